What follows belongs to an exercise in optimizing a design on an open flow for small area, a short achievable clock period and few clock cycles per item; a production flow would make more cautious choices. At most, simulation tests tie the RTL to the original design; equivalence was not proved. Runs are listed by start time; runs that overlapped did not see each other's results, and the first one shown may already differ from the original design. Some runs may be left out. An edit can pass the tests and still lose a function that they never use. The RTL of runs 4, 5, 10, 11, 13 to 15, 17 to 19, 21, 27 and 29 was laid out without a check of its function. No activity file was given, so power comes from the tool's default toggle rates.

<file path="flow/design.v">
package bsis_pkg;
  localparam int unsigned LW   = 5;    
  localparam int unsigned STW  = 7;    
  localparam int unsigned CHW  = 24;   
  localparam int unsigned PW   = 31;   
  localparam int unsigned TW   = 32;   
  localparam int unsigned IDXW = 16;   
  localparam int unsigned PC_W = 4;
  localparam logic REG_LOG_SIZE    = 1'b0;
  localparam logic REG_STEP_LENGTH = 1'b1;
  typedef logic [PC_W-1:0] pc_t;
  localparam pc_t PC_IDLE       = 4'd0;
  localparam pc_t PC_MUL        = 4'd1;
  localparam pc_t PC_CHECK      = 4'd2;
  localparam pc_t PC_SEEK_INIT  = 4'd3;
  localparam pc_t PC_SORT       = 4'd4;
  localparam pc_t PC_MERGE_INIT = 4'd5;
  localparam pc_t PC_MERGE_A    = 4'd6;
  localparam pc_t PC_MERGE_B    = 4'd7;
  localparam pc_t PC_FINISH     = 4'd8;
  localparam pc_t PC_EMIT       = 4'd9;
  localparam pc_t PC_END        = 4'd10;
  typedef logic [3:0] dp_op_e;
  localparam dp_op_e OP_NOP = 0;
  localparam dp_op_e OP_CAPTURE = 1;
  localparam dp_op_e OP_MUL = 2;
  localparam dp_op_e OP_SEEK_INIT = 3;
  localparam dp_op_e OP_SORT_STEP = 4;
  localparam dp_op_e OP_MERGE_INIT = 5;
  localparam dp_op_e OP_MERGE_A = 6;
  localparam dp_op_e OP_MERGE_B = 7;
  localparam dp_op_e OP_SEEK_END = 8;
  localparam dp_op_e OP_EMIT = 9;
  localparam dp_op_e OP_END = 10;
  typedef logic [2:0] jump_cond_e;
  localparam jump_cond_e C_NEVER = 0;
  localparam jump_cond_e C_ALWAYS = 1;
  localparam jump_cond_e C_NO_ITEM = 2;
  localparam jump_cond_e C_SKIP_SEEK = 3;
  localparam jump_cond_e C_SORT_MORE = 4;
  localparam jump_cond_e C_MERGE_DONE = 5;
  localparam jump_cond_e C_EMIT_MORE = 6;
  typedef struct packed {
    dp_op_e     op;
    jump_cond_e cond;
    pc_t        target;
  } uword_t;
  typedef struct packed {
    logic skip_seek;
    logic sort_more;
    logic merge_done;
    logic last;
  } dp_status_t;
  function automatic logic [TW-1:0] sort_len_f(input logic [LW-1:0] s);
    logic [TW-1:0] len;
    unique case (s)
      5'd0:    len = 32'd0;
      5'd1:    len = 32'd2;
      5'd2:    len = 32'd12;
      5'd3:    len = 32'd48;
      5'd4:    len = 32'd160;
      5'd5:    len = 32'd480;
      5'd6:    len = 32'd1344;
      5'd7:    len = 32'd3584;
      5'd8:    len = 32'd9216;
      5'd9:    len = 32'd23040;
      5'd10:   len = 32'd56320;
      5'd11:   len = 32'd135168;
      5'd12:   len = 32'd319488;
      5'd13:   len = 32'd745472;
      5'd14:   len = 32'd1720320;
      5'd15:   len = 32'd3932160;
      5'd16:   len = 32'd8912896;
      5'd17:   len = 32'd20054016;
      5'd18:   len = 32'd44826624;
      5'd19:   len = 32'd99614720;
      5'd20:   len = 32'd220200960;
      default: len = 32'd0;
    endcase
    sort_len_f = len;
  endfunction
  function automatic uword_t ucode_rom(input pc_t pc);
    uword_t w;
    unique case (pc)
      PC_IDLE:       w = {OP_CAPTURE, C_NO_ITEM, PC_IDLE};
      PC_MUL:        w = {OP_MUL, C_NEVER, PC_IDLE};
      PC_CHECK:      w = {OP_NOP, C_SKIP_SEEK, PC_EMIT};
      PC_SEEK_INIT:  w = {OP_SEEK_INIT, C_NEVER, PC_IDLE};
      PC_SORT:       w = {OP_SORT_STEP, C_SORT_MORE, PC_SORT};
      PC_MERGE_INIT: w = {OP_MERGE_INIT, C_NEVER, PC_IDLE};
      PC_MERGE_A:    w = {OP_MERGE_A, C_MERGE_DONE, PC_FINISH};
      PC_MERGE_B:    w = {OP_MERGE_B, C_ALWAYS, PC_MERGE_A};
      PC_FINISH:     w = {OP_SEEK_END, C_NEVER, PC_IDLE};
      PC_EMIT:       w = {OP_EMIT, C_EMIT_MORE, PC_EMIT};
      PC_END:        w = {OP_END, C_ALWAYS, PC_IDLE};
      default:       w = {OP_NOP, C_ALWAYS, PC_IDLE};
    endcase
    ucode_rom = w;
  endfunction
endpackage
module bsis_sequencer
(
  input  logic       clk_i,
  input  logic       rst_ni,
  input  logic       in_valid_i,
  input  logic       out_stall_i,
  input  bsis_pkg::dp_status_t status_i,
  output bsis_pkg::uword_t     uword_o
);
  bsis_pkg::pc_t    pc_q, pc_d;
  bsis_pkg::uword_t uword;
  logic   take;
  assign uword   = bsis_pkg::ucode_rom(pc_q);
  assign uword_o = uword;
  always_comb begin
    unique case (uword.cond)
      bsis_pkg::C_NEVER:      take = 1'b0;
      bsis_pkg::C_ALWAYS:     take = 1'b1;
      bsis_pkg::C_NO_ITEM:    take = !in_valid_i;
      bsis_pkg::C_SKIP_SEEK:  take = status_i.skip_seek;
      bsis_pkg::C_SORT_MORE:  take = status_i.sort_more;
      bsis_pkg::C_MERGE_DONE: take = status_i.merge_done;
      bsis_pkg::C_EMIT_MORE:  take = out_stall_i || !status_i.last;
      default:      take = 1'b1;
    endcase
    pc_d = take ? uword.target : bsis_pkg::pc_t'(pc_q + 1'b1);
  end
  always_ff @(posedge clk_i or negedge rst_ni) begin
    if (!rst_ni) begin
      pc_q <= bsis_pkg::PC_IDLE;
    end else begin
      pc_q <= pc_d;
    end
  end
endmodule
module bsis_datapath
#(
  parameter int unsigned MAX_LOG_SIZE = 16,
  parameter int unsigned MAX_STEP     = 64
) (
  input  logic                              clk_i,
  input  logic                              rst_ni,
  input  bsis_pkg::uword_t                            uword_i,
  input  logic                              out_stall_i,
  input  logic                              resume_clr_i,
  input  logic [bsis_pkg::LW-1:0]                     n_i,
  input  logic [$clog2(MAX_STEP+1)-1:0]     step_i,
  input  logic [bsis_pkg::CHW-1:0]                    chunk_index_i,
  output bsis_pkg::dp_status_t                        status_o,
  output logic [bsis_pkg::IDXW-1:0]                   element_index_o,
  output logic                              past_end_o,
  output logic                              last_o
);
  localparam int unsigned AW = MAX_LOG_SIZE;
  localparam int unsigned BW = AW + 1;
  localparam int unsigned SW = $clog2(MAX_STEP + 1);
  localparam logic [BW-1:0] ONE_B = BW'(1);
  logic [bsis_pkg::CHW-1:0] chunk_q, chunk_d;
  logic [bsis_pkg::PW-1:0]  pos_q, pos_d;
  logic [bsis_pkg::TW-1:0]  total_q, total_d;
  logic [bsis_pkg::PW-1:0]  p_q, p_d;
  logic [bsis_pkg::LW-1:0]  s_q, s_d;
  logic [bsis_pkg::LW-1:0]  m_q, m_d;
  logic [BW-1:0]  b_q, b_d;
  logic [AW-1:0]  j_q, j_d;
  logic           flip_q, flip_d;
  logic           sec_q, sec_d;
  logic [SW-1:0]  k_q, k_d;
  logic [bsis_pkg::PW-1:0]  resume_q, resume_d;
  logic           resume_valid_q, resume_valid_d;
  logic [bsis_pkg::PW-1:0]  prod;
  logic [bsis_pkg::PW+1:0]  sub, sub2, p_ext;
  logic           lt_sub, lt_sub2;
  logic [bsis_pkg::PW-1:0]  span_p, half_p;
  logic [BW-1:0]  bit_s1, bit_m1;
  logic           in_range;
  logic           merge_done;
  logic [AW:0]    stage_cnt;
  logic           stage_end;
  logic [BW-1:0]  pw_s, mask_s, low_s, low2_s, base_s;
  logic           merge_end, upper_half;
  logic [bsis_pkg::LW-1:0]  ctz;
  logic [BW-1:0]  span_b, idx;
  assign prod    = bsis_pkg::PW'(chunk_q) * bsis_pkg::PW'(step_i);
  assign sub     = (bsis_pkg::PW+2)'(bsis_pkg::sort_len_f(bsis_pkg::LW'(s_q - 1'b1)));
  assign sub2    = sub << 1;
  assign p_ext   = (bsis_pkg::PW+2)'(p_q);
  assign lt_sub  = p_ext < sub;
  assign lt_sub2 = p_ext < sub2;
  assign bit_s1  = ONE_B << bsis_pkg::LW'(s_q - 1'b1);
  assign span_p     = bsis_pkg::PW'(1) << m_q;
  assign half_p     = bsis_pkg::PW'(bsis_pkg::LW'(m_q - 1'b1)) << bsis_pkg::LW'(m_q - 1'b1);
  assign bit_m1     = ONE_B << bsis_pkg::LW'(m_q - 1'b1);
  assign merge_done = (m_q <= bsis_pkg::LW'(1)) || (p_q < span_p);
  assign in_range = bsis_pkg::TW'(pos_q) < total_q;
  assign stage_cnt  = (AW+1)'(1) << bsis_pkg::LW'(m_q - 1'b1);
  assign stage_end  = ((AW+1)'(j_q) + 1'b1) == stage_cnt;
  assign pw_s       = ONE_B << s_q;
  assign mask_s     = pw_s - ONE_B;
  assign low_s      = b_q & mask_s;
  assign low2_s     = low_s + BW'(2);
  assign base_s     = b_q & ~mask_s;
  assign merge_end  = low2_s == pw_s;
  assign upper_half = |(b_q & pw_s);
  always_comb begin
    ctz = '0;
    for (int i = BW - 1; i >= 0; i--) begin
      if (low2_s[i]) begin
        ctz = bsis_pkg::LW'(i);
      end
    end
  end
  assign span_b = ONE_B << m_q;
  always_comb begin
    if (!sec_q) begin
      idx = b_q + BW'(j_q);
    end else if (flip_q) begin
      idx = b_q + span_b - ONE_B - BW'(j_q);
    end else begin
      idx = b_q + BW'(j_q) + (span_b >> 1);
    end
  end
  assign element_index_o = in_range ? bsis_pkg::IDXW'(idx) : '0;
  assign past_end_o      = !in_range;
  assign last_o          = k_q == SW'(step_i - 1'b1);
  assign status_o.skip_seek  = (resume_valid_q && (pos_q == resume_q)) || !in_range;
  assign status_o.sort_more  = (s_q > bsis_pkg::LW'(1)) && lt_sub2;
  assign status_o.merge_done = merge_done;
  assign status_o.last       = last_o;
  always_comb begin
    chunk_d        = chunk_q;
    pos_d          = pos_q;
    total_d        = total_q;
    p_d            = p_q;
    s_d            = s_q;
    m_d            = m_q;
    b_d            = b_q;
    j_d            = j_q;
    flip_d         = flip_q;
    sec_d          = sec_q;
    k_d            = k_q;
    resume_d       = resume_q;
    resume_valid_d = resume_valid_q;
    unique case (uword_i.op)
      bsis_pkg::OP_CAPTURE: begin
        chunk_d = chunk_index_i;
      end
      bsis_pkg::OP_MUL: begin
        pos_d   = prod;
        total_d = bsis_pkg::sort_len_f(n_i);
        k_d     = '0;
      end
      bsis_pkg::OP_SEEK_INIT: begin
        p_d = pos_q;
        s_d = n_i;
        b_d = '0;
      end
      bsis_pkg::OP_SORT_STEP: begin
        if (s_q > bsis_pkg::LW'(1)) begin
          if (lt_sub) begin
            s_d = bsis_pkg::LW'(s_q - 1'b1);
          end else if (lt_sub2) begin
            p_d = p_q - bsis_pkg::PW'(sub);
            b_d = b_q + bit_s1;
            s_d = bsis_pkg::LW'(s_q - 1'b1);
          end else begin
            p_d = p_q - bsis_pkg::PW'(sub2);
          end
        end
      end
      bsis_pkg::OP_MERGE_INIT: begin
        m_d    = s_q;
        flip_d = 1'b1;
      end
      bsis_pkg::OP_MERGE_A: begin
        if (!merge_done) begin
          p_d = p_q - span_p;
        end
      end
      bsis_pkg::OP_MERGE_B: begin
        if (p_q >= half_p) begin
          p_d = p_q - half_p;
          b_d = b_q + bit_m1;
        end
        m_d    = bsis_pkg::LW'(m_q - 1'b1);
        flip_d = 1'b0;
      end
      bsis_pkg::OP_SEEK_END: begin
        j_d   = p_q[AW:1];
        sec_d = p_q[0];
      end
      bsis_pkg::OP_EMIT: begin
        if (!out_stall_i) begin
          k_d   = SW'(k_q + 1'b1);
          pos_d = bsis_pkg::PW'(pos_q + 1'b1);
          if (in_range) begin
            if (!sec_q) begin
              sec_d = 1'b1;
            end else begin
              sec_d = 1'b0;
              if (!stage_end) begin
                j_d = AW'(j_q + 1'b1);
              end else begin
                j_d = '0;
                if (m_q > bsis_pkg::LW'(1)) begin
                  m_d    = bsis_pkg::LW'(m_q - 1'b1);
                  flip_d = 1'b0;
                end else if (merge_end) begin
                  flip_d = 1'b1;
                  if (!upper_half) begin
                    s_d = bsis_pkg::LW'(1);
                    m_d = bsis_pkg::LW'(1);
                    b_d = base_s + pw_s;
                  end else begin
                    s_d = bsis_pkg::LW'(s_q + 1'b1);
                    m_d = bsis_pkg::LW'(s_q + 1'b1);
                    b_d = base_s - pw_s;
                  end
                end else begin
                  m_d    = ctz;
                  b_d    = base_s + low2_s;
                  flip_d = 1'b0;
                end
              end
            end
          end
        end
      end
      bsis_pkg::OP_END: begin
        resume_d       = pos_q;
        resume_valid_d = 1'b1;
      end
      default: begin
      end
    endcase
    if (resume_clr_i) begin
      resume_valid_d = 1'b0;
    end
  end
  always_ff @(posedge clk_i) begin
    chunk_q <= chunk_d;
    pos_q   <= pos_d;
    total_q <= total_d;
    p_q     <= p_d;
  end
  always_ff @(posedge clk_i or negedge rst_ni) begin
    if (!rst_ni) begin
      s_q            <= bsis_pkg::LW'(1);
      m_q            <= bsis_pkg::LW'(1);
      b_q            <= '0;
      j_q            <= '0;
      flip_q         <= 1'b1;
      sec_q          <= 1'b0;
      k_q            <= '0;
      resume_q       <= '0;
      resume_valid_q <= 1'b1;
    end else begin
      s_q            <= s_d;
      m_q            <= m_d;
      b_q            <= b_d;
      j_q            <= j_d;
      flip_q         <= flip_d;
      sec_q          <= sec_d;
      k_q            <= k_d;
      resume_q       <= resume_d;
      resume_valid_q <= resume_valid_d;
    end
  end
endmodule
module bitonic_sort_index_sequencer_core
#(
  parameter int unsigned MAX_LOG_SIZE = 16,
  parameter int unsigned MAX_STEP     = 64
) (
  input  logic            clk_i,
  input  logic            rst_ni,
  input  logic            psel,
  input  logic            penable,
  input  logic            pwrite,
  input  logic [2:0]      paddr,
  input  logic [31:0]     pwdata,
  output logic [31:0]     prdata,
  output logic            pready,
  input  logic            in_valid_i,
  output logic            in_stall_o,
  input  logic [bsis_pkg::CHW-1:0]  chunk_index_i,
  output logic            out_valid_o,
  input  logic            out_stall_i,
  output logic [bsis_pkg::IDXW-1:0] element_index_o,
  output logic            past_end_o,
  output logic            last_o
);
  localparam int unsigned SW = $clog2(MAX_STEP + 1);
  logic [bsis_pkg::LW-1:0]  log_size_q;
  logic [bsis_pkg::STW-1:0] step_length_q;
  logic           cfg_wr;
  logic [bsis_pkg::LW-1:0]  n_eff;
  logic [SW-1:0]  step_eff;
  bsis_pkg::uword_t         uword;
  bsis_pkg::dp_status_t     status;
  assign pready = 1'b1;
  assign cfg_wr = psel && penable && pwrite;
  always_ff @(posedge clk_i or negedge rst_ni) begin
    if (!rst_ni) begin
      log_size_q    <= bsis_pkg::LW'(4);
      step_length_q <= bsis_pkg::STW'(8);
    end else if (cfg_wr) begin
      if (paddr[2] == bsis_pkg::REG_LOG_SIZE) begin
        log_size_q <= pwdata[bsis_pkg::LW-1:0];
      end else begin
        step_length_q <= pwdata[bsis_pkg::STW-1:0];
      end
    end
  end
  assign prdata = (paddr[2] == bsis_pkg::REG_STEP_LENGTH) ? 32'(step_length_q) : 32'(log_size_q);
  assign n_eff = (log_size_q > bsis_pkg::LW'(MAX_LOG_SIZE)) ? bsis_pkg::LW'(MAX_LOG_SIZE) : log_size_q;
  always_comb begin
    priority if (step_length_q == '0) begin
      step_eff = SW'(1);
    end else if (step_length_q > bsis_pkg::STW'(MAX_STEP)) begin
      step_eff = SW'(MAX_STEP);
    end else begin
      step_eff = SW'(step_length_q);
    end
  end
  assign in_stall_o  = uword.op != bsis_pkg::OP_CAPTURE;
  assign out_valid_o = uword.op == bsis_pkg::OP_EMIT;
  bsis_sequencer u_seq (
    .clk_i       (clk_i),
    .rst_ni      (rst_ni),
    .in_valid_i  (in_valid_i),
    .out_stall_i (out_stall_i),
    .status_i    (status),
    .uword_o     (uword)
  );
  bsis_datapath #(
    .MAX_LOG_SIZE (MAX_LOG_SIZE),
    .MAX_STEP     (MAX_STEP)
  ) u_dp (
    .clk_i           (clk_i),
    .rst_ni          (rst_ni),
    .uword_i         (uword),
    .out_stall_i     (out_stall_i),
    .resume_clr_i    (cfg_wr),
    .n_i             (n_eff),
    .step_i          (step_eff),
    .chunk_index_i   (chunk_index_i),
    .status_o        (status),
    .element_index_o (element_index_o),
    .past_end_o      (past_end_o),
    .last_o          (last_o)
  );
endmodule
</file>
<file path="flow/run.sh">
#!/bin/bash
# synth_recipe.tcl (not shown) runs the flow's synth.tcl, then flattens the netlist and writes it again
# the make line also repeats each setting of config.mk as NAME=value (left out here)
make -C /OpenROAD-flow-scripts/flow DESIGN_CONFIG=/design/flow/config.mk WORK_HOME=/design/flow/orfs CLKGATE_MAP_FILE= SYNTH_SCRIPT=/design/flow/synth_recipe.tcl finish
</file>
<file path="flow/config.mk">
export PLATFORM = sky130hd
export DESIGN_NAME = bitonic_sort_index_sequencer_core
export DESIGN_NICKNAME = bitonic_sort_index_sequencer_core
export VERILOG_FILES = /design/flow/design.v
export SDC_FILE = /design/flow/constraint.sdc
export NUM_CORES = 4
export LEC_CHECK = 0
export CAP_MARGIN = 20
export CORE_MARGIN = 2
export CORE_UTILIZATION = 40
export SLEW_MARGIN = 20
</file>
<file path="flow/constraint.sdc">
create_clock -name core_clock -period 8.0 [get_ports {clk_i}]
set_input_delay 1.6000 -clock core_clock [delete_from_list [all_inputs] [get_ports {clk_i}]]
set_output_delay 1.6000 -clock core_clock [all_outputs]
set_load 0.01 [all_outputs]
</file>
==> flow_summary.yaml, run 1 <==
yosys:
  ys_seq_elements: 211
  synthFlopType: "edfxtp_1"
  yosysSeqAreaShare_pct: 18.93
  synth_edf_count: 111
  yosys.area.top_type: "ha_1"
  syn_area_per_cell_um2: 8.008
  syn_area_um2: 30860
  synth_cells: 3854
  synth_async_sr_flop_share_pct: 47.39
  synth_area_leaders: "ha_1 (12%), edfxtp_1 (11%), fa_1 (8.6%)"
  yosys_warnings: 3
  yosysTopAreaCellShare_pct: 12.12
  synth_commonest_cells: "nand2_1 (451), ha_1 (299), nor2_1 (290), inv_1 (284)"
  synth_cell_types: 104
  yosysMostFrequentCell: "nand2_1"
worst_hold_path:
  hold_depth: 1
  hold_path_class: "reg2reg"
floorplan:
  die-width_um: 281.8
  initial_core_util_pct: 40.50
  floorplan.core_area_um2: 76200
  die-area_um2: 79390
  dieHeight_um: 281.8
  rows: 101
  ioPinCount: 119
setup_path:
  worstSetupEndpointType: "output port"
  cp-start-kind: "flip-flop"
  cp_cell_sequence: "ha_1 -> fa_1 -> a21o_1 -> a21oi_1 -> o21bai_1 -> a21oi_1 -> o21bai_1 -> a21oi_1 -> nor2b_1 -> o21a_1 -> o41ai_1 -> xnor2_1 -> ha_1 -> a21oi_1 -> o21ai_0 -> a21o_1 -> a21oi_1 -> xnor2_1 -> or4_1 -> nand3_1 -> clkdlybuf4s50_1"
  crit_arrival_ns: 6.08
  critPathRequiredTime_ns: 6.40
  r2r_cells: 27
  slowest_stage: "clkdlybuf4s50_1"
  cp_max_fo: 10
  crit_family: "compound AO/OA/AOI/OAI gates"
  slowest_delay_ns: 0.53
  cp.depth: 21
  crit_type: "reg2out"
  crit_path_frequent_cell: "a21oi_1"
  path_buf_inv: 1
route:
  num_vias: 28630
  drc: 0
  wl_per_cell_um: 20.81
  dr.first_iter.drc_count: 2526
  wirelength_um: 103000
  via_per_inst: 5.787
  first_pass_iters: 7
  antenna_left: 0
timing:
  fin_crit_sh_pct: 96.04
  fin_setup_tns_ns: 0
  max_freq_mhz: 130.2
  slew_violations: 0
  skew_ns: 0.05614
  min_period_ns: 7.683
  hold_viol: 0
  rsz0062_at_grt: "no"
  relSlewSlack_pct: 18.41
  setup_viol: 0
  worst_pin_slew_ns: 1.215
outcome:
  status: "no timing/DRC/antenna violations"
cts:
  htreeDepth: 1
  cts_sinks: 211
  cts_tree: "done"
  postCtsSetupBuffers: 0
  clk_latency_ns: 0.62
  cts.clk_slew.worst_paths_ns: 0.06
  cts_buffers: 28
  cts-root-buf: "clkbuf_16"
  cts_max_path_buffers: 3
  ctsResizeCount: 0
  hold_buffers: 0
grt:
  grt_usage_pct: 25.57
  antenna_found_initial: 0
  grt_overflow: 0
  grt_pass1_vias: 27430
  grt_max_degree: 66
  grt_first_pass_wirelength_um: 158600
finish:
  area_delta_synth_final_pct: 10.11
  nets: 4392
  diodes: 0
  drive_gt1_share_pct: 7.404
placement:
  place_hpwl_um: 81510
  gp_congestion: 0.9950
  numPortBuffers: 65
job:
  maxCapViolations: 0
==> flip-flops by register name, indices dropped and copies added (netlist names) <==
name / cells
log_size_q: 5
u_dp.chunk_q: 24
u_dp.total_q: 25
u_dp.k_q: 7
u_seq.pc_q: 4
u_dp.b_q: 17
u_dp.flip_q: 1
u_dp.pos_q: 31
u_dp.s_q: 5
u_dp.resume_q: 31
u_dp.sec_q: 1
u_dp.p_q: 31
step_length_q: 7
u_dp.m_q: 5
u_dp.resume_valid_q: 1
u_dp.j_q: 16
==> worst paths after layout <==
check	startpoint	to	slack, ns
worst max-delay path	u_dp.j_q[0]	element_index_o[15]	0.32
worst min-delay path	u_dp.resume_q[0]	u_dp.resume_q[0]	0.53
worst max register to register	u_dp.s_q[0]	u_dp.b_q[16]	0.58
worst min register to register	u_dp.resume_q[0]	u_dp.resume_q[0]	0.53
max in group asynchronous	rst_ni	u_dp.s_q[1]	5.62
min in group asynchronous	rst_ni	u_dp.resume_q[21]	0.98
==> layout by cell type (no fill, tap or decap), types with 13 or more instances in the layout <==
| cell | netlist | routed |
|---|---|---|
| a211oi_1 | 38 | 38 |
| xor2_1 | 115 | 115 |
| nand4_1 | 38 | 38 |
| a31oi_1 | 33 | 33 |
| nand2b_1 | 62 | 62 |
| and3_1 | 31 | 31 |
| a32oi_1 | 13 | 13 |
| o22ai_1 | 17 | 17 |
| or3_1 | 32 | 32 |
| edfxtp_1 | 111 | 111 |
| mux2_2 | 57 | 57 |
| inv_1 | 284 | 284 |
| a22oi_1 | 24 | 24 |
| buf_4 | 28 | 110 |
| or2_2 | 17 | 17 |
| nand2_1 | 451 | 451 |
| ha_1 | 299 | 299 |
| mux2i_1 | 35 | 34 |
| nor3_1 | 97 | 94 |
| conb_1 | 2 | 28 |
| nor4_1 | 30 | 27 |
| a222oi_1 | 14 | 14 |
| o211ai_1 | 36 | 36 |
| o21bai_1 | 24 | 24 |
| o21ai_0 | 238 | 233 |
| o21a_1 | 32 | 32 |
| a21oi_1 | 238 | 238 |
| a21o_1 | 93 | 92 |
| nand3_1 | 105 | 105 |
| o31ai_1 | 15 | 15 |
| and2_1 | 69 | 69 |
| xnor2_1 | 214 | 213 |
| fa_1 | 132 | 132 |
| clkbuf_16 | 0 | 32 |
| nor2b_1 | 59 | 53 |
| clkdlybuf4s50_1 | 0 | 64 |
| nor2_1 | 290 | 285 |
| dfrtp_1 | 94 | 94 |
==> area by class of cell <==
| class | count | area (µm²) |
|---|---|---|
| fill | 7595 | 42220 |
| multi-input combinational | 3193 | 23340 |
| sequential | 211 | 5843 |
| timing repair buffer | 174 | 1466 |
| tap | 1030 | 1289 |
| inverter | 287 | 1077 |
| clock buffer | 41 | 854.6 |
| clock inverter | 11 | 113.9 |
==> kinds of logic after synthesis <==
family / after synthesis / synth area share, %
compound gates: 963 / 20.23
fa+ha+maj: 431 / 20.68
mux: 93 / 3.251
flops: 211 / 18.93
xor+xnor: 331 / 9.483
buf+inv: 476 / 6.223
other cells: 2 / 0.02433
simple gates: 1347 / 21.17
==> metal layers <==
metal  GRT usage (%)  wire length (µm)  vias up  share of wire, %
met5               0                 0        -                 0
met4           9.997              4724        0               4.6
met3           2.453              5968      197               5.8
met2           43.19             47820      996                46
met1           33.66             44440    13730                43
li1                -                 -    13710                 -
==> worst register-to-register path, cell delays in order (launching register included) <==
cell and delay [ns]:
dfstp_2 0.56, ha_1 0.29, ha_1 0.26, or3b_1 0.41, or4_4 0.47, a2111oi_4 0.46, buf_4 0.22, o21ai_2 0.09
nor3_2 0.28, and2_1 0.31, xnor3_1 0.27, a2111oi_2 0.27, nand4_2 0.24, mux2_1 0.42, fa_1 0.42, nand2b_1 0.18
a21boi_1 0.19, o21ai_0 0.13, a211o_1 0.29, nand4_1 0.15, a31oi_1 0.14, o21ai_1 0.18, nor4_1 0.07, a311o_1 0.36
or4_1 0.40, o221ai_1 0.08, nor3_1 0.07, mux2i_1 0.14
==> through the flow <==
| stage | setup WS (ns) | area [µm²] | utilization, % | cells | hold slack (ns) |
|---|---|---|---|---|---|
| after global routing | 0.001356 | 33980 | 44.60 | 4947 | 0.5437 |
| after global placement | 0.4058 | 32950 | 43.24 | 4895 | 0.5089 |
| final | 0.3171 | 33980 | 44.60 | 4947 | 0.5258 |
| after CTS | 0.1630 | 33920 | 44.51 | 4947 | 0.5291 |
| after detailed placement | 0.3918 | 32950 | 43.24 | 4895 | 0.5158 |
| after floorplan | 0.0006342 | 30960 | - | 3880 | 0.5008 |
Testbench counts, summed over its fixed seeds: cycles 156,811, items 135,995.
Power of run 1 is not shown: the default activity estimate is doubtful for this run.
==> inputs of run 2 (changes only) <==
==> flow/design.v (replaced) <==
package bsis_pkg;
  localparam int unsigned LW   = 5;    
  localparam int unsigned STW  = 7;    
  localparam int unsigned CHW  = 24;   
  localparam int unsigned IDXW = 16;   
endpackage
module bitonic_sort_index_sequencer_core
#(
  parameter int unsigned MAX_LOG_SIZE = 16,
  parameter int unsigned MAX_STEP     = 64
) (
  input  logic            clk_i,
  input  logic            rst_ni,
  input  logic            psel,
  input  logic            penable,
  input  logic            pwrite,
  input  logic [2:0]      paddr,
  input  logic [31:0]     pwdata,
  output logic [31:0]     prdata,
  output logic            pready,
  input  logic            in_valid_i,
  output logic            in_stall_o,
  input  logic [bsis_pkg::CHW-1:0]  chunk_index_i,
  output logic            out_valid_o,
  input  logic            out_stall_i,
  output logic [bsis_pkg::IDXW-1:0] element_index_o,
  output logic            past_end_o,
  output logic            last_o
);
  logic [4:0] log_q;
  logic [6:0] step_q;
  logic       sel_q;
  logic       cfg_wr;
  assign cfg_wr = psel && penable && pwrite;
  always_ff @(posedge clk_i or negedge rst_ni) begin
    if (!rst_ni) begin
      log_q  <= 5'd4;
      step_q <= 7'd8;
    end else if (cfg_wr) begin
      if (paddr[2]) step_q <= pwdata[6:0];
      else          log_q  <= pwdata[4:0];
    end
  end
  always_ff @(posedge clk_i) sel_q <= paddr[2];
  assign prdata = sel_q ? {25'd0, step_q} : {27'd0, log_q};
  assign pready = 1'b1;
  logic [4:0] n_eff;
  logic [6:0] s_eff;
  logic [5:0] km1;      
  assign n_eff = (log_q > 5'd16) ? 5'd16 : log_q;
  assign s_eff = (step_q == 7'd0) ? 7'd1 : (step_q > 7'd64) ? 7'd64 : step_q;
  assign km1   = 6'(s_eff - 7'd1);
  logic       valid_q, act_q, pend_q, pseek_q, mbusy_q, einc_q, ev_q;
  logic [2:0] ds_q;
  logic [15:0] o_q;
  logic        past_o_q, last_q;
  logic [5:0]  k_q;
  logic [15:0] lo_q;
  logic [14:0] m_q;       
  logic [16:0] sm_q;      
  logic        flip_q, sec_q, past_q;
  logic [24:0] e_q;       
  logic [30:0] p_q;       
  logic [4:0]  mc_q;
  logic [3:0]  ac_q;      
  localparam logic [2:0] D_IDLE = 3'd0, D_S1 = 3'd1, D_S2 = 3'd2, D_M1 = 3'd3, D_M2 = 3'd4,
                         D_FILL = 3'd5;
  assign in_stall_o      = pend_q;
  assign out_valid_o     = valid_q;
  assign element_index_o = o_q;
  assign past_end_o      = past_o_q;
  assign last_o          = last_q;
  logic accept, consec, advance, produce, chunk_end, wfree, start_c, start_s;
  assign accept    = in_valid_i && !pend_q;
  assign consec    = ev_q && ({1'b0, chunk_index_i} == e_q);
  assign advance   = !valid_q || !out_stall_i;
  assign produce   = advance && act_q;
  assign chunk_end = produce && (k_q == 6'd0);
  assign wfree     = !act_q || chunk_end;
  assign start_c   = pend_q && !pseek_q && wfree;
  assign start_s   = pend_q && pseek_q && !mbusy_q && wfree && (ds_q == D_IDLE);
  logic [15:0] mf, topm, hi;
  logic        stage_end;
  assign mf        = {m_q, 1'b1};
  assign topm      = mf & ~{1'b0, m_q};
  assign hi        = flip_q ? (lo_q ^ mf) : (lo_q | topm);
  assign stage_end = &(lo_q[14:0] | ~m_q);
  logic [14:0] lp1, t1;
  logic [15:0] ohs;
  logic        b1, bit_s, s_eq_n, s_gt_n;
  assign lp1    = lo_q[15:1] + 15'd1;
  assign t1     = lo_q[15:1] & ~lp1;
  assign b1     = &(lo_q[15:1] | ~sm_q[15:1]);
  assign ohs    = {sm_q[14:0], 1'b1} & ~sm_q[15:0];
  assign bit_s  = |(lo_q & ohs);
  assign s_gt_n = sm_q[n_eff];
  assign s_eq_n = (n_eff != 5'd0) && sm_q[n_eff - 5'd1] && !sm_q[n_eff];
  logic [9:0]  w;
  logic [14:0] st;
  logic [9:0]  x;
  logic [10:0] d;
  logic        neg, shok;
  logic [16:0] ohsm;      
  logic [14:0] ohm;       
  logic [9:0]  xs;
  logic [4:0]  xm;
  assign w    = p_q[24:15];
  assign st   = p_q[14:0];
  assign shok = ac_q != 4'd0;
  assign ohsm = sm_q & ~{1'b0, sm_q[16:1]};
  assign ohm  = m_q & ~{1'b0, m_q[14:1]};
  always_comb begin
    xs = '0;
    for (int i = 1; i < 17; i++) begin
      if (ohsm[i]) xs = xs | 10'((i + 1) * i);
    end
    xm = '0;
    for (int i = 0; i < 15; i++) begin
      if (ohm[i]) xm = xm | 5'(2 * (i + 1));
    end
    case (ds_q)
      D_M1:    x = 10'd4;
      D_M2:    x = {5'd0, xm};
      default: x = xs;
    endcase
  end
  assign d   = {1'b0, w} - {1'b0, x};
  assign neg = d[10];
  logic ddone;
  always_comb begin
    ddone = 1'b0;
    case (ds_q)
      D_S1:   ddone = !neg && s_gt_n;
      D_M1:   ddone = (w[9:2] == 8'd0) && !m_q[0];
      D_FILL: ddone = !shok;
      default: ddone = 1'b0;
    endcase
    if (start_s && ((|p_q[30:25]) || (n_eff == 5'd0))) ddone = 1'b1;
  end
  always_ff @(posedge clk_i or negedge rst_ni) begin
    if (!rst_ni) begin
      valid_q <= 1'b0;
      act_q   <= 1'b0;
      pend_q  <= 1'b0;
      pseek_q <= 1'b0;
      mbusy_q <= 1'b0;
      einc_q  <= 1'b0;
      ev_q    <= 1'b0;
      ds_q    <= D_IDLE;
    end else begin
      if (advance) valid_q <= produce;
      einc_q <= accept;
      if (accept) begin
        pend_q  <= 1'b1;
        pseek_q <= !consec;
        mbusy_q <= !consec;
      end else if (mbusy_q && mc_q == 5'd23) begin
        mbusy_q <= 1'b0;
      end
      if (ddone) begin
        act_q  <= 1'b1;
        pend_q <= 1'b0;
        ds_q   <= D_IDLE;
        ev_q   <= 1'b1;
      end else begin
        if (start_c) begin
          act_q  <= 1'b1;
          pend_q <= 1'b0;
        end else if (chunk_end) begin
          act_q <= 1'b0;
        end
        if (start_s) begin
          act_q <= 1'b0;
          ds_q  <= D_S1;
        end else begin
          case (ds_q)
            D_S1: if (neg && sm_q[1] && !sm_q[2]) ds_q <= D_M1;
                  else if (!neg) ds_q <= D_S2;
            D_S2: if (neg && !(sm_q[1] && !sm_q[2])) ds_q <= D_S1;
                  else ds_q <= D_M1;
            D_M1: if (w[9:2] == 8'd0) ds_q <= D_FILL;
                  else ds_q <= D_M2;
            D_M2: ds_q <= D_M1;
            default: ;
          endcase
        end
      end
      if (cfg_wr) ev_q <= 1'b0;
    end
  end
  logic [7:0] msum;
  assign msum = {1'b0, p_q[30:24]} + (p_q[0] ? {1'b0, s_eff} : 8'd0);
  always_ff @(posedge clk_i) begin
    if (accept)      e_q <= {1'b0, chunk_index_i};
    else if (einc_q) e_q <= e_q + 25'd1;
    if (produce) begin
      last_q <= (k_q == 6'd0);
      k_q    <= k_q - 6'd1;
      if (past_q) begin
        o_q      <= '0;
        past_o_q <= 1'b1;
      end else begin
        past_o_q <= 1'b0;
        if (!sec_q) begin
          o_q   <= lo_q;
          sec_q <= 1'b1;
        end else begin
          o_q   <= hi;
          sec_q <= 1'b0;
          if (!stage_end) begin
            lo_q <= lo_q + 16'd1;
          end else if (m_q[0]) begin
            lo_q   <= lo_q & ~{1'b0, m_q};
            m_q    <= m_q >> 1;
            flip_q <= 1'b0;
          end else if (b1) begin
            if (s_eq_n) begin
              past_q <= 1'b1;
            end else if (!bit_s) begin
              lo_q   <= {lp1, 1'b0};
              m_q    <= '0;
              sm_q   <= 17'd1;
              flip_q <= 1'b1;
            end else begin
              lo_q   <= lo_q & ~{sm_q[14:0], 1'b1};
              m_q    <= sm_q[14:0];
              sm_q   <= {sm_q[15:0], 1'b1};
              flip_q <= 1'b1;
            end
          end else begin
            lo_q   <= {lp1, 1'b0};
            m_q    <= t1;
            flip_q <= 1'b0;
          end
        end
      end
    end
    if (start_c || ddone) k_q <= km1;
    if (accept) begin
      p_q  <= {7'd0, chunk_index_i};
      mc_q <= '0;
    end else if (mbusy_q) begin
      p_q  <= {msum, p_q[23:1]};
      mc_q <= mc_q + 5'd1;
    end else if (start_s) begin
      lo_q   <= '0;
      sm_q   <= '1;
      ac_q   <= 4'd15;
      past_q <= 1'b1;    
      if (!((|p_q[30:25]) || (n_eff == 5'd0))) past_q <= 1'b0;
    end else begin
      case (ds_q)
        D_S1: begin
          if (neg) begin
            sm_q <= sm_q >> 1;
            if (shok) begin
              p_q[24:0] <= {w[8:0], st, 1'b0};
              ac_q      <= ac_q - 4'd1;
            end
            if (sm_q[1] && !sm_q[2]) begin
              m_q    <= '0;
              flip_q <= 1'b1;
            end
          end else if (s_gt_n) begin
            past_q <= 1'b1;
          end else begin
            p_q[24:15] <= d[9:0];
          end
        end
        D_S2: begin
          if (neg) begin
            lo_q <= lo_q | ohsm[15:0];
            sm_q <= sm_q >> 1;
            if (shok) begin
              p_q[24:0] <= {w[8:0], st, 1'b0};
              ac_q      <= ac_q - 4'd1;
            end
            if (sm_q[1] && !sm_q[2]) begin
              m_q    <= '0;
              flip_q <= 1'b1;
            end
          end else begin
            p_q[24:15] <= d[9:0];
            m_q        <= sm_q[15:1];
            flip_q     <= 1'b1;
          end
        end
        D_M1: begin
          if (w[9:2] == 8'd0) begin
            if (!m_q[0]) sec_q <= w[0];
          end else begin
            p_q[24:15] <= d[9:0];
          end
        end
        D_M2: begin
          if (!neg) lo_q <= lo_q | {ohm, 1'b0};
          m_q    <= m_q >> 1;
          flip_q <= 1'b0;
          if (shok) begin
            p_q[24:0] <= {(neg ? w[8:0] : d[8:0]), st, 1'b0};
            ac_q      <= ac_q - 4'd1;
          end else if (!neg) begin
            p_q[24:15] <= d[9:0];
          end
        end
        D_FILL: begin
          lo_q[14:0] <= (lo_q[14:0] & ~m_q) | ({lo_q[13:0], w[1]} & m_q);
          if (!shok) begin
            sec_q <= w[0];
          end else begin
            p_q[24:0] <= {8'd0, w[0], st, 1'b0};
            ac_q      <= ac_q - 4'd1;
          end
        end
        default: ;
      endcase
    end
  end
endmodule
==> run 2 against run 1 <==
  * Design area is 57% lower
  * Global-route usage is 3.6 points higher
  * Via count is 54% lower
  * Clock skew is 0.042 ns lower
  * Die area is 57% lower
  * Count of clock-buffer cells in the layout is 22 lower
  * Non-clock buffer count is 63 lower
  * Synthesized cell count is 57% lower
  * Fmax is 33% higher
  * First-iteration DRC count is 41% lower
  * Critical path depth is 2 higher
  * Critical path type is now reg2reg
  * Still clean on timing, DRC and antenna
==> flow_summary.yaml, run 2 <==
outcome:
  status: "no timing/DRC/antenna violations"
floorplan:
  ioPinCount: 119
  die-area_um2: 33990
  rows: 66
  dieHeight_um: 184.4
  initial_core_util_pct: 40.30
  floorplan.core_area_um2: 32290
  die-width_um: 184.4
setup_path:
  slowest_delay_ns: 0.54
  crit_family: "compound AO/OA/AOI/OAI gates"
  r2r_cells: 23
  crit_path_frequent_cell: "nor2_1"
  r2r-start: "ds_q[0]"
  crit_type: "reg2reg"
  cp_max_fo: 13
  cp_cell_sequence: "inv_1 -> nor2_1 -> and2_1 -> nor2_1 -> nand3_1 -> o41a_1 -> inv_1 -> ha_1 -> nor2b_1 -> o31a_1 -> o31ai_1 -> a21o_1 -> or3_1 -> nor2b_1 -> o221ai_1 -> buf_4 -> o21ai_0 -> o21ai_0 -> ha_1 -> nand2_1 -> xnor2_1 -> nor2_1 -> a31oi_1"
  worstSetupEndpointType: "flip-flop"
  reg2reg_slack_ns: 2.24
  crit_arrival_ns: 6.05
  path_buf_inv: 3
  slowest_stage: "dfrtp_1"
  cp-start-kind: "flip-flop"
  r2r_end: "k_q[4]"
  critPathRequiredTime_ns: 8.30
cts:
  postCtsSetupBuffers: 0
  cts_max_path_buffers: 2
  cts_tree: "done"
  htreeDepth: 4
  cts_sinks: 163
  ctsResizeCount: 0
  cts_buffers: 17
  cts-root-buf: "clkbuf_16"
  hold_buffers: 0
  cts.clk_slew.worst_paths_ns: 0.07
  clk_latency_ns: 0.46
finish:
  design_area_um2: 14480
  diodes: 0
  final_common_cell: "nor2_1"
  nets: 1736
  final_cell_mix: "nor2_1 (180), nand2_1 (137), a21oi_1 (134)"
  drive_gt1_share_pct: 8.394
  regMostFlops: "p_q"
  area_delta_synth_final_pct: 11.24
  reg_top3: "p_q (31), e_q (25), sm_q (17)"
  largest_reg_flops: 31
  postLayoutCoreUtil_pct: 44.83
yosys:
  yosysTopAreaCellShare_pct: 17.77
  ys_seq_elements: 163
  syn_area_um2: 13010
  synth_commonest_cells: "nor2_1 (181), nand2_1 (137), a21oi_1 (135), clkbuf_1 (110), o21ai_0 (92)"
  synth_edf_count: 77
  synth_area_leaders: "edfxtp_1 (18%), dfxtp_1 (9.8%), nor2_1 (5.2%)"
  synth_cells: 1643
  yosys_warnings: 1
  syn_area_per_cell_um2: 7.921
  yosysMostFrequentCell: "nor2_1"
  yosysSeqAreaShare_pct: 31.86
  synth_cell_types: 83
  yosys.area.top_type: "edfxtp_1"
  synthFlopType: "edfxtp_1"
  synth_async_sr_flop_share_pct: 13.50
route:
  dr.first_iter.drc_count: 1488
  antenna_left: 0
  first_pass_iters: 6
  num_vias: 13220
  via_per_inst: 6.337
  wl_per_cell_um: 23.58
  wirelength_um: 49190
  drc: 0
grt:
  grt_first_pass_wirelength_um: 75360
  grt_pass1_vias: 12560
  grt_usage_pct: 29.16
  antenna_found_initial: 0
  grt_overflow: 0
  grt_max_degree: 65
job:
  maxCapViolations: 0
timing:
  min_period_ns: 5.756
  setup_viol: 0
  fin_setup_tns_ns: 0
  rsz0062_at_grt: "no"
  fin_crit_sh_pct: 71.95
  slew_violations: 0
  max_freq_mhz: 173.7
  worst_pin_slew_ns: 1.145
  hold_viol: 0
  skew_ns: 0.01432
  setup_ws_ns: 2.244
  relSlewSlack_pct: 22.63
placement:
  place_ws_ns: 2.256
  numPortBuffers: 65
  dpl_cell_area_um2: 13920
  place_hpwl_um: 34920
  gp_congestion: 1.014
worst_hold_path:
  min-delay-start: "valid_q"
  whs_endpoint: "valid_q"
  hold_path_class: "reg2reg"
  hold_depth: 2
-- run 2: cell count changes in the layout (fill, tap and decap cells not counted), sizes merged, moves of 103 or more --
cell,delta
xnor2,-193
ha,-262
fa,-130
a21oi,-103
o21ai,-152
nand2,-314
nor2,-108
inv,-223
-- run 2: per-stage QoR --
| stage | hold slack [ns] | instances |
|---|---|---|
| final | 0.5220 | 2086 |
| after global routing | 0.5584 | 2086 |
| after CTS | 0.5309 | 2086 |
| after detailed placement | 0.5023 | 2054 |
| after global placement | 0.4928 | 2054 |
| after floorplan | 0.4195 | 1667 |
-- run 2: kinds of logic (layout without fill, tap and decap cells) --
family / after synthesis / after routing / synth area share, %
buffers and inverters: 223 / 200 / 7.384
adders and majority gates: 39 / 39 / 3.865
xor gates and xnor gates: 65 / 65 / 4.375
DFF: 163 / 163 / 31.86
other: 2 / 26 / 0.05771
muxes: 51 / 51 / 4.490
and+or+nand+nor: 589 / 589 / 22.08
AOI/OAI and AO/OA: 511 / 511 / 25.88
-- run 2: area by class of cell --
type / count / area (µm²)
clock inverter: 13 / 113.9
tap: 442 / 553.0
inverter: 57 / 214.0
clock buffer: 19 / 442.9
timing repair buffer: 111 / 991.0
sequential: 163 / 4146
multi-input combinational: 1281 / 8015
fill: 3231 / 17810
-- run 2: how the worst max path moves through the flow --
stage / start / endpoint / depth (start not counted)
6_report: ds_q[0] / k_q[4] / 23
4_1_cts: ds_q[0] / lo_q[1] / 18
3_5_place_dp: ds_q[0] / lo_q[1] / 18
2_1_floorplan: ds_q[1] / p_q[0] / 18
3_3_place_gp: ds_q[0] / lo_q[1] / 18
5_1_grt: ds_q[0] / k_q[4] / 22
-- run 2: metal layers --
metal	vias up	GRT usage, %	wire length [µm]
met2	754	44.48	21460
li1	6003	-	-
met1	6271	38.15	20400
met5	-	0	0
met4	0	16.80	2784
met3	192	6.185	4543
-- run 2: worst min-delay path: cells and delay by family (launching register included) --
family | cells | cell delay [ns]
simple gates | 2 | 0.14
flops | 1 | 0.35
Testbench counts for the RTL of run 2, summed over its fixed seeds: cycles 144,799, items 135,995.
Power of run 2 is not shown: the default activity estimate is doubtful for this run.
==> inputs of run 3 (changes only) <==
--- a/flow/config.mk
+++ b/flow/config.mk
@@ -7,2 +7,3 @@
 export LEC_CHECK = 0
+export ABC_CLOCK_PERIOD_IN_PS = 2000
 export CAP_MARGIN = 20
@@ -10,2 +11,3 @@
 export CORE_UTILIZATION = 40
+export SETUP_SLACK_MARGIN = 5
 export SLEW_MARGIN = 20
==> run 3 against run 2 <==
  * Highest routed layer unchanged
  * Routed wire length grew 9.7%
  * Clock skew shrank 0.0012 ns
  * Sequential cell count is the same
  * Core utilization grew 7.3 points
  * Hold slack gained 0.0085 ns
  * Cell count grew 5.5%
  * Global-route usage grew 2.0 points
  * Synthesized cell count is the same
  * Register-to-register slack gained 1.6 ns
  * Largest cell class unchanged
  * Sequential share of layout area shrank 3.6 points
  * Setup slack gained 1.6 ns
==> flow_summary.yaml, run 3 <==
outcome:
  status: "no timing/DRC/antenna violations"
route:
  first_pass_iters: 7
  wl_per_cell_um: 24.52
  antenna_left: 0
  wirelength_um: 53960
  num_vias: 14150
  drc: 0
  dr.first_iter.drc_count: 1637
  via_per_inst: 6.430
yosys:
  synth_cells: 1643
  synth_cell_types: 83
  yosysTopAreaCellShare_pct: 17.77
  synthFlopType: "edfxtp_1"
  ys_seq_elements: 163
  yosys.area.top_type: "edfxtp_1"
  synth_commonest_cells: "nor2_1 (181), nand2_1 (137), a21oi_1 (135), clkbuf_1 (110), o21ai_0 (92)"
  synth_area_leaders: "edfxtp_1 (18%), dfxtp_1 (9.8%), nor2_1 (5.2%)"
  yosysMostFrequentCell: "nor2_1"
  synth_async_sr_flop_share_pct: 13.50
  syn_area_per_cell_um2: 7.921
  syn_area_um2: 13010
  yosys_warnings: 1
  yosysSeqAreaShare_pct: 31.86
  synth_edf_count: 77
setup_path:
  slowest_stage: "dfxtp_1"
  crit_type: "reg2reg"
  crit_family: "compound AO/OA/AOI/OAI gates"
  cp_cell_sequence: "nor2b_2 -> nor3_1 -> nand4_1 -> nand3_1 -> ha_1 -> o21a_1 -> o31a_1 -> o31ai_4 -> a21o_1 -> buf_4 -> buf_6 -> buf_6 -> buf_12 -> buf_8 -> buf_4 -> a22oi_2 -> nor2_4 -> buf_12 -> o32ai_4"
  slowest_delay_ns: 0.62
  cp_max_fo: 7
  worstSetupEndpointType: "flip-flop"
  crit_arrival_ns: 4.49
  cp-start-kind: "flip-flop"
  path_buf_inv: 7
  critPathRequiredTime_ns: 8.37
timing:
  setup_viol: 0
  worst_pin_slew_ns: 1.054
  slew_violations: 0
  skew_ns: 0.01307
  relSlewSlack_pct: 29.68
  min_period_ns: 4.119
  hold_viol: 0
  fin_crit_sh_pct: 51.49
  max_freq_mhz: 242.8
  rsz0062_at_grt: "yes"
  fin_setup_tns_ns: 0
placement:
  place_hpwl_um: 34950
  numPortBuffers: 65
  dpl_cell_area_um2: 14100
  gp_congestion: 0.9839
floorplan:
  dieHeight_um: 184.4
  die-width_um: 184.4
  floorplan.core_area_um2: 32290
  ioPinCount: 119
  rows: 66
  initial_core_util_pct: 40.30
  die-area_um2: 33990
finish:
  largest_reg_flops: 31
  regMostFlops: "p_q"
  regArea_um2: 4215
  design_area_um2: 16840
  final_common_cell: "nor2_1"
  diodes: 0
  drive_gt1_share_pct: 25.53
  final_cell_mix: "nor2_1 (157), nand2_1 (125), a21oi_1 (120)"
  area_delta_synth_final_pct: 29.39
  fillers: 3004
  nets: 1851
  multi_input_area_um2: 9022
  reg_top3: "p_q (31), e_q (25), sm_q (17)"
job:
  maxCapViolations: 0
cts:
  clk_latency_ns: 0.46
  cts.clk_slew.worst_paths_ns: 0.07
  htreeDepth: 4
  cts_sinks: 163
  cts-root-buf: "clkbuf_16"
  cts_buffers: 17
  cts_tree: "done"
  cts_max_path_buffers: 2
grt:
  grt_first_pass_wirelength_um: 80430
  grt_max_degree: 65
  grt_usage_pct: 31.15
  antenna_found_initial: 0
  grt_pass1_vias: 13150
  grt_overflow: 0
worst_hold_path:
  hold_path_class: "reg2reg"
-- run 3: kinds of logic after synthesis --
kind of cell	count (synthesis)	share of synthesized area (%)
flops	163	31.86
simple gates	589	22.08
compound gates	511	25.88
fa+ha+maj	39	3.865
buf+inv	223	7.384
mux	51	4.490
xor+xnor	65	4.375
other cells	2	0.05771
-- run 3: worst register-to-register path: stages (launching register included) --
cell	delay, ns
dfxtp_1	0.62
nor2b_2	0.39
nor3_1	0.11
nand4_1	0.11
nand3_1	0.13
ha_1	0.38
o21a_1	0.14
o31a_1	0.23
o31ai_4	0.08
a21o_1	0.21
buf_4	0.15
buf_6	0.10
buf_6	0.12
buf_12	0.14
buf_8	0.14
buf_4	0.13
a22oi_2	0.36
nor2_4	0.11
buf_12	0.15
o32ai_4	0.22
-- run 3: worst paths after layout --
| kind | startpoint | cells past startpoint | slack (ns) | endpoint |
|---|---|---|---|---|
| min in group asynchronous | rst_ni | 1 | 1.13 | einc_q |
| max in group asynchronous | rst_ni | 1 | 6.46 | ds_q[0] |
| max reg2reg | sm_q[7] | 19 | 3.88 | m_q[10] |
| min reg2reg | mc_q[1] | 2 | 0.53 | mc_q[1] |
| min | mc_q[1] | 2 | 0.53 | mc_q[1] |
| max | sm_q[7] | 19 | 3.88 | m_q[10] |
-- run 3: final cells by class --
cell class                 instances  share of cell area [%]
inverter                          57                   1.337
clock buffer                      20                   2.779
clock inverter                    12                  0.6390
sequential                       163                   25.03
multi-input combinational       1282                   53.58
timing repair buffer             224                   13.32
tap                              442                   3.284
timing repair inverter             1                 0.02972
-- run 3: per-stage QoR --
stage	utilization (%)	instances	setup WS, ns	hold WS [ns]
CTS	49.56	2167	3.913	0.5272
finish	52.15	2201	3.881	0.5304
global route	52.15	2201	3.749	0.5500
global placement	43.65	2044	2.769	0.4930
floorplan	-	1667	3.850	0.4195
detailed placement	43.66	2044	2.721	0.5087
-- run 3: routing by layer --
metal | track usage, % | part of all wire [%] | vias to the layer above
met5 | 0 | 0 | -
met1 | 40.64 | 40 | 6803
met2 | 47.58 | 44 | 877
met4 | 18.30 | 6.6 | 0
met3 | 6.461 | 10 | 229
li1 | - | - | 6244
-- run 3: what timing repair did --
item,in CTS,in global routing
setup endpoints to repair,130,118
gates cloned,7,1
setup buffers,84,33
resized for setup,194,126
pin swaps,28,82
hold buffers,0,0
hold endpoints to repair,0,0
Power of run 3 is not shown: the default activity estimate is doubtful for this run.
==> inputs of run 4 (changes only) <==
==> flow/design.v (replaced) <==
package bsis_pkg;
  localparam int unsigned LW   = 5;    
  localparam int unsigned STW  = 7;    
  localparam int unsigned CHW  = 24;   
  localparam int unsigned IDXW = 16;   
endpackage
module bitonic_sort_index_sequencer_core
#(
  parameter int unsigned MAX_LOG_SIZE = 16,
  parameter int unsigned MAX_STEP     = 64
) (
  input  logic            clk_i,
  input  logic            rst_ni,
  input  logic            psel,
  input  logic            penable,
  input  logic            pwrite,
  input  logic [2:0]      paddr,
  input  logic [31:0]     pwdata,
  output logic [31:0]     prdata,
  output logic            pready,
  input  logic            in_valid_i,
  output logic            in_stall_o,
  input  logic [bsis_pkg::CHW-1:0]  chunk_index_i,
  output logic            out_valid_o,
  input  logic            out_stall_i,
  output logic [bsis_pkg::IDXW-1:0] element_index_o,
  output logic            past_end_o,
  output logic            last_o
);
  logic [4:0] log_q;
  logic [6:0] step_q;
  logic       sel_q;
  logic       cfg_wr;
  assign cfg_wr = psel && penable && pwrite;
  always_ff @(posedge clk_i or negedge rst_ni) begin
    if (!rst_ni) begin
      log_q  <= 5'd4;
      step_q <= 7'd8;
    end else if (cfg_wr) begin
      if (paddr[2]) step_q <= pwdata[6:0];
      else          log_q  <= pwdata[4:0];
    end
  end
  always_ff @(posedge clk_i) sel_q <= paddr[2];
  assign prdata = sel_q ? {25'd0, step_q} : {27'd0, log_q};
  assign pready = 1'b1;
  logic [4:0] n_eff;
  logic [6:0] s_eff;
  logic [5:0] km1;      
  assign n_eff = (log_q > 5'd16) ? 5'd16 : log_q;
  assign s_eff = (step_q == 7'd0) ? 7'd1 : (step_q > 7'd64) ? 7'd64 : step_q;
  assign km1   = 6'(s_eff - 7'd1);
  logic       valid_q, act_q, pend_q, chk_q, pseek_q, mbusy_q, ev_q;
  logic [2:0] ds_q;
  logic [15:0] o_q;       
  logic        past_o_q, last_q;
  logic [5:0]  k_q;       
  logic [15:0] m_q;       
  logic [16:0] sm_q;      
  logic        flip_q, sh_q, fr_q, past_q;   
  logic [24:0] e_q;       
  logic [30:0] p_q;       
  logic [4:0]  ac_q;      
  localparam logic [2:0] D_IDLE = 3'd0, D_S1 = 3'd1, D_S2 = 3'd2, D_M1 = 3'd3, D_M2 = 3'd4,
                         D_FILL = 3'd5;
  assign in_stall_o      = pend_q;
  assign out_valid_o     = valid_q;
  assign element_index_o = o_q;
  assign past_end_o      = past_o_q;
  assign last_o          = last_q;
  logic accept, consec, advance, produce, chunk_end, start_c, start_s, far, shok;
  logic [4:0]  ac_dec;
  logic [24:0] p_inc;
  assign accept    = in_valid_i && !pend_q;
  assign consec    = ev_q && ({1'b0, p_q[23:0]} == e_q);
  assign p_inc     = {1'b0, p_q[23:0]} + 25'd1;
  assign advance   = !valid_q || !out_stall_i;
  assign produce   = advance && act_q;
  assign chunk_end = produce && (k_q == 6'd0);
  assign start_c   = pend_q && !chk_q && !pseek_q && (!act_q || chunk_end);
  assign start_s   = pend_q && !chk_q && pseek_q && !mbusy_q && !act_q && advance && (ds_q == D_IDLE);
  assign far       = (|p_q[30:25]) || (n_eff == 5'd0);
  assign ac_dec    = ac_q - 5'd1;
  assign shok      = ac_q != 5'd0;
  logic [15:0] mf, topm, hi, lo, inc_in, tm, ohs, clr, nxt;
  logic [16:0] inc;
  logic [17:0] smx;
  logic        stage_end, case_a, case_b, b1, bit_s, wend, use_mask;
  assign mf        = {m_q[14:0], 1'b1};
  assign topm      = mf & ~m_q;
  assign lo        = flip_q ? (o_q ^ mf) : (o_q & ~topm);
  assign hi        = flip_q ? (o_q ^ mf) : (o_q | topm);
  assign stage_end = &(lo | ~m_q);
  assign case_a    = stage_end && m_q[0];
  assign case_b    = stage_end && !m_q[0];
  assign inc_in    = {lo[15:1], lo[0] | case_b};
  assign inc       = {1'b0, inc_in} + 17'd1;
  assign tm        = inc_in & ~inc[15:0];
  assign b1        = &(tm[15:1] | ~sm_q[15:1]);      
  assign ohs       = {sm_q[14:0], 1'b1} & ~sm_q[15:0];
  assign bit_s     = |(lo & ohs);                   
  assign smx       = {sm_q, 1'b1};
  assign wend      = b1 && smx[n_eff];              
  assign use_mask  = case_a || (case_b && b1 && bit_s);
  assign clr       = case_a ? m_q : {sm_q[14:0], 1'b1};
  assign nxt       = use_mask ? (lo & ~clr) : inc[15:0];
  logic [9:0]  w, x, r;
  logic [14:0] st;
  logic [10:0] d;
  logic        neg, s_gt_n, sleaf;
  logic [15:0] ohm;       
  logic [9:0]  xs;
  logic [4:0]  xm;
  assign w      = p_q[24:15];
  assign st     = p_q[14:0];
  assign ohm    = m_q & ~{1'b0, m_q[15:1]};
  assign s_gt_n = m_q[n_eff - 5'd1];
  assign sleaf  = m_q[0] && !m_q[1];    
  always_comb begin
    xs = '0;
    xm = '0;
    for (int i = 0; i < 16; i++) begin
      if (ohm[i]) begin
        xs = xs | 10'((i + 2) * (i + 1));
        xm = xm | 5'(2 * (i + 1));
      end
    end
    case (ds_q)
      D_M1:    x = 10'd4;
      D_M2:    x = {5'd0, xm};
      D_FILL:  x = 10'd2;
      default: x = xs;
    endcase
  end
  assign d   = {1'b0, w} - {1'b0, x};
  assign neg = d[10];
  assign r   = neg ? w : d[9:0];
  logic dshift, lshift, lbit, ddone;
  always_comb begin
    dshift = 1'b0;
    lshift = 1'b0;
    lbit   = 1'b0;
    ddone  = 1'b0;
    case (ds_q)
      D_S1:   begin dshift = neg; lshift = neg; ddone = !neg && s_gt_n; end
      D_S2:   begin dshift = neg; lshift = neg; lbit = 1'b1; end
      D_M1:   begin lshift = neg; ddone = neg && !m_q[0]; end
      D_M2:   begin dshift = 1'b1; lshift = 1'b1; lbit = !neg; end
      D_FILL: begin dshift = 1'b1; lshift = 1'b1; lbit = !neg; ddone = !shok; end
      default: ;
    endcase
    dshift = dshift && shok;
    if (start_s && far) ddone = 1'b1;
  end
  always_ff @(posedge clk_i or negedge rst_ni) begin
    if (!rst_ni) begin
      valid_q <= 1'b0;
      act_q   <= 1'b0;
      pend_q  <= 1'b0;
      chk_q   <= 1'b0;
      pseek_q <= 1'b0;
      mbusy_q <= 1'b0;
      ev_q    <= 1'b0;
      ds_q    <= D_IDLE;
    end else begin
      if (advance) valid_q <= produce;
      chk_q <= accept;
      if (accept) begin
        pend_q <= 1'b1;
      end
      if (chk_q) begin
        pseek_q <= !consec;
        mbusy_q <= !consec;
      end else if (mbusy_q && !shok) begin
        mbusy_q <= 1'b0;
      end
      if (ddone) begin
        act_q  <= 1'b1;
        pend_q <= 1'b0;
        ds_q   <= D_IDLE;
        ev_q   <= 1'b1;
      end else begin
        if (start_c) begin
          act_q  <= 1'b1;
          pend_q <= 1'b0;
        end else if (chunk_end) begin
          act_q <= 1'b0;
        end
        if (start_s) begin
          ds_q <= D_S1;
        end else begin
          case (ds_q)
            D_S1:   if (neg && sleaf) ds_q <= D_M1;
                    else if (!neg) ds_q <= D_S2;
            D_S2:   if (neg && !sleaf) ds_q <= D_S1;
                    else ds_q <= D_M1;
            D_M1:   ds_q <= neg ? D_FILL : D_M2;
            D_M2:   ds_q <= D_M1;
            default: ;
          endcase
        end
      end
      if (cfg_wr) ev_q <= 1'b0;
    end
  end
  logic [7:0] msum;
  assign msum = {1'b0, p_q[30:24]} + (p_q[0] ? {1'b0, s_eff} : 8'd0);
  always_ff @(posedge clk_i) begin
    if (chk_q) e_q <= p_inc;
    if (produce) begin
      last_q <= (k_q == 6'd0);
      k_q    <= k_q - 6'd1;
      fr_q   <= 1'b0;
      if (past_q || (sh_q && case_b && wend)) begin
        o_q      <= '0;
        past_o_q <= 1'b1;
        past_q   <= 1'b1;
      end else begin
        past_o_q <= 1'b0;
        if (!sh_q) begin
          if (!fr_q) begin
            o_q  <= hi;
            sh_q <= 1'b1;
          end
        end else begin
          o_q  <= nxt;
          sh_q <= 1'b0;
          if (case_a) begin
            m_q    <= m_q >> 1;
            flip_q <= 1'b0;
          end else if (case_b) begin
            if (!b1) begin
              m_q    <= {1'b0, tm[15:1]};
              flip_q <= 1'b0;
            end else if (!bit_s) begin
              m_q    <= '0;
              sm_q   <= 17'd1;
              flip_q <= 1'b1;
            end else begin
              m_q    <= {1'b0, sm_q[14:0]};
              sm_q   <= {sm_q[15:0], 1'b1};
              flip_q <= 1'b1;
            end
          end
        end
      end
    end
    if (start_c || ddone) k_q <= km1;
    if (accept) begin
      p_q <= {7'd0, chunk_index_i};
    end else if (chk_q) begin
      ac_q <= 5'd23;
    end else if (mbusy_q) begin
      p_q  <= {msum, p_q[23:1]};
      ac_q <= ac_dec;
    end else if (start_s) begin
      sm_q   <= '1;
      m_q    <= '1;
      ac_q   <= 5'd15;
      past_q <= far;
    end else if (ds_q != D_IDLE) begin
      if (dshift) begin
        p_q[24:0] <= {r[8:0], st, 1'b0};
        ac_q      <= ac_dec;
      end else begin
        p_q[24:15] <= r;
      end
      if (lshift) o_q <= {o_q[14:0], lbit};
      if ((ds_q == D_S1 || ds_q == D_S2) && neg) begin
        sm_q <= sm_q >> 1;
        m_q  <= m_q >> 1;
      end
      if (ds_q == D_S2 && !neg) flip_q <= 1'b1;
      if (ds_q == D_M2) begin
        m_q    <= m_q >> 1;
        flip_q <= 1'b0;
      end
      if (ds_q == D_S1 && !neg && s_gt_n) past_q <= 1'b1;
      if (ddone) begin
        sh_q <= 1'b0;
        fr_q <= !w[0];
      end
    end
  end
endmodule
==> run 4 against run 3 <==
  * Die area decreased by 12%
  * Global-route usage decreased by 5.4 points
  * Design area fell by 8.6%
  * Critical path depth up 4
  * Count of clock-buffer cells in the layout decreased by 3
  * Highest routed layer unchanged
==> flow_summary.yaml, run 4 <==
grt:
  grt_overflow: 0
  grt_max_degree: 45
  grt_first_pass_wirelength_um: 60980
  grt_pass1_vias: 10780
  antenna_found_initial: 0
  grt_usage_pct: 25.70
timing:
  rsz0062_at_grt: "yes"
  fin_setup_tns_ns: 0
  slew_violations: 0
  hold_viol: 0
  skew_ns: 0.01462
  fin_crit_sh_pct: 59.80
  setup_ws_ns: 3.216
  max_freq_mhz: 209.0
  min_period_ns: 4.784
  setup_viol: 0
  relSlewSlack_pct: 41.13
  worst_pin_slew_ns: 0.8798
setup_path:
  cp-start-kind: "flip-flop"
  crit_arrival_ns: 5.09
  worstSetupEndpointType: "flip-flop"
  reg2reg_slack_ns: 3.22
  crit_type: "reg2reg"
  cp_max_fo: 6
  critPathRequiredTime_ns: 8.30
job:
  maxCapViolations: 0
finish:
  regArea_um2: 3751
  largest_reg_flops: 31
  regMostFlops: "p_q"
  nets: 1621
  reg_top3: "p_q (31), e_q (25), sm_q (17)"
  area_delta_synth_final_pct: 35.31
  final_common_cell: "nand2_1"
  drive_gt1_share_pct: 30.74
  diodes: 0
  final_cell_mix: "nand2_1 (118), buf_4 (116), nor2_1 (86)"
  multi_input_area_um2: 8122
  fillers: 2457
route:
  first_pass_iters: 6
  drc: 0
  dr.first_iter.drc_count: 1320
  num_vias: 11690
  antenna_left: 0
  via_per_inst: 6.121
  wl_per_cell_um: 21.28
  wirelength_um: 40640
outcome:
  status: "no timing/DRC/antenna violations"
yosys:
  ys_seq_elements: 145
  syn_area_um2: 11380
  yosysSeqAreaShare_pct: 31.96
  yosys.area.top_type: "edfxtp_1"
  synth_commonest_cells: "nand2_1 (131), nor2_1 (96), a21oi_1 (84), clkbuf_1 (80)"
  yosysMostFrequentCell: "nand2_1"
  synth_area_leaders: "edfxtp_1 (16%), dfxtp_1 (11%), dfrtp_1 (4.4%)"
  synthFlopType: "edfxtp_1"
  synth_cell_types: 94
  syn_area_per_cell_um2: 8.316
  yosys_warnings: 1
  yosysTopAreaCellShare_pct: 16.37
  synth_cells: 1368
  synth_edf_count: 62
  synth_async_sr_flop_share_pct: 15.17
floorplan:
  initial_core_util_pct: 40.84
  floorplan.core_area_um2: 27860
  dieHeight_um: 172.6
  ioPinCount: 119
  rows: 61
  die-area_um2: 29800
  die-width_um: 172.6
placement:
  gp_congestion: 0.8993
  place_ws_ns: 2.145
  place_hpwl_um: 24450
  numPortBuffers: 65
cts:
  cts_buffers: 17
  cts-root-buf: "clkbuf_16"
  clk_latency_ns: 0.44
  hold_buffers: 0
  cts.clk_slew.worst_paths_ns: 0.07
  cts_max_path_buffers: 2
  htreeDepth: 4
  cts_tree: "done"
  cts_sinks: 145
worst_hold_path:
  hold_path_class: "reg2reg"
run 4: cell count changes after synthesis, sizes merged, moves of 18 or more:
cell,before,now
xor2,44,26
nor2,182,96
o21ai,97,71
a22oi,31,6
nand2b,26,54
a31oi,35,70
clkbuf,110,82
a21oi,135,85
run 4: cell type report:
| type | count | area share (%) |
|---|---|---|
| Sequential cell | 145 | 24.37 |
| Multi-Input combinational cell | 1076 | 52.76 |
| Tap cell | 378 | 3.073 |
| Clock buffer | 17 | 2.764 |
| Timing Repair Buffer | 233 | 14.27 |
| Inverter | 46 | 1.187 |
| Clock inverter | 15 | 1.577 |
run 4: final timing paths:
check                         from   endpoint  depth (start not counted)
hold reg to reg            p_q[26]    p_q[26]                          2
min in group asynchronous   rst_ni  step_q[0]                          1
setup reg to reg            flip_q     o_q[2]                         23
max in group asynchronous   rst_ni    ds_q[1]                          1
hold / removal             p_q[26]    p_q[26]                          2
setup / recovery            flip_q     o_q[2]                         23
run 4: repair_timing:
item / 4_1_cts / 5_1_grt
setup buffers: 98 / 48
pin swaps: 47 / 95
gates resized for setup: 224 / 125
setup endpoints to repair: 128 / 117
gates cloned: 11 / 4
run 4: kinds of logic (layout without fill, tap and decap cells):
logic type	count (synthesis)	count (layout)	share of synthesized area (%)
and+or+nand+nor	488	498	21.89
AOI/OAI and AO/OA	399	400	23.61
buffers and inverters	182	311	7.831
DFF	145	145	31.96
xor gates and xnor gates	60	60	4.619
muxes	56	56	5.928
adders and majority gates	36	36	4.092
other	2	26	0.06602
run 4: routing by layer:
layer	GRT usage (%)	up-vias	wire (µm)
li1	-	5338	-
met1	36.32	5605	17630
met2	38.29	643	17840
met3	5.431	106	3796
met4	10.04	0	1377
met5	0	-	0
run 4: critical path, cell delays in order (launching register included):
cell and delay [ns]:
dfxtp_4 0.36, buf_6 0.13, nand2b_4 0.15, a21o_4 0.23, a2111oi_4 0.30, and3b_4 0.29, nand2_4 0.07, nand2_4 0.07
ha_4 0.14, nand4_4 0.11, or3_4 0.39, nor2b_2 0.12, ha_2 0.21, nor2b_4 0.05, a2111oi_4 0.20, o221ai_2 0.16
a211oi_2 0.30, buf_4 0.21, buf_6 0.12, nand4_1 0.22, buf_6 0.24, and3_4 0.14, o211ai_1 0.29, a21oi_1 0.12
run 4: per-stage QoR:
step	instance area [µm²]	instances	util, %	hold WS, ns
2_1_floorplan	11940	1392	-	0.4436
3_5_place_dp	12300	1717	44.15	0.4643
4_1_cts	14440	1858	51.83	0.4735
3_3_place_gp	12300	1717	44.15	0.4589
5_1_grt	15390	1910	55.25	0.4948
6_report	15390	1910	55.25	0.4756
Power of run 4 is not shown: the default activity estimate is doubtful for this run.
==> inputs of run 5 (changes only) <==
--- a/flow/config.mk
+++ b/flow/config.mk
@@ -7,3 +7,3 @@
 export LEC_CHECK = 0
-export ABC_CLOCK_PERIOD_IN_PS = 2000
+export ABC_CLOCK_PERIOD_IN_PS = 3500
 export CAP_MARGIN = 20
@@ -11,3 +11,3 @@
 export CORE_UTILIZATION = 40
-export SETUP_SLACK_MARGIN = 5
+export SETUP_SLACK_MARGIN = 4
 export SLEW_MARGIN = 20
==> run 5 against run 4 <==
  * Still clean on timing, DRC and antenna
  * Count of clock-buffer cells in the layout is the same
  * Clock skew is 0.0023 ns higher
  * Design area is 4.2% lower
  * Via count fell by 0.59%
  * Global-route usage is essentially flat
  * Register-to-register slack gained 0.09 ns
  * Critical endpoint is now sm_q[8]
  * Largest cell class unchanged
  * Highest routed layer is now met5
==> flow_summary.yaml, run 5 <==
outcome:
  status: "no timing/DRC/antenna violations"
cts:
  htreeDepth: 4
  cts-root-buf: "clkbuf_16"
  cts.clk_slew.worst_paths_ns: 0.08
  hold_buffers: 0
  cts_sinks: 145
  clk_latency_ns: 0.45
  cts_tree: "done"
  cts_buffers: 17
  cts_max_path_buffers: 2
setup_path:
  cp-start-kind: "flip-flop"
  slowest_delay_ns: 0.61
  crit_arrival_ns: 5.07
  critPathRequiredTime_ns: 8.38
  worstSetupEndpointType: "flip-flop"
  cp_cell_sequence: "buf_6 -> buf_4 -> nand2b_1 -> a31oi_2 -> nand4_1 -> nand2b_1 -> nand2b_1 -> nor2_1 -> ha_1 -> nor2b_1 -> a2111oi_2 -> o2111ai_2 -> a211oi_4 -> buf_6 -> nand3_4 -> or3_4 -> or3b_1 -> a32oi_1"
  slowest_stage: "a2111oi_2"
  crit_type: "reg2reg"
  cp_max_fo: 13
  crit_path_frequent_cell: "nand2b_1"
yosys:
  yosysTopAreaCellShare_pct: 16.37
  synth_commonest_cells: "nand2_1 (131), nor2_1 (96), a21oi_1 (84), clkbuf_1 (80)"
  syn_area_per_cell_um2: 8.316
  yosys_warnings: 1
  syn_area_um2: 11380
  synth_async_sr_flop_share_pct: 15.17
  ys_seq_elements: 145
  synth_area_leaders: "edfxtp_1 (16%), dfxtp_1 (11%), dfrtp_1 (4.4%)"
  synthFlopType: "edfxtp_1"
  yosys.area.top_type: "edfxtp_1"
  yosysSeqAreaShare_pct: 31.96
  yosysMostFrequentCell: "nand2_1"
  synth_cell_types: 94
  synth_edf_count: 62
  synth_cells: 1368
grt:
  grt_usage_pct: 25.71
  antenna_found_initial: 1
  grt_pass1_vias: 10910
  grt_max_degree: 40
  grt_overflow: 0
  grt_first_pass_wirelength_um: 61310
finish:
  postLayoutCoreUtil_pct: 52.94
  fillers: 2488
  final_common_cell: "nand2_1"
  reg_top3: "p_q (31), e_q (25), sm_q (17)"
  nets: 1586
  largest_reg_flops: 31
  regMostFlops: "p_q"
  diodes: 0
  area_delta_synth_final_pct: 29.63
  final_cell_mix: "nand2_1 (115), nor2_1 (91), buf_4 (89)"
  stdcell_count: 1875
  drive_gt1_share_pct: 26.45
placement:
  placed_cells: 1714
  gp_congestion: 0.9079
  place_hpwl_um: 24280
  numPortBuffers: 65
route:
  first_pass_iters: 6
  drc: 0
  via_per_inst: 6.199
  antenna_left: 0
  wirelength_um: 40250
  num_vias: 11620
  wl_per_cell_um: 21.46
  dr.first_iter.drc_count: 1546
timing:
  hold_viol: 0
  setup_viol: 0
  worst_pin_slew_ns: 1.107
  slew_violations: 0
  skew_ns: 0.01688
  fin_setup_tns_ns: 0
  fin_crit_sh_pct: 58.66
  min_period_ns: 4.692
  relSlewSlack_pct: 26.12
  max_freq_mhz: 213.1
  rsz0062_at_grt: "yes"
floorplan:
  die-area_um2: 29800
  initial_core_util_pct: 40.84
  rows: 61
  ioPinCount: 119
  die-width_um: 172.6
  dieHeight_um: 172.6
  floorplan.core_area_um2: 27860
worst_hold_path:
  hold_path_class: "reg2reg"
job:
  maxCapViolations: 0
[run 5: changes by cell type in the layout (fill, tap and decap cells not counted), sizes merged]
cell,before,now
bufinv,4,0
and4,8,10
and3b,2,3
clkinv,4,7
dlygate4sd2,11,0
buf,172,131
dlymetal6s2s,7,0
o31a,8,7
nand2,132,131
clkdlybuf4s50,40,64
clkdlybuf4s15,1,0
clkinvlp,3,1
inv,50,53
[run 5: final timing paths]
check,start,endpoint,slack (ns),cells after the start
min,p_q[28],p_q[28],0.48,2
max in group asynchronous,rst_ni,ds_q[2],6.48,1
min reg2reg,p_q[28],p_q[28],0.48,2
max,flip_q,sm_q[8],3.31,18
min in group asynchronous,rst_ni,step_q[4],1.12,1
max reg2reg,flip_q,sm_q[8],3.31,18
[run 5: cells by family (layout without fill, tap and decap cells)]
kind of cell | Yosys count | in the layout | share of synthesized area, %
buf+inv | 182 | 275 | 7.831
simple gates | 488 | 500 | 21.89
flops | 145 | 145 | 31.96
xor+xnor | 60 | 60 | 4.619
compound gates | 399 | 399 | 23.61
fa+ha+maj | 36 | 36 | 4.092
mux | 56 | 56 | 5.928
other cells | 2 | 26 | 0.06602
[run 5: what timing repair did]
action / 4_1_cts / 5_1_grt
setup buffers: 86 / 28
gates cloned: 13 / 2
gates resized for setup: 157 / 93
pin swaps: 97 / 67
setup endpoints to repair: 102 / 91
[run 5: final cells by class]
cell class	instances	area, µm²	share of cell area (%)
sequential	145	3694	25.05
clock inverter	15	175.2	1.188
inverter	46	175.2	1.188
clock buffer	17	425.4	2.885
timing repair buffer	197	1882	12.76
tap	378	473.0	3.207
multi-input combinational	1077	7923	53.72
[run 5: critical path: cells and delay by family, from the launching register on]
| family | cells | cell delay, ns |
|---|---|---|
| buffers and inverters | 3 | 0.49 |
| AO/OA/AOI/OAI | 5 | 1.73 |
| flip-flops | 1 | 0.36 |
| adder cells (fa/ha/maj) | 1 | 0.18 |
| AND/OR/NAND/NOR | 9 | 1.85 |
[run 5: stage by stage]
| step | area, µm² | hold WS [ns] | setup slack (ns) |
|---|---|---|---|
| finish | 14750 | 0.4822 | 3.308 |
| global route | 14750 | 0.5052 | 3.221 |
| CTS | 14120 | 0.4847 | 3.394 |
| detailed placement | 12150 | 0.4744 | 1.874 |
| global placement | 12140 | 0.4637 | 1.947 |
| floorplan | 11700 | 0.4436 | 3.525 |
[run 5: layer usage]
layer  GRT usage (%)  share of wire [%]  routed length [µm]
met4           12.07                4.6                1834
met1           35.23                 42               16710
met5               0              0.025                  10
met2           39.01                 44               17760
met3           4.947                9.8                3926
Power of run 5 is not shown: the default activity estimate is doubtful for this run.
==> inputs of run 6 (changes only) <==
--- a/flow/design.v
+++ b/flow/design.v
@@ -52,13 +52,15 @@
   assign km1   = 6'(s_eff - 7'd1);
-  logic       valid_q, act_q, pend_q, chk_q, pseek_q, mbusy_q, ev_q;
+  logic       valid_q, act_q, pend_q, pseek_q, mbusy_q, einc_q, ev_q;
   logic [2:0] ds_q;
-  logic [15:0] o_q;       
+  logic [15:0] o_q;
   logic        past_o_q, last_q;
-  logic [5:0]  k_q;       
+  logic [5:0]  k_q;
+  logic [15:0] lo_q;
   logic [15:0] m_q;       
   logic [16:0] sm_q;      
-  logic        flip_q, sh_q, fr_q, past_q;   
+  logic        flip_q, sec_q, past_q;
   logic [24:0] e_q;       
   logic [30:0] p_q;       
-  logic [4:0]  ac_q;      
+  logic [4:0]  mc_q;
+  logic [3:0]  ac_q;      
   localparam logic [2:0] D_IDLE = 3'd0, D_S1 = 3'd1, D_S2 = 3'd2, D_M1 = 3'd3, D_M2 = 3'd4,
@@ -70,8 +72,5 @@
   assign last_o          = last_q;
-  logic accept, consec, advance, produce, chunk_end, start_c, start_s, far, shok;
-  logic [4:0]  ac_dec;
-  logic [24:0] p_inc;
+  logic accept, consec, advance, produce, chunk_end, wfree, start_c, start_s, far;
   assign accept    = in_valid_i && !pend_q;
-  assign consec    = ev_q && ({1'b0, p_q[23:0]} == e_q);
-  assign p_inc     = {1'b0, p_q[23:0]} + 25'd1;
+  assign consec    = ev_q && ({1'b0, chunk_index_i} == e_q);
   assign advance   = !valid_q || !out_stall_i;
@@ -79,29 +78,21 @@
   assign chunk_end = produce && (k_q == 6'd0);
-  assign start_c   = pend_q && !chk_q && !pseek_q && (!act_q || chunk_end);
-  assign start_s   = pend_q && !chk_q && pseek_q && !mbusy_q && !act_q && advance && (ds_q == D_IDLE);
+  assign wfree     = !act_q || chunk_end;
+  assign start_c   = pend_q && !pseek_q && wfree;
+  assign start_s   = pend_q && pseek_q && !mbusy_q && wfree && (ds_q == D_IDLE);
   assign far       = (|p_q[30:25]) || (n_eff == 5'd0);
-  assign ac_dec    = ac_q - 5'd1;
-  assign shok      = ac_q != 5'd0;
-  logic [15:0] mf, topm, hi, lo, inc_in, tm, ohs, clr, nxt;
-  logic [16:0] inc;
-  logic [17:0] smx;
-  logic        stage_end, case_a, case_b, b1, bit_s, wend, use_mask;
+  logic [15:0] mf, topm, hi;
+  logic        stage_end;
   assign mf        = {m_q[14:0], 1'b1};
   assign topm      = mf & ~m_q;
-  assign lo        = flip_q ? (o_q ^ mf) : (o_q & ~topm);
-  assign hi        = flip_q ? (o_q ^ mf) : (o_q | topm);
-  assign stage_end = &(lo | ~m_q);
-  assign case_a    = stage_end && m_q[0];
-  assign case_b    = stage_end && !m_q[0];
-  assign inc_in    = {lo[15:1], lo[0] | case_b};
-  assign inc       = {1'b0, inc_in} + 17'd1;
-  assign tm        = inc_in & ~inc[15:0];
-  assign b1        = &(tm[15:1] | ~sm_q[15:1]);      
-  assign ohs       = {sm_q[14:0], 1'b1} & ~sm_q[15:0];
-  assign bit_s     = |(lo & ohs);                   
-  assign smx       = {sm_q, 1'b1};
-  assign wend      = b1 && smx[n_eff];              
-  assign use_mask  = case_a || (case_b && b1 && bit_s);
-  assign clr       = case_a ? m_q : {sm_q[14:0], 1'b1};
-  assign nxt       = use_mask ? (lo & ~clr) : inc[15:0];
+  assign hi        = flip_q ? (lo_q ^ mf) : (lo_q | topm);
+  assign stage_end = &(lo_q | ~m_q);
+  logic [14:0] lp1, t1;
+  logic [15:0] ohs;
+  logic        b1, bit_s, s_eq_n;
+  assign lp1    = lo_q[15:1] + 15'd1;
+  assign t1     = lo_q[15:1] & ~lp1;
+  assign b1     = &(lo_q[15:1] | ~sm_q[15:1]);
+  assign ohs    = {sm_q[14:0], 1'b1} & ~sm_q[15:0];
+  assign bit_s  = |(lo_q & ohs);
+  assign s_eq_n = (n_eff != 5'd0) && sm_q[n_eff - 5'd1] && !sm_q[n_eff];
   logic [9:0]  w, x, r;
@@ -109,3 +100,3 @@
   logic [10:0] d;
-  logic        neg, s_gt_n, sleaf;
+  logic        neg, shok, s_gt_n, sleaf;
   logic [15:0] ohm;       
@@ -115,2 +106,3 @@
   assign st     = p_q[14:0];
+  assign shok   = ac_q != 4'd0;
   assign ohm    = m_q & ~{1'b0, m_q[15:1]};
@@ -148,6 +140,5 @@
       D_M2:   begin dshift = 1'b1; lshift = 1'b1; lbit = !neg; end
-      D_FILL: begin dshift = 1'b1; lshift = 1'b1; lbit = !neg; ddone = !shok; end
+      D_FILL: begin dshift = shok; lshift = 1'b1; lbit = !neg; ddone = !shok; end
       default: ;
     endcase
-    dshift = dshift && shok;
     if (start_s && far) ddone = 1'b1;
@@ -159,5 +150,5 @@
       pend_q  <= 1'b0;
-      chk_q   <= 1'b0;
       pseek_q <= 1'b0;
       mbusy_q <= 1'b0;
+      einc_q  <= 1'b0;
       ev_q    <= 1'b0;
@@ -166,10 +157,8 @@
       if (advance) valid_q <= produce;
-      chk_q <= accept;
+      einc_q <= accept;
       if (accept) begin
-        pend_q <= 1'b1;
-      end
-      if (chk_q) begin
+        pend_q  <= 1'b1;
         pseek_q <= !consec;
         mbusy_q <= !consec;
-      end else if (mbusy_q && !shok) begin
+      end else if (mbusy_q && mc_q == 5'd23) begin
         mbusy_q <= 1'b0;
@@ -189,3 +178,4 @@
         if (start_s) begin
-          ds_q <= D_S1;
+          act_q <= 1'b0;
+          ds_q  <= D_S1;
         end else begin
@@ -208,3 +198,4 @@
   always_ff @(posedge clk_i) begin
-    if (chk_q) e_q <= p_inc;
+    if (accept)      e_q <= {1'b0, chunk_index_i};
+    else if (einc_q) e_q <= e_q + 25'd1;
     if (produce) begin
@@ -212,25 +203,24 @@
       k_q    <= k_q - 6'd1;
-      fr_q   <= 1'b0;
-      if (past_q || (sh_q && case_b && wend)) begin
+      if (past_q) begin
         o_q      <= '0;
         past_o_q <= 1'b1;
-        past_q   <= 1'b1;
       end else begin
         past_o_q <= 1'b0;
-        if (!sh_q) begin
-          if (!fr_q) begin
-            o_q  <= hi;
-            sh_q <= 1'b1;
-          end
+        if (!sec_q) begin
+          o_q   <= lo_q;
+          sec_q <= 1'b1;
         end else begin
-          o_q  <= nxt;
-          sh_q <= 1'b0;
-          if (case_a) begin
+          o_q   <= hi;
+          sec_q <= 1'b0;
+          if (!stage_end) begin
+            lo_q <= lo_q + 16'd1;
+          end else if (m_q[0]) begin
+            lo_q   <= lo_q & ~m_q;
             m_q    <= m_q >> 1;
             flip_q <= 1'b0;
-          end else if (case_b) begin
-            if (!b1) begin
-              m_q    <= {1'b0, tm[15:1]};
-              flip_q <= 1'b0;
+          end else if (b1) begin
+            if (s_eq_n) begin
+              past_q <= 1'b1;
             end else if (!bit_s) begin
+              lo_q   <= {lp1, 1'b0};
               m_q    <= '0;
@@ -239,2 +229,3 @@
             end else begin
+              lo_q   <= lo_q & ~{sm_q[14:0], 1'b1};
               m_q    <= {1'b0, sm_q[14:0]};
@@ -243,2 +234,6 @@
             end
+          end else begin
+            lo_q   <= {lp1, 1'b0};
+            m_q    <= {1'b0, t1};
+            flip_q <= 1'b0;
           end
@@ -249,8 +244,7 @@
     if (accept) begin
-      p_q <= {7'd0, chunk_index_i};
-    end else if (chk_q) begin
-      ac_q <= 5'd23;
+      p_q  <= {7'd0, chunk_index_i};
+      mc_q <= '0;
     end else if (mbusy_q) begin
       p_q  <= {msum, p_q[23:1]};
-      ac_q <= ac_dec;
+      mc_q <= mc_q + 5'd1;
     end else if (start_s) begin
@@ -258,8 +252,8 @@
       m_q    <= '1;
-      ac_q   <= 5'd15;
+      ac_q   <= 4'd15;
       past_q <= far;
     end else if (ds_q != D_IDLE) begin
-      if (dshift) begin
+      if (dshift && shok) begin
         p_q[24:0] <= {r[8:0], st, 1'b0};
-        ac_q      <= ac_dec;
+        ac_q      <= ac_q - 4'd1;
       end else begin
@@ -267,3 +261,3 @@
       end
-      if (lshift) o_q <= {o_q[14:0], lbit};
+      if (lshift) lo_q <= {lo_q[14:0], lbit};
       if ((ds_q == D_S1 || ds_q == D_S2) && neg) begin
@@ -278,6 +272,3 @@
       if (ds_q == D_S1 && !neg && s_gt_n) past_q <= 1'b1;
-      if (ddone) begin
-        sh_q <= 1'b0;
-        fr_q <= !w[0];
-      end
+      if (ddone) sec_q <= w[0];
     end
--- a/flow/config.mk
+++ b/flow/config.mk
@@ -7,3 +7,3 @@
 export LEC_CHECK = 0
-export ABC_CLOCK_PERIOD_IN_PS = 3500
+export ABC_CLOCK_PERIOD_IN_PS = 2000
 export CAP_MARGIN = 20
@@ -11,3 +11,3 @@
 export CORE_UTILIZATION = 40
-export SETUP_SLACK_MARGIN = 4
+export SETUP_SLACK_MARGIN = 5
 export SLEW_MARGIN = 20
==> run 6 against run 5 <==
  * Count of clock-buffer cells in the layout unchanged
  * Routed wire length is 0.50% higher
  * Design area is 3.6% higher
  * Global-route usage rose by 0.068 points
  * Clock skew hardly changed
  * Fmax increased by 10%
  * Critical path depth rose by 2
  * Non-clock buffer count decreased by 13
  * Core utilization shrank 1.3 points
  * Setup slack better by 0.43 ns
  * First-iteration DRC count fell by 4.7%
  * Cell count grew 1.4%
  * Critical endpoint is now k_q[4]
==> flow_summary.yaml, run 6 <==
yosys:
  yosysTopAreaCellShare_pct: 19.08
  synthAdderAreaFrac_pct: 4.205
  synth_edf_count: 76
  synth_cells: 1409
  ys_seq_elements: 164
  yosysSeqAreaShare_pct: 34.75
  synth_cell_types: 89
  syn_area_um2: 11960
  synth-compound-area-share_pct: 22.47
  yosys.area.top_type: "edfxtp_1"
  syn_area_per_cell_um2: 8.488
  synth_comb_area_leader: "compound AO/OA/AOI/OAI gates"
  synth.mux.area_fraction_pct: 6.486
  yosys_warnings: 1
  yosysMostFrequentCell: "nand2_1"
  synth_commonest_cells: "nand2_1 (146), nor2_1 (121), a21oi_1 (110), clkbuf_1 (84), edfxtp_1 (76)"
  synth_area_leaders: "edfxtp_1 (19%), dfxtp_1 (11%), a21oi_1 (4.6%)"
  synthFlopType: "edfxtp_1"
  synthSimpleGateAreaFrac_pct: 20.16
  synth_async_sr_flop_share_pct: 13.41
  synth-xor-area-share_pct: 4.833
finish:
  postLayoutCoreUtil_pct: 51.68
  nets: 1604
  final_common_cell: "nand2_1"
  drive_gt1_share_pct: 22.75
  regMostFlops: "p_q"
  final_cell_mix: "nand2_1 (139), nor2_1 (107), a21oi_1 (107)"
  area_delta_synth_final_pct: 27.72
  reg_top3: "p_q (31), e_q (25), sm_q (17)"
  design_area_um2: 15280
  fillers: 2750
  diodes: 0
  largest_reg_flops: 31
floorplan:
  die-area_um2: 31300
  die-width_um: 176.9
  ioPinCount: 119
  initial_core_util_pct: 40.46
  floorplan.core_area_um2: 29560
  rows: 63
  dieHeight_um: 176.9
route:
  wl_met1_um: 17540
  wl_met3_um: 3491
  antenna_left: 0
  dr_wl_met2_um: 17950
  wl_per_cell_um: 21.27
  dr.first_iter.drc_count: 1473
  first_pass_iters: 10
  drc: 0
  wirelength_um: 40450
  top_layer: "met4"
  via_per_inst: 6.168
  num_vias: 11730
timing:
  max_freq_mhz: 234.8
  min_period_ns: 4.258
  fin_crit_sh_pct: 53.23
  worst_pin_slew_ns: 0.9068
  hold_viol: 0
  relSlewSlack_pct: 39.47
  slew_violations: 0
  fin_setup_tns_ns: 0
  skew_ns: 0.01697
  rsz0062_at_grt: "yes"
  setup_viol: 0
setup_path:
  r2r_cells: 20
  r2r_end: "k_q[4]"
  crit_arrival_ns: 4.45
  critPathCapture: "k_q[4]"
  crit_type: "reg2reg"
  cp-start-kind: "flip-flop"
  cp-startpoint: "m_q[9]"
  critPathRequiredTime_ns: 8.19
  worstSetupEndpointType: "flip-flop"
  cp_max_fo: 11
  r2r-start: "m_q[9]"
  reg2reg_slack_ns: 3.74
grt:
  grt_usage_pct: 25.77
  grt_pass1_vias: 11090
  grt_overflow: 0
  antenna_found_initial: 0
  grt_first_pass_wirelength_um: 63140
  grt_max_degree: 37
cts:
  cts_tree: "done"
  htreeDepth: 4
  cts_sinks: 164
  cts_max_path_buffers: 2
  clk_latency_ns: 0.45
  cts_buffers: 17
  cts.clk_slew.worst_paths_ns: 0.08
  cts-root-buf: "clkbuf_16"
  hold_buffers: 0
placement:
  dpl_cell_area_um2: 12800
  place_hpwl_um: 25100
  gp_congestion: 0.9039
  numPortBuffers: 65
job:
  maxCapViolations: 0
worst_hold_path:
  min-delay-start: "mc_q[4]"
  hold_path_class: "reg2reg"
outcome:
  status: "no timing/DRC/antenna violations"
## run 6: cell types whose count changed in the layout (fill, tap and decap cells not counted), moves of 10 or more
cell / before / now
a21oi_1: 72 / 107
buf_4: 89 / 73
xnor2_1: 34 / 24
nand2b_1: 51 / 35
a221oi_2: 0 / 21
nand2_2: 13 / 1
nand3_2: 13 / 1
a31oi_1: 62 / 20
xor2_1: 26 / 41
clkdlybuf4s50_1: 64 / 52
nand2_1: 115 / 139
nor2_1: 91 / 107
edfxtp_1: 62 / 76
## run 6: area by class of cell
cell class              instances  area (µm²)  share of cell area, %
flip-flops and latches        164        4225                  27.66
multi-input cells            1091        7835                  51.29
inverters                      41       157.7                  1.032
clock buffers                  17       425.4                  2.785
repair buffers                184        1936                  12.67
well taps                     390       488.0                  3.194
clock inverters                15       209.0                  1.368
## run 6: per-layer routing
metal,track usage (%),up-vias
met2,39.05,654
met3,4.596,129
li1,-,5354
met1,35.85,5595
met4,11.43,0
met5,0,-
## run 6: worst max-delay path, cell delays in order (launching register included)
cell,delay (ns)
dfxtp_4,0.40
nor2b_4,0.15
a21oi_1,0.14
and2_4,0.17
nand4_1,0.13
a21oi_2,0.17
nor2_1,0.04
a21oi_1,0.14
ha_1,0.27
o21a_1,0.22
o31a_1,0.15
o41ai_4,0.45
nand2_4,0.09
a32o_2,0.31
or3_4,0.41
mux2i_2,0.20
ha_2,0.23
nand2_1,0.07
xnor2_1,0.12
nor2_1,0.09
a31oi_1,0.04
## run 6: cell families after synthesis
group / after synthesis
AOI/OAI and AO/OA: 398
buffers and inverters: 182
muxes: 64
xor gates and xnor gates: 66
DFF: 164
and+or+nand+nor: 494
adders and majority gates: 39
other: 2
## run 6: through the flow
| stage | std cells | hold slack (ns) | worst slack [ns] |
|---|---|---|---|
| floorplan | 1433 | 0.4222 | 3.689 |
| global placement | 1759 | 0.4928 | 2.765 |
| detailed placement | 1759 | 0.5048 | 2.711 |
| CTS | 1874 | 0.5259 | 3.843 |
| global route | 1902 | 0.5695 | 3.513 |
| finish | 1902 | 0.5278 | 3.742 |
## run 6: worst min-delay path by stage
stage                           to  slack [ns]  depth (start not counted)
after floorplan           past_o_q        0.42                          0
after global placement     mc_q[4]        0.49                          2
after detailed placement   e_q[24]        0.50                          2
after CTS                  mc_q[4]        0.53                          2
after global routing       valid_q        0.57                          1
final                      mc_q[4]        0.53                          2
## run 6: repair_timing
action,CTS,global route
setup buffers,74,26
pin swaps,25,15
cloned,9,2
endpoints found under the setup margin,153,113
resized for setup,185,79
Testbench counts for the RTL of run 6, summed over its fixed seeds: cycles 144,799, items 135,995.
Power of run 6 is not shown: the default activity estimate is doubtful for this run.
==> inputs of run 7 (changes only) <==
--- a/flow/design.v
+++ b/flow/design.v
@@ -52,15 +52,13 @@
   assign km1   = 6'(s_eff - 7'd1);
-  logic       valid_q, act_q, pend_q, pseek_q, mbusy_q, einc_q, ev_q;
+  logic       valid_q, act_q, pend_q, chk_q, pseek_q, mbusy_q, ev_q;
   logic [2:0] ds_q;
-  logic [15:0] o_q;
+  logic [15:0] o_q;       
   logic        past_o_q, last_q;
-  logic [5:0]  k_q;
-  logic [15:0] lo_q;
+  logic [5:0]  k_q;       
   logic [15:0] m_q;       
   logic [16:0] sm_q;      
-  logic        flip_q, sec_q, past_q;
+  logic        flip_q, sh_q, fr_q, past_q;   
   logic [24:0] e_q;       
   logic [30:0] p_q;       
-  logic [4:0]  mc_q;
-  logic [3:0]  ac_q;      
+  logic [4:0]  ac_q;      
   localparam logic [2:0] D_IDLE = 3'd0, D_S1 = 3'd1, D_S2 = 3'd2, D_M1 = 3'd3, D_M2 = 3'd4,
@@ -72,5 +70,8 @@
   assign last_o          = last_q;
-  logic accept, consec, advance, produce, chunk_end, wfree, start_c, start_s, far;
+  logic accept, consec, advance, produce, chunk_end, start_c, start_s, far, shok;
+  logic [4:0]  ac_dec;
+  logic [24:0] p_inc;
   assign accept    = in_valid_i && !pend_q;
-  assign consec    = ev_q && ({1'b0, chunk_index_i} == e_q);
+  assign consec    = ev_q && ({1'b0, p_q[23:0]} == e_q);
+  assign p_inc     = {1'b0, p_q[23:0]} + 25'd1;
   assign advance   = !valid_q || !out_stall_i;
@@ -78,21 +79,30 @@
   assign chunk_end = produce && (k_q == 6'd0);
-  assign wfree     = !act_q || chunk_end;
-  assign start_c   = pend_q && !pseek_q && wfree;
-  assign start_s   = pend_q && pseek_q && !mbusy_q && wfree && (ds_q == D_IDLE);
+  assign start_c   = pend_q && !chk_q && !pseek_q && (!act_q || chunk_end);
+  assign start_s   = pend_q && !chk_q && pseek_q && !mbusy_q && !act_q && advance && (ds_q == D_IDLE);
   assign far       = (|p_q[30:25]) || (n_eff == 5'd0);
-  logic [15:0] mf, topm, hi;
-  logic        stage_end;
+  assign ac_dec    = ac_q - 5'd1;
+  assign shok      = ac_q != 5'd0;
+  logic [15:0] mf, topm, hi, lo, inc_in, tm, ohs, clr, nxt;
+  logic [16:0] inc;
+  logic [17:0] smx;
+  logic        f_se, f_b1, f_bs;
+  logic        se_q, b1_q, bs_q, we_q;
+  logic        case_a, case_b, use_mask;
   assign mf        = {m_q[14:0], 1'b1};
   assign topm      = mf & ~m_q;
-  assign hi        = flip_q ? (lo_q ^ mf) : (lo_q | topm);
-  assign stage_end = &(lo_q | ~m_q);
-  logic [14:0] lp1, t1;
-  logic [15:0] ohs;
-  logic        b1, bit_s, s_eq_n;
-  assign lp1    = lo_q[15:1] + 15'd1;
-  assign t1     = lo_q[15:1] & ~lp1;
-  assign b1     = &(lo_q[15:1] | ~sm_q[15:1]);
-  assign ohs    = {sm_q[14:0], 1'b1} & ~sm_q[15:0];
-  assign bit_s  = |(lo_q & ohs);
-  assign s_eq_n = (n_eff != 5'd0) && sm_q[n_eff - 5'd1] && !sm_q[n_eff];
+  assign lo        = flip_q ? (o_q ^ mf) : (o_q & ~topm);
+  assign hi        = flip_q ? (o_q ^ mf) : (o_q | topm);
+  assign ohs       = {sm_q[14:0], 1'b1} & ~sm_q[15:0];
+  assign smx       = {sm_q, 1'b1};
+  assign f_se      = &(o_q | ~m_q);                    
+  assign f_b1      = &(o_q[15:1] | ~sm_q[15:1]);       
+  assign f_bs      = |(o_q & ohs);                     
+  assign case_a    = se_q && m_q[0];
+  assign case_b    = se_q && !m_q[0];
+  assign inc_in    = {lo[15:1], lo[0] | case_b};
+  assign inc       = {1'b0, inc_in} + 17'd1;
+  assign tm        = inc_in & ~inc[15:0];
+  assign use_mask  = case_a || (case_b && b1_q && bs_q);
+  assign clr       = case_a ? m_q : {sm_q[14:0], 1'b1};
+  assign nxt       = use_mask ? (lo & ~clr) : inc[15:0];
   logic [9:0]  w, x, r;
@@ -100,10 +110,11 @@
   logic [10:0] d;
-  logic        neg, shok, s_gt_n, sleaf;
+  logic        neg, s_gt_n, sleaf;
   logic [15:0] ohm;       
-  logic [9:0]  xs;
+  logic [9:0]  xs, xs1, x_q, x_d;
   logic [4:0]  xm;
+  logic [15:0] ohm1;      
   assign w      = p_q[24:15];
   assign st     = p_q[14:0];
-  assign shok   = ac_q != 4'd0;
   assign ohm    = m_q & ~{1'b0, m_q[15:1]};
+  assign ohm1   = {1'b0, ohm[15:1]};
   assign s_gt_n = m_q[n_eff - 5'd1];
@@ -111,4 +122,5 @@
   always_comb begin
-    xs = '0;
-    xm = '0;
+    xs  = '0;
+    xs1 = '0;
+    xm  = '0;
     for (int i = 0; i < 16; i++) begin
@@ -118,9 +130,13 @@
       end
-    end
+      if (ohm1[i]) xs1 = xs1 | 10'((i + 2) * (i + 1));
+    end
+    x = x_q;
     case (ds_q)
-      D_M1:    x = 10'd4;
-      D_M2:    x = {5'd0, xm};
-      D_FILL:  x = 10'd2;
-      default: x = xs;
+      D_S1:    x_d = neg ? (sleaf ? 10'd4 : xs1) : xs;
+      D_S2:    x_d = (neg && !sleaf) ? xs1 : 10'd4;
+      D_M1:    x_d = neg ? 10'd2 : {5'd0, xm};
+      D_M2:    x_d = 10'd4;
+      default: x_d = 10'd2;
     endcase
+    if (start_s) x_d = 10'd272;
   end
@@ -140,5 +156,6 @@
       D_M2:   begin dshift = 1'b1; lshift = 1'b1; lbit = !neg; end
-      D_FILL: begin dshift = shok; lshift = 1'b1; lbit = !neg; ddone = !shok; end
+      D_FILL: begin dshift = 1'b1; lshift = 1'b1; lbit = !neg; ddone = !shok; end
       default: ;
     endcase
+    dshift = dshift && shok;
     if (start_s && far) ddone = 1'b1;
@@ -150,5 +167,5 @@
       pend_q  <= 1'b0;
+      chk_q   <= 1'b0;
       pseek_q <= 1'b0;
       mbusy_q <= 1'b0;
-      einc_q  <= 1'b0;
       ev_q    <= 1'b0;
@@ -157,8 +174,10 @@
       if (advance) valid_q <= produce;
-      einc_q <= accept;
+      chk_q <= accept;
       if (accept) begin
-        pend_q  <= 1'b1;
+        pend_q <= 1'b1;
+      end
+      if (chk_q) begin
         pseek_q <= !consec;
         mbusy_q <= !consec;
-      end else if (mbusy_q && mc_q == 5'd23) begin
+      end else if (mbusy_q && !shok) begin
         mbusy_q <= 1'b0;
@@ -178,4 +197,3 @@
         if (start_s) begin
-          act_q <= 1'b0;
-          ds_q  <= D_S1;
+          ds_q <= D_S1;
         end else begin
@@ -198,4 +216,9 @@
   always_ff @(posedge clk_i) begin
-    if (accept)      e_q <= {1'b0, chunk_index_i};
-    else if (einc_q) e_q <= e_q + 25'd1;
+    if (chk_q) e_q <= p_inc;
+    if (!sh_q) begin
+      se_q <= f_se;
+      b1_q <= f_b1;
+      bs_q <= f_bs;
+      we_q <= f_se && !m_q[0] && f_b1 && smx[n_eff];
+    end
     if (produce) begin
@@ -203,24 +226,25 @@
       k_q    <= k_q - 6'd1;
-      if (past_q) begin
+      fr_q   <= 1'b0;
+      if (past_q || (sh_q && we_q)) begin
         o_q      <= '0;
         past_o_q <= 1'b1;
+        past_q   <= 1'b1;
       end else begin
         past_o_q <= 1'b0;
-        if (!sec_q) begin
-          o_q   <= lo_q;
-          sec_q <= 1'b1;
+        if (!sh_q) begin
+          if (!fr_q) begin
+            o_q  <= hi;
+            sh_q <= 1'b1;
+          end
         end else begin
-          o_q   <= hi;
-          sec_q <= 1'b0;
-          if (!stage_end) begin
-            lo_q <= lo_q + 16'd1;
-          end else if (m_q[0]) begin
-            lo_q   <= lo_q & ~m_q;
+          o_q  <= nxt;
+          sh_q <= 1'b0;
+          if (case_a) begin
             m_q    <= m_q >> 1;
             flip_q <= 1'b0;
-          end else if (b1) begin
-            if (s_eq_n) begin
-              past_q <= 1'b1;
-            end else if (!bit_s) begin
-              lo_q   <= {lp1, 1'b0};
+          end else if (case_b) begin
+            if (!b1_q) begin
+              m_q    <= {1'b0, tm[15:1]};
+              flip_q <= 1'b0;
+            end else if (!bs_q) begin
               m_q    <= '0;
@@ -229,3 +253,2 @@
             end else begin
-              lo_q   <= lo_q & ~{sm_q[14:0], 1'b1};
               m_q    <= {1'b0, sm_q[14:0]};
@@ -234,6 +257,2 @@
             end
-          end else begin
-            lo_q   <= {lp1, 1'b0};
-            m_q    <= {1'b0, t1};
-            flip_q <= 1'b0;
           end
@@ -242,9 +261,11 @@
     end
-    if (start_c || ddone) k_q <= km1;
+    if (start_c || start_s) k_q <= km1;
+    x_q <= x_d;
     if (accept) begin
-      p_q  <= {7'd0, chunk_index_i};
-      mc_q <= '0;
+      p_q <= {7'd0, chunk_index_i};
+    end else if (chk_q) begin
+      ac_q <= 5'd23;
     end else if (mbusy_q) begin
       p_q  <= {msum, p_q[23:1]};
-      mc_q <= mc_q + 5'd1;
+      ac_q <= ac_dec;
     end else if (start_s) begin
@@ -252,8 +273,8 @@
       m_q    <= '1;
-      ac_q   <= 4'd15;
+      ac_q   <= 5'd15;
       past_q <= far;
     end else if (ds_q != D_IDLE) begin
-      if (dshift && shok) begin
+      if (dshift) begin
         p_q[24:0] <= {r[8:0], st, 1'b0};
-        ac_q      <= ac_q - 4'd1;
+        ac_q      <= ac_dec;
       end else begin
@@ -261,3 +282,3 @@
       end
-      if (lshift) lo_q <= {lo_q[14:0], lbit};
+      if (lshift) o_q <= {o_q[14:0], lbit};
       if ((ds_q == D_S1 || ds_q == D_S2) && neg) begin
@@ -272,3 +293,6 @@
       if (ds_q == D_S1 && !neg && s_gt_n) past_q <= 1'b1;
-      if (ddone) sec_q <= w[0];
+      if (ddone) begin
+        sh_q <= 1'b0;
+        fr_q <= !w[0];
+      end
     end
==> run 7 against run 6 <==
  * Routed wire length decreased by 7.5%
  * Still clean on timing, DRC and antenna
  * Global-route usage is 1.5 points lower
  * Sequential share of layout area up 0.63 points
==> flow_summary.yaml, run 7 <==
yosys:
  synthAdderAreaFrac_pct: 4.093
  yosysTopAreaCellShare_pct: 16.97
  synthFlopType: "dfxtp_1"
  yosys_warnings: 1
  synthSimpleGateAreaFrac_pct: 20.71
  synth_comb_area_leader: "compound AO/OA/AOI/OAI gates"
  synth.mux.area_fraction_pct: 7.082
  synth_area_leaders: "edfxtp_1 (17%), dfxtp_1 (12%), a21oi_1 (4.6%)"
  syn_area_per_cell_um2: 8.306
  yosysMostFrequentCell: "nor2_1"
  yosysSeqAreaShare_pct: 33.53
  synth-compound-area-share_pct: 21.80
  synth_edf_count: 66
  synth_cells: 1406
  synth_commonest_cells: "nor2_1 (115), nand2_1 (112), a21oi_1 (107), clkbuf_1 (97), dfxtp_1 (69)"
  syn_area_um2: 11680
  synth-xor-area-share_pct: 4.864
  yosys.area.top_type: "edfxtp_1"
  synth_async_sr_flop_share_pct: 14.01
  ys_seq_elements: 157
  synth_cell_types: 86
timing:
  min_period_ns: 3.182
  fin_crit_sh_pct: 39.78
  relSlewSlack_pct: 35.47
  slew_violations: 0
  max_freq_mhz: 314.2
  hold_viol: 0
  fin_setup_tns_ns: 0
  worst_pin_slew_ns: 0.9679
  setup_viol: 0
  skew_ns: 0.01780
  rsz0062_at_grt: "yes"
pwr:
  p_seq_share_pct: 30.0
  power.density_nw_per_um2: 430.6
  p_sw_share_pct: 46.97
  p_int_mw: 3.228
  p_leak_nw: 5.764
  ir_drop_mv: 0.2249
  pwr-share-clk_pct: 13.3
  p_switching_mw: 2.859
  finalPower_mw: 6.087
  p_comb_share_pct: 56.7
placement:
  numPortBuffers: 65
  placed_cells: 1747
  gp_congestion: 0.9313
  dpl_cell_area_um2: 12370
  place_hpwl_um: 24920
cts:
  cts_max_path_buffers: 2
  htreeDepth: 4
  cts-root-buf: "clkbuf_16"
  cts.clk_slew.worst_paths_ns: 0.07
  cts_tree: "done"
  cts_buffers: 17
  hold_buffers: 0
  cts_sinks: 157
  clk_latency_ns: 0.45
finish:
  postLayoutCoreUtil_pct: 49.25
  drive_gt1_share_pct: 18.38
  area_delta_synth_final_pct: 21.04
  stdcell_count: 1853
  fillers: 2810
  reg_top3: "p_q (31), e_q (25), sm_q (17)"
  design_area_um2: 14140
  largest_reg_flops: 31
  multi_input_area_um2: 7443
  regArea_um2: 3999
  regMostFlops: "p_q"
  diodes: 0
  final_cell_mix: "nor2_1 (110), nand2_1 (110), a21oi_1 (96)"
  nets: 1559
setup_path:
  cp-start-kind: "flip-flop"
  worstSetupEndpointType: "flip-flop"
  cp_max_fo: 4
  crit_arrival_ns: 3.51
  critPathRequiredTime_ns: 8.33
  crit_type: "reg2reg"
route:
  drc: 0
  first_pass_iters: 5
  wl_per_cell_um: 20.19
  wirelength_um: 37400
  dr.first_iter.drc_count: 984
  num_vias: 10880
  via_per_inst: 5.869
  antenna_left: 0
grt:
  grt_usage_pct: 24.24
  grt_max_degree: 39
  grt_first_pass_wirelength_um: 58810
  grt_overflow: 0
  antenna_found_initial: 0
  grt_pass1_vias: 10370
floorplan:
  die-area_um2: 30580
  dieHeight_um: 174.9
  die-width_um: 174.9
  floorplan.core_area_um2: 28700
  rows: 62
  ioPinCount: 119
  initial_core_util_pct: 40.69
worst_hold_path:
  hold_path_class: "reg2reg"
job:
  maxCapViolations: 0
outcome:
  status: "no timing/DRC/antenna violations"
[run 7: cell types whose count changed in the layout (fill, tap and decap cells not counted), moves of 14 or more]
cell	before	now
a221oi_2	21	0
nand3_1	34	61
o21a_1	4	18
mux2i_1	35	49
inv_1	36	60
buf_6	25	4
nand2_1	139	110
[run 7: layout make-up]
cell class | instances | share of cell area (%)
inverters | 67 | 1.832
multi-input cells | 1066 | 52.66
well taps | 384 | 3.399
flip-flops and latches | 157 | 28.29
repair buffers | 147 | 9.789
clock inverters | 15 | 1.027
clock buffers | 17 | 3.009
[run 7: worst paths after layout]
kind	start	end	slack (ns)	depth (start not counted)
worst max-delay path	m_q[0]	o_q[14]	4.82	14
worst min-delay path	p_q[30]	p_q[30]	0.52	2
worst max register to register	m_q[0]	o_q[14]	4.82	14
worst min register to register	p_q[30]	p_q[30]	0.52	2
max in group asynchronous	rst_ni	step_q[2]	6.49	1
min in group asynchronous	rst_ni	step_q[5]	1.13	1
[run 7: routing by layer]
layer / vias up / wire, µm / part of all wire, % / global-route usage [%]
li1: 5179 / - / - / -
met1: 5234 / 16870 / 45 / 33.43
met2: 375 / 17380 / 46 / 38.77
met3: 87 / 1895 / 5.1 / 2.807
met4: 0 / 1263 / 3.4 / 9.688
met5: - / 0 / 0 / 0
[run 7: cell families after synthesis]
kind of cell | count (synthesis)
fa+ha+maj | 37
compound gates | 381
simple gates | 482
buf+inv | 209
xor+xnor | 64
mux | 74
other cells | 2
flops | 157
[run 7: timing repair]
item	4_1_cts	5_1_grt
hold endpoints to repair	0	0
gates resized for setup	136	56
setup buffers	43	25
setup endpoints to repair	158	59
gates cloned	5	0
pin swaps	15	28
[run 7: through the flow]
step	setup slack, ns	hold slack (ns)
4_1_cts	4.911	0.5142
3_3_place_gp	3.397	0.4973
6_report	4.818	0.5168
3_5_place_dp	3.370	0.4947
5_1_grt	4.707	0.5430
2_1_floorplan	4.875	0.4638
[run 7: worst max-delay path, cell delays in order, from the launching register on]
cell and delay [ns]:
dfxtp_4 0.36, buf_12 0.12, nor2b_4 0.15, a221o_1 0.26, ha_2 0.22, or4b_4 0.50
nor4_4 0.33, and3_4 0.23, and3_4 0.19, ha_4 0.19, nor2_1 0.08, a21oi_1 0.05
o211ai_1 0.13, a21oi_1 0.10, o22a_1 0.18
[run 7: power by group through the flow]
| stage | sequential (mW) | combinational, mW | clock [mW] |
|---|---|---|---|
| global placement | 1.85 | 2.90 | 0 |
| finish | 1.83 | 3.45 | 0.812 |
| floorplan | 1.47 | 2.48 | 0 |
| global route | 1.87 | 3.80 | 0.853 |
| detailed placement | 1.85 | 2.94 | 0 |
| CTS | 1.82 | 3.22 | 0.824 |
Testbench counts for the RTL of run 7, summed over its fixed seeds: cycles 145,252, items 135,995.
==> inputs of run 8 (changes only) <==
--- a/flow/config.mk
+++ b/flow/config.mk
@@ -11,3 +11,3 @@
 export CORE_UTILIZATION = 40
-export SETUP_SLACK_MARGIN = 5
+export SETUP_SLACK_MARGIN = 4.5
 export SLEW_MARGIN = 20
==> run 8 against run 7 <==
  * Core utilization fell by 3.4 points
  * Sequential power barely moved
  * Non-clock buffer count fell by 58
  * Hold slack got worse by 0.0027 ns
  * Still clean on timing, DRC and antenna
  * Routed wire length fell by 5.1%
  * Via count fell by 2.6%
==> flow_summary.yaml, run 8 <==
pwr:
  p_leak_nw: 5.281
  p_comb_share_pct: 54.2
  p_sw_share_pct: 46.79
  p_switching_mw: 2.661
  p_seq_share_pct: 32.2
  pwr-share-clk_pct: 13.5
  ir_drop_mv: 0.2107
  power.density_nw_per_um2: 431.8
  p_int_mw: 3.026
cts:
  cts_max_path_buffers: 2
  cts_buffers: 17
  cts.clk_slew.worst_paths_ns: 0.06
  cts_sinks: 157
  cts-root-buf: "clkbuf_16"
  cts_tree: "done"
  clk_latency_ns: 0.44
  htreeDepth: 4
setup_path:
  worstSetupEndpointType: "flip-flop"
  cp-start-kind: "primary input"
  cp_max_fo: 17
  slowest_stage: "clkdlybuf4s50_1"
  cp_cell_sequence: "clkdlybuf4s50_1 -> a21bo_4 -> nor2_2 -> and3_4 -> nand3_4 -> nand2_1 -> a21oi_1 -> a311o_1"
  slowest_delay_ns: 0.46
  crit_arrival_ns: 3.78
  crit_type: "in2reg"
  critPathRequiredTime_ns: 8.33
finish:
  largest_reg_flops: 31
  area_delta_synth_final_pct: 12.77
  reg_top3: "p_q (31), e_q (25), sm_q (17)"
  regMostFlops: "p_q"
  nets: 1499
  postLayoutCoreUtil_pct: 45.88
  final_common_cell: "nor2_1"
  diodes: 0
  drive_gt1_share_pct: 9.297
  final_cell_mix: "nor2_1 (113), nand2_1 (112), a21oi_1 (104)"
  design_area_um2: 13170
placement:
  numPortBuffers: 65
  place_hpwl_um: 24910
  gp_congestion: 0.9605
  dpl_cell_area_um2: 12350
  place_ws_ns: 3.348
yosys:
  synth_async_sr_flop_share_pct: 14.01
  synthFlopType: "dfxtp_1"
  synth_area_leaders: "edfxtp_1 (17%), dfxtp_1 (12%), a21oi_1 (4.6%)"
  yosys.area.top_type: "edfxtp_1"
  synth_comb_area_leader: "compound AO/OA/AOI/OAI gates"
  synth_edf_count: 66
  ys_seq_elements: 157
  synth_cell_types: 86
  yosysMostFrequentCell: "nor2_1"
  synth_commonest_cells: "nor2_1 (115), nand2_1 (112), a21oi_1 (107), clkbuf_1 (97), dfxtp_1 (69)"
  synthAdderAreaFrac_pct: 4.093
  yosys_warnings: 1
  synth-compound-area-share_pct: 21.80
  syn_area_per_cell_um2: 8.306
  yosysTopAreaCellShare_pct: 16.97
  yosysSeqAreaShare_pct: 33.53
  synth_cells: 1406
  synthSimpleGateAreaFrac_pct: 20.71
  syn_area_um2: 11680
  synth-xor-area-share_pct: 4.864
  synth.mux.area_fraction_pct: 7.082
route:
  via_per_inst: 5.909
  dr.first_iter.drc_count: 1037
  drc: 0
  num_vias: 10600
  antenna_left: 0
  wirelength_um: 35490
  first_pass_iters: 6
  wl_per_cell_um: 19.79
floorplan:
  initial_core_util_pct: 40.69
  die-width_um: 174.9
  die-area_um2: 30580
  dieHeight_um: 174.9
  floorplan.core_area_um2: 28700
  rows: 62
  ioPinCount: 119
timing:
  relSlewSlack_pct: 34.93
  slew_violations: 0
  hold_viol: 0
  min_period_ns: 3.448
  max_freq_mhz: 290.0
  worst_pin_slew_ns: 0.9761
  setup_viol: 0
  fin_setup_tns_ns: 0
  skew_ns: 0.01149
  rsz0062_at_grt: "yes"
  setup_ws_ns: 4.552
  fin_crit_sh_pct: 43.10
worst_hold_path:
  hold_path_class: "reg2reg"
outcome:
  status: "no timing/DRC/antenna violations"
grt:
  grt_usage_pct: 23.14
  antenna_found_initial: 0
  grt_max_degree: 48
  grt_overflow: 0
  grt_pass1_vias: 9963
  grt_first_pass_wirelength_um: 56060
job:
  maxCapViolations: 0
==> run 8: changes by cell type in the layout (fill, tap and decap cells not counted), moves of 6 or more <==
cell and change:
buf_4 -52, clkdlybuf4s50_1 +22, dfxtp_1 +20, dlygate4sd2_1 -16
dfxtp_4 -14, dfrtp_1 +10, dfrtp_2 -10, a21oi_1 +8
dfxtp_2 -6, nand2b_4 -6
==> run 8: area by class of cell <==
class / instances / area (µm²)
Clock inverter: 11 / 80.08
Clock buffer: 21 / 461.7
Timing Repair Buffer: 89 / 888.4
Fill cell: 2825 / 15530
Multi-Input combinational cell: 1064 / 7078
Tap cell: 384 / 480.5
Inverter: 67 / 255.2
Sequential cell: 157 / 3926
==> run 8: cell families after synthesis <==
family          after synthesis
other cells                   2
xor+xnor                     64
flops                       157
mux                          74
simple gates                482
fa+ha+maj                    37
compound gates              381
buf+inv                     209
==> run 8: power by group through the flow <==
stage               Clock, mW  Combinational [mW]  Sequential [mW]
finish                  0.768                3.08             1.83
global route            0.818                3.42             1.88
global placement            0                2.93             1.82
CTS                     0.784                3.01             1.81
detailed placement          0                2.96             1.82
floorplan                   0                2.47             1.47
==> run 8: stage by stage <==
step / hold WS, ns / std cells / power [mW]
floorplan: 0.4638 / 1430 / 3.940
global placement: 0.5004 / 1751 / 4.750
detailed placement: 0.5020 / 1751 / 4.784
CTS: 0.5133 / 1784 / 5.605
global route: 0.5295 / 1793 / 6.117
finish: 0.5141 / 1793 / 5.687
==> run 8: path summary, 6_finish.rpt <==
kind	from	to	slack, ns	depth (start not counted)
max	out_stall_i	sm_q[13]	4.55	8
min	sm_q[16]	sm_q[15]	0.51	2
max reg2reg	m_q[0]	o_q[15]	4.68	14
min reg2reg	sm_q[16]	sm_q[15]	0.51	2
max in group asynchronous	rst_ni	log_q[2]	6.51	1
min in group asynchronous	rst_ni	ev_q	1.13	1
==> run 8: worst max-delay path, delay by kind of cell <==
kind	cells	cell delay, ns
buffers and inverters	1	0.46
and+or+nand+nor	4	1.01
AOI/OAI and AO/OA	3	0.70
==> run 8: what timing repair did <==
action                                 in CTS  in global routing
hold buffers                                0                  0
cloned                                      0                  1
setup buffers                               1                  8
endpoints found under the hold margin       0                  0
setup endpoints to repair                  68                 50
gates resized for setup                    22                 23
pin swaps                                   1                  5
==> run 8: layer usage <==
layer | GRT usage [%] | part of all wire, %
met1 | 32.12 | 46
met2 | 36.56 | 46
met3 | 3.742 | 5.7
met4 | 7.951 | 2.6
met5 | 0 | 0
==> inputs of run 9 (changes only) <==
--- a/flow/config.mk
+++ b/flow/config.mk
@@ -10,4 +10,4 @@
 export CORE_MARGIN = 2
-export CORE_UTILIZATION = 40
-export SETUP_SLACK_MARGIN = 4.5
+export CORE_UTILIZATION = 60
+export SETUP_SLACK_MARGIN = 5
 export SLEW_MARGIN = 20
==> run 9 against run 8 <==
  * Still clean
  * Setup slack better by 0.40 ns
  * Core utilization up 27 points
  * Combinational power rose by 12%
  * Sequential power is essentially flat
  * Routed wire length grew 4.8%
  * Sequential cell count unchanged
==> flow_summary.yaml, run 9 <==
outcome:
  status: "no timing/DRC/antenna violations"
cts:
  cts.clk_slew.worst_paths_ns: 0.07
  cts_tree: "done"
  cts_buffers: 17
  cts_sinks: 157
  cts-root-buf: "clkbuf_16"
  htreeDepth: 4
  hold_buffers: 0
  cts_max_path_buffers: 2
  clk_latency_ns: 0.43
job:
  maxCapViolations: 0
pwr:
  ir_drop_mv: 0.2383
  pwr-share-clk_pct: 13.0
  p_leak_nw: 5.785
  p_sw_share_pct: 47.07
  power.density_nw_per_um2: 435.1
  p_int_mw: 3.228
  p_comb_share_pct: 56.8
  p_switching_mw: 2.871
  p_seq_share_pct: 30.3
finish:
  final_cell_mix: "nand2_1 (109), nor2_1 (108), a21oi_1 (97)"
  reg_top3: "p_q (31), e_q (25), sm_q (17)"
  diodes: 0
  regMostFlops: "p_q"
  postLayoutCoreUtil_pct: 72.74
  regArea_um2: 3991
  fillers: 1520
  final_common_cell: "nand2_1"
  drive_gt1_share_pct: 18.13
  area_delta_synth_final_pct: 20.03
  largest_reg_flops: 31
  nets: 1563
  multi_input_area_um2: 7435
floorplan:
  rows: 51
  die-width_um: 143.5
  die-area_um2: 20600
  dieHeight_um: 143.5
  ioPinCount: 119
  initial_core_util_pct: 60.60
  floorplan.core_area_um2: 19270
setup_path:
  cp-start-kind: "flip-flop"
  r2r_end: "o_q[14]"
  cp_max_fo: 7
  crit_arrival_ns: 3.37
  r2r-start: "flip_q"
  crit_type: "reg2reg"
  critPathRequiredTime_ns: 8.32
  worstSetupEndpointType: "flip-flop"
  reg2reg_slack_ns: 4.95
  r2r_cells: 14
grt:
  grt_max_degree: 38
  grt_usage_pct: 35.46
  grt_overflow: 0
  grt_pass1_vias: 10440
  grt_first_pass_wirelength_um: 56430
  antenna_found_initial: 0
placement:
  gp_congestion: 1.019
  place_ws_ns: 3.413
  numPortBuffers: 65
  place_hpwl_um: 24540
worst_hold_path:
  hold_depth: 2
  hold_path_class: "reg2reg"
  min-delay-start: "sm_q[16]"
  whs_endpoint: "sm_q[15]"
timing:
  setup_viol: 0
  relSlewSlack_pct: 35.97
  worst_pin_slew_ns: 0.9604
  min_period_ns: 3.048
  max_freq_mhz: 328.1
  hold_viol: 0
  fin_crit_sh_pct: 38.10
  slew_violations: 0
  setup_ws_ns: 4.952
  fin_setup_tns_ns: 0
  skew_ns: 0.009897
  rsz0062_at_grt: "yes"
yosys:
  synthFlopType: "dfxtp_1"
  yosysMostFrequentCell: "nor2_1"
  synth_commonest_cells: "nor2_1 (115), nand2_1 (112), a21oi_1 (107), clkbuf_1 (97), dfxtp_1 (69)"
  yosysSeqAreaShare_pct: 33.53
  syn_area_um2: 11680
  synth_area_leaders: "edfxtp_1 (17%), dfxtp_1 (12%), a21oi_1 (4.6%)"
  synth_cell_types: 86
  synth_cells: 1406
  synth_async_sr_flop_share_pct: 14.01
  yosys_warnings: 1
  yosysTopAreaCellShare_pct: 16.97
  synth_edf_count: 66
  syn_area_per_cell_um2: 8.306
  yosys.area.top_type: "edfxtp_1"
  ys_seq_elements: 157
route:
  antenna_left: 0
  first_pass_iters: 6
  num_vias: 11230
  drc: 0
  via_per_inst: 6.463
  dr.first_iter.drc_count: 898
  wl_per_cell_um: 21.41
  wirelength_um: 37210
==> run 9: cell count changes in the layout (fill, tap and decap cells not counted), moves of 5 or more <==
cell | previous run | this run
dlygate4sd2_1 | 0 | 15
dfrtp_2 | 0 | 9
dfxtp_1 | 63 | 46
clkdlybuf4s50_1 | 64 | 39
buf_4 | 18 | 71
nor2_1 | 113 | 108
a21oi_1 | 104 | 97
buf_12 | 3 | 8
clkbuf_2 | 0 | 5
dfrtp_1 | 20 | 11
dfxtp_4 | 1 | 14
==> run 9: layout make-up <==
type	count	share of cell area, %
clock buffers	17	3.035
clock inverters	15	1.009
inverters	67	1.874
multi-input cells	1067	53.03
flip-flops and latches	157	28.47
well taps	265	2.365
repair buffers	150	10.21
==> run 9: worst max-delay path by stage <==
stage | startpoint | end | slack (ns) | cells after the start
finish | flip_q | o_q[14] | 4.95 | 14
global route | m_q[2] | o_q[10] | 4.80 | 11
CTS | in_valid_i | m_q[11] | 4.96 | 8
detailed placement | out_stall_i | sm_q[8] | 3.41 | 8
global placement | out_stall_i | sm_q[1] | 3.45 | 8
floorplan | out_stall_i | k_q[4] | 4.87 | 13
==> run 9: routing by layer <==
layer	global-route usage (%)	part of all wire (%)	vias to the layer above
li1	-	-	5184
met1	43.65	39	5313
met2	58.82	48	577
met3	6.398	7.7	159
met4	19.66	5.8	0
met5	0	0	-
==> run 9: timing repair <==
action                                  in CTS  in global routing
pin swaps                                   22                 15
endpoints found under the hold margin        0                  0
gates cloned                                 5                  1
setup buffers                               55                 16
endpoints found under the setup margin     153                 81
gates resized for setup                    130                 51
==> run 9: power groups by stage <==
| stage | clock network (mW) | registers, mW | logic (mW) |
|---|---|---|---|
| floorplan | 0 | 1.47 | 2.48 |
| global route | 0.834 | 1.88 | 3.77 |
| global placement | 0 | 1.82 | 2.91 |
| CTS | 0.800 | 1.81 | 3.24 |
| finish | 0.790 | 1.85 | 3.46 |
| detailed placement | 0 | 1.82 | 2.96 |
==> run 9: worst max-delay path, cell delays in order (launching register included) <==
cell      delay (ns)
dfxtp_4         0.36
buf_12          0.14
nand2b_1        0.17
a21oi_1         0.23
nor2_1          0.12
or4b_4          0.56
nor4_4          0.23
and3_4          0.25
and3_4          0.18
ha_4            0.19
nor2_2          0.08
a21oi_1         0.05
o211ai_1        0.13
a21oi_1         0.09
o22a_1          0.17
==> run 9: metrics by stage <==
stage | power, mW | cells | hold slack, ns | cell area [µm²]
after floorplan | 3.954 | 1430 | 0.4638 | 11850
after global placement | 4.723 | 1628 | 0.4896 | 12220
after detailed placement | 4.783 | 1629 | 0.4829 | 12230
after CTS | 5.849 | 1721 | 0.4998 | 13690
after global routing | 6.484 | 1738 | 0.5204 | 14020
final | 6.099 | 1738 | 0.5070 | 14020
==> run 9: cell families after synthesis <==
group	Yosys count	share of synthesized area (%)
AOI/OAI and AO/OA	381	21.80
xor gates and xnor gates	64	4.864
adders and majority gates	37	4.093
buffers and inverters	209	7.853
DFF	157	33.53
muxes	74	7.082
other	2	0.06431
and+or+nand+nor	482	20.71
==> inputs of run 10 (changes only) <==
--- a/flow/design.v
+++ b/flow/design.v
@@ -57,4 +57,4 @@
   logic [5:0]  k_q;       
-  logic [15:0] m_q;       
-  logic [16:0] sm_q;      
+  logic [14:0] m_q;       
+  logic [15:0] sm_q;      
   logic        flip_q, sh_q, fr_q, past_q;   
@@ -81,3 +81,4 @@
   assign start_s   = pend_q && !chk_q && pseek_q && !mbusy_q && !act_q && advance && (ds_q == D_IDLE);
-  assign far       = (|p_q[30:25]) || (n_eff == 5'd0);
+  assign far       = (|p_q[30:24]) || (n_eff == 5'd0) ||
+                     ((n_eff == 5'd16) && p_q[23] && (|p_q[22:19]));    
   assign ac_dec    = ac_q - 5'd1;
@@ -86,3 +87,3 @@
   logic [16:0] inc;
-  logic [17:0] smx;
+  logic [16:0] smx;
   logic        f_se, f_b1, f_bs;
@@ -91,3 +92,3 @@
   assign mf        = {m_q[14:0], 1'b1};
-  assign topm      = mf & ~m_q;
+  assign topm      = mf & ~{1'b0, m_q};
   assign lo        = flip_q ? (o_q ^ mf) : (o_q & ~topm);
@@ -96,3 +97,3 @@
   assign smx       = {sm_q, 1'b1};
-  assign f_se      = &(o_q | ~m_q);                    
+  assign f_se      = &(o_q | ~{1'b0, m_q});                    
   assign f_b1      = &(o_q[15:1] | ~sm_q[15:1]);       
@@ -105,17 +106,19 @@
   assign use_mask  = case_a || (case_b && b1_q && bs_q);
-  assign clr       = case_a ? m_q : {sm_q[14:0], 1'b1};
+  assign clr       = case_a ? {1'b0, m_q} : {sm_q[14:0], 1'b1};
   assign nxt       = use_mask ? (lo & ~clr) : inc[15:0];
   logic [9:0]  w, x, r;
-  logic [14:0] st;
+  logic [13:0] st;
   logic [10:0] d;
   logic        neg, s_gt_n, sleaf;
-  logic [15:0] ohm;       
+  logic [14:0] ohm;       
   logic [9:0]  xs, xs1, x_q, x_d;
   logic [4:0]  xm;
-  logic [15:0] ohm1;      
-  assign w      = p_q[24:15];
-  assign st     = p_q[14:0];
-  assign ohm    = m_q & ~{1'b0, m_q[15:1]};
-  assign ohm1   = {1'b0, ohm[15:1]};
-  assign s_gt_n = m_q[n_eff - 5'd1];
+  logic [14:0] ohm1;      
+  logic [15:0] mx;
+  assign w      = p_q[23:14];
+  assign st     = p_q[13:0];
+  assign ohm    = m_q & ~{1'b0, m_q[14:1]};
+  assign ohm1   = {1'b0, ohm[14:1]};
+  assign mx     = {1'b0, m_q};
+  assign s_gt_n = mx[n_eff - 5'd1];
   assign sleaf  = m_q[0] && !m_q[1];    
@@ -125,3 +128,3 @@
     xm  = '0;
-    for (int i = 0; i < 16; i++) begin
+    for (int i = 0; i < 15; i++) begin
       if (ohm[i]) begin
@@ -140,3 +143,3 @@
     endcase
-    if (start_s) x_d = 10'd272;
+    if (start_s) x_d = 10'd240;
   end
@@ -246,3 +249,3 @@
             if (!b1_q) begin
-              m_q    <= {1'b0, tm[15:1]};
+              m_q    <= tm[15:1];
               flip_q <= 1'b0;
@@ -250,7 +253,7 @@
               m_q    <= '0;
-              sm_q   <= 17'd1;
+              sm_q   <= 16'd1;
               flip_q <= 1'b1;
             end else begin
-              m_q    <= {1'b0, sm_q[14:0]};
-              sm_q   <= {sm_q[15:0], 1'b1};
+              m_q    <= sm_q[14:0];
+              sm_q   <= {sm_q[14:0], 1'b1};
               flip_q <= 1'b1;
@@ -273,3 +276,3 @@
       m_q    <= '1;
-      ac_q   <= 5'd15;
+      ac_q   <= 5'd14;
       past_q <= far;
@@ -277,6 +280,6 @@
       if (dshift) begin
-        p_q[24:0] <= {r[8:0], st, 1'b0};
+        p_q[23:0] <= {r[8:0], st, 1'b0};
         ac_q      <= ac_dec;
       end else begin
-        p_q[24:15] <= r;
+        p_q[23:14] <= r;
       end
--- a/flow/config.mk
+++ b/flow/config.mk
@@ -10,3 +10,3 @@
 export CORE_MARGIN = 2
-export CORE_UTILIZATION = 60
+export CORE_UTILIZATION = 40
 export SETUP_SLACK_MARGIN = 5
==> run 10 against run 9 <==
  * Still clean on timing, DRC and antenna
  * Sequential share of layout area down 0.24 points
  * Global-route usage down 11 points
  * Core utilization down 24 points
  * Non-clock buffer count unchanged
  * Sequential power about the same
  * Largest cell class unchanged
==> flow_summary.yaml, run 10 <==
yosys:
  yosysTopAreaCellShare_pct: 17.08
  synth_cells: 1417
  syn_area_um2: 11600
  synth_async_sr_flop_share_pct: 14.29
  ys_seq_elements: 154
  synth_commonest_cells: "a21oi_1 (120), nor2_1 (117), nand2_1 (114), clkbuf_1 (100), inv_1 (67)"
  synthFlopType: "edfxtp_1"
  synth_cell_types: 89
  yosys_warnings: 1
  yosysMostFrequentCell: "a21oi_1"
  synth_area_leaders: "edfxtp_1 (17%), dfxtp_1 (11%), a21oi_1 (5.2%)"
  synth_edf_count: 66
  syn_area_per_cell_um2: 8.190
  yosys.area.top_type: "edfxtp_1"
  yosysSeqAreaShare_pct: 33.23
placement:
  place_ws_ns: 3.264
  gp_congestion: 0.9756
  numPortBuffers: 65
  place_hpwl_um: 24770
setup_path:
  cp-start-kind: "primary input"
  worstSetupEndpointType: "flip-flop"
  crit_arrival_ns: 3.31
  crit_type: "in2reg"
  critPathRequiredTime_ns: 8.19
  cp_max_fo: 6
route:
  wirelength_um: 39710
  wl_per_cell_um: 21.36
  first_pass_iters: 5
  antenna_left: 0
  drc: 0
  num_vias: 11360
  dr.first_iter.drc_count: 1366
  via_per_inst: 6.112
timing:
  hold_viol: 0
  setup_viol: 0
  rsz0062_at_grt: "yes"
  holdWs_ns: 0.4787
  max_freq_mhz: 320.4
  relSlewSlack_pct: 26.01
  worst_pin_slew_ns: 1.106
  fin_crit_sh_pct: 39.01
  min_period_ns: 3.121
  setup_ws_ns: 4.879
  skew_ns: 0.02208
  fin_setup_tns_ns: 0
  slew_violations: 0
cts:
  cts_sinks: 154
  htreeDepth: 4
  cts_tree: "done"
  hold_buffers: 0
  cts.clk_slew.worst_paths_ns: 0.07
  cts_buffers: 17
  cts-root-buf: "clkbuf_16"
  clk_latency_ns: 0.45
  cts_max_path_buffers: 2
floorplan:
  initial_core_util_pct: 40.54
  floorplan.core_area_um2: 28630
  ioPinCount: 119
  rows: 62
  die-area_um2: 30390
  die-width_um: 174.3
  dieHeight_um: 174.3
outcome:
  status: "no timing/DRC/antenna violations"
pwr:
  p_leak_nw: 5.495
  ir_drop_mv: 0.1615
  power.density_nw_per_um2: 422.8
worst_hold_path:
  hold_path_class: "reg2reg"
finish:
  drive_gt1_share_pct: 18.24
  regMostFlops: "p_q"
  area_delta_synth_final_pct: 20.81
  largest_reg_flops: 31
  nets: 1566
  diodes: 0
  final_cell_mix: "nor2_1 (114), nand2_1 (112), a21oi_1 (111)"
  final_common_cell: "nor2_1"
  fillers: 2756
  reg_top3: "p_q (31), e_q (25)"
grt:
  grt_usage_pct: 24.78
  grt_pass1_vias: 10180
  grt_overflow: 0
  antenna_found_initial: 0
  grt_first_pass_wirelength_um: 59480
  grt_max_degree: 40
job:
  maxCapViolations: 0
==> run 10: kinds of logic after synthesis <==
logic type,Yosys count,share of synthesized area [%]
adders and majority gates,38,4.226
muxes,52,5.024
DFF,154,33.23
AOI/OAI and AO/OA,419,24.26
other,2,0.06471
buffers and inverters,222,8.377
xor gates and xnor gates,61,4.765
and+or+nand+nor,469,20.05
==> run 10: routing by layer <==
| metal | up-vias | GRT usage [%] | share of wire [%] | wire (µm) |
|---|---|---|---|---|
| met5 | - | 0 | 0 | 0 |
| met4 | 0 | 9.524 | 4.0 | 1598 |
| met3 | 103 | 2.800 | 7.2 | 2860 |
| met2 | 542 | 38.99 | 45 | 18040 |
| met1 | 5486 | 34.84 | 43 | 17220 |
| li1 | 5231 | - | - | - |
==> run 10: critical path: stages <==
cell and delay, ns:
buf_8 0.11, a21oi_4 0.16, nand4_1 0.17, nor2_4 0.20, a31oi_4 0.09, nor3b_2 0.20
a21oi_1 0.06, ha_2 0.22, nor4b_4 0.14, a2111oi_2 0.28, a21oi_1 0.07
==> run 10: what timing repair did <==
action / 4_1_cts / 5_1_grt
pin swaps: 13 / 11
setup buffers: 37 / 28
setup endpoints to repair: 126 / 95
cloned: 6 / 4
gates resized for setup: 130 / 57
==> run 10: final timing paths <==
kind / startpoint / end / slack [ns] / cells after the start
worst max register to register: k_q[0] / k_q[4] / 5.00 / 10
min in group asynchronous: rst_ni / log_q[0] / 1.13 / 1
worst min-delay path: p_q[26] / p_q[26] / 0.48 / 2
worst max-delay path: out_stall_i / k_q[4] / 4.88 / 11
max in group asynchronous: rst_ni / log_q[4] / 6.48 / 1
worst min register to register: p_q[26] / p_q[26] / 0.48 / 2
==> run 10: report_power, final <==
part	switching, mW	internal [mW]	total, mW
combinational	1.82	1.38	3.20
sequential	0.610	1.26	1.87
clock	0.428	0.427	0.855
total	2.86	3.07	5.93
==> run 10: layout make-up <==
cell class	instances	area, µm²	share of cell area (%)
inverters	70	286.5	2.044
repair buffers	150	1419	10.12
clock inverters	15	191.4	1.365
well taps	384	480.5	3.427
clock buffers	17	425.4	3.034
multi-input cells	1069	7259	51.78
flip-flops and latches	154	3958	28.23
==> run 10: stage by stage <==
| step | power (mW) | util, % | instances | instance area, µm² |
|---|---|---|---|---|
| floorplan | 3.794 | - | 1441 | 11780 |
| detailed placement | 4.609 | 42.97 | 1752 | 12300 |
| global placement | 4.567 | 42.95 | 1752 | 12290 |
| finish | 5.927 | 48.98 | 1859 | 14020 |
| global route | 6.295 | 48.98 | 1859 | 14020 |
| CTS | 5.665 | 47.36 | 1827 | 13560 |
==> inputs of run 11 (changes only) <==
--- a/flow/config.mk
+++ b/flow/config.mk
@@ -10,3 +10,5 @@
 export CORE_MARGIN = 2
-export CORE_UTILIZATION = 40
+export CORE_UTILIZATION = 60
+export CTS_BUF_LIST = sky130_fd_sc_hd__clkbuf_8
+export CTS_CLUSTER_SIZE = 20
 export SETUP_SLACK_MARGIN = 5
==> run 11 against run 10 <==
  * Clock power decreased by 24%
  * Clock skew fell by 0.0058 ns
  * Synthesized area is the same
  * Count of clock-buffer cells in the layout stayed put
  * Sequential cell count unchanged
  * Sequential share of layout area increased by 0.41 points
  * Sequential power hardly changed
  * Largest power group unchanged
==> flow_summary.yaml, run 11 <==
yosys:
  synth_cells: 1417
  yosys_warnings: 1
  synth_cell_types: 89
  yosysMostFrequentCell: "a21oi_1"
  ys_seq_elements: 154
  synthFlopType: "edfxtp_1"
  syn_area_per_cell_um2: 8.190
  syn_area_um2: 11600
  synth_commonest_cells: "a21oi_1 (120), nor2_1 (117), nand2_1 (114), clkbuf_1 (100), inv_1 (67)"
  yosysSeqAreaShare_pct: 33.23
  yosysTopAreaCellShare_pct: 17.08
  synth_async_sr_flop_share_pct: 14.29
  synth_edf_count: 66
  synth_area_leaders: "edfxtp_1 (17%), dfxtp_1 (11%), a21oi_1 (5.2%)"
  yosys.area.top_type: "edfxtp_1"
route:
  wirelength_um: 39980
  first_pass_iters: 8
  antenna_left: 0
  drc: 0
  wl_per_cell_um: 23.03
  via_per_inst: 6.733
  num_vias: 11690
  dr.first_iter.drc_count: 1382
worst_hold_path:
  hold_path_class: "reg2reg"
setup_path:
  crit_path_frequent_cell: "buf_4"
  cp_max_fo: 29
  slowest_stage: "clkdlybuf4s50_1"
  critPathRequiredTime_ns: 8.35
  crit_type: "in2reg"
  cp-start-kind: "primary input"
  worstSetupEndpointType: "flip-flop"
  cp_cell_sequence: "clkdlybuf4s50_1 -> nand2b_1 -> buf_8 -> buf_4 -> nand2_1 -> a21oi_2 -> buf_4 -> a2111oi_1 -> a21oi_1"
  path_buf_inv: 4
  crit_arrival_ns: 3.41
  slowest_delay_ns: 0.45
  crit_family: "buffers and inverters"
timing:
  hold_viol: 0
  setup_viol: 0
  min_period_ns: 3.057
  fin_crit_sh_pct: 38.21
  slew_violations: 0
  relSlewSlack_pct: 38.56
  skew_ns: 0.01625
  fin_setup_tns_ns: 0
  max_freq_mhz: 327.1
  rsz0062_at_grt: "yes"
  worst_pin_slew_ns: 0.9206
grt:
  grt_first_pass_wirelength_um: 60230
  antenna_found_initial: 0
  grt_pass1_vias: 11150
  grt_usage_pct: 37.97
  grt_overflow: 0
  grt_max_degree: 39
finish:
  final_cell_mix: "a21oi_1 (112), nor2_1 (112), nand2_1 (112)"
  drive_gt1_share_pct: 18.50
  reg_top3: "p_q (31), e_q (25)"
  diodes: 0
  regMostFlops: "p_q"
  largest_reg_flops: 31
  nets: 1567
  area_delta_synth_final_pct: 19.09
floorplan:
  floorplan.core_area_um2: 18830
  ioPinCount: 119
  initial_core_util_pct: 61.63
  die-area_um2: 20470
  rows: 50
  die-width_um: 143.1
  dieHeight_um: 143.1
cts:
  cts_tree: "done"
  cts_sinks: 154
  cts_buffers: 17
  clk_latency_ns: 0.48
  htreeDepth: 4
  cts-root-buf: "clkbuf_8"
  cts.clk_slew.worst_paths_ns: 0.09
  cts_max_path_buffers: 2
  hold_buffers: 0
placement:
  numPortBuffers: 65
  place_hpwl_um: 24330
  gp_congestion: 0.9718
pwr:
  p_leak_nw: 5.451
  p_switching_mw: 2.832
  finalPower_mw: 5.833
  p_int_mw: 3.001
  ir_drop_mv: 0.2567
  pwr-share-clk_pct: 11.2
  p_comb_share_pct: 56.6
  p_seq_share_pct: 32.1
  power.density_nw_per_um2: 422.1
  p_sw_share_pct: 48.55
job:
  maxCapViolations: 0
outcome:
  status: "no timing/DRC/antenna violations"
run 11: cell counts after synthesis:
Identical to the previous run, type by type.
run 11: final timing paths:
| path | cells past startpoint | slack [ns] | end | start |
|---|---|---|---|---|
| worst max-delay path | 9 | 4.94 | m_q[9] | in_valid_i |
| worst min-delay path | 2 | 0.49 | p_q[26] | p_q[26] |
| worst max register to register | 14 | 5.01 | o_q[12] | flip_q |
| worst min register to register | 2 | 0.49 | p_q[26] | p_q[26] |
| max in group asynchronous | 1 | 6.49 | step_q[6] | rst_ni |
| min in group asynchronous | 1 | 1.11 | step_q[0] | rst_ni |
run 11: tightest hold or removal path: cells and delay by family, from the launching register on:
family	cells	cell delay (ns)
AO/OA/AOI/OAI	1	0.05
AND/OR/NAND/NOR	1	0.06
flip-flops	1	0.34
run 11: cell families (layout without fill, tap and decap cells):
kind of cell / count (synthesis) / count (layout) / share of synthesized area (%)
AOI/OAI and AO/OA: 419 / 420 / 24.26
xor gates and xnor gates: 61 / 61 / 4.765
adders and majority gates: 38 / 38 / 4.226
buffers and inverters: 222 / 252 / 8.377
DFF: 154 / 154 / 33.23
muxes: 52 / 52 / 5.024
other: 2 / 26 / 0.06471
and+or+nand+nor: 469 / 473 / 20.05
run 11: repair_timing:
| action | 4_1_cts | 5_1_grt |
|---|---|---|
| setup buffers | 54 | 12 |
| gates resized for setup | 137 | 67 |
| endpoints found under the setup margin | 125 | 54 |
| gates cloned | 8 | 3 |
| pin swaps | 16 | 11 |
run 11: stage by stage:
stage / setup WS [ns] / hold WS (ns) / util, % / instance area, µm² / cells
finish: 4.943 / 0.4877 / 73.40 / 13820 / 1736
global route: 4.842 / 0.5033 / 73.40 / 13820 / 1736
CTS: 4.962 / 0.4888 / 71.32 / 13430 / 1721
detailed placement: 3.198 / 0.4761 / 64.42 / 12130 / 1627
global placement: 3.285 / 0.4776 / 64.42 / 12130 / 1627
floorplan: 4.506 / 0.4488 / - / 11780 / 1441
run 11: power by group through the flow:
stage | clock (mW) | sequential, mW | combinational (mW)
after CTS | 0.655 | 1.82 | 3.05
final | 0.654 | 1.87 | 3.30
after floorplan | 0 | 1.44 | 2.36
after global routing | 0.691 | 1.90 | 3.56
after detailed placement | 0 | 1.89 | 2.68
after global placement | 0 | 1.88 | 2.63
run 11: layer usage:
layer  vias to the layer above  routed length (µm)  track usage [%]
met5                         -                   0                0
met4                         0                2504            19.96
met3                       218                4107            9.121
met2                       748               18270            62.00
met1                      5504               15100            46.53
li1                       5219                   -                -
run 11: cell type report:
type	count	area, µm²
flip-flops and latches	154	3958
repair buffers	150	1539
clock inverters	15	188.9
multi-input cells	1070	7291
well taps	260	325.3
inverters	70	285.3
clock buffers	17	234.0
fillers	1457	5010
==> inputs of run 12 (changes only) <==
--- a/flow/design.v
+++ b/flow/design.v
@@ -179,7 +179,7 @@
       if (accept) begin
-        pend_q <= 1'b1;
-      end
-      if (chk_q) begin
+        pend_q  <= 1'b1;
+        mbusy_q <= 1'b1;
+      end else if (chk_q) begin
         pseek_q <= !consec;
-        mbusy_q <= !consec;
+        if (consec) mbusy_q <= 1'b0;
       end else if (mbusy_q && !shok) begin
@@ -267,4 +267,3 @@
     if (accept) begin
-      p_q <= {7'd0, chunk_index_i};
-    end else if (chk_q) begin
+      p_q  <= {7'd0, chunk_index_i};
       ac_q <= 5'd23;
--- a/flow/config.mk
+++ b/flow/config.mk
@@ -7,3 +7,3 @@
 export LEC_CHECK = 0
-export ABC_CLOCK_PERIOD_IN_PS = 2000
+export ABC_CLOCK_PERIOD_IN_PS = 3000
 export CAP_MARGIN = 20
@@ -12,3 +12,2 @@
 export CTS_BUF_LIST = sky130_fd_sc_hd__clkbuf_8
-export CTS_CLUSTER_SIZE = 20
 export SETUP_SLACK_MARGIN = 5
==> run 12 against run 11 <==
  * Still clean
  * Power decreased by 5.2%
  * Critical path type is now reg2out
  * Die area decreased by 2.2%
  * Clock skew increased by 0.0061 ns
  * Via count is 5.6% lower
==> flow_summary.yaml, run 12 <==
yosys:
  synth_edf_count: 61
  synth_cell_types: 80
  synth_cells: 1409
  synthSimpleGateAreaFrac_pct: 19.48
  synth_async_sr_flop_share_pct: 14.29
  ys_seq_elements: 154
  yosysSeqAreaShare_pct: 33.55
  synth_comb_area_leader: "compound AO/OA/AOI/OAI gates"
  synth_area_leaders: "edfxtp_1 (16%), dfxtp_1 (13%), a21oi_1 (5.7%)"
  syn_area_um2: 11350
  yosys.area.top_type: "edfxtp_1"
  synth-xor-area-share_pct: 4.863
  synthFlopType: "dfxtp_1"
  syn_area_per_cell_um2: 8.052
  synth-compound-area-share_pct: 23.54
  yosysTopAreaCellShare_pct: 16.14
  synth_commonest_cells: "nor2_1 (140), a21oi_1 (129), nand2_1 (114), clkbuf_1 (97), o21ai_0 (90)"
  synthAdderAreaFrac_pct: 4.323
  yosysMostFrequentCell: "nor2_1"
  synth.mux.area_fraction_pct: 6.176
  yosys_warnings: 1
cts:
  cts.clk_slew.worst_paths_ns: 0.09
  clk_latency_ns: 0.48
  cts_tree: "done"
  hold_buffers: 0
  cts_sinks: 154
  cts_buffers: 17
  cts-root-buf: "clkbuf_8"
  cts_max_path_buffers: 2
  htreeDepth: 4
pwr:
  ir_drop_mv: 0.2098
  p_leak_nw: 5.350
  power.density_nw_per_um2: 419.4
  finalPower_mw: 5.532
placement:
  numPortBuffers: 65
  gp_congestion: 0.9913
  placed_cells: 1605
  place_hpwl_um: 24270
route:
  drc: 0
  via_per_inst: 6.503
  wirelength_um: 36380
  antenna_left: 0
  dr.first_iter.drc_count: 1325
  first_pass_iters: 6
  num_vias: 11040
  wl_per_cell_um: 21.44
setup_path:
  reg2reg_slack_ns: 5.10
  crit_type: "reg2out"
  crit_arrival_ns: 1.43
  crit_family: "flip-flops"
  r2r-start: "m_q[0]"
  r2r_cells: 14
  cp-start-kind: "flip-flop"
  r2r_end: "m_q[9]"
  path_buf_inv: 2
  worstSetupEndpointType: "output port"
  slowest_delay_ns: 0.38
  cp_cell_sequence: "buf_4 -> mux2_2 -> buf_6"
  slowest_stage: "dfxtp_4"
  cp_max_fo: 5
  critPathRequiredTime_ns: 6.40
finish:
  largest_reg_flops: 31
  postLayoutCoreUtil_pct: 70.76
  final_common_cell: "nor2_1"
  reg_top3: "p_q (31), e_q (25)"
  nets: 1553
  final_cell_mix: "nor2_1 (138), a21oi_1 (127), nand2_1 (110)"
  regMostFlops: "p_q"
  area_delta_synth_final_pct: 16.27
  drive_gt1_share_pct: 15.80
  stdcell_count: 1697
  fillers: 1539
timing:
  relSlewSlack_pct: 30.27
  skew_ns: 0.02234
  worst_pin_slew_ns: 1.046
  setup_viol: 0
  fin_crit_sh_pct: 37.86
  max_freq_mhz: 330.2
  min_period_ns: 3.028
  hold_viol: 0
  rsz0062_at_grt: "yes"
  fin_setup_tns_ns: 0
  slew_violations: 0
grt:
  busiest_layer: "met2"
  met2_usage_pct: 60.37
  grt_max_degree: 43
  antenna_found_initial: 1
  use_met1_pct: 47.18
  grt_first_pass_wirelength_um: 56660
  grt_overflow: 0
  grt_usage_pct: 36.27
  grt_pass1_vias: 10280
  gr-usage-met3_pct: 6.277
worst_hold_path:
  hold_depth: 2
  min-delay-start: "p_q[24]"
  hold_path_class: "reg2reg"
  whs_endpoint: "p_q[24]"
job:
  maxCapViolations: 0
floorplan:
  die-width_um: 141.5
  dieHeight_um: 141.5
  rows: 50
  initial_core_util_pct: 60.86
  floorplan.core_area_um2: 18640
  ioPinCount: 119
  die-area_um2: 20030
outcome:
  status: "no timing/DRC/antenna violations"
-- run 12: power by group --
part | internal [mW] | total, mW | switching (mW)
sequential | 1.24 | 1.84 | 0.596
combinational | 1.32 | 3.03 | 1.71
clock | 0.325 | 0.664 | 0.338
-- run 12: cell families after synthesis --
family / count (synthesis)
DFF: 154
xor gates and xnor gates: 63
adders and majority gates: 38
other: 2
buffers and inverters: 208
AOI/OAI and AO/OA: 424
muxes: 62
and+or+nand+nor: 458
-- run 12: area by class of cell --
cell class	instances	area [µm²]	share of cell area, %
Tap cell	234	292.8	2.219
Inverter	66	261.5	1.982
Antenna cell	1	2.502	0.01897
Timing Repair Buffer	137	1330	10.08
Clock buffer	18	247.7	1.878
Sequential cell	154	3900	29.56
Multi-Input combinational cell	1073	6974	52.87
Clock inverter	14	182.7	1.385
-- run 12: routing by layer --
layer  up-vias  wire length (µm)
met5         -                 0
met4         0              1517
met3       106              2982
met2       556             17460
met1      5246             14420
li1       5127                 -
-- run 12: worst min-delay path: cells and delay by family, from the launching register on --
kind            cells  cell delay (ns)
flops               1             0.33
simple gates        1             0.10
compound gates      1             0.05
-- run 12: how the worst max path moves through the flow --
stage	startpoint	endpoint	depth (start not counted)
after CTS	sel_q	prdata[1]	3
after global placement	out_stall_i	m_q[5]	7
after global routing	sel_q	prdata[1]	3
final	sel_q	prdata[1]	3
after floorplan	out_stall_i	k_q[4]	10
after detailed placement	out_stall_i	m_q[5]	7
-- run 12: per-stage QoR --
step	worst slack [ns]	hold WS (ns)	instance area [µm²]
finish	4.972	0.5266	13190
global route	4.931	0.5548	13190
CTS	4.962	0.5127	12880
detailed placement	3.452	0.4992	11870
global placement	3.500	0.4795	11870
floorplan	4.929	0.4637	11480
-- run 12: repair_timing --
item	CTS	global route
setup endpoints to repair	122	87
pin swaps	3	5
cloned	5	1
setup buffers	38	15
resized for setup	112	46
Testbench counts for the RTL of run 12, summed over its fixed seeds: cycles 144,866, items 135,995.
==> inputs of run 13 (changes only) <==
--- a/flow/design.v
+++ b/flow/design.v
@@ -248,14 +248,5 @@
           end else if (case_b) begin
-            if (!b1_q) begin
-              m_q    <= tm[15:1];
-              flip_q <= 1'b0;
-            end else if (!bs_q) begin
-              m_q    <= '0;
-              sm_q   <= 16'd1;
-              flip_q <= 1'b1;
-            end else begin
-              m_q    <= sm_q[14:0];
-              sm_q   <= {sm_q[14:0], 1'b1};
-              flip_q <= 1'b1;
-            end
+            m_q    <= (b1_q && !bs_q) ? 15'd0 : (tm[15:1] & sm_q[14:0]);
+            flip_q <= b1_q;
+            if (b1_q) sm_q <= bs_q ? {sm_q[14:0], 1'b1} : 16'd1;
           end
--- a/flow/config.mk
+++ b/flow/config.mk
@@ -10,4 +10,6 @@
 export CORE_MARGIN = 2
-export CORE_UTILIZATION = 60
+export CORE_UTILIZATION = 80
 export CTS_BUF_LIST = sky130_fd_sc_hd__clkbuf_8
+export CTS_CLUSTER_DIAMETER = 100
+export CTS_CLUSTER_SIZE = 30
 export SETUP_SLACK_MARGIN = 5
==> run 13 against run 12 <==
  * The flow now stops in global routing
  * Synthesized cell count rose by 0.43%
  * Synthesized area up 0.85%
==> flow_summary.yaml, run 13 <==
grt:
  grt_usage_pct: 81.86
  grt_overflow: 139
  grt_max_degree: 47
outcome:
  status: "stopped before the end"
  stop_error: "[ERROR GRT-0232] Routing congestion too high. Check the congestion heatmap in the GUI."
  lastStage: "global routing"
floorplan:
  dieHeight_um: 123.6
  initial_core_util_pct: 82.11
  ioPinCount: 119
  rows: 43
  die-width_um: 123.6
cts:
  cts_buffers: 17
  cts_sinks: 154
  cts_max_path_buffers: 2
  cts-root-buf: "clkbuf_8"
  htreeDepth: 4
yosys:
  syn_area_per_cell_um2: 8.086
  synth_area_leaders: "edfxtp_1 (16%), dfxtp_1 (12%), nor2_1 (4.7%)"
  synth_edf_count: 61
  synth_commonest_cells: "nor2_1 (142), nand2_1 (122), a21oi_1 (103), clkbuf_1 (95), o21ai_0 (78)"
  synthFlopType: "dfxtp_1"
  syn_area_um2: 11440
  yosys.area.top_type: "edfxtp_1"
  yosysSeqAreaShare_pct: 33.26
  synth_async_sr_flop_share_pct: 14.29
  yosys_warnings: 1
  yosysMostFrequentCell: "nor2_1"
  synth_cells: 1415
  yosysTopAreaCellShare_pct: 16.01
  synth_cell_types: 94
  ys_seq_elements: 154
timing:
  worstEndpointGrtRepair: "k_q[4]$_DFFE_PP_/D"
  endpoint_type: "register input"
placement:
  place_hpwl_um: 25530
  numPortBuffers: 65
  placed_cells: 1553
  gp_congestion: 1.137
==> run 13: cell types whose count changed after synthesis, sizes merged, moves of 11 or more <==
| cell | before | now |
|---|---|---|
| a21oi | 129 | 104 |
| nand3 | 42 | 62 |
| nor3 | 25 | 44 |
| a32oi | 5 | 21 |
| o21ai | 93 | 81 |
| nand4 | 8 | 19 |
==> run 13: what timing repair did <==
action,CTS
pin swaps,6
gates cloned,0
setup buffers,30
setup endpoints to repair,148
hold buffers,0
resized for setup,121
==> run 13: logic make-up after synthesis <==
family / Yosys count / share of synthesized area [%]
muxes: 54 / 5.380
DFF: 154 / 33.26
and+or+nand+nor: 509 / 21.59
AOI/OAI and AO/OA: 389 / 22.80
other: 2 / 0.06563
xor gates and xnor gates: 59 / 4.516
buffers and inverters: 210 / 8.103
adders and majority gates: 38 / 4.286
==> run 13: how the worst min path moves through the flow <==
stage	start	cells after the start	end
floorplan	p_q[27]	2	p_q[27]
global placement	p_q[27]	2	p_q[27]
detailed placement	p_q[27]	2	p_q[27]
CTS	p_q[27]	2	p_q[27]
==> run 13: per-stage QoR <==
step | setup slack, ns | cell area, µm² | hold WS [ns] | util, %
floorplan | 4.763 | 11580 | 0.4584 | -
global placement | 3.287 | 11850 | 0.4763 | 85.03
detailed placement | 3.263 | 11850 | 0.4905 | 85.03
CTS | 4.912 | 12630 | 0.5016 | 90.63
==> run 13: metal layers <==
metal  track usage [%]  GRT overflow
met1             82.74             1
met2             96.36            74
met3             65.57             7
met4             87.64            57
met5             20.14             0
==> inputs of run 14 (changes only) <==
--- a/flow/config.mk
+++ b/flow/config.mk
@@ -10,3 +10,3 @@
 export CORE_MARGIN = 2
-export CORE_UTILIZATION = 80
+export CORE_UTILIZATION = 70
 export CTS_BUF_LIST = sky130_fd_sc_hd__clkbuf_8
==> run 14 against run 13 <==
  * The run now finishes clean
  * Synthesized cell count is the same
  * Synthesized area is the same
==> flow_summary.yaml, run 14 <==
pwr:
  finalPower_mw: 5.613
  ir_drop_mv: 0.2282
  p_leak_nw: 5.173
  p_sw_share_pct: 50.52
  p_int_mw: 2.777
  p_switching_mw: 2.835
  p_comb_share_pct: 56.6
  p_seq_share_pct: 32.8
  power.density_nw_per_um2: 432.2
  pwr-share-clk_pct: 10.6
cts:
  cts_buffers: 17
  clk_latency_ns: 0.49
  cts_sinks: 154
  cts_tree: "done"
  hold_buffers: 0
  cts-root-buf: "clkbuf_8"
  cts.clk_slew.worst_paths_ns: 0.09
  htreeDepth: 4
  cts_max_path_buffers: 2
floorplan:
  die-area_um2: 17380
  rows: 46
  ioPinCount: 119
  floorplan.core_area_um2: 15940
  die-width_um: 131.9
  initial_core_util_pct: 71.77
  dieHeight_um: 131.9
yosys:
  synth.mux.area_fraction_pct: 5.380
  synth_cells: 1415
  synth_async_sr_flop_share_pct: 14.29
  synth_edf_count: 61
  syn_area_um2: 11440
  synth-xor-area-share_pct: 4.516
  synth_comb_area_leader: "compound AO/OA/AOI/OAI gates"
  synthSimpleGateAreaFrac_pct: 21.59
  ys_seq_elements: 154
  yosysTopAreaCellShare_pct: 16.01
  syn_area_per_cell_um2: 8.086
  synth_area_leaders: "edfxtp_1 (16%), dfxtp_1 (12%), nor2_1 (4.7%)"
  yosysMostFrequentCell: "nor2_1"
  synth-compound-area-share_pct: 22.80
  yosysSeqAreaShare_pct: 33.26
  synthAdderAreaFrac_pct: 4.286
  synth_cell_types: 94
  synthFlopType: "dfxtp_1"
  yosys_warnings: 1
  synth_commonest_cells: "nor2_1 (142), nand2_1 (122), a21oi_1 (103), clkbuf_1 (95), o21ai_0 (78)"
  yosys.area.top_type: "edfxtp_1"
grt:
  grt_usage_pct: 43.22
  grt_first_pass_wirelength_um: 59400
  antenna_found_initial: 1
  grt_max_degree: 47
  met2_usage_pct: 72.11
  grt_overflow: 0
  use_met1_pct: 51.69
  grt_pass1_vias: 10860
  busiest_layer: "met2"
  gr-usage-met3_pct: 8.804
placement:
  gp_congestion: 1.025
  place_hpwl_um: 25240
  dpl_cell_area_um2: 11900
  numPortBuffers: 65
timing:
  setup_viol: 0
  holdWs_ns: 0.5087
  hold_viol: 0
  min_period_ns: 3.034
  rsz0062_at_grt: "yes"
  skew_ns: 0.01303
  slew_violations: 0
  max_freq_mhz: 329.6
  fin_crit_sh_pct: 37.92
  worst_pin_slew_ns: 1.194
  fin_setup_tns_ns: 0
  relSlewSlack_pct: 20.39
route:
  antenna_left: 0
  wirelength_um: 39530
  first_pass_iters: 9
  via_per_inst: 7.151
  wl_per_cell_um: 23.73
  drc: 0
  dr.first_iter.drc_count: 1885
  num_vias: 11910
setup_path:
  crit_arrival_ns: 1.43
  critPathRequiredTime_ns: 6.40
  cp_max_fo: 6
  worstSetupEndpointType: "output port"
  crit_type: "reg2out"
  reg2reg_slack_ns: 5.04
  cp-start-kind: "flip-flop"
job:
  maxCapViolations: 0
worst_hold_path:
  hold_path_class: "reg2reg"
finish:
  final_common_cell: "nor2_1"
  diodes: 0
  nets: 1541
  fillers: 1012
  reg_top3: "p_q (31), e_q (25)"
  regMostFlops: "p_q"
  area_delta_synth_final_pct: 13.49
  largest_reg_flops: 31
  postLayoutCoreUtil_pct: 81.46
  drive_gt1_share_pct: 14.76
  design_area_um2: 12990
  final_cell_mix: "nor2_1 (139), nand2_1 (114), a21oi_1 (101)"
outcome:
  status: "no timing/DRC/antenna violations"
[run 14: repair_timing]
item,in CTS,in global routing
resized for setup,118,52
setup buffers,29,13
pin swaps,2,5
setup endpoints to repair,113,54
gates cloned,0,2
[run 14: layout make-up]
type	instances	area (µm²)	share of cell area [%]
clock inverters	15	145.1	1.118
multi-input cells	1075	7044	54.24
clock buffers	17	234.0	1.802
flip-flops and latches	154	3896	30.00
inverters	70	282.8	2.177
repair buffers	119	1114	8.575
well taps	216	270.3	2.081
[run 14: worst max-delay path, cell delays in order (launching register included)]
cell and delay (ns):
dfxtp_4 0.40, buf_4 0.13, mux2_4 0.30, buf_6 0.12
[run 14: worst paths after layout]
kind	end	start	depth (start not counted)
min	o_q[15]	o_q[15]	2
max in group asynchronous	chk_q	rst_ni	1
max	prdata[0]	sel_q	3
min reg2reg	o_q[15]	o_q[15]	2
min in group asynchronous	step_q[6]	rst_ni	1
max reg2reg	fr_q	log_q[4]	10
[run 14: through the flow]
step	std cells	setup WS [ns]
after floorplan	1439	4.763
after global placement	1590	3.724
after detailed placement	1590	3.656
after CTS	1651	4.932
after global routing	1666	4.899
final	1666	4.966
[run 14: power groups by stage]
stage | clock network (mW) | logic [mW] | registers, mW
3_3_place_gp | 0 | 2.65 | 1.81
6_report | 0.596 | 3.18 | 1.84
2_1_floorplan | 0 | 2.30 | 1.41
3_5_place_dp | 0 | 2.74 | 1.82
4_1_cts | 0.586 | 2.92 | 1.78
5_1_grt | 0.621 | 3.39 | 1.86
[run 14: routing by layer]
layer | part of all wire (%) | vias up
met4 | 7.7 | 0
met3 | 11 | 255
met2 | 46 | 983
li1 | - | 5161
met5 | 0 | -
met1 | 35 | 5514
[run 14: cells by family (layout without fill, tap and decap cells)]
family	after synthesis	in the layout
muxes	54	54
buffers and inverters	210	221
DFF	154	154
xor gates and xnor gates	59	59
adders and majority gates	38	38
and+or+nand+nor	509	509
AOI/OAI and AO/OA	389	389
other	2	26
==> inputs of run 15 (changes only) <==
--- a/flow/config.mk
+++ b/flow/config.mk
@@ -14,3 +14,3 @@
 export CTS_CLUSTER_SIZE = 30
-export SETUP_SLACK_MARGIN = 5
+export SETUP_SLACK_MARGIN = 4.85
 export SLEW_MARGIN = 20
==> run 15 against run 14 <==
  * Routed wire length is 2.4% lower
  * Global-route usage is 0.28 points lower
  * Die area stayed put
  * Count of clock-buffer cells in the layout stayed put
  * Critical path depth is 7 higher
  * Setup slack worse by 0.11 ns
  * Clock power is 3.9% lower
  * Critical endpoint is now sh_q
==> flow_summary.yaml, run 15 <==
outcome:
  status: "no timing/DRC/antenna violations"
cts:
  cts_max_path_buffers: 2
  cts_sinks: 154
  clk_latency_ns: 0.48
  cts_buffers: 17
  cts-root-buf: "clkbuf_8"
  cts_tree: "done"
  htreeDepth: 4
  cts.clk_slew.worst_paths_ns: 0.09
timing:
  setup_viol: 0
  setup_ws_ns: 4.859
  hold_viol: 0
  max_freq_mhz: 318.4
  slew_violations: 0
  relSlewSlack_pct: 24.77
  rsz0062_at_grt: "no"
  fin_crit_sh_pct: 39.26
  fin_setup_tns_ns: 0
  skew_ns: 0.01147
  min_period_ns: 3.141
  worst_pin_slew_ns: 1.128
finish:
  final_cell_mix: "nor2_1 (141), nand2_1 (115), a21oi_1 (103)"
  reg_top3: "p_q (31), e_q (25)"
  nets: 1517
  drive_gt1_share_pct: 11.64
  regMostFlops: "p_q"
  area_delta_synth_final_pct: 10.54
  final_common_cell: "nor2_1"
  largest_reg_flops: 31
floorplan:
  die-area_um2: 17380
  ioPinCount: 119
  initial_core_util_pct: 71.77
  floorplan.core_area_um2: 15940
  dieHeight_um: 131.9
  rows: 46
  die-width_um: 131.9
yosys:
  ys_seq_elements: 154
  synth_cell_types: 94
  synth_async_sr_flop_share_pct: 14.29
  yosysTopAreaCellShare_pct: 16.01
  synth_commonest_cells: "nor2_1 (142), nand2_1 (122), a21oi_1 (103), clkbuf_1 (95), o21ai_0 (78)"
  synth_cells: 1415
  syn_area_per_cell_um2: 8.086
  synth_area_leaders: "edfxtp_1 (16%), dfxtp_1 (12%), nor2_1 (4.7%)"
  yosysMostFrequentCell: "nor2_1"
  synthFlopType: "dfxtp_1"
  yosys.area.top_type: "edfxtp_1"
  synth_edf_count: 61
  syn_area_um2: 11440
  yosysSeqAreaShare_pct: 33.26
  yosys_warnings: 1
pwr:
  p_seq_share_pct: 34.6
  p_switching_mw: 2.753
  p_comb_share_pct: 54.9
  p_leak_nw: 4.960
  p_int_mw: 2.697
  ir_drop_mv: 0.2541
  pwr-share-clk_pct: 10.5
  p_sw_share_pct: 50.51
  power.density_nw_per_um2: 430.9
route:
  drc: 0
  antenna_left: 0
  wirelength_um: 38580
  via_per_inst: 7.096
  first_pass_iters: 9
  num_vias: 11660
  dr.first_iter.drc_count: 1529
  wl_per_cell_um: 23.48
grt:
  antenna_found_initial: 1
  grt_usage_pct: 42.94
  grt_first_pass_wirelength_um: 59080
  grt_overflow: 0
  grt_max_degree: 47
  grt_pass1_vias: 10860
setup_path:
  slowest_stage: "dfrtp_2"
  crit_type: "reg2reg"
  cp_cell_sequence: "buf_4 -> and2b_4 -> inv_2 -> ha_1 -> xnor2_2 -> mux4_2 -> and4_1 -> o31ai_4 -> a211oi_2 -> nor3_1"
  cp_max_fo: 11
  worstSetupEndpointType: "flip-flop"
  crit_arrival_ns: 3.54
  cp-start-kind: "flip-flop"
  slowest_delay_ns: 0.42
  path_buf_inv: 2
  crit_family: "simple AND/OR/NAND/NOR gates"
  critPathRequiredTime_ns: 8.39
worst_hold_path:
  hold_path_class: "reg2reg"
placement:
  place_ws_ns: 3.400
  place_hpwl_um: 25730
  numPortBuffers: 65
  gp_congestion: 1.034
job:
  maxCapViolations: 0
[run 15: cell counts after synthesis]
Identical to the previous run, type by type.
[run 15: timing repair]
item	in CTS	in global routing
pin swaps	1	2
setup buffers	11	11
hold buffers	0	0
endpoints found under the setup margin	126	52
resized for setup	67	36
[run 15: worst reg2reg max path, stage by stage, from the launching register on]
cell and delay, ns:
dfrtp_2 0.42, buf_4 0.19, and2b_4 0.34, inv_2 0.14, ha_1 0.31, xnor2_2 0.38, mux4_2 0.35, and4_1 0.23
o31ai_4 0.32, a211oi_2 0.17, nor3_1 0.21
[run 15: final timing paths]
path	start	endpoint	slack [ns]	cells after the start
setup reg to reg	log_q[4]	sh_q	4.86	10
hold / removal	ac_q[3]	ac_q[3]	0.51	2
setup / recovery	log_q[4]	sh_q	4.86	10
hold reg to reg	ac_q[3]	ac_q[3]	0.51	2
min in group asynchronous	rst_ni	step_q[5]	1.10	1
max in group asynchronous	rst_ni	log_q[4]	6.50	1
[run 15: routing by layer]
layer  share of wire [%]  wire length, µm  vias up  GRT usage, %
met4                 7.8             3001        0         26.39
met2                  47            17970      897         71.06
li1                    -                -     5101             -
met5                   0                0        -             0
met1                  35            13590     5403         51.53
met3                  10             4011      257         8.920
[run 15: cells by family (layout without fill, tap and decap cells)]
| logic type | count (synthesis) | after routing | synth area share [%] |
|---|---|---|---|
| DFF | 154 | 154 | 33.26 |
| buffers and inverters | 210 | 197 | 8.103 |
| and+or+nand+nor | 509 | 509 | 21.59 |
| other | 2 | 27 | 0.06563 |
| AOI/OAI and AO/OA | 389 | 389 | 22.80 |
| muxes | 54 | 54 | 5.380 |
| adders and majority gates | 38 | 38 | 4.286 |
| xor gates and xnor gates | 59 | 59 | 4.516 |
[run 15: cell type report]
cell class | instances | area (µm²)
clock inverters | 15 | 128.9
clock buffers | 17 | 234.0
repair buffers | 95 | 885.9
flip-flops and latches | 154 | 3885
diodes | 1 | 2.502
multi-input cells | 1075 | 6965
inverters | 70 | 276.5
well taps | 216 | 270.3
fillers | 1076 | 3294
[run 15: stage by stage]
stage,hold slack [ns],area (µm²),utilization (%),total power [mW],instances
floorplan,0.4584,11570,-,3.714,1439
global placement,0.4789,11880,74.53,4.456,1588
detailed placement,0.4910,11880,74.53,4.551,1588
CTS,0.5097,12460,78.14,5.190,1631
global route,0.5510,12650,79.32,5.720,1642
finish,0.5130,12650,79.34,5.450,1643
[run 15: power by group through the flow]
stage               Combinational, mW  Clock (mW)  Sequential, mW
detailed placement               2.72           0            1.83
global placement                 2.63           0            1.82
global route                     3.22       0.597            1.90
floorplan                        2.30           0            1.41
CTS                              2.79       0.568            1.83
finish                           2.99       0.573            1.89
==> inputs of run 16 (changes only) <==
--- a/flow/design.v
+++ b/flow/design.v
@@ -248,5 +248,14 @@
           end else if (case_b) begin
-            m_q    <= (b1_q && !bs_q) ? 15'd0 : (tm[15:1] & sm_q[14:0]);
-            flip_q <= b1_q;
-            if (b1_q) sm_q <= bs_q ? {sm_q[14:0], 1'b1} : 16'd1;
+            if (!b1_q) begin
+              m_q    <= tm[15:1];
+              flip_q <= 1'b0;
+            end else if (!bs_q) begin
+              m_q    <= '0;
+              sm_q   <= 16'd1;
+              flip_q <= 1'b1;
+            end else begin
+              m_q    <= sm_q[14:0];
+              sm_q   <= {sm_q[14:0], 1'b1};
+              flip_q <= 1'b1;
+            end
           end
--- a/flow/config.mk
+++ b/flow/config.mk
@@ -7,3 +7,3 @@
 export LEC_CHECK = 0
-export ABC_CLOCK_PERIOD_IN_PS = 3000
+export ABC_CLOCK_PERIOD_IN_PS = 2000
 export CAP_MARGIN = 20
@@ -14,3 +14,3 @@
 export CTS_CLUSTER_SIZE = 30
-export SETUP_SLACK_MARGIN = 4.85
+export SETUP_SLACK_MARGIN = 5
 export SLEW_MARGIN = 20
==> run 16 against run 15 <==
  * Register-to-register slack improved by 0.19 ns
  * Synthesized cell count fell by 0.42%
  * Synthesized area fell by 0.84%
  * Die area fell by 0.82%
  * Design area rose by 2.2%
  * Routed wire length fell by 3.9%
  * Via count fell by 0.92%
  * Fmax rose by 4.3%
  * Power rose by 1.2%
  * Clock power rose by 11%
  * Clock skew rose by 0.0026 ns
  * Hold slack improved by 0.012 ns
  * Critical path type is now reg2out
  * Critical endpoint is now prdata[4]
==> flow_summary.yaml, run 16 <==
outcome:
  status: "no timing/DRC/antenna violations"
finish:
  drive_gt1_share_pct: 14.68
  diodes: 0
  final_cell_mix: "nor2_1 (138), a21oi_1 (125), nand2_1 (111)"
  reg_top3: "p_q (31), e_q (25)"
  regMostFlops: "p_q"
  design_area_um2: 12920
  fillers: 1078
  nets: 1528
  largest_reg_flops: 31
  area_delta_synth_final_pct: 13.90
  final_common_cell: "nor2_1"
setup_path:
  slowest_delay_ns: 0.39
  crit_arrival_ns: 1.41
  critPathRequiredTime_ns: 6.40
  crit_type: "reg2out"
  path_buf_inv: 2
  slowest_stage: "dfxtp_4"
  reg2reg_slack_ns: 5.05
  worstSetupEndpointType: "output port"
  r2r_end: "m_q[13]"
  r2r_cells: 15
  crit_path_frequent_cell: "buf_6"
  cp_cell_sequence: "buf_6 -> mux2_4 -> buf_6"
  r2r-start: "flip_q"
  cp_max_fo: 4
  cp-start-kind: "flip-flop"
  crit_family: "flip-flops"
worst_hold_path:
  min-delay-start: "p_q[28]"
  whs_endpoint: "p_q[28]"
  hold_path_class: "reg2reg"
  hold_depth: 2
cts:
  cts.clk_slew.worst_paths_ns: 0.10
  cts_max_path_buffers: 2
  cts_sinks: 154
  cts_tree: "done"
  htreeDepth: 4
  clk_latency_ns: 0.48
  cts_buffers: 17
  cts-root-buf: "clkbuf_8"
timing:
  skew_ns: 0.01410
  slew_violations: 0
  max_freq_mhz: 331.9
  hold_viol: 0
  setup_viol: 0
  fin_setup_tns_ns: 0
  min_period_ns: 3.013
  rsz0062_at_grt: "yes"
  fin_crit_sh_pct: 37.66
  relSlewSlack_pct: 30.02
  worst_pin_slew_ns: 1.050
floorplan:
  floorplan.core_area_um2: 15890
  dieHeight_um: 131.3
  initial_core_util_pct: 71.42
  rows: 46
  ioPinCount: 119
  die-width_um: 131.3
  die-area_um2: 17240
yosys:
  synth_commonest_cells: "nor2_1 (140), a21oi_1 (129), nand2_1 (114), clkbuf_1 (97), o21ai_0 (90)"
  yosys.area.top_type: "edfxtp_1"
  syn_area_um2: 11350
  ys_seq_elements: 154
  syn_area_per_cell_um2: 8.052
  synth_edf_count: 61
  yosysMostFrequentCell: "nor2_1"
  yosysTopAreaCellShare_pct: 16.14
  synth_cells: 1409
  synth_cell_types: 80
  yosys_warnings: 1
  synthFlopType: "dfxtp_1"
  synth_area_leaders: "edfxtp_1 (16%), dfxtp_1 (13%), a21oi_1 (5.7%)"
  synth_async_sr_flop_share_pct: 14.29
  yosysSeqAreaShare_pct: 33.55
pwr:
  power.density_nw_per_um2: 426.6
  p_leak_nw: 5.194
  ir_drop_mv: 0.2575
route:
  wirelength_um: 37060
  num_vias: 11550
  drc: 0
  dr.first_iter.drc_count: 1856
  first_pass_iters: 8
  via_per_inst: 6.988
  antenna_left: 0
  wl_per_cell_um: 22.42
grt:
  grt_usage_pct: 40.50
  grt_max_degree: 45
  antenna_found_initial: 0
  grt_overflow: 0
  grt_pass1_vias: 10370
  grt_first_pass_wirelength_um: 55850
job:
  maxCapViolations: 0
placement:
  place_hpwl_um: 24040
  dpl_cell_area_um2: 11820
  gp_congestion: 1.046
  numPortBuffers: 65
run 16: how the worst max path moves through the flow:
stage | cells past startpoint | from | end
final | 3 | sel_q | prdata[4]
after global routing | 14 | flip_q | o_q[14]
after CTS | 7 | out_stall_i | o_q[2]
after detailed placement | 6 | in_valid_i | m_q[0]
after global placement | 6 | in_valid_i | m_q[0]
after floorplan | 10 | out_stall_i | k_q[4]
run 16: final cells by class:
type	count	area [µm²]	area share, %
clock buffers	17	234.0	1.811
clock inverters	15	181.4	1.404
inverters	66	260.3	2.014
multi-input cells	1076	7052	54.57
flip-flops and latches	154	3894	30.13
well taps	216	270.3	2.091
repair buffers	109	1031	7.978
run 16: worst min-delay path, cell delays in order, from the launching register on:
cell and delay, ns:
dfxtp_1 0.35, nand3b_1 0.08, o21ai_0 0.07
run 16: what timing repair did:
action / CTS / global route
setup buffers: 29 / 4
endpoints found under the setup margin: 147 / 86
cloned: 1 / 5
hold buffers: 0 / 0
pin swaps: 3 / 4
gates resized for setup: 108 / 57
run 16: cell families after synthesis:
| kind of cell | Yosys count | share of synthesized area (%) |
|---|---|---|
| other cells | 2 | 0.06619 |
| buf+inv | 208 | 8.006 |
| compound gates | 424 | 23.54 |
| xor+xnor | 63 | 4.863 |
| flops | 154 | 33.55 |
| fa+ha+maj | 38 | 4.323 |
| simple gates | 458 | 19.48 |
| mux | 62 | 6.176 |
run 16: per-stage QoR:
stage	cells	hold slack [ns]	utilization (%)	setup WS, ns	power (mW)
floorplan	1433	0.4637	-	4.929	3.664
global placement	1582	0.4804	74.37	3.456	4.378
detailed placement	1582	0.5085	74.42	3.329	4.473
CTS	1644	0.5245	79.58	4.955	5.230
global route	1653	0.5426	81.35	4.962	5.807
finish	1653	0.5255	81.35	4.987	5.513
run 16: metal layers:
metal  part of all wire, %  track usage (%)
met1                    37            53.64
met2                    46            65.61
met3                    11            6.481
met4                   5.5            18.54
met5                     0                0
run 16: where the power goes:
group          switching, mW  total (mW)  internal, mW
Sequential             0.632        1.87          1.24
Combinational           1.74        3.00          1.26
Clock                  0.349       0.638         0.289
Testbench counts for the RTL of run 16, summed over its fixed seeds: cycles 144,866, items 135,995.
==> inputs of run 17 (changes only) <==
--- a/flow/design.v
+++ b/flow/design.v
@@ -85,3 +85,3 @@
   assign shok      = ac_q != 5'd0;
-  logic [15:0] mf, topm, hi, lo, inc_in, tm, ohs, clr, nxt;
+  logic [15:0] mf, topm, tg, hi, lo, inc_in, tm, ohs, clr, nxt;
   logic [16:0] inc;
@@ -93,4 +93,5 @@
   assign topm      = mf & ~{1'b0, m_q};
-  assign lo        = flip_q ? (o_q ^ mf) : (o_q & ~topm);
-  assign hi        = flip_q ? (o_q ^ mf) : (o_q | topm);
+  assign tg        = flip_q ? mf : topm;
+  assign lo        = o_q ^ tg;
+  assign hi        = o_q ^ tg;
   assign ohs       = {sm_q[14:0], 1'b1} & ~sm_q[15:0];
@@ -113,5 +114,4 @@
   logic [14:0] ohm;       
-  logic [9:0]  xs, xs1, x_q, x_d;
+  logic [9:0]  xs;
   logic [4:0]  xm;
-  logic [14:0] ohm1;      
   logic [15:0] mx;
@@ -120,3 +120,2 @@
   assign ohm    = m_q & ~{1'b0, m_q[14:1]};
-  assign ohm1   = {1'b0, ohm[14:1]};
   assign mx     = {1'b0, m_q};
@@ -125,5 +124,4 @@
   always_comb begin
-    xs  = '0;
-    xs1 = '0;
-    xm  = '0;
+    xs = '0;
+    xm = '0;
     for (int i = 0; i < 15; i++) begin
@@ -133,13 +131,9 @@
       end
-      if (ohm1[i]) xs1 = xs1 | 10'((i + 2) * (i + 1));
-    end
-    x = x_q;
+    end
     case (ds_q)
-      D_S1:    x_d = neg ? (sleaf ? 10'd4 : xs1) : xs;
-      D_S2:    x_d = (neg && !sleaf) ? xs1 : 10'd4;
-      D_M1:    x_d = neg ? 10'd2 : {5'd0, xm};
-      D_M2:    x_d = 10'd4;
-      default: x_d = 10'd2;
+      D_M1:    x = 10'd4;
+      D_M2:    x = {5'd0, xm};
+      D_FILL:  x = 10'd2;
+      default: x = xs;
     endcase
-    if (start_s) x_d = 10'd240;
   end
@@ -248,14 +242,5 @@
           end else if (case_b) begin
-            if (!b1_q) begin
-              m_q    <= tm[15:1];
-              flip_q <= 1'b0;
-            end else if (!bs_q) begin
-              m_q    <= '0;
-              sm_q   <= 16'd1;
-              flip_q <= 1'b1;
-            end else begin
-              m_q    <= sm_q[14:0];
-              sm_q   <= {sm_q[14:0], 1'b1};
-              flip_q <= 1'b1;
-            end
+            m_q    <= (b1_q && !bs_q) ? 15'd0 : (tm[15:1] & sm_q[14:0]);
+            flip_q <= b1_q;
+            if (b1_q) sm_q <= bs_q ? {sm_q[14:0], 1'b1} : 16'd1;
           end
@@ -265,3 +250,2 @@
     if (start_c || start_s) k_q <= km1;
-    x_q <= x_d;
     if (accept) begin
==> run 17 against run 16 <==
  * Still clean on timing, DRC and antenna
  * Non-clock buffer count increased by 50
  * Synthesized area decreased by 3.7%
  * Synthesized cell count decreased by 6.5%
  * Register-to-register slack got worse by 0.68 ns
  * Critical path depth increased by 11
  * First-iteration DRC count increased by 35%
  * Via count increased by 4.9%
  * Sequential cell count decreased by 7
  * Die area decreased by 3.5%
  * Clock skew increased by 0.00096 ns
  * Design area increased by 4.6%
  * Sequential share of layout area decreased by 2.1 points
  * Largest cell class unchanged
==> flow_summary.yaml, run 17 <==
setup_path:
  critPathRequiredTime_ns: 8.21
  cp_max_fo: 8
  crit_path_frequent_cell: "a21oi_2"
  cp-start-kind: "flip-flop"
  slowest_stage: "or4b_4"
  crit_type: "reg2reg"
  cp_cell_sequence: "inv_6 -> nor2_2 -> a21oi_2 -> or4b_4 -> a21oi_2 -> o21a_1 -> ha_1 -> nor2b_4 -> o31a_1 -> or4_4 -> a31oi_4 -> mux2i_2 -> mux2_4 -> o22ai_1"
  crit_arrival_ns: 3.84
  worstSetupEndpointType: "flip-flop"
  crit_family: "simple AND/OR/NAND/NOR gates"
  path_buf_inv: 1
  slowest_delay_ns: 0.49
route:
  num_vias: 12120
  dr.first_iter.drc_count: 2499
  wirelength_um: 42050
  wl_per_cell_um: 25.92
  drc: 0
  via_per_inst: 7.472
  first_pass_iters: 14
  antenna_left: 0
cts:
  cts.clk_slew.worst_paths_ns: 0.09
  cts_buffers: 17
  clk_latency_ns: 0.48
  cts_max_path_buffers: 2
  cts_sinks: 147
  cts_tree: "done"
  hold_buffers: 0
  htreeDepth: 4
  cts-root-buf: "clkbuf_8"
timing:
  setup_viol: 0
  relSlewSlack_pct: 22.38
  hold_viol: 0
  fin_setup_tns_ns: 0
  skew_ns: 0.01506
  worst_pin_slew_ns: 1.162
  holdWs_ns: 0.5110
  min_period_ns: 3.631
  rsz0062_at_grt: "yes"
  max_freq_mhz: 275.4
  fin_crit_sh_pct: 45.39
  slew_violations: 0
grt:
  grt_usage_pct: 41.41
  grt_first_pass_wirelength_um: 53420
  grt_max_degree: 45
  grt_overflow: 0
  grt_pass1_vias: 10080
  antenna_found_initial: 0
yosys:
  synth_edf_count: 61
  syn_area_per_cell_um2: 8.294
  ys_seq_elements: 147
  yosysMostFrequentCell: "nor2_1"
  yosys_warnings: 1
  synth_cells: 1318
  synth_async_sr_flop_share_pct: 14.97
  yosysSeqAreaShare_pct: 33.54
  yosys.area.top_type: "edfxtp_1"
  synth_cell_types: 92
  synth_area_leaders: "edfxtp_1 (17%), dfxtp_1 (12%), a21oi_1 (5.1%)"
  yosysTopAreaCellShare_pct: 16.76
  synthFlopType: "dfxtp_1"
  synth_commonest_cells: "nor2_1 (115), a21oi_1 (111), nand2_1 (96), o21ai_0 (91), clkbuf_1 (74)"
  syn_area_um2: 10930
finish:
  drive_gt1_share_pct: 25.58
  final_cell_mix: "a21oi_1 (92), nor2_1 (91), nand2_1 (83)"
  nets: 1500
  reg_top3: "p_q (31), e_q (25)"
  fillers: 754
  largest_reg_flops: 31
  regMostFlops: "p_q"
  postLayoutCoreUtil_pct: 88.58
  area_delta_synth_final_pct: 23.64
  design_area_um2: 13520
  final_common_cell: "a21oi_1"
  diodes: 0
placement:
  numPortBuffers: 65
  place_hpwl_um: 22400
  dpl_cell_area_um2: 11520
  gp_congestion: 1.011
floorplan:
  rows: 45
  floorplan.core_area_um2: 15260
  die-width_um: 129.0
  ioPinCount: 119
  initial_core_util_pct: 71.64
  dieHeight_um: 129.0
  die-area_um2: 16630
outcome:
  status: "no timing/DRC/antenna violations"
worst_hold_path:
  hold_path_class: "reg2reg"
job:
  maxCapViolations: 0
[run 17: cell types whose count changed in the layout (fill, tap and decap cells not counted), moves of 17 or more]
cell     previous run  this run
nand2_1           111        83
buf_6               8        26
buf_4              37        66
a31oi_1            34        10
nor2_1            138        91
a21oi_2             1        18
a21oi_1           125        92
[run 17: worst reg2reg max path, stage by stage, from the launching register on]
cell and delay, ns:
dfxtp_4 0.37, inv_6 0.10, nor2_2 0.07, a21oi_2 0.13, or4b_4 0.49, a21oi_2 0.14, o21a_1 0.18, ha_1 0.24
nor2b_4 0.14, o31a_1 0.26, or4_4 0.43, a31oi_4 0.20, mux2i_2 0.34, mux2_4 0.20, o22ai_1 0.07
[run 17: final timing paths]
kind | from | end | slack [ns] | cells after the start
max in group asynchronous | rst_ni | ds_q[1] | 6.49 | 1
setup reg to reg | m_q[2] | p_q[22] | 4.37 | 14
min in group asynchronous | rst_ni | step_q[0] | 1.09 | 1
setup / recovery | m_q[2] | p_q[22] | 4.37 | 14
hold / removal | o_q[2] | o_q[3] | 0.51 | 2
hold reg to reg | o_q[2] | o_q[3] | 0.51 | 2
[run 17: final cells by class]
cell class              instances  area (µm²)  share of cell area, %
inverters                      69       284.0                  2.101
well taps                     211       264.0                  1.953
clock buffers                  17       234.0                  1.731
multi-input cells            1004        7352                  54.40
repair buffers                159        1489                  11.02
clock inverters                15       108.9                 0.8054
flip-flops and latches        147        3784                  27.99
[run 17: kinds of logic (layout without fill, tap and decap cells)]
family	Yosys count	count (layout)	synth area share, %
flops	147	147	33.54
other cells	2	26	0.06870
xor+xnor	83	83	6.650
compound gates	388	389	22.71
buf+inv	199	260	8.138
fa+ha+maj	36	36	4.258
simple gates	406	413	18.50
mux	57	57	6.146
[run 17: what timing repair did]
action                     in CTS  in global routing
gates cloned                    1                  7
pin swaps                      23                 45
setup endpoints to repair     130                107
setup buffers                  50                 38
gates resized for setup       176                127
[run 17: stage by stage]
stage	setup slack [ns]	instances
CTS	4.567	1577
detailed placement	3.668	1494
global route	4.300	1622
global placement	3.655	1494
finish	4.369	1622
floorplan	4.702	1342
[run 17: routing by layer]
layer | global-route usage (%) | part of all wire (%) | vias up
li1 | - | - | 4902
met1 | 55.93 | 34 | 5498
met2 | 63.06 | 43 | 1329
met3 | 11.73 | 15 | 390
met4 | 16.94 | 7.8 | 0
met5 | 0 | 0 | -
Power of run 17 is not shown: the default activity estimate is doubtful for this run.
==> inputs of run 18 (changes only) <==
--- a/flow/design.v
+++ b/flow/design.v
@@ -114,4 +114,5 @@
   logic [14:0] ohm;       
-  logic [9:0]  xs;
+  logic [9:0]  xs, xs1, x_q, x_d;
   logic [4:0]  xm;
+  logic [14:0] ohm1;      
   logic [15:0] mx;
@@ -120,2 +121,3 @@
   assign ohm    = m_q & ~{1'b0, m_q[14:1]};
+  assign ohm1   = {1'b0, ohm[14:1]};
   assign mx     = {1'b0, m_q};
@@ -124,4 +126,5 @@
   always_comb begin
-    xs = '0;
-    xm = '0;
+    xs  = '0;
+    xs1 = '0;
+    xm  = '0;
     for (int i = 0; i < 15; i++) begin
@@ -131,9 +134,13 @@
       end
-    end
+      if (ohm1[i]) xs1 = xs1 | 10'((i + 2) * (i + 1));
+    end
+    x = x_q;
     case (ds_q)
-      D_M1:    x = 10'd4;
-      D_M2:    x = {5'd0, xm};
-      D_FILL:  x = 10'd2;
-      default: x = xs;
+      D_S1:    x_d = neg ? (sleaf ? 10'd4 : xs1) : xs;
+      D_S2:    x_d = (neg && !sleaf) ? xs1 : 10'd4;
+      D_M1:    x_d = neg ? 10'd2 : {5'd0, xm};
+      D_M2:    x_d = 10'd4;
+      default: x_d = 10'd2;
     endcase
+    if (start_s) x_d = 10'd240;
   end
@@ -250,2 +257,3 @@
     if (start_c || start_s) k_q <= km1;
+    x_q <= x_d;
     if (accept) begin
==> run 18 against run 17 <==
  * Critical path type unchanged
  * Synthesized area down 1.7%
  * Routed wire length down 11%
  * Hold slack better by 0.032 ns
  * Count of clock-buffer cells in the layout unchanged
  * Core utilization down 6.3 points
  * Still clean on timing, DRC and antenna
  * Fmax up 16%
==> flow_summary.yaml, run 18 <==
outcome:
  status: "no timing/DRC/antenna violations"
placement:
  numPortBuffers: 65
  gp_congestion: 1.020
  place_hpwl_um: 22150
finish:
  reg_top3: "p_q (31), e_q (25)"
  regMostFlops: "p_q"
  fillers: 920
  regArea_um2: 3902
  largest_reg_flops: 31
  drive_gt1_share_pct: 16.17
  nets: 1431
  final_cell_mix: "nor2_1 (115), a21oi_1 (92), nand2_1 (87)"
  area_delta_synth_final_pct: 15.53
  multi_input_area_um2: 6530
  final_common_cell: "nor2_1"
  diodes: 0
setup_path:
  crit_arrival_ns: 3.36
  critPathRequiredTime_ns: 8.23
  crit_family: "simple AND/OR/NAND/NOR gates"
  reg2reg_slack_ns: 4.86
  path_buf_inv: 1
  r2r_end: "k_q[4]"
  cp_cell_sequence: "or3_1 -> nor4_4 -> a21bo_2 -> nor2b_4 -> o21ai_4 -> nor3b_4 -> a21oi_4 -> ha_4 -> buf_4 -> nand2_1 -> xor2_1 -> a21oi_1"
  cp-start-kind: "flip-flop"
  r2r-start: "k_q[1]"
  cp_max_fo: 5
  slowest_stage: "or3_1"
  crit_type: "reg2reg"
  r2r_cells: 12
  slowest_delay_ns: 0.49
  worstSetupEndpointType: "flip-flop"
cts:
  cts_buffers: 17
  cts.clk_slew.worst_paths_ns: 0.09
  htreeDepth: 4
  cts_max_path_buffers: 2
  clk_latency_ns: 0.49
  hold_buffers: 0
  cts_tree: "done"
  cts-root-buf: "clkbuf_8"
  cts_sinks: 154
yosys:
  synth_cells: 1288
  synth_commonest_cells: "nor2_1 (120), a21oi_1 (97), nand2_1 (93), o21ai_0 (84), dfxtp_1 (71)"
  yosys.area.top_type: "edfxtp_1"
  yosysMostFrequentCell: "nor2_1"
  synth_area_leaders: "edfxtp_1 (17%), dfxtp_1 (13%), dfrtp_1 (4.7%)"
  syn_area_per_cell_um2: 8.344
  synth_cell_types: 76
  synthFlopType: "dfxtp_1"
  yosysSeqAreaShare_pct: 35.42
  yosysTopAreaCellShare_pct: 17.05
  syn_area_um2: 10750
  yosys_warnings: 1
  synth_async_sr_flop_share_pct: 14.29
  ys_seq_elements: 154
  synth_edf_count: 61
route:
  antenna_left: 0
  dr.first_iter.drc_count: 1826
  wl_per_cell_um: 24.52
  first_pass_iters: 8
  wirelength_um: 37510
  drc: 0
  via_per_inst: 7.237
  num_vias: 11070
floorplan:
  rows: 45
  ioPinCount: 119
  die-area_um2: 16360
  die-width_um: 127.9
  initial_core_util_pct: 71.22
  dieHeight_um: 127.9
  floorplan.core_area_um2: 15090
pwr:
  ir_drop_mv: 0.2630
  finalPower_mw: 4.936
  p_sw_share_pct: 48.42
  pwr-share-clk_pct: 12.7
  p_switching_mw: 2.390
  power.density_nw_per_um2: 397.6
  p_comb_share_pct: 51.1
  p_leak_nw: 5.080
  p_seq_share_pct: 36.2
  p_int_mw: 2.546
timing:
  max_freq_mhz: 318.9
  rsz0062_at_grt: "yes"
  setup_viol: 0
  fin_setup_tns_ns: 0
  worst_pin_slew_ns: 0.8963
  relSlewSlack_pct: 39.79
  min_period_ns: 3.136
  slew_violations: 0
  fin_crit_sh_pct: 39.20
  hold_viol: 0
  skew_ns: 0.01380
grt:
  grt_first_pass_wirelength_um: 52110
  grt_pass1_vias: 9827
  grt_max_degree: 47
  antenna_found_initial: 0
  grt_usage_pct: 41.11
  grt_overflow: 0
worst_hold_path:
  hold_depth: 1
  min-delay-start: "m_q[1]"
  hold_path_class: "reg2reg"
  whs_endpoint: "m_q[0]"
job:
  maxCapViolations: 0
[run 18: what timing repair did]
action / in CTS / in global routing
pin swaps: 6 / 14
resized for setup: 119 / 64
setup endpoints to repair: 125 / 97
gates cloned: 1 / 1
setup buffers: 29 / 16
[run 18: how the worst max path moves through the flow]
stage | startpoint | end | slack (ns) | cells after the start
after floorplan | out_stall_i | k_q[4] | 4.61 | 11
after global placement | out_stall_i | k_q[4] | 3.83 | 11
after detailed placement | out_stall_i | k_q[4] | 3.70 | 11
after CTS | out_stall_i | k_q[4] | 4.87 | 11
after global routing | k_q[1] | k_q[4] | 4.83 | 12
final | k_q[1] | k_q[4] | 4.86 | 12
[run 18: power groups by stage]
stage | registers, mW | clock network (mW) | logic (mW)
detailed placement | 1.76 | 0 | 2.09
finish | 1.78 | 0.627 | 2.52
global placement | 1.75 | 0 | 2.02
global route | 1.80 | 0.649 | 2.70
floorplan | 1.39 | 0 | 1.80
CTS | 1.71 | 0.609 | 2.25
[run 18: cell type report]
| type | instances | share of cell area, % |
|---|---|---|
| Clock buffer | 17 | 1.885 |
| Clock inverter | 15 | 1.330 |
| Inverter | 69 | 2.147 |
| Multi-Input combinational cell | 968 | 52.59 |
| Sequential cell | 154 | 31.43 |
| Tap cell | 188 | 1.895 |
| Timing Repair Buffer | 119 | 8.717 |
[run 18: cells by family (layout without fill, tap and decap cells)]
family | after synthesis | after routing | share of synthesized area [%]
DFF | 154 | 154 | 35.42
and+or+nand+nor | 410 | 411 | 18.38
buffers and inverters | 192 | 220 | 8.034
xor gates and xnor gates | 83 | 83 | 6.764
muxes | 58 | 58 | 6.147
other | 2 | 26 | 0.06988
adders and majority gates | 36 | 36 | 4.331
AOI/OAI and AO/OA | 353 | 354 | 20.85
[run 18: routing by layer]
layer / track usage (%) / wire length [µm] / vias to the layer above
met5: 0 / 0 / -
met4: 24.82 / 3308 / 0
met3: 6.803 / 4169 / 302
met2: 68.39 / 17450 / 1016
met1: 50.31 / 12580 / 5068
li1: - / - / 4687
[run 18: through the flow]
stage                     std cells  utilization (%)  setup slack (ns)  area, µm²  hold WS, ns
final                          1530            82.28             4.864      12420       0.5426
after global routing           1530            82.28             4.826      12420       0.5690
after CTS                      1513            79.64             4.871      12020       0.5280
after detailed placement       1451            74.36             3.704      11220       0.5095
after global placement         1451            74.34             3.826      11220       0.4992
after floorplan                1312                -             4.614      10870       0.4732
==> inputs of run 19 (changes only) <==
--- a/flow/design.v
+++ b/flow/design.v
@@ -85,3 +85,3 @@
   assign shok      = ac_q != 5'd0;
-  logic [15:0] mf, topm, tg, hi, lo, inc_in, tm, ohs, clr, nxt;
+  logic [15:0] mf, topm, hi, lo, inc_in, tm, ohs, clr, nxt;
   logic [16:0] inc;
@@ -93,5 +93,4 @@
   assign topm      = mf & ~{1'b0, m_q};
-  assign tg        = flip_q ? mf : topm;
-  assign lo        = o_q ^ tg;
-  assign hi        = o_q ^ tg;
+  assign lo        = flip_q ? (o_q ^ mf) : (o_q & ~topm);
+  assign hi        = flip_q ? (o_q ^ mf) : (o_q | topm);
   assign ohs       = {sm_q[14:0], 1'b1} & ~sm_q[15:0];
==> run 19 against run 18 <==
  * Critical path type is now reg2out
  * Sequential cell count did not move
  * Setup slack improved by 0.10 ns
  * Hold slack got worse by 0.034 ns
  * Highest routed layer unchanged
  * Count of clock-buffer cells in the layout stayed put
  * Clock power is 4.9% lower
  * Clock skew is 0.00078 ns lower
  * Fmax increased by 3.4%
  * Global-route usage rose by 2.1 points
  * Design area grew 4.6%
  * Power increased by 14%
  * Still clean on timing, DRC and antenna
==> flow_summary.yaml, run 19 <==
yosys:
  synth_area_leaders: "edfxtp_1 (16%), dfxtp_1 (12%), nor2_1 (4.7%)"
  ys_seq_elements: 154
  yosys.area.top_type: "edfxtp_1"
  synthFlopType: "dfxtp_1"
  syn_area_um2: 11440
  yosys_warnings: 1
  synth_async_sr_flop_share_pct: 14.29
  synth_cell_types: 94
  yosysMostFrequentCell: "nor2_1"
  synth_edf_count: 61
  syn_area_per_cell_um2: 8.086
  synth_commonest_cells: "nor2_1 (142), nand2_1 (122), a21oi_1 (103), clkbuf_1 (95), o21ai_0 (78)"
  synth_cells: 1415
  yosysTopAreaCellShare_pct: 16.01
  yosysSeqAreaShare_pct: 33.26
setup_path:
  slowest_delay_ns: 0.40
  path_buf_inv: 2
  worstSetupEndpointType: "output port"
  cp-start-kind: "flip-flop"
  cp_max_fo: 6
  slowest_stage: "dfxtp_4"
  crit_arrival_ns: 1.43
  crit_family: "flip-flops"
  crit_type: "reg2out"
  critPathRequiredTime_ns: 6.40
  cp_cell_sequence: "buf_4 -> mux2_4 -> buf_6"
floorplan:
  initial_core_util_pct: 71.77
  floorplan.core_area_um2: 15940
  die-width_um: 131.9
  dieHeight_um: 131.9
  ioPinCount: 119
  die-area_um2: 17380
  rows: 46
finish:
  nets: 1541
  final_cell_mix: "nor2_1 (139), nand2_1 (114), a21oi_1 (101)"
  regMostFlops: "p_q"
  reg_top3: "p_q (31), e_q (25)"
  largest_reg_flops: 31
  area_delta_synth_final_pct: 13.49
  final_common_cell: "nor2_1"
  drive_gt1_share_pct: 14.76
  diodes: 0
  design_area_um2: 12990
  fillers: 1012
grt:
  grt_first_pass_wirelength_um: 59400
  grt_overflow: 0
  grt_max_degree: 47
  antenna_found_initial: 1
  grt_pass1_vias: 10860
  grt_usage_pct: 43.22
route:
  via_per_inst: 7.151
  wirelength_um: 39530
  drc: 0
  first_pass_iters: 9
  dr.first_iter.drc_count: 1885
  wl_per_cell_um: 23.73
  num_vias: 11910
  antenna_left: 0
timing:
  relSlewSlack_pct: 20.39
  hold_viol: 0
  max_freq_mhz: 329.6
  fin_setup_tns_ns: 0
  min_period_ns: 3.034
  worst_pin_slew_ns: 1.194
  setup_ws_ns: 4.966
  skew_ns: 0.01303
  fin_crit_sh_pct: 37.92
  slew_violations: 0
  rsz0062_at_grt: "yes"
  setup_viol: 0
cts:
  cts_sinks: 154
  cts-root-buf: "clkbuf_8"
  htreeDepth: 4
  cts.clk_slew.worst_paths_ns: 0.09
  hold_buffers: 0
  cts_tree: "done"
  cts_buffers: 17
  cts_max_path_buffers: 2
  clk_latency_ns: 0.49
pwr:
  p_switching_mw: 2.835
  pwr-share-clk_pct: 10.6
  p_seq_share_pct: 32.8
  p_int_mw: 2.777
  p_sw_share_pct: 50.52
  power.density_nw_per_um2: 432.2
  p_leak_nw: 5.173
  finalPower_mw: 5.613
  ir_drop_mv: 0.2282
  p_comb_share_pct: 56.6
placement:
  gp_congestion: 1.025
  dpl_cell_area_um2: 11900
  place_hpwl_um: 25240
  numPortBuffers: 65
  place_ws_ns: 3.656
worst_hold_path:
  hold_path_class: "reg2reg"
outcome:
  status: "no timing/DRC/antenna violations"
job:
  maxCapViolations: 0
[run 19: cell count changes after synthesis, sizes merged, moves of 10 or more]
cell | previous run | this run
a22oi | 31 | 4
a31oi | 11 | 25
nand2 | 93 | 123
nor2 | 120 | 142
xor2 | 36 | 23
xnor2 | 47 | 36
clkbuf | 70 | 95
nor3 | 27 | 44
o21a | 2 | 17
o21ai | 91 | 81
[run 19: cell families after synthesis]
kind of cell / Yosys count / synth area share, %
flops: 154 / 33.26
xor+xnor: 59 / 4.516
buf+inv: 210 / 8.103
mux: 54 / 5.380
fa+ha+maj: 38 / 4.286
other cells: 2 / 0.06563
simple gates: 509 / 21.59
compound gates: 389 / 22.80
[run 19: final timing paths]
check / startpoint / slack, ns / cells past startpoint / to
hold reg to reg: o_q[15] / 0.51 / 2 / o_q[15]
setup reg to reg: log_q[4] / 5.04 / 10 / fr_q
setup / recovery: sel_q / 4.97 / 3 / prdata[0]
max in group asynchronous: rst_ni / 6.51 / 1 / chk_q
min in group asynchronous: rst_ni / 1.08 / 1 / step_q[6]
hold / removal: o_q[15] / 0.51 / 2 / o_q[15]
[run 19: per-layer routing]
metal | wire length (µm) | up-vias | part of all wire [%] | track usage [%]
li1 | - | 5161 | - | -
met1 | 13870 | 5514 | 35 | 51.69
met2 | 18120 | 983 | 46 | 72.11
met3 | 4512 | 255 | 11 | 8.804
met4 | 3025 | 0 | 7.7 | 26.03
met5 | 0 | - | 0 | 0
[run 19: worst register-to-register path: stages, from the launching register on]
cell      delay [ns]
dfrtp_2         0.41
buf_4           0.18
and2b_4         0.30
inv_2           0.12
ha_1            0.29
xnor2_2         0.30
mux4_2          0.34
and4b_1         0.24
o31ai_4         0.32
a211oi_2        0.16
mux2i_1         0.16
[run 19: through the flow]
stage               util (%)  cells  hold slack [ns]
global placement       74.65   1590           0.4802
floorplan                  -   1439           0.4584
detailed placement     74.65   1590           0.4829
CTS                    79.57   1651           0.5008
finish                 81.46   1666           0.5087
global route           81.46   1666           0.5136
[run 19: repair_timing]
action,in CTS,in global routing
endpoints found under the hold margin,0,0
setup endpoints to repair,113,54
setup buffers,29,13
pin swaps,2,5
gates resized for setup,118,52
cloned,0,2
[run 19: power groups by stage]
stage | logic [mW] | registers [mW] | clock network, mW
after floorplan | 2.30 | 1.41 | 0
after global placement | 2.65 | 1.81 | 0
after detailed placement | 2.74 | 1.82 | 0
after CTS | 2.92 | 1.78 | 0.586
after global routing | 3.39 | 1.86 | 0.621
final | 3.18 | 1.84 | 0.596
[run 19: cell type report]
class	instances	area, µm²	area share [%]
tap	216	270.3	2.081
inverter	70	282.8	2.177
sequential	154	3896	30.00
clock buffer	17	234.0	1.802
clock inverter	15	145.1	1.118
multi-input combinational	1075	7044	54.24
timing repair buffer	119	1114	8.575
==> inputs of run 20 (changes only) <==
--- a/flow/design.v
+++ b/flow/design.v
@@ -57,2 +57,3 @@
   logic [5:0]  k_q;       
+  logic        kz_q;      
   logic [14:0] m_q;       
@@ -78,3 +79,3 @@
   assign produce   = advance && act_q;
-  assign chunk_end = produce && (k_q == 6'd0);
+  assign chunk_end = produce && kz_q;
   assign start_c   = pend_q && !chk_q && !pseek_q && (!act_q || chunk_end);
@@ -85,3 +86,3 @@
   assign shok      = ac_q != 5'd0;
-  logic [15:0] mf, topm, hi, lo, inc_in, tm, ohs, clr, nxt;
+  logic [15:0] mf, topm, tg, hi, lo, inc_in, tm, ohs, clr, nxt;
   logic [16:0] inc;
@@ -93,4 +94,5 @@
   assign topm      = mf & ~{1'b0, m_q};
-  assign lo        = flip_q ? (o_q ^ mf) : (o_q & ~topm);
-  assign hi        = flip_q ? (o_q ^ mf) : (o_q | topm);
+  assign tg        = flip_q ? mf : topm;
+  assign lo        = o_q ^ tg;
+  assign hi        = o_q ^ tg;
   assign ohs       = {sm_q[14:0], 1'b1} & ~sm_q[15:0];
@@ -227,4 +229,5 @@
     if (produce) begin
-      last_q <= (k_q == 6'd0);
+      last_q <= kz_q;
       k_q    <= k_q - 6'd1;
+      kz_q   <= (k_q == 6'd1);
       fr_q   <= 1'b0;
@@ -255,5 +258,8 @@
     end
-    if (start_c || start_s) k_q <= km1;
+    if (start_c || start_s) begin
+      k_q  <= km1;
+      kz_q <= (km1 == 6'd0);
+    end
     x_q <= x_d;
-    if (accept) begin
+    if (!pend_q) begin
       p_q  <= {7'd0, chunk_index_i};
@@ -264,6 +270,3 @@
     end else if (start_s) begin
-      sm_q   <= '1;
-      m_q    <= '1;
-      ac_q   <= 5'd14;
-      past_q <= far;
+      ac_q <= 5'd14;
     end else if (ds_q != D_IDLE) begin
@@ -275,2 +278,9 @@
       end
+    end
+    if (start_s) begin
+      sm_q   <= '1;
+      m_q    <= '1;
+      past_q <= far;
+    end
+    if (ds_q != D_IDLE) begin
       if (lshift) o_q <= {o_q[14:0], lbit};
==> run 20 against run 19 <==
  * Count of clock-buffer cells in the layout grew 3
  * Register-to-register slack lost 0.15 ns
  * First-iteration DRC count shrank 1.6%
  * Power shrank 0.87%
  * Global-route usage shrank 1.9 points
  * Cell count shrank 3.1%
  * Sequential share of layout area grew 0.52 points
  * Synthesized area shrank 2.7%
  * Clock power grew 1%
  * Synthesized cell count shrank 4.6%
  * Via count shrank 4.9%
  * Combinational power shrank 2%
  * Highest routed layer unchanged
==> flow_summary.yaml, run 20 <==
route:
  num_vias: 11330
  antenna_left: 0
  wl_per_cell_um: 23.65
  first_pass_iters: 8
  wirelength_um: 38200
  drc: 0
  dr.first_iter.drc_count: 1854
  via_per_inst: 7.017
yosys:
  yosysMostFrequentCell: "nor2_1"
  syn_area_um2: 11130
  synth_cell_types: 76
  synth_async_sr_flop_share_pct: 14.19
  yosysTopAreaCellShare_pct: 16.72
  synth_commonest_cells: "nor2_1 (127), nand2_1 (111), o21ai_0 (95), a21oi_1 (90), clkbuf_1 (87)"
  synth_area_leaders: "edfxtp_1 (17%), dfxtp_1 (13%), dfrtp_1 (4.5%)"
  synthFlopType: "dfxtp_1"
  yosysSeqAreaShare_pct: 34.46
  synth_cells: 1350
  syn_area_per_cell_um2: 8.247
  ys_seq_elements: 155
  yosys_warnings: 1
  synth_edf_count: 62
  yosys.area.top_type: "edfxtp_1"
placement:
  dpl_cell_area_um2: 11530
  place_ws_ns: 3.797
  numPortBuffers: 65
  gp_congestion: 1.011
  place_hpwl_um: 22430
pwr:
  power.density_nw_per_um2: 433.1
  p_seq_share_pct: 33.2
  p_comb_share_pct: 55.9
  ir_drop_mv: 0.2648
  p_leak_nw: 5.394
  pwr-share-clk_pct: 10.9
  p_sw_share_pct: 49.33
  p_switching_mw: 2.745
  p_int_mw: 2.819
setup_path:
  crit_arrival_ns: 3.47
  worstSetupEndpointType: "flip-flop"
  r2r-start: "step_q[3]"
  r2r_cells: 16
  r2r_end: "p_q[29]"
  reg2reg_slack_ns: 4.89
  cp_max_fo: 6
  critPathRequiredTime_ns: 8.36
  crit_type: "reg2reg"
  cp-start-kind: "flip-flop"
finish:
  final_cell_mix: "nor2_1 (123), nand2_1 (105), o21ai_0 (89)"
  drive_gt1_share_pct: 15.88
  postLayoutCoreUtil_pct: 81.76
  design_area_um2: 12850
  largest_reg_flops: 31
  reg_top3: "p_q (31), e_q (25)"
  area_delta_synth_final_pct: 15.40
  regMostFlops: "p_q"
  final_common_cell: "nor2_1"
  nets: 1489
  fillers: 1000
floorplan:
  rows: 46
  die-width_um: 130.1
  die-area_um2: 16930
  dieHeight_um: 130.1
  floorplan.core_area_um2: 15710
  initial_core_util_pct: 70.86
  ioPinCount: 119
worst_hold_path:
  hold_depth: 2
  hold_path_class: "reg2reg"
  whs_endpoint: "sm_q[15]"
  min-delay-start: "sm_q[15]"
cts:
  hold_buffers: 0
  cts_buffers: 17
  cts.clk_slew.worst_paths_ns: 0.10
  cts_max_path_buffers: 2
  cts_sinks: 155
  cts-root-buf: "clkbuf_8"
  clk_latency_ns: 0.47
  htreeDepth: 4
  cts_tree: "done"
outcome:
  status: "no timing/DRC/antenna violations"
grt:
  grt_overflow: 0
  antenna_found_initial: 0
  gr-usage-met3_pct: 7.093
  grt_usage_pct: 41.32
  grt_max_degree: 45
  grt_pass1_vias: 10010
  grt_first_pass_wirelength_um: 53680
  use_met1_pct: 50.46
  busiest_layer: "met2"
  met2_usage_pct: 67.91
timing:
  hold_viol: 0
  slew_violations: 0
  setup_viol: 0
  min_period_ns: 3.115
  skew_ns: 0.01284
  relSlewSlack_pct: 31.21
  worst_pin_slew_ns: 1.032
  setup_ws_ns: 4.885
  fin_crit_sh_pct: 38.93
  fin_setup_tns_ns: 0
  max_freq_mhz: 321.1
  rsz0062_at_grt: "yes"
job:
  maxCapViolations: 0
## run 20: cell types whose count changed after synthesis, moves of 12 or more
cell,delta
nor2_1,-15
o21a_1,-15
a21oi_1,-13
a41oi_1,+12
xor2_1,+19
o21ai_0,+17
## run 20: area by class of cell
| class | count | area, µm² | share of cell area, % |
|---|---|---|---|
| inverter | 73 | 281.5 | 2.191 |
| antenna | 1 | 2.502 | 0.01948 |
| clock buffer | 20 | 275.3 | 2.143 |
| multi-input combinational | 1010 | 6696 | 52.12 |
| timing repair buffer | 128 | 1287 | 10.02 |
| sequential | 155 | 3921 | 30.52 |
| tap | 216 | 270.3 | 2.104 |
| clock inverter | 12 | 112.6 | 0.8765 |
## run 20: per-stage QoR
stage | total power, mW | hold WS [ns] | instances
after floorplan | 3.701 | 0.4211 | 1374
after global placement | 4.335 | 0.4845 | 1522
after detailed placement | 4.423 | 0.4973 | 1522
after CTS | 5.231 | 0.5100 | 1601
after global routing | 5.853 | 0.5227 | 1614
final | 5.564 | 0.5131 | 1615
## run 20: repair_timing
action / 4_1_cts / 5_1_grt
endpoints found under the setup margin: 126 / 79
cloned: 5 / 0
pin swaps: 8 / 10
setup buffers: 42 / 12
resized for setup: 102 / 56
## run 20: worst max-delay path by stage
stage	from	endpoint	slack, ns	depth (start not counted)
final	step_q[3]	p_q[29]	4.89	16
after detailed placement	out_stall_i	flip_q	3.80	10
after global placement	out_stall_i	flip_q	3.85	10
after CTS	pend_q	in_stall_o	4.97	2
after floorplan	out_stall_i	sm_q[11]	5.00	8
after global routing	step_q[4]	p_q[29]	4.79	15
## run 20: cells by family after synthesis
family,synth area share [%]
other,0.06746
AND/OR/NAND/NOR,19.52
XOR/XNOR,6.608
AO/OA/AOI/OAI,20.16
multiplexers,6.058
adder cells (fa/ha/maj),4.405
flip-flops,34.46
buffers and inverters,8.721
## run 20: power by group through the flow
stage	clock network, mW	registers [mW]	logic, mW
2_1_floorplan	0	1.45	2.25
3_3_place_gp	0	1.87	2.47
3_5_place_dp	0	1.88	2.54
4_1_cts	0.595	1.82	2.82
5_1_grt	0.623	1.87	3.36
6_report	0.604	1.85	3.11
## run 20: worst max-delay path, stage by stage (launching register included)
cell and delay [ns]:
dfstp_2 0.56, buf_4 0.16, nor3_4 0.05, a21oi_1 0.17
nor2_2 0.08, inv_1 0.09, nor2_1 0.05, ha_1 0.20
inv_1 0.07, fa_1 0.21, inv_1 0.05, a21oi_1 0.15
o21bai_1 0.12, a21o_1 0.21, a21oi_1 0.41, nor3_2 0.11
a221o_1 0.30
## run 20: metal layers
metal	up-vias	share of wire, %
li1	4877	-
met1	5256	35
met2	938	46
met3	261	11
met4	0	8.2
met5	-	0
Testbench counts for the RTL of run 20, summed over its fixed seeds: cycles 144,866, items 135,995.
==> inputs of run 21 (changes only) <==
--- a/flow/design.v
+++ b/flow/design.v
@@ -87,3 +87,3 @@
   logic [15:0] mf, topm, tg, hi, lo, inc_in, tm, ohs, clr, nxt;
-  logic [16:0] inc;
+  logic [15:0] inc, pa1, pa2, pa3;
   logic [16:0] smx;
@@ -105,4 +105,7 @@
   assign inc_in    = {lo[15:1], lo[0] | case_b};
-  assign inc       = {1'b0, inc_in} + 17'd1;
-  assign tm        = inc_in & ~inc[15:0];
+  assign pa1       = inc_in & {inc_in[14:0], 1'b1};
+  assign pa2       = pa1 & {pa1[13:0], 2'b11};
+  assign pa3       = pa2 & {pa2[11:0], 4'hf};
+  assign tm        = pa3 & {pa3[7:0], 8'hff};
+  assign inc       = inc_in ^ {tm[14:0], 1'b1};
   assign use_mask  = case_a || (case_b && b1_q && bs_q);
--- a/flow/config.mk
+++ b/flow/config.mk
@@ -7,6 +7,5 @@
 export LEC_CHECK = 0
-export ABC_CLOCK_PERIOD_IN_PS = 2000
 export CAP_MARGIN = 20
 export CORE_MARGIN = 2
-export CORE_UTILIZATION = 70
+export CORE_UTILIZATION = 65
 export CTS_BUF_LIST = sky130_fd_sc_hd__clkbuf_8
==> run 21 against run 20 <==
  * Synthesized cell count increased by 5.9%
  * First-iteration DRC count decreased by 17%
  * Clock skew grew 0.013 ns
  * Register-to-register slack gained 0.14 ns
  * Setup slack improved by 0.058 ns
  * Critical path type is now reg2out
  * Critical endpoint is now prdata[3]
==> flow_summary.yaml, run 21 <==
outcome:
  status: "no timing/DRC/antenna violations"
floorplan:
  dieHeight_um: 137.2
  ioPinCount: 119
  initial_core_util_pct: 66.49
  floorplan.core_area_um2: 17360
  rows: 48
  die-area_um2: 18830
  die-width_um: 137.2
grt:
  grt_usage_pct: 42.00
  grt_first_pass_wirelength_um: 60130
  antenna_found_initial: 0
  grt_pass1_vias: 10920
  grt_overflow: 0
  grt_max_degree: 39
setup_path:
  cp-start-kind: "flip-flop"
  cp_max_fo: 4
  reg2reg_slack_ns: 5.03
  r2r_end: "m_q[12]"
  critPathRequiredTime_ns: 6.40
  crit_type: "reg2out"
  r2r_cells: 11
  worstSetupEndpointType: "output port"
  crit_arrival_ns: 1.46
  r2r-start: "flip_q"
route:
  wl_met3_um: 4071
  wl_met1_um: 14120
  top_layer: "met4"
  antenna_left: 0
  wl_per_cell_um: 23.46
  via_per_inst: 6.909
  wirelength_um: 40070
  dr.first_iter.drc_count: 1533
  drc: 0
  dr_wl_met2_um: 18740
  first_pass_iters: 6
  num_vias: 11800
finish:
  regMostFlops: "p_q"
  fillers: 1240
  final_common_cell: "nor2_1"
  final_cell_mix: "nor2_1 (115), nand2_1 (113), o21ai_0 (101)"
  drive_gt1_share_pct: 13.96
  postLayoutCoreUtil_pct: 76.06
  stdcell_count: 1708
  design_area_um2: 13200
  reg_top3: "p_q (31), e_q (25)"
  diodes: 0
  nets: 1559
  largest_reg_flops: 31
  area_delta_synth_final_pct: 14.40
cts:
  cts_buffers: 17
  htreeDepth: 4
  cts_sinks: 155
  cts-root-buf: "clkbuf_8"
  clk_latency_ns: 0.50
  cts.clk_slew.worst_paths_ns: 0.10
  cts_max_path_buffers: 2
  cts_tree: "done"
timing:
  rsz0062_at_grt: "yes"
  holdWs_ns: 0.4824
  worst_pin_slew_ns: 1.045
  hold_viol: 0
  fin_crit_sh_pct: 38.21
  min_period_ns: 3.057
  max_freq_mhz: 327.1
  skew_ns: 0.02580
  fin_setup_tns_ns: 0
  setup_ws_ns: 4.943
  slew_violations: 0
  setup_viol: 0
  relSlewSlack_pct: 30.09
placement:
  gp_congestion: 1.024
  place_ws_ns: 2.767
  numPortBuffers: 65
  place_hpwl_um: 26420
  dpl_cell_area_um2: 12000
  placed_cells: 1616
worst_hold_path:
  hold_depth: 0
  whs_endpoint: "last_q"
  hold_path_class: "reg2reg"
  min-delay-start: "kz_q"
yosys:
  yosysTopAreaCellShare_pct: 16.13
  syn_area_um2: 11540
  synth_area_leaders: "edfxtp_1 (16%), dfxtp_1 (12%), xnor2_1 (5.1%)"
  synthFlopType: "dfxtp_1"
  synth_edf_count: 62
  synth_commonest_cells: "nor2_1 (120), nand2_1 (117), o21ai_0 (102), a21oi_1 (100), clkbuf_1 (80)"
  synth_cells: 1430
  yosys_warnings: 1
  yosys.area.top_type: "edfxtp_1"
  ys_seq_elements: 155
  synth_async_sr_flop_share_pct: 14.19
  syn_area_per_cell_um2: 8.070
  synth_cell_types: 84
  yosysSeqAreaShare_pct: 33.24
  yosysMostFrequentCell: "nor2_1"
job:
  maxCapViolations: 0
pwr:
  p_comb_share_pct: 57.9
  ir_drop_mv: 0.2367
  finalPower_mw: 5.649
  p_leak_nw: 5.299
  p_int_mw: 2.789
  p_switching_mw: 2.860
  p_sw_share_pct: 50.62
  power.density_nw_per_um2: 427.9
  pwr-share-clk_pct: 10.9
  p_seq_share_pct: 31.2
run 21: changes by cell type in the layout (fill, tap and decap cells not counted), sizes merged, moves of 8 or more:
cell / previous run / this run
a41oi: 15 / 4
a32oi: 17 / 6
o211ai: 7 / 16
nand2b: 11 / 27
a211oi: 14 / 6
ha: 36 / 21
a221oi: 2 / 10
a21oi: 90 / 100
inv: 77 / 68
xnor2: 42 / 67
buf: 64 / 74
nor3: 38 / 29
run 21: power groups by stage:
stage,Sequential (mW),Clock (mW),Combinational (mW)
floorplan,1.43,0,2.32
global placement,1.84,0,2.67
detailed placement,1.86,0,2.74
CTS,1.73,0.610,3.08
global route,1.78,0.647,3.51
finish,1.76,0.617,3.27
run 21: worst max-delay path: stages (launching register included):
cell and delay [ns]:
dfxtp_4 0.39, buf_4 0.11, mux2_2 0.32, buf_2 0.14
run 21: worst max-delay path by stage:
stage                start        end  slack [ns]  cells after the start
6_report             sel_q  prdata[3]        4.94                      3
5_1_grt        out_stall_i    o_q[11]        4.90                      8
4_1_cts              sel_q  prdata[1]        4.92                      3
3_5_place_dp   out_stall_i    sm_q[9]        2.77                     10
3_3_place_gp   out_stall_i   sm_q[13]        2.47                      9
2_1_floorplan  out_stall_i     k_q[2]        5.01                      7
run 21: cell families after synthesis:
kind of cell	count (synthesis)	share of synthesized area, %
AO/OA/AOI/OAI	389	21.38
XOR/XNOR	106	8.045
adder cells (fa/ha/maj)	23	2.624
buffers and inverters	202	7.731
flip-flops	155	33.24
multiplexers	55	5.237
other	2	0.06508
AND/OR/NAND/NOR	498	21.67
run 21: timing repair:
item                       CTS  global route
pin swaps                    6             8
setup endpoints to repair  117            63
hold buffers                 0             0
setup buffers               44            12
cloned                       3             1
gates resized for setup     99            39
run 21: area by class of cell:
type / instances / area, µm² / area share (%)
Sequential cell: 155 / 3914 / 29.65
Inverter: 63 / 240.2 / 1.820
Multi-Input combinational cell: 1097 / 7101 / 53.79
Clock inverter: 15 / 170.2 / 1.289
Tap cell: 225 / 281.5 / 2.133
Timing Repair Buffer: 136 / 1261 / 9.554
Clock buffer: 17 / 234.0 / 1.772
run 21: metal layers:
layer / vias to the layer above / global-route usage, %
met4: 0 / 29.21
met3: 240 / 8.131
met5: - / 0
met2: 875 / 68.79
met1: 5477 / 49.65
li1: 5209 / -
==> inputs of run 22 (changes only) <==
--- a/flow/design.v
+++ b/flow/design.v
@@ -63,2 +63,3 @@
   logic [30:0] p_q;       
+  logic [6:0]  mc_q;      
   logic [4:0]  ac_q;      
@@ -82,3 +83,3 @@
   assign start_s   = pend_q && !chk_q && pseek_q && !mbusy_q && !act_q && advance && (ds_q == D_IDLE);
-  assign far       = (|p_q[30:24]) || (n_eff == 5'd0) ||
+  assign far       = (|p_q[30:24]) || (|mc_q) || (n_eff == 5'd0) ||
                      ((n_eff == 5'd16) && p_q[23] && (|p_q[22:19]));    
@@ -221,4 +222,6 @@
   end
-  logic [7:0] msum;
-  assign msum = {1'b0, p_q[30:24]} + (p_q[0] ? {1'b0, s_eff} : 8'd0);
+  logic [6:0] madd, msum, mcy;
+  assign madd = p_q[0] ? s_eff : 7'd0;
+  assign msum = p_q[30:24] ^ mc_q ^ madd;
+  assign mcy  = (p_q[30:24] & mc_q) | (p_q[30:24] & madd) | (mc_q & madd);
   always_ff @(posedge clk_i) begin
@@ -268,5 +271,7 @@
       p_q  <= {7'd0, chunk_index_i};
+      mc_q <= '0;
       ac_q <= 5'd23;
     end else if (mbusy_q) begin
-      p_q  <= {msum, p_q[23:1]};
+      p_q  <= {1'b0, msum, p_q[23:1]};
+      mc_q <= mcy;
       ac_q <= ac_dec;
--- a/flow/config.mk
+++ b/flow/config.mk
@@ -7,5 +7,6 @@
 export LEC_CHECK = 0
+export ABC_CLOCK_PERIOD_IN_PS = 2000
 export CAP_MARGIN = 20
 export CORE_MARGIN = 2
-export CORE_UTILIZATION = 65
+export CORE_UTILIZATION = 70
 export CTS_BUF_LIST = sky130_fd_sc_hd__clkbuf_8
==> run 22 against run 21 <==
  * Routed wire length grew 1.5%
  * Sequential share of layout area rose by 1.0 points
  * Critical endpoint is now prdata[1]
  * Still clean on timing, DRC and antenna
  * Synthesized area down 0.30%
  * Clock power grew 5.3%
==> flow_summary.yaml, run 22 <==
cts:
  hold_buffers: 0
  clk_latency_ns: 0.49
  cts.clk_slew.worst_paths_ns: 0.10
  htreeDepth: 4
  cts_sinks: 161
  cts_max_path_buffers: 2
  cts_buffers: 17
  cts-root-buf: "clkbuf_8"
  cts_tree: "done"
yosys:
  synth_async_sr_flop_share_pct: 13.66
  synth_cell_types: 89
  synth_cells: 1399
  syn_area_per_cell_um2: 8.224
  synth_edf_count: 62
  yosys_warnings: 1
  yosysTopAreaCellShare_pct: 16.18
  syn_area_um2: 11500
  yosysSeqAreaShare_pct: 34.39
  synth_area_leaders: "edfxtp_1 (16%), dfxtp_1 (13%), xnor2_1 (4.7%)"
  synth_commonest_cells: "nor2_1 (129), nand2_1 (117), a21oi_1 (103), clkbuf_1 (87), dfxtp_1 (77)"
  synthFlopType: "dfxtp_1"
  yosysMostFrequentCell: "nor2_1"
  yosys.area.top_type: "edfxtp_1"
  ys_seq_elements: 161
floorplan:
  ioPinCount: 119
  dieHeight_um: 132.2
  floorplan.core_area_um2: 16000
  initial_core_util_pct: 71.90
  rows: 46
  die-area_um2: 17480
  die-width_um: 132.2
finish:
  diodes: 0
  final_common_cell: "nor2_1"
  largest_reg_flops: 25
  stdcell_count: 1660
  nets: 1519
  area_delta_synth_final_pct: 14.08
  design_area_um2: 13130
  fillers: 963
  drive_gt1_share_pct: 14.34
  regMostFlops: "e_q"
  final_cell_mix: "nor2_1 (126), nand2_1 (111), a21oi_1 (98)"
setup_path:
  crit_type: "reg2out"
  cp_max_fo: 7
  worstSetupEndpointType: "output port"
  cp-start-kind: "flip-flop"
  crit_arrival_ns: 1.42
  r2r_cells: 6
  critPathRequiredTime_ns: 6.40
pwr:
  ir_drop_mv: 0.2704
  power.density_nw_per_um2: 448.0
  p_leak_nw: 5.176
  finalPower_mw: 5.880
grt:
  grt_first_pass_wirelength_um: 60540
  grt_overflow: 0
  grt_max_degree: 47
  grt_pass1_vias: 10940
  antenna_found_initial: 0
  grt_usage_pct: 43.95
route:
  dr.first_iter.drc_count: 2415
  via_per_inst: 7.289
  antenna_left: 0
  drc: 0
  first_pass_iters: 11
  wl_per_cell_um: 24.51
  num_vias: 12100
  wirelength_um: 40680
placement:
  place_hpwl_um: 24900
  numPortBuffers: 65
  gp_congestion: 1.066
  dpl_cell_area_um2: 11990
  placed_cells: 1579
timing:
  max_freq_mhz: 330.7
  rsz0062_at_grt: "yes"
  min_period_ns: 3.024
  worst_pin_slew_ns: 0.9716
  fin_crit_sh_pct: 37.80
  hold_viol: 0
  skew_ns: 0.01549
  fin_setup_tns_ns: 0
  slew_violations: 0
  setup_viol: 0
  relSlewSlack_pct: 35.06
outcome:
  status: "no timing/DRC/antenna violations"
worst_hold_path:
  hold_depth: 0
  hold_path_class: "reg2reg"
job:
  maxCapViolations: 0
## run 22: cell types whose count changed after synthesis, moves of 7 or more
cell and delta:
nor4_1 -8, nor2_1 +9, o21ai_0 -29, a221oi_1 +11
nor2b_1 +7, nand2b_1 -8, xor2_1 -9, nand3_1 -12
clkbuf_1 +7, o21ai_1 +19, and2_1 -9
## run 22: final timing paths
| kind | slack (ns) | startpoint | endpoint |
|---|---|---|---|
| setup / recovery | 4.98 | sel_q | prdata[1] |
| hold / removal | 0.46 | kz_q | last_q |
| setup reg to reg | 4.99 | se_q | sm_q[5] |
| hold reg to reg | 0.46 | kz_q | last_q |
| max in group asynchronous | 6.52 | rst_ni | pend_q |
| min in group asynchronous | 1.08 | rst_ni | step_q[2] |
## run 22: worst max-delay path, stage by stage (launching register included)
cell and delay, ns:
dfxtp_4 0.41, buf_6 0.11, mux2_4 0.30, buf_6 0.12
## run 22: area by class of cell
cell class / instances / area, µm² / area share (%)
Timing Repair Buffer: 124 / 1147 / 8.742
Tap cell: 216 / 270.3 / 2.059
Multi-Input combinational cell: 1062 / 7018 / 53.47
Inverter: 65 / 255.2 / 1.945
Clock inverter: 15 / 172.7 / 1.316
Sequential cell: 161 / 4028 / 30.69
Clock buffer: 17 / 234.0 / 1.783
## run 22: cells by family after synthesis
| group | count (synthesis) | synth area share, % |
|---|---|---|
| mux | 59 | 5.688 |
| buf+inv | 202 | 7.624 |
| compound gates | 384 | 21.61 |
| fa+ha+maj | 22 | 2.849 |
| simple gates | 477 | 20.77 |
| flops | 161 | 34.39 |
| other cells | 2 | 0.06528 |
| xor+xnor | 92 | 7.004 |
## run 22: through the flow
| step | hold slack (ns) | worst slack [ns] | utilization, % |
|---|---|---|---|
| floorplan | 0.4211 | 5.011 | - |
| global placement | 0.4524 | 3.302 | 74.92 |
| detailed placement | 0.4423 | 3.281 | 74.92 |
| CTS | 0.4646 | 4.895 | 80.25 |
| global route | 0.4838 | 4.908 | 82.03 |
| finish | 0.4603 | 4.976 | 82.03 |
## run 22: power breakdown
group          leakage, nW  switching (mW)  total, mW  internal [mW]
Combinational         3.48            2.10       3.45           1.35
Clock                0.206           0.362      0.650          0.288
Sequential            1.49           0.525       1.78           1.25
## run 22: what timing repair did
action                     4_1_cts  5_1_grt
cloned                           4        2
setup endpoints to repair      108       74
resized for setup              106       37
pin swaps                        2       10
setup buffers                   29       14
## run 22: layer usage
layer | share of wire [%] | GRT usage [%] | up-vias
met3 | 16 | 16.34 | 267
met5 | 0 | 1.389 | -
met2 | 42 | 63.80 | 1189
met4 | 5.4 | 17.86 | 0
li1 | - | - | 5091
met1 | 36 | 59.36 | 5553
Testbench counts for the RTL of run 22, summed over its fixed seeds: cycles 144,866, items 135,995.
==> inputs of run 23 (changes only) <==
==> flow/flow/run.sh (new file) <==
#!/bin/bash
# The standard layout (standard synthesis, floorplan, placement, CTS, routing), with one
# change: the ports are buffered with sky130_fd_sc_hd__buf_2 cells instead of the delay buffer
# buffer_ports picks by default. Every input and output port still gets its own buffer.
# The full output of the run goes to flow.log in this folder.
set -euo pipefail
bash standard.sh "BUFFER_PORTS_ARGS=-buffer_cell sky130_fd_sc_hd__buf_2" finish > flow.log 2>&1
==> flow/standard.sh (new file) <==
#!/bin/bash
# synth_recipe.tcl (not shown) runs the flow's synth.tcl, then flattens the netlist and writes it again
# the make line also repeats each setting of config.mk as NAME=value (left out here)
make -C /OpenROAD-flow-scripts/flow DESIGN_CONFIG=/design/flow/config.mk WORK_HOME=/design/flow/orfs CLKGATE_MAP_FILE= SYNTH_SCRIPT=/design/flow/synth_recipe.tcl "${@:-finish}"
--- a/flow/config.mk
+++ b/flow/config.mk
@@ -7,6 +7,5 @@
 export LEC_CHECK = 0
-export ABC_CLOCK_PERIOD_IN_PS = 2000
 export CAP_MARGIN = 20
 export CORE_MARGIN = 2
-export CORE_UTILIZATION = 70
+export CORE_UTILIZATION = 65
 export CTS_BUF_LIST = sky130_fd_sc_hd__clkbuf_8
removed: flow/run.sh
==> run 23 against run 22 <==
  * Register-to-register slack improved by 0.03 ns
  * Still clean
  * Sequential power about the same
  * Fmax increased by 1.4%
==> flow_summary.yaml, run 23 <==
finish:
  largest_reg_flops: 25
  fillers: 1404
  diodes: 0
  area_delta_synth_final_pct: 8.309
  final_cell_mix: "nor2_1 (126), nand2_1 (114), a21oi_1 (100)"
  nets: 1495
  drive_gt1_share_pct: 14.93
  final_common_cell: "nor2_1"
  regMostFlops: "e_q"
setup_path:
  reg2reg_slack_ns: 5.02
  r2r_end: "p_q[21]"
  cp_cell_sequence: "buf_2"
  crit_type: "reg2out"
  path_buf_inv: 1
  cp-startpoint: "o_q[1]"
  cp_max_fo: 8
  cp-start-kind: "flip-flop"
  worstSetupEndpointType: "output port"
  crit_arrival_ns: 1.38
  r2r-start: "p_q[16]"
  critPathRequiredTime_ns: 6.40
  slowest_delay_ns: 0.66
  r2r_cells: 8
  crit_family: "flip-flops"
  slowest_stage: "dfxtp_1"
timing:
  fin_crit_sh_pct: 37.26
  slew_violations: 0
  relSlewSlack_pct: 39.25
  min_period_ns: 2.981
  max_freq_mhz: 335.5
  worst_pin_slew_ns: 0.8990
  hold_viol: 0
  setup_viol: 0
  skew_ns: 0.01659
  rsz0062_at_grt: "yes"
  holdWs_ns: 0.5143
  fin_setup_tns_ns: 0
floorplan:
  dieHeight_um: 137.0
  die-width_um: 137.0
  ioPinCount: 119
  floorplan.core_area_um2: 17300
  rows: 48
  die-area_um2: 18780
  initial_core_util_pct: 66.51
cts:
  cts_sinks: 161
  clk_latency_ns: 0.50
  hold_buffers: 0
  htreeDepth: 4
  cts_tree: "done"
  cts.clk_slew.worst_paths_ns: 0.11
  cts-root-buf: "clkbuf_8"
  cts_max_path_buffers: 2
  cts_buffers: 17
worst_hold_path:
  whs_endpoint: "mc_q[0]"
  hold_path_class: "reg2reg"
  min-delay-start: "mc_q[0]"
  hold_depth: 1
route:
  num_vias: 11360
  first_pass_iters: 8
  antenna_left: 0
  drc: 0
  wirelength_um: 37080
  wl_per_cell_um: 22.54
  via_per_inst: 6.903
  dr.first_iter.drc_count: 1557
yosys:
  yosys.area.top_type: "edfxtp_1"
  synth_cell_types: 89
  synth_comb_area_leader: "compound AO/OA/AOI/OAI gates"
  syn_area_um2: 11500
  synth-compound-area-share_pct: 21.61
  synth-xor-area-share_pct: 7.004
  yosys_warnings: 1
  synth_async_sr_flop_share_pct: 13.66
  synth.mux.area_fraction_pct: 5.688
  synth_commonest_cells: "nor2_1 (129), nand2_1 (117), a21oi_1 (103), clkbuf_1 (87), dfxtp_1 (77)"
  synth_edf_count: 62
  ys_seq_elements: 161
  syn_area_per_cell_um2: 8.224
  yosysMostFrequentCell: "nor2_1"
  yosysTopAreaCellShare_pct: 16.18
  synthAdderAreaFrac_pct: 2.849
  synth_cells: 1399
  synthSimpleGateAreaFrac_pct: 20.77
  synthFlopType: "dfxtp_1"
  synth_area_leaders: "edfxtp_1 (16%), dfxtp_1 (13%), xnor2_1 (4.7%)"
  yosysSeqAreaShare_pct: 34.39
pwr:
  finalPower_mw: 5.595
  p_leak_nw: 4.987
  power.density_nw_per_um2: 449.0
  ir_drop_mv: 0.3113
grt:
  grt_pass1_vias: 9987
  grt_overflow: 0
  grt_first_pass_wirelength_um: 56070
  antenna_found_initial: 0
  grt_usage_pct: 39.18
  grt_max_degree: 72
placement:
  gp_congestion: 1.006
  numPortBuffers: 65
  place_hpwl_um: 25600
outcome:
  status: "no timing/DRC/antenna violations"
job:
  maxCapViolations: 0
-- run 23: cell counts after synthesis --
Identical to the previous run, type by type.
-- run 23: power breakdown --
group / leakage (nW) / internal [mW] / switching (mW)
logic: 3.30 / 1.25 / 1.94
clock network: 0.199 / 0.287 / 0.358
registers: 1.49 / 1.24 / 0.523
-- run 23: logic make-up after synthesis --
logic type,after synthesis
flip-flops,161
other,2
buffers and inverters,202
AO/OA/AOI/OAI,384
adder cells (fa/ha/maj),22
XOR/XNOR,92
AND/OR/NAND/NOR,477
multiplexers,59
-- run 23: worst max path at each step --
stage	slack, ns	depth (start not counted)	to
2_1_floorplan	5.01	9	sm_q[13]
3_3_place_gp	3.92	10	m_q[13]
3_5_place_dp	3.85	8	p_q[19]
4_1_cts	4.98	8	m_q[11]
5_1_grt	4.96	9	fr_q
6_report	5.02	1	element_index_o[1]
-- run 23: what timing repair did --
item | 4_1_cts | 5_1_grt
resized for setup | 27 | 19
pin swaps | 1 | 2
gates cloned | 1 | 1
setup buffers | 12 | 10
setup endpoints to repair | 76 | 72
-- run 23: layer usage --
| layer | vias up | global-route usage [%] | share of wire (%) |
|---|---|---|---|
| met4 | 2 | 11.05 | 2.7 |
| met5 | - | 2.500 | 0.16 |
| met3 | 128 | 11.22 | 13 |
| met1 | 5401 | 57.09 | 42 |
| li1 | 5042 | - | - |
| met2 | 782 | 56.33 | 42 |
-- run 23: stage by stage --
stage / instances / setup WS (ns) / util [%] / cell area (µm²)
after floorplan: 1423 / 5.011 / - / 11610
after global placement: 1589 / 3.921 / 67.53 / 11680
after detailed placement: 1589 / 3.853 / 67.53 / 11680
after CTS: 1634 / 4.980 / 71.08 / 12290
after global routing: 1645 / 4.964 / 72.04 / 12460
final: 1645 / 5.019 / 72.04 / 12460
-- run 23: layout make-up --
| type | instances | area [µm²] | share of cell area, % |
|---|---|---|---|
| clock buffers | 17 | 234.0 | 1.878 |
| inverters | 65 | 247.7 | 1.988 |
| clock inverters | 15 | 173.9 | 1.396 |
| flip-flops and latches | 161 | 3975 | 31.90 |
| multi-input cells | 1061 | 6903 | 55.40 |
| repair buffers | 101 | 645.6 | 5.181 |
| well taps | 225 | 281.5 | 2.259 |
==> inputs of run 24 (changes only) <==
==> flow/run.sh (new file) <==
#!/bin/bash
# synth_recipe.tcl (not shown) runs the flow's synth.tcl, then flattens the netlist and writes it again
# the make line also repeats each setting of config.mk as NAME=value (left out here)
make -C /OpenROAD-flow-scripts/flow DESIGN_CONFIG=/design/flow/config.mk WORK_HOME=/design/flow/orfs CLKGATE_MAP_FILE= SYNTH_SCRIPT=/design/flow/synth_recipe.tcl finish
removed: flow/flow/run.sh
removed: flow/standard.sh
==> run 24 against run 23 <==
  * Clock power down 3%
  * Design area up 4.1%
  * First-iteration DRC count up 18%
  * Fmax down 1.2%
  * Setup slack worse by 0.038 ns
  * Count of clock-buffer cells in the layout unchanged
  * Global-route usage up 2.0 points
  * Register-to-register slack about the same
  * Critical path type unchanged
  * Critical endpoint is now prdata[2]
  * Largest power group unchanged
==> flow_summary.yaml, run 24 <==
timing:
  worst_pin_slew_ns: 0.8991
  slew_violations: 0
  fin_crit_sh_pct: 37.73
  relSlewSlack_pct: 39.90
  rsz0062_at_grt: "yes"
  hold_viol: 0
  max_freq_mhz: 331.3
  setup_viol: 0
  skew_ns: 0.01251
  min_period_ns: 3.019
  fin_setup_tns_ns: 0
yosys:
  synth_area_leaders: "edfxtp_1 (16%), dfxtp_1 (13%), xnor2_1 (4.7%)"
  syn_area_um2: 11500
  synthAdderAreaFrac_pct: 2.849
  yosys.area.top_type: "edfxtp_1"
  ys_seq_elements: 161
  synth_cells: 1399
  synth_async_sr_flop_share_pct: 13.66
  synth-xor-area-share_pct: 7.004
  synth_commonest_cells: "nor2_1 (129), nand2_1 (117), a21oi_1 (103), clkbuf_1 (87), dfxtp_1 (77)"
  synthSimpleGateAreaFrac_pct: 20.77
  synth-compound-area-share_pct: 21.61
  yosysSeqAreaShare_pct: 34.39
  yosysTopAreaCellShare_pct: 16.18
  yosys_warnings: 1
  synth_edf_count: 62
  synth_cell_types: 89
  synthFlopType: "dfxtp_1"
  yosysMostFrequentCell: "nor2_1"
  syn_area_per_cell_um2: 8.224
  synth_comb_area_leader: "compound AO/OA/AOI/OAI gates"
  synth.mux.area_fraction_pct: 5.688
cts:
  cts_tree: "done"
  htreeDepth: 4
  cts_max_path_buffers: 2
  cts_sinks: 161
  clk_latency_ns: 0.48
  cts.clk_slew.worst_paths_ns: 0.10
  cts_buffers: 17
  cts-root-buf: "clkbuf_8"
setup_path:
  worstSetupEndpointType: "output port"
  cp.depth: 3
  slowest_stage: "dfxtp_4"
  slowest_delay_ns: 0.40
  cp_cell_sequence: "buf_6 -> mux2_4 -> buf_6"
  crit_family: "flip-flops"
  crit_arrival_ns: 1.42
  r2r_cells: 8
  crit_type: "reg2out"
  critPathRequiredTime_ns: 6.40
  path_buf_inv: 2
  cp_max_fo: 6
  cp-start-kind: "flip-flop"
  crit_path_frequent_cell: "buf_6"
finish:
  area_delta_synth_final_pct: 12.78
  final_common_cell: "nor2_1"
  nets: 1518
  final_cell_mix: "nor2_1 (127), nand2_1 (111), a21oi_1 (100)"
  drive_gt1_share_pct: 13.58
  fillers: 1281
  design_area_um2: 12970
  largest_reg_flops: 25
  regMostFlops: "e_q"
  diodes: 0
floorplan:
  dieHeight_um: 137.0
  rows: 48
  die-width_um: 137.0
  ioPinCount: 119
  floorplan.core_area_um2: 17300
  die-area_um2: 18780
  initial_core_util_pct: 66.51
pwr:
  p_leak_nw: 5.147
  ir_drop_mv: 0.2599
  power.density_nw_per_um2: 440.3
outcome:
  status: "no timing/DRC/antenna violations"
placement:
  gp_congestion: 1.035
  numPortBuffers: 65
  dpl_cell_area_um2: 12010
  place_hpwl_um: 25750
grt:
  grt_pass1_vias: 10380
  grt_max_degree: 53
  grt_usage_pct: 41.16
  antenna_found_initial: 0
  grt_overflow: 0
  grt_first_pass_wirelength_um: 59300
route:
  wirelength_um: 39100
  wl_per_cell_um: 23.44
  antenna_left: 0
  drc: 0
  dr.first_iter.drc_count: 1830
  num_vias: 11790
  via_per_inst: 7.066
  first_pass_iters: 9
worst_hold_path:
  hold_path_class: "reg2reg"
  hold_depth: 2
job:
  maxCapViolations: 0
-- run 24: cell counts after synthesis --
Identical to the previous run, type by type.
-- run 24: through the flow --
step	setup slack (ns)	cells	util, %	power [mW]	hold slack [ns]
finish	4.981	1668	75.01	5.713	0.5442
global route	4.948	1668	75.01	6.007	0.5555
CTS	4.928	1658	74.33	5.446	0.5187
detailed placement	3.486	1589	69.42	4.674	0.4973
global placement	3.550	1589	69.42	4.599	0.4935
floorplan	5.011	1423	-	3.833	0.4211
-- run 24: report_power, final --
| group | total [mW] | leakage (nW) | switching [mW] | internal [mW] |
|---|---|---|---|---|
| combinational | 3.33 | 3.46 | 2.02 | 1.31 |
| sequential | 1.76 | 1.49 | 0.509 | 1.25 |
| clock | 0.627 | 0.193 | 0.366 | 0.261 |
| total | 5.71 | 5.15 | 2.89 | 2.82 |
-- run 24: final timing paths --
kind                         start        end  slack, ns
max                          sel_q  prdata[2]       4.98
max in group asynchronous   rst_ni     pend_q       6.49
min reg2reg                 o_q[6]     o_q[7]       0.54
max reg2reg                p_q[21]       fr_q       5.03
min                         o_q[6]     o_q[7]       0.54
min in group asynchronous   rst_ni   log_q[3]       1.09
-- run 24: cell families (layout without fill, tap and decap cells) --
family,Yosys count,after routing
AO/OA/AOI/OAI,384,384
XOR/XNOR,92,92
adder cells (fa/ha/maj),22,22
buffers and inverters,202,221
flip-flops,161,161
multiplexers,59,59
other,2,26
AND/OR/NAND/NOR,477,478
-- run 24: final cells by class --
cell class / count / area, µm² / area share (%)
sequential: 161 / 4024 / 31.01
multi-input combinational: 1061 / 6932 / 53.42
timing repair buffer: 124 / 1090 / 8.399
tap: 225 / 281.5 / 2.170
clock inverter: 15 / 166.4 / 1.283
clock buffer: 17 / 234.0 / 1.803
inverter: 65 / 247.7 / 1.909
-- run 24: timing repair --
action                                 in CTS  in global routing
hold buffers                                0                  0
gates resized for setup                   106                 15
setup endpoints to repair                 105                 58
setup buffers                              35                 10
endpoints found under the hold margin       0                  0
gates cloned                                2                  0
pin swaps                                   4                  5
-- run 24: tightest hold or removal path, stage by stage (launching register included) --
cell and delay, ns:
dfxtp_4 0.39, nand2_1 0.07, o31ai_1 0.05
-- run 24: layer usage --
layer	global-route usage (%)	part of all wire (%)	vias up
met5	0	0	-
met4	12.08	3.2	0
met3	10.89	14	144
met2	59.34	43	951
met1	60.42	40	5605
li1	-	-	5086
==> inputs of run 25 (changes only) <==
==> flow/flow/run.sh (new file) <==
#!/bin/bash
# The standard layout (standard synthesis, floorplan, placement, CTS, routing), with two
# changes: the ports are buffered with sky130_fd_sc_hd__buf_2 cells instead of the delay buffer
# buffer_ports picks by default (every input and output port still gets its own buffer), and
# clock tree synthesis adds no dummy loads. The full output of the run goes to flow.log here.
set -euo pipefail
bash standard.sh \
  "BUFFER_PORTS_ARGS=-buffer_cell sky130_fd_sc_hd__buf_2" \
  "CTS_ARGS=-sink_clustering_enable -repair_clock_nets -sink_clustering_size 30 -sink_clustering_max_diameter 100 -buf_list sky130_fd_sc_hd__clkbuf_8 -dont_use_dummy_load" \
  finish > flow.log 2>&1
==> flow/standard.sh (new file) <==
#!/bin/bash
# synth_recipe.tcl (not shown) runs the flow's synth.tcl, then flattens the netlist and writes it again
# the make line also repeats each setting of config.mk as NAME=value (left out here)
make -C /OpenROAD-flow-scripts/flow DESIGN_CONFIG=/design/flow/config.mk WORK_HOME=/design/flow/orfs CLKGATE_MAP_FILE= SYNTH_SCRIPT=/design/flow/synth_recipe.tcl "${@:-finish}"
removed: flow/run.sh
==> run 25 against run 24 <==
  * Still clean on timing, DRC and antenna
  * Sequential cell count stayed put
  * Sequential power about the same
  * Hold slack got worse by 0.037 ns
  * First-iteration DRC count down 5.4%
  * Non-clock buffer count decreased by 24
  * Clock power shrank 26%
  * Synthesized area stayed put
  * Synthesized cell count unchanged
  * Cell count decreased by 2.3%
  * Largest cell class unchanged
  * Largest power group unchanged
  * Highest routed layer is now met5
==> flow_summary.yaml, run 25 <==
yosys:
  synth_cells: 1399
  synth_commonest_cells: "nor2_1 (129), nand2_1 (117), a21oi_1 (103), clkbuf_1 (87), dfxtp_1 (77)"
  yosys_warnings: 1
  synth_area_leaders: "edfxtp_1 (16%), dfxtp_1 (13%), xnor2_1 (4.7%)"
  synth_async_sr_flop_share_pct: 13.66
  synthFlopType: "dfxtp_1"
  yosysSeqAreaShare_pct: 34.39
  synth_edf_count: 62
  ys_seq_elements: 161
  syn_area_um2: 11500
  yosysMostFrequentCell: "nor2_1"
  yosys.area.top_type: "edfxtp_1"
  syn_area_per_cell_um2: 8.224
  yosysTopAreaCellShare_pct: 16.18
  synth_cell_types: 89
floorplan:
  die-area_um2: 18780
  initial_core_util_pct: 66.51
  die-width_um: 137.0
  floorplan.core_area_um2: 17300
  ioPinCount: 119
  dieHeight_um: 137.0
  rows: 48
pwr:
  finalPower_mw: 5.386
  power.density_nw_per_um2: 439.7
  p_leak_nw: 4.895
  ir_drop_mv: 0.3096
finish:
  design_area_um2: 12250
  final_cell_mix: "nor2_1 (126), nand2_1 (113), a21oi_1 (100)"
  nets: 1494
  drive_gt1_share_pct: 14.10
  diodes: 0
  largest_reg_flops: 25
  regMostFlops: "e_q"
  area_delta_synth_final_pct: 6.482
  final_common_cell: "nor2_1"
setup_path:
  slowest_delay_ns: 0.70
  path_buf_inv: 1
  crit_arrival_ns: 1.40
  cp_cell_sequence: "buf_2"
  worstSetupEndpointType: "output port"
  cp_max_fo: 11
  slowest_stage: "dfxtp_1"
  cp-startpoint: "o_q[11]"
  crit_family: "flip-flops"
  r2r_cells: 9
  reg2reg_slack_ns: 5.07
  crit_type: "reg2out"
  cp-start-kind: "flip-flop"
  critPathRequiredTime_ns: 6.40
  r2r_end: "pend_q"
  r2r-start: "p_q[20]"
cts:
  clk_latency_ns: 0.48
  cts_buffers: 17
  cts_tree: "done"
  cts.clk_slew.worst_paths_ns: 0.07
  hold_buffers: 0
  cts-root-buf: "clkbuf_8"
  htreeDepth: 4
  cts_sinks: 161
  cts_max_path_buffers: 2
placement:
  gp_congestion: 1.006
  place_hpwl_um: 25600
  numPortBuffers: 65
  dpl_cell_area_um2: 11680
grt:
  antenna_found_initial: 0
  grt_max_degree: 72
  grt_first_pass_wirelength_um: 55660
  grt_overflow: 0
  grt_usage_pct: 38.89
  grt_pass1_vias: 9849
worst_hold_path:
  whs_endpoint: "mc_q[0]"
  min-delay-start: "mc_q[0]"
  hold_depth: 1
  hold_path_class: "reg2reg"
timing:
  fin_crit_sh_pct: 37.49
  fin_setup_tns_ns: 0
  worst_pin_slew_ns: 0.8787
  min_period_ns: 2.999
  relSlewSlack_pct: 40.62
  slew_violations: 0
  max_freq_mhz: 333.4
  setup_viol: 0
  skew_ns: 0.03310
  rsz0062_at_grt: "yes"
  hold_viol: 0
outcome:
  status: "no timing/DRC/antenna violations"
route:
  wl_per_cell_um: 22.37
  dr.first_iter.drc_count: 1731
  first_pass_iters: 9
  drc: 0
  wirelength_um: 36440
  antenna_left: 0
  num_vias: 11200
  via_per_inst: 6.873
job:
  maxCapViolations: 0
run 25: timing repair:
item	4_1_cts	5_1_grt
endpoints found under the setup margin	76	60
resized for setup	29	16
pin swaps	1	1
gates cloned	1	0
setup buffers	9	13
run 25: area by class of cell:
cell class,instances,area (µm²)
clock buffers,17,234.0
flip-flops and latches,161,3973
multi-input cells,1061,6903
well taps,225,281.5
repair buffers,100,611.8
inverters,65,247.7
fillers,1444,5046
run 25: through the flow:
step / hold slack [ns] / std cells / util (%) / worst slack [ns]
floorplan: 0.4211 / 1423 / - / 5.011
global placement: 0.4897 / 1589 / 67.53 / 3.921
detailed placement: 0.4945 / 1589 / 67.53 / 3.853
CTS: 0.5087 / 1616 / 69.90 / 4.952
global route: 0.5263 / 1629 / 70.83 / 4.970
finish: 0.5073 / 1629 / 70.83 / 5.001
run 25: kinds of logic (layout without fill, tap and decap cells):
group / Yosys count / in the layout / synth area share, %
adder cells (fa/ha/maj): 22 / 22 / 2.849
XOR/XNOR: 92 / 92 / 7.004
multiplexers: 59 / 59 / 5.688
buffers and inverters: 202 / 182 / 7.624
AND/OR/NAND/NOR: 477 / 478 / 20.77
flip-flops: 161 / 161 / 34.39
AO/OA/AOI/OAI: 384 / 384 / 21.61
other: 2 / 26 / 0.06528
run 25: routing by layer:
layer / global-route usage [%] / share of wire (%) / wire [µm]
met5: 2.500 / 0.14 / 52
met4: 10.31 / 2.4 / 859
met3: 11.07 / 13 / 4667
met2: 55.69 / 42 / 15340
met1: 57.17 / 43 / 15520
run 25: worst max path at each step:
stage,to,cells past startpoint,slack [ns]
after global placement,m_q[13],10,3.92
after floorplan,sm_q[13],9,5.01
after detailed placement,p_q[19],8,3.85
final,element_index_o[11],1,5.00
after CTS,prdata[1],2,4.95
after global routing,p_q[21],8,4.97
run 25: report_power, final:
| part | internal, mW | leakage, nW | switching (mW) |
|---|---|---|---|
| Sequential | 1.24 | 1.49 | 0.519 |
| Clock | 0.188 | 0.122 | 0.278 |
| Combinational | 1.24 | 3.28 | 1.93 |
| Total | 2.66 | 4.90 | 2.72 |
==> inputs of run 26 (changes only) <==
--- a/flow/config.mk
+++ b/flow/config.mk
@@ -9,3 +9,3 @@
 export CORE_MARGIN = 2
-export CORE_UTILIZATION = 65
+export CORE_UTILIZATION = 70
 export CTS_BUF_LIST = sky130_fd_sc_hd__clkbuf_8
==> run 26 against run 25 <==
  * Sequential cell count stayed put
  * Clock skew decreased by 0.0051 ns
  * Synthesized area unchanged
  * Design area is 0.32% higher
  * Clock power barely moved
  * Sequential power grew 4%
  * Core utilization up 6.0 points
  * Synthesized cell count unchanged
  * First-iteration DRC count rose by 4.9%
  * Critical path depth grew 9
  * Critical endpoint is now x_q[2]
==> flow_summary.yaml, run 26 <==
setup_path:
  cp-start-kind: "flip-flop"
  crit_type: "reg2reg"
  cp_max_fo: 22
  crit_arrival_ns: 3.41
  worstSetupEndpointType: "flip-flop"
  critPathRequiredTime_ns: 8.31
floorplan:
  die-width_um: 132.2
  initial_core_util_pct: 71.90
  floorplan.core_area_um2: 16000
  dieHeight_um: 132.2
  die-area_um2: 17480
  rows: 46
  ioPinCount: 119
yosys:
  ys_seq_elements: 161
  synthFlopType: "dfxtp_1"
  synth_area_leaders: "edfxtp_1 (16%), dfxtp_1 (13%), xnor2_1 (4.7%)"
  yosysMostFrequentCell: "nor2_1"
  yosys.area.top_type: "edfxtp_1"
  syn_area_um2: 11500
  syn_area_per_cell_um2: 8.224
  synth_async_sr_flop_share_pct: 13.66
  synth_cell_types: 89
  yosys_warnings: 1
  synth_cells: 1399
  synth_commonest_cells: "nor2_1 (129), nand2_1 (117), a21oi_1 (103), clkbuf_1 (87), dfxtp_1 (77)"
  yosysSeqAreaShare_pct: 34.39
  yosysTopAreaCellShare_pct: 16.18
  synth_edf_count: 62
cts:
  cts.clk_slew.worst_paths_ns: 0.08
  cts_max_path_buffers: 2
  cts_tree: "done"
  cts_buffers: 17
  hold_buffers: 0
  htreeDepth: 4
  cts-root-buf: "clkbuf_8"
  cts_sinks: 161
  clk_latency_ns: 0.47
route:
  num_vias: 11490
  via_per_inst: 7.076
  dr.first_iter.drc_count: 1816
  wirelength_um: 37190
  drc: 0
  first_pass_iters: 8
  antenna_left: 0
  wl_per_cell_um: 22.90
timing:
  relSlewSlack_pct: 36.12
  min_period_ns: 3.098
  setup_viol: 0
  fin_setup_tns_ns: 0
  rsz0062_at_grt: "no"
  setup_ws_ns: 4.902
  slew_violations: 0
  holdWs_ns: 0.5239
  fin_crit_sh_pct: 38.73
  skew_ns: 0.02803
  hold_viol: 0
  worst_pin_slew_ns: 0.9453
  max_freq_mhz: 322.8
pwr:
  ir_drop_mv: 0.2384
  power.density_nw_per_um2: 442.6
  p_leak_nw: 4.916
grt:
  grt_max_degree: 72
  antenna_found_initial: 1
  grt_usage_pct: 41.15
  grt_overflow: 0
  grt_pass1_vias: 10230
  grt_first_pass_wirelength_um: 56580
finish:
  final_cell_mix: "nor2_1 (126), nand2_1 (113), a21oi_1 (101)"
  largest_reg_flops: 25
  drive_gt1_share_pct: 14.14
  nets: 1497
  regMostFlops: "e_q"
  area_delta_synth_final_pct: 6.819
  design_area_um2: 12290
  final_common_cell: "nor2_1"
placement:
  place_hpwl_um: 25180
  dpl_cell_area_um2: 11640
  gp_congestion: 1.078
  place_ws_ns: 3.443
  numPortBuffers: 65
worst_hold_path:
  hold_path_class: "reg2reg"
outcome:
  status: "no timing/DRC/antenna violations"
job:
  maxCapViolations: 0
-- run 26: cell types whose count changed in the layout (fill, tap and decap cells not counted), sizes merged --
cell | before | now
buf | 100 | 103
diode | 0 | 1
-- run 26: timing repair --
item | in CTS | in global routing
setup endpoints to repair | 99 | 53
cloned | 1 | 0
pin swaps | 3 | 4
resized for setup | 32 | 16
setup buffers | 18 | 11
hold endpoints to repair | 0 | 0
-- run 26: critical path, cell delays in order (launching register included) --
cell and delay (ns):
edfxtp_1 0.54, inv_1 0.11, ha_1 0.24, nor2b_1 0.18, o2111ai_1 0.22, a21o_2 0.31
buf_4 0.15, nand2_4 0.21, nand4_1 0.12, a2111oi_1 0.64, o221ai_1 0.21
-- run 26: cell families after synthesis --
| logic type | synth area share [%] |
|---|---|
| buf+inv | 7.624 |
| compound gates | 21.61 |
| fa+ha+maj | 2.849 |
| other cells | 0.06528 |
| xor+xnor | 7.004 |
| mux | 5.688 |
| flops | 34.39 |
| simple gates | 20.77 |
-- run 26: per-stage QoR --
| stage | std cells | utilization (%) | power (mW) |
|---|---|---|---|
| 3_5_place_dp | 1576 | 72.75 | 4.595 |
| 6_report | 1624 | 76.81 | 5.439 |
| 3_3_place_gp | 1576 | 72.75 | 4.515 |
| 4_1_cts | 1612 | 75.74 | 5.181 |
| 5_1_grt | 1623 | 76.79 | 5.705 |
| 2_1_floorplan | 1423 | - | 3.833 |
-- run 26: where the power goes --
group,internal (mW),switching [mW]
Combinational,1.25,1.91
Sequential,1.24,0.580
Clock,0.188,0.279
-- run 26: area by class of cell --
cell class	count	area [µm²]
fillers	1135	3711
clock buffers	17	234.0
repair buffers	103	659.4
multi-input cells	1061	6899
inverters	65	247.7
diodes	1	2.502
well taps	216	270.3
flip-flops and latches	161	3976
-- run 26: path summary, 6_finish.rpt --
check	start	end	slack, ns	depth (start not counted)
worst max-delay path	p_q[15]	x_q[2]	4.90	10
worst min-delay path	ev_q	ev_q	0.52	1
worst max register to register	p_q[15]	x_q[2]	4.90	10
worst min register to register	ev_q	ev_q	0.52	1
max in group asynchronous	rst_ni	mbusy_q	6.49	1
min in group asynchronous	rst_ni	step_q[5]	1.09	1
-- run 26: routing by layer --
| layer | up-vias | wire (µm) | GRT usage [%] |
|---|---|---|---|
| met5 | - | 0 | 0 |
| met4 | 0 | 1253 | 11.29 |
| met3 | 132 | 5402 | 12.00 |
| met2 | 910 | 15870 | 60.97 |
| met1 | 5423 | 14670 | 59.06 |
| li1 | 5027 | - | - |
==> inputs of run 27 (changes only) <==
--- a/flow/design.v
+++ b/flow/design.v
@@ -88,3 +88,3 @@
   logic [15:0] mf, topm, tg, hi, lo, inc_in, tm, ohs, clr, nxt;
-  logic [15:0] inc, pa1, pa2, pa3;
+  logic [15:0] inc;
   logic [16:0] smx;
@@ -106,7 +106,4 @@
   assign inc_in    = {lo[15:1], lo[0] | case_b};
-  assign pa1       = inc_in & {inc_in[14:0], 1'b1};
-  assign pa2       = pa1 & {pa1[13:0], 2'b11};
-  assign pa3       = pa2 & {pa2[11:0], 4'hf};
-  assign tm        = pa3 & {pa3[7:0], 8'hff};
-  assign inc       = inc_in ^ {tm[14:0], 1'b1};
+  assign inc       = inc_in + 16'd1;
+  assign tm        = inc_in & ~inc;                   
   assign use_mask  = case_a || (case_b && b1_q && bs_q);
--- a/flow/config.mk
+++ b/flow/config.mk
@@ -9,3 +9,3 @@
 export CORE_MARGIN = 2
-export CORE_UTILIZATION = 70
+export CORE_UTILIZATION = 65
 export CTS_BUF_LIST = sky130_fd_sc_hd__clkbuf_8
==> run 27 against run 26 <==
  * Clock skew decreased by 0.0019 ns
  * Critical path depth increased by 2
  * Non-clock buffer count grew 9
  * Setup slack better by 0.055 ns
  * Combinational power shrank 3%
  * Cell count fell by 4.2%
  * Core utilization shrank 4.8 points
  * Largest cell class unchanged
  * Sequential power barely moved
==> flow_summary.yaml, run 27 <==
timing:
  min_period_ns: 3.043
  max_freq_mhz: 328.6
  slew_violations: 0
  relSlewSlack_pct: 34.55
  worst_pin_slew_ns: 0.9743
  hold_viol: 0
  rsz0062_at_grt: "yes"
  fin_setup_tns_ns: 0
  setup_viol: 0
  skew_ns: 0.02611
  fin_crit_sh_pct: 38.04
setup_path:
  slowest_stage: "and4b_2"
  worstSetupEndpointType: "flip-flop"
  r2r_end: "o_q[15]"
  cp-start-kind: "flip-flop"
  crit_arrival_ns: 3.38
  crit_type: "reg2reg"
  cp_cell_sequence: "or3b_1 -> a211o_1 -> a222oi_1 -> buf_4 -> nor3b_4 -> nand2_2 -> and4b_2 -> ha_4 -> a221oi_2 -> a211oi_2 -> a21oi_2 -> o21ai_1"
  cp_max_fo: 8
  cp-startpoint: "flip_q"
  reg2reg_slack_ns: 4.96
  r2r_cells: 12
  r2r-start: "flip_q"
  critPathCapture: "o_q[15]"
  slowest_delay_ns: 0.39
  critPathRequiredTime_ns: 8.34
yosys:
  synth_cell_types: 80
  synthFlopType: "dfxtp_1"
  synth_cells: 1317
  synth_commonest_cells: "nor2_1 (122), nand2_1 (95), clkbuf_1 (93), dfxtp_1 (77), a21oi_1 (71)"
  yosysSeqAreaShare_pct: 34.90
  syn_area_per_cell_um2: 8.608
  yosys.area.top_type: "edfxtp_1"
  yosys_warnings: 1
  yosysTopAreaCellShare_pct: 16.42
  synth_async_sr_flop_share_pct: 13.66
  yosysMostFrequentCell: "nor2_1"
  synth_area_leaders: "edfxtp_1 (16%), dfxtp_1 (14%), dfrtp_1 (4.4%)"
  syn_area_um2: 11340
  ys_seq_elements: 161
  synth_edf_count: 62
route:
  via_per_inst: 6.695
  first_pass_iters: 7
  drc: 0
  num_vias: 10410
  wl_per_cell_um: 21.15
  dr.first_iter.drc_count: 941
  wirelength_um: 32880
  antenna_left: 0
finish:
  final_common_cell: "nor2_1"
  drive_gt1_share_pct: 17.82
  regMostFlops: "e_q"
  area_delta_synth_final_pct: 9.083
  nets: 1435
  design_area_um2: 12370
  diodes: 0
  final_cell_mix: "nor2_1 (120), nand2_1 (89), a21oi_1 (69)"
  largest_reg_flops: 25
cts:
  cts_tree: "done"
  hold_buffers: 0
  cts-root-buf: "clkbuf_8"
  htreeDepth: 4
  cts_max_path_buffers: 2
  cts_buffers: 17
  cts_sinks: 161
  cts.clk_slew.worst_paths_ns: 0.09
  clk_latency_ns: 0.46
floorplan:
  ioPinCount: 119
  floorplan.core_area_um2: 17180
  initial_core_util_pct: 66.00
  rows: 48
  die-width_um: 136.1
  die-area_um2: 18510
  dieHeight_um: 136.1
pwr:
  p_seq_share_pct: 33.9
  pwr-share-clk_pct: 8.5
  p_leak_nw: 4.942
  power.density_nw_per_um2: 431.5
  p_int_mw: 2.772
  p_sw_share_pct: 48.06
  p_comb_share_pct: 57.6
  p_switching_mw: 2.565
  ir_drop_mv: 0.2804
placement:
  place_hpwl_um: 22360
  gp_congestion: 0.9851
  dpl_cell_area_um2: 11480
  numPortBuffers: 65
worst_hold_path:
  hold_path_class: "reg2reg"
grt:
  antenna_found_initial: 0
  grt_pass1_vias: 9555
  grt_overflow: 0
  grt_usage_pct: 35.76
  grt_first_pass_wirelength_um: 51390
  grt_max_degree: 41
job:
  maxCapViolations: 0
outcome:
  status: "no timing/DRC/antenna violations"
## run 27: cell types whose count changed in the layout (fill, tap and decap cells not counted), moves of 9 or more
cell	before	now
o21ai_1	20	6
nand2_1	113	89
a22o_1	2	12
a21oi_1	101	69
o221ai_1	10	1
xnor2_1	62	49
ha_1	15	27
a2111oi_2	0	9
mux2i_1	35	46
nor3_1	29	20
a32oi_1	5	16
a221oi_1	21	12
o21ai_0	73	56
## run 27: area by class of cell
cell class              instances  area, µm²
clock buffers                  17      234.0
fillers                      1407       4810
inverters                      59      227.7
multi-input cells             981       6909
flip-flops and latches        161       3994
well taps                     225      281.5
repair buffers                112      720.7
## run 27: cells by family (layout without fill, tap and decap cells)
logic type               count (synthesis)  count (layout)  share of synthesized area, %
AND/OR/NAND/NOR                        428             430                         18.75
AO/OA/AOI/OAI                          337             338                         20.43
buffers and inverters                  202             188                         7.935
flip-flops                             161             161                         34.90
XOR/XNOR                                79              79                         6.103
multiplexers                            71              71                         7.273
adder cells (fa/ha/maj)                 37              37                         4.547
other                                    2              26                       0.06624
## run 27: power groups by stage
| stage | logic, mW | registers (mW) | clock network, mW |
|---|---|---|---|
| global route | 3.38 | 1.86 | 0.491 |
| floorplan | 2.37 | 1.44 | 0 |
| CTS | 2.90 | 1.78 | 0.462 |
| detailed placement | 2.64 | 1.82 | 0 |
| finish | 3.07 | 1.81 | 0.455 |
| global placement | 2.58 | 1.82 | 0 |
## run 27: through the flow
| stage | power [mW] | setup WS, ns | hold WS [ns] | util [%] | std cells |
|---|---|---|---|---|---|
| 6_report | 5.337 | 4.957 | 0.5209 | 72.00 | 1555 |
| 5_1_grt | 5.722 | 4.865 | 0.5270 | 72.00 | 1555 |
| 4_1_cts | 5.141 | 5.002 | 0.5173 | 70.57 | 1543 |
| 3_5_place_dp | 4.458 | 3.325 | 0.5007 | 66.83 | 1496 |
| 3_3_place_gp | 4.398 | 3.367 | 0.4919 | 66.83 | 1496 |
| 2_1_floorplan | 3.808 | 4.865 | 0.4211 | - | 1341 |
## run 27: worst min path at each step
stage             start  endpoint  cells past startpoint
6_report       sm_q[15]  sm_q[14]                      2
2_1_floorplan      kz_q    last_q                      0
3_3_place_gp   sm_q[15]  sm_q[14]                      2
5_1_grt        sm_q[15]  sm_q[14]                      2
3_5_place_dp   sm_q[15]  sm_q[14]                      2
4_1_cts        sm_q[15]  sm_q[14]                      2
## run 27: routing by layer
metal,global-route usage [%],share of wire [%],vias up
met5,0,0,-
met4,18.75,5.0,0
met3,6.339,8.0,113
met2,56.34,46,571
met1,47.10,41,4953
li1,-,-,4773
## run 27: repair_timing
item                                    4_1_cts  5_1_grt
cloned                                        2        1
gates resized for setup                      41       45
pin swaps                                     9        8
endpoints found under the setup margin      100       71
setup buffers                                28       11
## run 27: critical path: cells and delay by family, from the launching register on
| kind | cells | cell delay, ns |
|---|---|---|
| flip-flops | 1 | 0.38 |
| AND/OR/NAND/NOR | 4 | 1.08 |
| buffers and inverters | 1 | 0.18 |
| AO/OA/AOI/OAI | 6 | 1.06 |
| adder cells (fa/ha/maj) | 1 | 0.22 |
==> inputs of run 28 (changes only) <==
--- a/flow/design.v
+++ b/flow/design.v
@@ -63,3 +63,2 @@
   logic [30:0] p_q;       
-  logic [6:0]  mc_q;      
   logic [4:0]  ac_q;      
@@ -83,3 +82,3 @@
   assign start_s   = pend_q && !chk_q && pseek_q && !mbusy_q && !act_q && advance && (ds_q == D_IDLE);
-  assign far       = (|p_q[30:24]) || (|mc_q) || (n_eff == 5'd0) ||
+  assign far       = (|p_q[30:24]) || (n_eff == 5'd0) ||
                      ((n_eff == 5'd16) && p_q[23] && (|p_q[22:19]));    
@@ -88,3 +87,3 @@
   logic [15:0] mf, topm, tg, hi, lo, inc_in, tm, ohs, clr, nxt;
-  logic [15:0] inc;
+  logic [16:0] inc;
   logic [16:0] smx;
@@ -106,4 +105,4 @@
   assign inc_in    = {lo[15:1], lo[0] | case_b};
-  assign inc       = inc_in + 16'd1;
-  assign tm        = inc_in & ~inc;                   
+  assign inc       = {1'b0, inc_in} + 17'd1;
+  assign tm        = inc_in & ~inc[15:0];
   assign use_mask  = case_a || (case_b && b1_q && bs_q);
@@ -219,6 +218,4 @@
   end
-  logic [6:0] madd, msum, mcy;
-  assign madd = p_q[0] ? s_eff : 7'd0;
-  assign msum = p_q[30:24] ^ mc_q ^ madd;
-  assign mcy  = (p_q[30:24] & mc_q) | (p_q[30:24] & madd) | (mc_q & madd);
+  logic [7:0] msum;
+  assign msum = {1'b0, p_q[30:24]} + (p_q[0] ? {1'b0, s_eff} : 8'd0);
   always_ff @(posedge clk_i) begin
@@ -268,7 +265,5 @@
       p_q  <= {7'd0, chunk_index_i};
-      mc_q <= '0;
       ac_q <= 5'd23;
     end else if (mbusy_q) begin
-      p_q  <= {1'b0, msum, p_q[23:1]};
-      mc_q <= mcy;
+      p_q  <= {msum, p_q[23:1]};
       ac_q <= ac_dec;
==> run 28 against run 27 <==
  * Setup slack better by 0.084 ns
  * Sequential share of layout area up 0.35 points
  * Critical path type is now reg2out
  * Die area down 1.7%
  * Design area down 4.1%
  * Synthesized area down 1.8%
  * Critical path depth down 11
  * Sequential power up 4%
  * Clock power down 0.9%
==> flow_summary.yaml, run 28 <==
cts:
  cts_buffers: 17
  hold_buffers: 0
  cts_tree: "done"
  htreeDepth: 4
  cts.clk_slew.worst_paths_ns: 0.09
  cts_max_path_buffers: 2
  cts_sinks: 155
  cts-root-buf: "clkbuf_8"
  clk_latency_ns: 0.46
yosys:
  yosysTopAreaCellShare_pct: 16.72
  synth_cells: 1350
  synth_edf_count: 62
  synth_async_sr_flop_share_pct: 14.19
  ys_seq_elements: 155
  yosysSeqAreaShare_pct: 34.46
  synthFlopType: "dfxtp_1"
  synth_commonest_cells: "nor2_1 (127), nand2_1 (111), o21ai_0 (95), a21oi_1 (90), clkbuf_1 (87)"
  synth_cell_types: 76
  yosysMostFrequentCell: "nor2_1"
  syn_area_per_cell_um2: 8.247
  yosys.area.top_type: "edfxtp_1"
  synth_area_leaders: "edfxtp_1 (17%), dfxtp_1 (13%), dfrtp_1 (4.5%)"
  syn_area_um2: 11130
  yosys_warnings: 1
floorplan:
  dieHeight_um: 134.9
  rows: 47
  die-area_um2: 18190
  ioPinCount: 119
  initial_core_util_pct: 66.90
  floorplan.core_area_um2: 16640
  die-width_um: 134.9
route:
  wl_per_cell_um: 21.11
  via_per_inst: 6.623
  dr.first_iter.drc_count: 1169
  drc: 0
  antenna_left: 0
  first_pass_iters: 6
  num_vias: 10380
  wirelength_um: 33080
timing:
  min_period_ns: 2.959
  relSlewSlack_pct: 22.01
  max_freq_mhz: 337.9
  hold_viol: 0
  skew_ns: 0.03302
  worst_pin_slew_ns: 1.168
  fin_setup_tns_ns: 0
  holdWs_ns: 0.5059
  setup_viol: 0
  fin_crit_sh_pct: 36.99
  slew_violations: 0
  rsz0062_at_grt: "yes"
finish:
  final_cell_mix: "nor2_1 (125), nand2_1 (107), o21ai_0 (90)"
  stdcell_count: 1567
  nets: 1452
  design_area_um2: 11860
  area_delta_synth_final_pct: 6.529
  drive_gt1_share_pct: 15.30
  final_common_cell: "nor2_1"
  regMostFlops: "p_q"
  reg_top3: "p_q (31), e_q (25)"
  largest_reg_flops: 31
setup_path:
  reg2reg_slack_ns: 5.06
  slowest_stage: "dfxtp_1"
  r2r-start: "log_q[4]"
  path_buf_inv: 1
  cp-start-kind: "flip-flop"
  crit_arrival_ns: 1.36
  crit_type: "reg2out"
  crit_family: "flip-flops"
  slowest_delay_ns: 0.67
  critPathCapture: "element_index_o[9]"
  r2r_end: "act_q"
  cp-startpoint: "o_q[9]"
  worstSetupEndpointType: "output port"
  cp_cell_sequence: "buf_2"
  r2r_cells: 7
  cp_max_fo: 10
  cp.depth: 1
  critPathRequiredTime_ns: 6.40
grt:
  grt_max_degree: 68
  grt_first_pass_wirelength_um: 50920
  grt_overflow: 0
  met2_usage_pct: 58.12
  gr-usage-met3_pct: 6.044
  use_met1_pct: 44.44
  grt_pass1_vias: 9619
  antenna_found_initial: 1
  grt_usage_pct: 35.98
  busiest_layer: "met2"
pwr:
  power.density_nw_per_um2: 430.6
  p_leak_nw: 4.972
  ir_drop_mv: 0.2524
outcome:
  status: "no timing/DRC/antenna violations"
placement:
  dpl_cell_area_um2: 11210
  numPortBuffers: 65
  placed_cells: 1526
  gp_congestion: 0.9845
  place_hpwl_um: 22540
job:
  maxCapViolations: 0
worst_hold_path:
  hold_path_class: "reg2reg"
## run 28: repair_timing
| action | CTS | global route |
|---|---|---|
| gates cloned | 1 | 2 |
| endpoints found under the setup margin | 90 | 50 |
| endpoints found under the hold margin | 0 | 0 |
| pin swaps | 2 | 5 |
| setup buffers | 9 | 11 |
| gates resized for setup | 32 | 34 |
## run 28: area by class of cell
class | count | area, µm²
antenna | 1 | 2.502
clock buffer | 17 | 234.0
fill | 1376 | 4782
inverter | 73 | 281.5
multi-input combinational | 1010 | 6604
sequential | 155 | 3871
tap | 220 | 275.3
timing repair buffer | 91 | 591.8
## run 28: cell families after synthesis
logic type / synth area share [%]
compound gates: 20.16
xor+xnor: 6.608
fa+ha+maj: 4.405
buf+inv: 8.721
flops: 34.46
mux: 6.058
other cells: 0.06746
simple gates: 19.52
## run 28: power by group
group / switching (mW) / total [mW] / internal, mW
clock: 0.264 / 0.451 / 0.187
combinational: 1.60 / 2.77 / 1.17
sequential: 0.650 / 1.88 / 1.23
total: 2.52 / 5.11 / 2.59
## run 28: worst min-delay path by stage
stage             start        to  cells past startpoint
2_1_floorplan      kz_q    last_q                      0
3_3_place_gp   sm_q[15]  sm_q[15]                      2
3_5_place_dp       kz_q    last_q                      0
4_1_cts        sm_q[15]  sm_q[15]                      2
5_1_grt            kz_q    last_q                      0
6_report       sm_q[15]  sm_q[15]                      2
## run 28: metal layers
layer | wire length [µm] | vias to the layer above
li1 | - | 4790
met1 | 12490 | 4808
met2 | 15020 | 620
met3 | 3242 | 160
met4 | 2318 | 0
met5 | 0 | -
## run 28: per-stage QoR
| step | power (mW) | util (%) | setup slack [ns] |
|---|---|---|---|
| after CTS | 4.895 | 69.78 | 5.000 |
| after detailed placement | 4.385 | 67.34 | 3.217 |
| after floorplan | 3.701 | - | 5.002 |
| after global routing | 5.458 | 71.27 | 4.973 |
| after global placement | 4.320 | 67.27 | 3.320 |
| final | 5.106 | 71.27 | 5.041 |
Testbench counts for the RTL of run 28, summed over its fixed seeds: cycles 144,866, items 135,995.
==> inputs of run 29 (changes only) <==
--- a/flow/design.v
+++ b/flow/design.v
@@ -263,3 +263,3 @@
     x_q <= x_d;
-    if (!pend_q) begin
+    if (accept) begin
       p_q  <= {7'd0, chunk_index_i};
@@ -270,3 +270,6 @@
     end else if (start_s) begin
-      ac_q <= 5'd14;
+      sm_q   <= '1;
+      m_q    <= '1;
+      ac_q   <= 5'd14;
+      past_q <= far;
     end else if (ds_q != D_IDLE) begin
@@ -278,9 +281,2 @@
       end
-    end
-    if (start_s) begin
-      sm_q   <= '1;
-      m_q    <= '1;
-      past_q <= far;
-    end
-    if (ds_q != D_IDLE) begin
       if (lshift) o_q <= {o_q[14:0], lbit};
==> run 29 against run 28 <==
  * Design area up 1.1%
  * Sequential share of layout area down 0.37 points
  * Critical endpoint is now element_index_o[1]
  * Synthesized cell count down 2.3%
  * Register-to-register slack better by 0.06 ns
  * Die area down 0.76%
  * Setup slack worse by 0.0071 ns
  * Power down 10%
  * Clock power about the same
  * Global-route usage down 1.4 points
  * Clock skew about the same
  * Via count up 0.16%
==> flow_summary.yaml, run 29 <==
timing:
  relSlewSlack_pct: 33.43
  fin_setup_tns_ns: 0
  slew_violations: 0
  skew_ns: 0.03345
  min_period_ns: 2.966
  hold_viol: 0
  worst_pin_slew_ns: 0.9949
  setup_viol: 0
  fin_crit_sh_pct: 37.08
  rsz0062_at_grt: "yes"
  max_freq_mhz: 337.1
finish:
  regMostFlops: "p_q"
  stdcell_count: 1567
  final_common_cell: "nand2_1"
  area_delta_synth_final_pct: 8.564
  reg_top3: "p_q (31), e_q (25)"
  largest_reg_flops: 31
  drive_gt1_share_pct: 17.30
  diodes: 0
  nets: 1454
  final_cell_mix: "nand2_1 (114), nor2_1 (99), a21oi_1 (91)"
  fillers: 1341
yosys:
  synth_async_sr_flop_share_pct: 14.19
  yosysSeqAreaShare_pct: 34.73
  synth_cell_types: 87
  syn_area_um2: 11050
  yosysTopAreaCellShare_pct: 16.86
  synth_commonest_cells: "nand2_1 (118), nor2_1 (103), a21oi_1 (92), o21ai_0 (85), dfxtp_1 (71)"
  ys_seq_elements: 155
  yosys_warnings: 1
  syn_area_per_cell_um2: 8.374
  yosys.area.top_type: "edfxtp_1"
  synthFlopType: "dfxtp_1"
  synth_cells: 1319
  synth_area_leaders: "edfxtp_1 (17%), dfxtp_1 (13%), dfrtp_1 (4.5%)"
  synth_edf_count: 62
  yosysMostFrequentCell: "nand2_1"
pwr:
  p_comb_share_pct: 53.0
  p_seq_share_pct: 37.1
  p_sw_share_pct: 47.12
  ir_drop_mv: 0.2866
  p_int_mw: 2.420
  p_switching_mw: 2.157
  pwr-share-clk_pct: 9.8
  p_leak_nw: 4.886
  power.density_nw_per_um2: 381.7
cts:
  cts-root-buf: "clkbuf_8"
  hold_buffers: 0
  htreeDepth: 4
  cts_sinks: 155
  cts_max_path_buffers: 2
  clk_latency_ns: 0.47
  cts_buffers: 17
  cts_tree: "done"
  cts.clk_slew.worst_paths_ns: 0.08
job:
  maxCapViolations: 0
setup_path:
  path_buf_inv: 1
  cp_cell_sequence: "buf_2"
  slowest_stage: "dfxtp_1"
  critPathRequiredTime_ns: 6.40
  crit_family: "flip-flops"
  slowest_delay_ns: 0.68
  crit_type: "reg2out"
  worstSetupEndpointType: "output port"
  crit_arrival_ns: 1.37
  cp_max_fo: 10
  cp-start-kind: "flip-flop"
placement:
  placed_cells: 1513
  place_hpwl_um: 22600
  gp_congestion: 1.039
  numPortBuffers: 65
worst_hold_path:
  hold_path_class: "reg2reg"
outcome:
  status: "no timing/DRC/antenna violations"
route:
  wirelength_um: 31990
  drc: 0
  antenna_left: 0
  dr.first_iter.drc_count: 1419
  num_vias: 10400
  wl_per_cell_um: 20.41
  first_pass_iters: 7
  via_per_inst: 6.634
floorplan:
  dieHeight_um: 134.4
  initial_core_util_pct: 66.61
  die-width_um: 134.4
  rows: 47
  floorplan.core_area_um2: 16580
  ioPinCount: 119
  die-area_um2: 18050
grt:
  antenna_found_initial: 0
  grt_pass1_vias: 9260
  grt_first_pass_wirelength_um: 49070
  grt_usage_pct: 34.60
  grt_overflow: 0
  grt_max_degree: 46
-- run 29: changes by cell type after synthesis, moves of 10 or more --
cell / change
nor2_1: -24
o22ai_1: +21
clkbuf_1: -19
a31oi_1: -16
buf_2: +15
a41oi_1: -14
a221oi_1: +13
o22a_1: +13
a211oi_1: -12
o21ai_0: -10
-- run 29: through the flow --
step	cell area [µm²]	power, mW	hold slack, ns	utilization [%]	setup WS [ns]
after floorplan	11140	3.284	0.4211	-	5.015
after global placement	11200	3.832	0.4767	67.53	3.809
after detailed placement	11200	3.888	0.4811	67.53	3.792
after CTS	11590	4.369	0.4916	69.92	4.940
after global routing	11990	4.875	0.5160	72.31	4.917
final	11990	4.577	0.4873	72.31	5.034
-- run 29: tightest hold or removal path, delay by kind of cell, from the launching register on --
kind,cells,cell delay [ns]
AOI/OAI and AO/OA,1,0.05
DFF,1,0.33
and+or+nand+nor,1,0.06
-- run 29: worst paths after layout --
kind	start	to	slack, ns	depth (start not counted)
setup / recovery	o_q[1]	element_index_o[1]	5.03	1
hold / removal	p_q[27]	p_q[27]	0.49	2
setup reg to reg	step_q[2]	p_q[29]	5.12	16
hold reg to reg	p_q[27]	p_q[27]	0.49	2
max in group asynchronous	rst_ni	step_q[1]	6.50	1
min in group asynchronous	rst_ni	step_q[0]	1.10	1
-- run 29: layout make-up --
class | instances | area, µm² | area share, %
well taps | 220 | 275.3 | 2.295
inverters | 68 | 271.5 | 2.264
clock buffers | 17 | 234.0 | 1.951
repair buffers | 112 | 749.5 | 6.250
multi-input cells | 995 | 6591 | 54.97
flip-flops and latches | 155 | 3870 | 32.27
-- run 29: power by group through the flow --
| stage | Clock (mW) | Sequential [mW] | Combinational, mW |
|---|---|---|---|
| global placement | 0 | 1.69 | 2.14 |
| global route | 0.479 | 1.72 | 2.67 |
| finish | 0.449 | 1.70 | 2.43 |
| detailed placement | 0 | 1.69 | 2.19 |
| CTS | 0.451 | 1.68 | 2.24 |
| floorplan | 0 | 1.37 | 1.91 |
-- run 29: kinds of logic (layout without fill, tap and decap cells) --
kind of cell / Yosys count / in the layout / share of synthesized area, %
muxes: 56 / 56 / 5.834
other: 2 / 26 / 0.06799
xor gates and xnor gates: 84 / 84 / 6.729
AOI/OAI and AO/OA: 341 / 341 / 20.03
and+or+nand+nor: 449 / 449 / 20.13
DFF: 155 / 155 / 34.73
adders and majority gates: 39 / 39 / 4.554
buffers and inverters: 193 / 197 / 7.929
-- run 29: repair_timing --
action                     in CTS  in global routing
gates cloned                    0                  1
pin swaps                       5                  8
setup buffers                   5                 31
gates resized for setup        39                 37
setup endpoints to repair     102                 70
-- run 29: metal layers --
metal / wire (µm) / vias to the layer above / track usage [%]
met4: 867 / 2 / 10.58
li1: - / 4762 / -
met5: 31 / - / 0
met3: 3421 / 99 / 7.332
met1: 13390 / 4920 / 49.60
met2: 14270 / 612 / 52.61

==> afterwards: timing with drivers on the ports <==
In the flow no input, the clock included, has a driving cell. The finished layouts below were timed again as built, in two steps.
Step 1 assumes that a clkbuf_16 drives the clock port and a buf_2 every other input.
Step 2 also shifts input and output timing later by t, the mid clock arrival at the registers, as if the neighbouring blocks saw the same clock.
Slacks: ideal / step 1 / step 2; pairs: ideal / step 1.
| run | t (ns) | setup WS [ns] | hold WS [ns] |
|---|---|---|---|
| run 1 | 0.649 | 0.317 / 0.257 / 0.576 | 0.526 / 0.526 / 0.526 |
| run 2 | 0.505 | 2.244 / 2.244 / 2.244 | 0.522 / 0.522 / 0.522 |
| run 3 | 0.504 | 3.881 / 3.881 / 3.688 | 0.530 / 0.530 / 0.530 |
| run 4 | 0.481 | 3.216 / 3.216 / 3.216 | 0.476 / 0.476 / 0.476 |
| run 5 | 0.493 | 3.308 / 3.308 / 3.308 | 0.482 / 0.482 / 0.482 |
| run 6 | 0.487 | 3.742 / 3.742 / 3.742 | 0.528 / 0.528 / 0.528 |
| run 7 | 0.486 | 4.818 / 4.818 / 4.567 | 0.517 / 0.517 / 0.517 |
| run 8 | 0.485 | 4.552 / 4.569 / 4.084 | 0.514 / 0.514 / 0.514 |
| run 9 | 0.473 | 4.952 / 4.952 / 4.606 | 0.507 / 0.507 / 0.507 |
| run 10 | 0.494 | 4.879 / 4.894 / 4.400 | 0.479 / 0.479 / 0.479 |
| run 11 | 0.512 | 4.943 / 4.958 / 4.445 | 0.488 / 0.488 / 0.488 |
| run 12 | 0.512 | 4.972 / 4.929 / 4.528 | 0.527 / 0.527 / 0.527 |
| run 14 | 0.532 | 4.966 / 4.921 / 4.494 | 0.509 / 0.509 / 0.509 |
| run 15 | 0.516 | 4.859 / 4.825 / 4.447 | 0.513 / 0.513 / 0.513 |
| run 16 | 0.514 | 4.987 / 4.943 / 4.561 | 0.525 / 0.525 / 0.525 |
| run 17 | 0.516 | 4.369 / 4.369 / 4.181 | 0.511 / 0.511 / 0.511 |
| run 18 | 0.520 | 4.864 / 4.854 / 4.334 | 0.543 / 0.543 / 0.543 |
| run 19 | 0.532 | 4.966 / 4.921 / 4.494 | 0.509 / 0.509 / 0.509 |
| run 20 | 0.508 | 4.885 / 4.885 / 4.434 | 0.513 / 0.513 / 0.513 |
| run 21 | 0.535 | 4.943 / 4.899 / 4.549 | 0.482 / 0.482 / 0.482 |
| run 22 | 0.524 | 4.976 / 4.935 / 4.591 | 0.460 / 0.460 / 0.460 |
| run 23 | 0.532 | 5.019 / 4.974 / 4.559 | 0.514 / 0.514 / 0.514 |
| run 24 | 0.520 | 4.981 / 4.935 / 4.592 | 0.544 / 0.544 / 0.544 |
| run 25 | 0.505 | 5.001 / 4.956 / 4.572 | 0.507 / 0.507 / 0.507 |
| run 26 | 0.504 | 4.902 / 4.902 / 4.509 | 0.524 / 0.524 / 0.524 |
| run 27 | 0.493 | 4.957 / 4.957 / 4.538 | 0.521 / 0.521 / 0.521 |
| run 28 | 0.492 | 5.041 / 4.996 / 4.605 | 0.506 / 0.506 / 0.506 |
| run 29 | 0.494 | 5.034 / 4.989 / 4.660 | 0.487 / 0.487 / 0.487 |
After both steps every run listed still meets setup and hold. The setup slack of run 18, which loses most, moves by -0.010 ns with the drivers and by -0.530 ns with both steps.
